Source: an optimization exercise on an open RTL-to-GDS flow (aim: small area, a short achievable clock period and few clock cycles). Production flows keep margins and buffers that such runs may drop.
The RTL was checked by simulation tests, not by an equivalence proof against the original design.
Order is by start time. A run may have started before the one above it ended, and the first run may already hold edits.
Some runs may be left out. An edit can pass the tests and still lose a function that they never use.

### flow/flow/run.sh
#!/bin/bash
# The standard layout, with timing repair aimed at a shorter period than the
# clock constraint (the constraint itself is unchanged) over all violating
# endpoints, and the port buffers made of plain buffers rather than the delay
# cells buffer_ports picks.
set -euo pipefail
bash standard.sh SETUP_SLACK_MARGIN=9.6 TNS_END_PERCENT=100 \
  "BUFFER_PORTS_ARGS=-buffer_cell sky130_fd_sc_hd__buf_4" finish > standard_flow.log 2>&1
### flow/standard.sh
#!/bin/bash
# synth_recipe.tcl (not shown) runs the flow's synth.tcl, then flattens the netlist and writes it again
# the make line also repeats each setting of config.mk as NAME=value (left out here)
make -C /OpenROAD-flow-scripts/flow DESIGN_CONFIG=/design/flow/config.mk WORK_HOME=/design/flow/orfs CLKGATE_MAP_FILE= SYNTH_SCRIPT=/design/flow/synth_recipe.tcl "${@:-finish}"
### flow/config.mk
export PLATFORM = sky130hd
export DESIGN_NAME = vector_lane
export DESIGN_NICKNAME = vector_lane
export VERILOG_FILES = /design/flow/design.v
export SDC_FILE = /design/flow/constraint.sdc
export NUM_CORES = 4
export LEC_CHECK = 0
export CAP_MARGIN = 20
export CELL_PAD_IN_SITES_DETAIL_PLACEMENT = 1
export CELL_PAD_IN_SITES_GLOBAL_PLACEMENT = 2
export CORE_MARGIN = 2
export CORE_UTILIZATION = 50
export CTS_CLUSTER_DIAMETER = 100
export CTS_CLUSTER_SIZE = 20
export PLACE_DENSITY = 0.6
export SLEW_MARGIN = 20
### flow/constraint.sdc
create_clock -name core_clock -period 14.0 [get_ports {clk_i}]
set_input_delay 2.8000 -clock core_clock [delete_from_list [all_inputs] [get_ports {clk_i}]]
set_output_delay 2.8000 -clock core_clock [all_outputs]
set_load 0.01 [all_outputs]
### flow/design.v
module lane_mul (
  input  logic clk_i,
  input  logic [31:0] a_i,
  input  logic [31:0] b_i,
  output logic [31:0] p_o
);
  logic t1;
  logic t2;
  logic t3;
  logic t4;
  logic t5;
  logic t6;
  logic t7;
  logic t8;
  logic t9;
  logic t10;
  logic t11;
  logic t12;
  logic t13;
  logic t14;
  logic t15;
  logic t16;
  logic t17;
  logic t18;
  logic t19;
  logic t20;
  logic t21;
  logic t22;
  logic t23;
  logic t24;
  logic t25;
  logic t26;
  logic t27;
  logic t28;
  logic t29;
  logic t30;
  logic t31;
  logic t32;
  logic t33;
  logic t34;
  logic t35;
  logic t36;
  logic t37;
  logic t38;
  logic t39;
  logic t40;
  logic t41;
  logic t42;
  logic t43;
  logic t44;
  logic t45;
  logic t46;
  logic t47;
  logic t48;
  logic t49;
  logic t50;
  logic t51;
  logic t52;
  logic t53;
  logic t54;
  logic t55;
  logic t56;
  logic t57;
  logic t58;
  logic t59;
  logic t60;
  logic t61;
  logic t62;
  logic t63;
  logic t64;
  logic t65;
  logic t66;
  logic t67;
  logic t68;
  logic t69;
  logic t70;
  logic t71;
  logic t72;
  logic t73;
  logic t74;
  logic t75;
  logic t76;
  logic t77;
  logic t78;
  logic t79;
  logic t80;
  logic t81;
  logic t82;
  logic t83;
  logic t84;
  logic t85;
  logic t86;
  logic t87;
  logic t88;
  logic t89;
  logic t90;
  logic t91;
  logic t92;
  logic t93;
  logic t94;
  logic t95;
  logic t96;
  logic t97;
  logic t98;
  logic t99;
  logic t100;
  logic t101;
  logic t102;
  logic t103;
  logic t104;
  logic t105;
  logic t106;
  logic t107;
  logic t108;
  logic t109;
  logic t110;
  logic t111;
  logic t112;
  logic t113;
  logic t114;
  logic t115;
  logic t116;
  logic t117;
  logic t118;
  logic t119;
  logic t120;
  logic t121;
  logic t122;
  logic t123;
  logic t124;
  logic t125;
  logic t126;
  logic t127;
  logic t128;
  logic t129;
  logic t130;
  logic t131;
  logic t132;
  logic t133;
  logic t134;
  logic t135;
  logic t136;
  logic t137;
  logic t138;
  logic t139;
  logic t140;
  logic t141;
  logic t142;
  logic t143;
  logic t144;
  logic t145;
  logic t146;
  logic t147;
  logic t148;
  logic t149;
  logic t150;
  logic t151;
  logic t152;
  logic t153;
  logic t154;
  logic t155;
  logic t156;
  logic t157;
  logic t158;
  logic t159;
  logic t160;
  logic t161;
  logic t162;
  logic t163;
  logic t164;
  logic t165;
  logic t166;
  logic t167;
  logic t168;
  logic t169;
  logic t170;
  logic t171;
  logic t172;
  logic t173;
  logic t174;
  logic t175;
  logic t176;
  logic t177;
  logic t178;
  logic t179;
  logic t180;
  logic t181;
  logic t182;
  logic t183;
  logic t184;
  logic t185;
  logic t186;
  logic t187;
  logic t188;
  logic t189;
  logic t190;
  logic t191;
  logic t192;
  logic t193;
  logic t194;
  logic t195;
  logic t196;
  logic t197;
  logic t198;
  logic t199;
  logic t200;
  logic t201;
  logic t202;
  logic t203;
  logic t204;
  logic t205;
  logic t206;
  logic t207;
  logic t208;
  logic t209;
  logic t210;
  logic t211;
  logic t212;
  logic t213;
  logic t214;
  logic t215;
  logic t216;
  logic t217;
  logic t218;
  logic t219;
  logic t220;
  logic t221;
  logic t222;
  logic t223;
  logic t224;
  logic t225;
  logic t226;
  logic t227;
  logic t228;
  logic t229;
  logic t230;
  logic t231;
  logic t232;
  logic t233;
  logic t234;
  logic t235;
  logic t236;
  logic t237;
  logic t238;
  logic t239;
  logic t240;
  logic t241;
  logic t242;
  logic t243;
  logic t244;
  logic t245;
  logic t246;
  logic t247;
  logic t248;
  logic t249;
  logic t250;
  logic t251;
  logic t252;
  logic t253;
  logic t254;
  logic t255;
  logic t256;
  logic t257;
  logic t258;
  logic t259;
  logic t260;
  logic t261;
  logic t262;
  logic t263;
  logic t264;
  logic t265;
  logic t266;
  logic t267;
  logic t268;
  logic t269;
  logic t270;
  logic t271;
  logic t272;
  logic t273;
  logic t274;
  logic t275;
  logic t276;
  logic t277;
  logic t278;
  logic t279;
  logic t280;
  logic t281;
  logic t282;
  logic t283;
  logic t284;
  logic t285;
  logic t286;
  logic t287;
  logic t288;
  logic t289;
  logic t290;
  logic t291;
  logic t292;
  logic t293;
  logic t294;
  logic t295;
  logic t296;
  logic t297;
  logic t298;
  logic t299;
  logic t300;
  logic t301;
  logic t302;
  logic t303;
  logic t304;
  logic t305;
  logic t306;
  logic t307;
  logic t308;
  logic t309;
  logic t310;
  logic t311;
  logic t312;
  logic t313;
  logic t314;
  logic t315;
  logic t316;
  logic t317;
  logic t318;
  logic t319;
  logic t320;
  logic t321;
  logic t322;
  logic t323;
  logic t324;
  logic t325;
  logic t326;
  logic t327;
  logic t328;
  logic t329;
  logic t330;
  logic t331;
  logic t332;
  logic t333;
  logic t334;
  logic t335;
  logic t336;
  logic t337;
  logic t338;
  logic t339;
  logic t340;
  logic t341;
  logic t342;
  logic t343;
  logic t344;
  logic t345;
  logic t346;
  logic t347;
  logic t348;
  logic t349;
  logic t350;
  logic t351;
  logic t352;
  logic t353;
  logic t354;
  logic t355;
  logic t356;
  logic t357;
  logic t358;
  logic t359;
  logic t360;
  logic t361;
  logic t362;
  logic t363;
  logic t364;
  logic t365;
  logic t366;
  logic t367;
  logic t368;
  logic t369;
  logic t370;
  logic t371;
  logic t372;
  logic t373;
  logic t374;
  logic t375;
  logic t376;
  logic t377;
  logic t378;
  logic t379;
  logic t380;
  logic t381;
  logic t382;
  logic t383;
  logic t384;
  logic t385;
  logic t386;
  logic t387;
  logic t388;
  logic t389;
  logic t390;
  logic t391;
  logic t392;
  logic t393;
  logic t394;
  logic t395;
  logic t396;
  logic t397;
  logic t398;
  logic t399;
  logic t400;
  logic t401;
  logic t402;
  logic t403;
  logic t404;
  logic t405;
  logic t406;
  logic t407;
  logic t408;
  logic t409;
  logic t410;
  logic t411;
  logic t412;
  logic t413;
  logic t414;
  logic t415;
  logic t416;
  logic t417;
  logic t418;
  logic t419;
  logic t420;
  logic t421;
  logic t422;
  logic t423;
  logic t424;
  logic t425;
  logic t426;
  logic t427;
  logic t428;
  logic t429;
  logic t430;
  logic t431;
  logic t432;
  logic t433;
  logic t434;
  logic t435;
  logic t436;
  logic t437;
  logic t438;
  logic t439;
  logic t440;
  logic t441;
  logic t442;
  logic t443;
  logic t444;
  logic t445;
  logic t446;
  logic t447;
  logic t448;
  logic t449;
  logic t450;
  logic t451;
  logic t452;
  logic t453;
  logic t454;
  logic t455;
  logic t456;
  logic t457;
  logic t458;
  logic t459;
  logic t460;
  logic t461;
  logic t462;
  logic t463;
  logic t464;
  logic t465;
  logic t466;
  logic t467;
  logic t468;
  logic t469;
  logic t470;
  logic t471;
  logic t472;
  logic t473;
  logic t474;
  logic t475;
  logic t476;
  logic t477;
  logic t478;
  logic t479;
  logic t480;
  logic t481;
  logic t482;
  logic t483;
  logic t484;
  logic t485;
  logic t486;
  logic t487;
  logic t488;
  logic t489;
  logic t490;
  logic t491;
  logic t492;
  logic t493;
  logic t494;
  logic t495;
  logic t496;
  logic t497;
  logic t498;
  logic t499;
  logic t500;
  logic t501;
  logic t502;
  logic t503;
  logic t504;
  logic t505;
  logic t506;
  logic t507;
  logic t508;
  logic t509;
  logic t510;
  logic t511;
  logic t512;
  logic t513;
  logic t514;
  logic t515;
  logic t516;
  logic t517;
  logic t518;
  logic t519;
  logic t520;
  logic t521;
  logic t522;
  logic t523;
  logic t524;
  logic t525;
  logic t526;
  logic t527;
  logic t528;
  logic t529;
  logic t530;
  logic t531;
  logic t532;
  logic t533;
  logic t534;
  logic t535;
  logic t536;
  logic t537;
  logic t538;
  logic t539;
  logic t540;
  logic t541;
  logic t542;
  logic t543;
  logic t544;
  logic t545;
  logic t546;
  logic t547;
  logic t548;
  logic t549;
  logic t550;
  logic t551;
  logic t552;
  logic t553;
  logic t554;
  logic t555;
  logic t556;
  logic t557;
  logic t558;
  logic t559;
  logic t560;
  logic t561;
  logic t562;
  logic t563;
  logic t564;
  logic t565;
  logic t566;
  logic t567;
  logic t568;
  logic t569;
  logic t570;
  logic t571;
  logic t572;
  logic t573;
  logic t574;
  logic t575;
  logic t576;
  logic t577;
  logic t578;
  logic t579;
  logic t580;
  logic t581;
  logic t582;
  logic t583;
  logic t584;
  logic t585;
  logic t586;
  logic t587;
  logic t588;
  logic t589;
  logic t590;
  logic t591;
  logic t592;
  logic t593;
  logic t594;
  logic t595;
  logic t596;
  logic t597;
  logic t598;
  logic t599;
  logic t600;
  logic t601;
  logic t602;
  logic t603;
  logic t604;
  logic t605;
  logic t606;
  logic t607;
  logic t608;
  logic t609;
  logic t610;
  logic t611;
  logic t612;
  logic t613;
  logic t614;
  logic t615;
  logic t616;
  logic t617;
  logic t618;
  logic t619;
  logic t620;
  logic t621;
  logic t622;
  logic t623;
  logic t624;
  logic t625;
  logic t626;
  logic t627;
  logic t628;
  logic t629;
  logic t630;
  logic t631;
  logic t632;
  logic t633;
  logic t634;
  logic t635;
  logic t636;
  logic t637;
  logic t638;
  logic t639;
  logic t640;
  logic t641;
  logic t642;
  logic t643;
  logic t644;
  logic t645;
  logic t646;
  logic t647;
  logic t648;
  logic t649;
  logic t650;
  logic t651;
  logic t652;
  logic t653;
  logic t654;
  logic t655;
  logic t656;
  logic t657;
  logic t658;
  logic t659;
  logic t660;
  logic t661;
  logic t662;
  logic t663;
  logic t664;
  logic t665;
  logic t666;
  logic t667;
  logic t668;
  logic t669;
  logic t670;
  logic t671;
  logic t672;
  logic t673;
  logic t674;
  logic t675;
  logic t676;
  logic t677;
  logic t678;
  logic t679;
  logic t680;
  logic t681;
  logic t682;
  logic t683;
  logic t684;
  logic t685;
  logic t686;
  logic t687;
  logic t688;
  logic t689;
  logic t690;
  logic t691;
  logic t692;
  logic t693;
  logic t694;
  logic t695;
  logic t696;
  logic t697;
  logic t698;
  logic t699;
  logic t700;
  logic t701;
  logic t702;
  logic t703;
  logic t704;
  logic t705;
  logic t706;
  logic t707;
  logic t708;
  logic t709;
  logic t710;
  logic t711;
  logic t712;
  logic t713;
  logic t714;
  logic t715;
  logic t716;
  logic t717;
  logic t718;
  logic t719;
  logic t720;
  logic t721;
  logic t722;
  logic t723;
  logic t724;
  logic t725;
  logic t726;
  logic t727;
  logic t728;
  logic t729;
  logic t730;
  logic t731;
  logic t732;
  logic t733;
  logic t734;
  logic t735;
  logic t736;
  logic t737;
  logic t738;
  logic t739;
  logic t740;
  logic t741;
  logic t742;
  logic t743;
  logic t744;
  logic t745;
  logic t746;
  logic t747;
  logic t748;
  logic t749;
  logic t750;
  logic t751;
  logic t752;
  logic t753;
  logic t754;
  logic t755;
  logic t756;
  logic t757;
  logic t758;
  logic t759;
  logic t760;
  logic t761;
  logic t762;
  logic t763;
  logic t764;
  logic t765;
  logic t766;
  logic t767;
  logic t768;
  logic t769;
  logic t770;
  logic t771;
  logic t772;
  logic t773;
  logic t774;
  logic t775;
  logic t776;
  logic t777;
  logic t778;
  logic t779;
  logic t780;
  logic t781;
  logic t782;
  logic t783;
  logic t784;
  logic t785;
  logic t786;
  logic t787;
  logic t788;
  logic t789;
  logic t790;
  logic t791;
  logic t792;
  logic t793;
  logic t794;
  logic t795;
  logic t796;
  logic t797;
  logic t798;
  logic t799;
  logic t800;
  logic t801;
  logic t802;
  logic t803;
  logic t804;
  logic t805;
  logic t806;
  logic t807;
  logic t808;
  logic t809;
  logic t810;
  logic t811;
  logic t812;
  logic t813;
  logic t814;
  logic t815;
  logic t816;
  logic t817;
  logic t818;
  logic t819;
  logic t820;
  logic t821;
  logic t822;
  logic t823;
  logic t824;
  logic t825;
  logic t826;
  logic t827;
  logic t828;
  logic t829;
  logic t830;
  logic t831;
  logic t832;
  logic t833;
  logic t834;
  logic t835;
  logic t836;
  logic t837;
  logic t838;
  logic t839;
  logic t840;
  logic t841;
  logic t842;
  logic t843;
  logic t844;
  logic t845;
  logic t846;
  logic t847;
  logic t848;
  logic t849;
  logic t850;
  logic t851;
  logic t852;
  logic t853;
  logic t854;
  logic t855;
  logic t856;
  logic t857;
  logic t858;
  logic t859;
  logic t860;
  logic t861;
  logic t862;
  logic t863;
  logic t864;
  logic t865;
  logic t866;
  logic t867;
  logic t868;
  logic t869;
  logic t870;
  logic t871;
  logic t872;
  logic t873;
  logic t874;
  logic t875;
  logic t876;
  logic t877;
  logic t878;
  logic t879;
  logic t880;
  logic t881;
  logic t882;
  logic t883;
  logic t884;
  logic t885;
  logic t886;
  logic t887;
  logic t888;
  logic t889;
  logic t890;
  logic t891;
  logic t892;
  logic t893;
  logic t894;
  logic t895;
  logic t896;
  logic t897;
  logic t898;
  logic t899;
  logic t900;
  logic t901;
  logic t902;
  logic t903;
  logic t904;
  logic t905;
  logic t906;
  logic t907;
  logic t908;
  logic t909;
  logic t910;
  logic t911;
  logic t912;
  logic t913;
  logic t914;
  logic t915;
  logic t916;
  logic t917;
  logic t918;
  logic t919;
  logic t920;
  logic t921;
  logic t922;
  logic t923;
  logic t924;
  logic t925;
  logic t926;
  logic t927;
  logic t928;
  logic t929;
  logic t930;
  logic t931;
  logic t932;
  logic t933;
  logic t934;
  logic t935;
  logic t936;
  logic t937;
  logic t938;
  logic t939;
  logic t940;
  logic t941;
  logic t942;
  logic t943;
  logic t944;
  logic t945;
  logic t946;
  logic t947;
  logic t948;
  logic t949;
  logic t950;
  logic t951;
  logic t952;
  logic t953;
  logic t954;
  logic t955;
  logic t956;
  logic t957;
  logic t958;
  logic t959;
  logic t960;
  logic t961;
  logic t962;
  logic t963;
  logic t964;
  logic t965;
  logic t966;
  logic t967;
  logic t968;
  logic t969;
  logic t970;
  logic t971;
  logic t972;
  logic t973;
  logic t974;
  logic t975;
  logic t976;
  logic t977;
  logic t978;
  logic t979;
  logic t980;
  logic t981;
  logic t982;
  logic t983;
  logic t984;
  logic t985;
  logic t986;
  logic t987;
  logic t988;
  logic t989;
  logic t990;
  logic t991;
  logic t992;
  logic t993;
  logic t994;
  logic t995;
  logic t996;
  logic t997;
  logic t998;
  logic t999;
  logic t1000;
  logic t1001;
  logic t1002;
  logic t1003;
  logic t1004;
  logic t1005;
  logic t1006;
  logic t1007;
  logic t1008;
  logic t1009;
  logic t1010;
  logic t1011;
  logic t1012;
  logic t1013;
  logic t1014;
  logic t1015;
  logic t1016;
  logic t1017;
  logic t1018;
  logic t1019;
  logic t1020;
  logic t1021;
  logic t1022;
  logic t1023;
  logic t1024;
  logic t1025;
  logic t1026;
  logic t1027;
  logic t1028;
  logic t1029;
  logic t1030;
  logic t1031;
  logic t1032;
  logic t1033;
  logic t1034;
  logic t1035;
  logic t1036;
  logic t1037;
  logic t1038;
  logic t1039;
  logic t1040;
  logic t1041;
  logic t1042;
  logic t1043;
  logic t1044;
  logic t1045;
  logic t1046;
  logic t1047;
  logic t1048;
  logic t1049;
  logic t1050;
  logic t1051;
  logic t1052;
  logic t1053;
  logic t1054;
  logic t1055;
  logic t1056;
  logic t1057;
  logic t1058;
  logic t1059;
  logic t1060;
  logic t1061;
  logic t1062;
  logic t1063;
  logic t1064;
  logic t1065;
  logic t1066;
  logic t1067;
  logic t1068;
  logic t1069;
  logic t1070;
  logic t1071;
  logic t1072;
  logic t1073;
  logic t1074;
  logic t1075;
  logic t1076;
  logic t1077;
  logic t1078;
  logic t1079;
  logic t1080;
  logic t1081;
  logic t1082;
  logic t1083;
  logic t1084;
  logic t1085;
  logic t1086;
  logic t1087;
  logic t1088;
  logic t1089;
  logic t1090;
  logic t1091;
  logic t1092;
  logic t1093;
  logic t1094;
  logic t1095;
  logic t1096;
  logic t1097;
  logic t1098;
  logic t1099;
  logic t1100;
  logic t1101;
  logic t1102;
  logic t1103;
  logic t1104;
  logic t1105;
  logic t1106;
  logic t1107;
  logic t1108;
  logic t1109;
  logic t1110;
  logic t1111;
  logic t1112;
  logic t1113;
  logic t1114;
  logic t1115;
  logic t1116;
  logic t1117;
  logic t1118;
  logic t1119;
  logic t1120;
  logic t1121;
  logic t1122;
  logic t1123;
  logic t1124;
  logic t1125;
  logic t1126;
  logic t1127;
  logic t1128;
  logic t1129;
  logic t1130;
  logic t1131;
  logic t1132;
  logic t1133;
  logic t1134;
  logic t1135;
  logic t1136;
  logic t1137;
  logic t1138;
  logic t1139;
  logic t1140;
  logic t1141;
  logic t1142;
  logic t1143;
  logic t1144;
  logic t1145;
  logic t1146;
  logic t1147;
  logic t1148;
  logic t1149;
  logic t1150;
  logic t1151;
  logic t1152;
  logic t1153;
  logic t1154;
  logic t1155;
  logic t1156;
  logic t1157;
  logic t1158;
  logic t1159;
  logic t1160;
  logic t1161;
  logic t1162;
  logic t1163;
  logic t1164;
  logic t1165;
  logic t1166;
  logic t1167;
  logic t1168;
  logic t1169;
  logic t1170;
  logic t1171;
  logic t1172;
  logic t1173;
  logic t1174;
  logic t1175;
  logic t1176;
  logic t1177;
  logic t1178;
  logic t1179;
  logic t1180;
  logic t1181;
  logic t1182;
  logic t1183;
  logic t1184;
  logic t1185;
  logic t1186;
  logic t1187;
  logic t1188;
  logic t1189;
  logic t1190;
  logic t1191;
  logic t1192;
  logic t1193;
  logic t1194;
  logic t1195;
  logic t1196;
  logic t1197;
  logic t1198;
  logic t1199;
  logic t1200;
  logic t1201;
  logic t1202;
  logic t1203;
  logic t1204;
  logic t1205;
  logic t1206;
  logic t1207;
  logic t1208;
  logic t1209;
  logic t1210;
  logic t1211;
  logic t1212;
  logic t1213;
  logic t1214;
  logic t1215;
  logic t1216;
  logic t1217;
  logic t1218;
  logic t1219;
  logic t1220;
  logic t1221;
  logic t1222;
  logic t1223;
  logic t1224;
  logic t1225;
  logic t1226;
  logic t1227;
  logic t1228;
  logic t1229;
  logic t1230;
  logic t1231;
  logic t1232;
  logic t1233;
  logic t1234;
  logic t1235;
  logic t1236;
  logic t1237;
  logic t1238;
  logic t1239;
  logic t1240;
  logic t1241;
  logic t1242;
  logic t1243;
  logic t1244;
  logic t1245;
  logic t1246;
  logic t1247;
  logic t1248;
  logic t1249;
  logic t1250;
  logic t1251;
  logic t1252;
  logic t1253;
  logic t1254;
  logic t1255;
  logic t1256;
  logic t1257;
  logic t1258;
  logic t1259;
  logic t1260;
  logic t1261;
  logic t1262;
  logic t1263;
  logic t1264;
  logic t1265;
  logic t1266;
  logic t1267;
  logic t1268;
  logic t1269;
  logic t1270;
  logic t1271;
  logic t1272;
  logic t1273;
  logic t1274;
  logic t1275;
  logic t1276;
  logic t1277;
  logic t1278;
  logic t1279;
  logic t1280;
  logic t1281;
  logic t1282;
  logic t1283;
  logic t1284;
  logic t1285;
  logic t1286;
  logic t1287;
  logic t1288;
  logic t1289;
  logic t1290;
  logic t1291;
  logic t1292;
  logic t1293;
  logic t1294;
  logic t1295;
  logic t1296;
  logic t1297;
  logic t1298;
  logic t1299;
  logic t1300;
  logic t1301;
  logic t1302;
  logic t1303;
  logic t1304;
  logic t1305;
  logic t1306;
  logic t1307;
  logic t1308;
  logic t1309;
  logic t1310;
  logic t1311;
  logic t1312;
  logic t1313;
  logic t1314;
  logic t1315;
  logic t1316;
  logic t1317;
  logic t1318;
  logic t1319;
  logic t1320;
  logic t1321;
  logic t1322;
  logic t1323;
  logic t1324;
  logic t1325;
  logic t1326;
  logic t1327;
  logic t1328;
  logic t1329;
  logic t1330;
  logic t1331;
  logic t1332;
  logic t1333;
  logic t1334;
  logic t1335;
  logic t1336;
  logic t1337;
  logic t1338;
  logic t1339;
  logic t1340;
  logic t1341;
  logic t1342;
  logic t1343;
  logic t1344;
  logic t1345;
  logic t1346;
  logic t1347;
  logic t1348;
  logic t1349;
  logic t1350;
  logic t1351;
  logic t1352;
  logic t1353;
  logic t1354;
  logic t1355;
  logic t1356;
  logic t1357;
  logic t1358;
  logic t1359;
  logic t1360;
  logic t1361;
  logic t1362;
  logic t1363;
  logic t1364;
  logic t1365;
  logic t1366;
  logic t1367;
  logic t1368;
  logic t1369;
  logic t1370;
  logic t1371;
  logic t1372;
  logic t1373;
  logic t1374;
  logic t1375;
  logic t1376;
  logic t1377;
  logic t1378;
  logic t1379;
  logic t1380;
  logic t1381;
  logic t1382;
  logic t1383;
  logic t1384;
  logic t1385;
  logic t1386;
  logic t1387;
  logic t1388;
  logic t1389;
  logic t1390;
  logic t1391;
  logic t1392;
  logic t1393;
  logic t1394;
  logic t1395;
  logic t1396;
  logic t1397;
  logic t1398;
  logic t1399;
  logic t1400;
  logic t1401;
  logic t1402;
  logic t1403;
  logic t1404;
  logic t1405;
  logic t1406;
  logic t1407;
  logic t1408;
  logic t1409;
  logic t1410;
  logic t1411;
  logic t1412;
  logic t1413;
  logic t1414;
  logic t1415;
  logic t1416;
  logic t1417;
  logic t1418;
  logic t1419;
  logic t1420;
  logic t1421;
  logic t1422;
  logic t1423;
  logic t1424;
  logic t1425;
  logic t1426;
  logic t1427;
  logic t1428;
  logic t1429;
  logic t1430;
  logic t1431;
  logic t1432;
  logic t1433;
  logic t1434;
  logic t1435;
  logic t1436;
  logic t1437;
  logic t1438;
  logic t1439;
  logic t1440;
  logic t1441;
  logic t1442;
  logic t1443;
  logic t1444;
  logic t1445;
  logic t1446;
  logic t1447;
  logic t1448;
  logic t1449;
  logic t1450;
  logic t1451;
  logic t1452;
  logic t1453;
  logic t1454;
  logic t1455;
  logic t1456;
  logic t1457;
  logic t1458;
  logic r0_q;
  logic r1_q;
  logic r2_q;
  logic r3_q;
  logic r4_q;
  logic r5_q;
  logic r6_q;
  logic r7_q;
  logic r8_q;
  logic r9_q;
  logic r10_q;
  logic r11_q;
  logic r12_q;
  logic r13_q;
  logic r14_q;
  logic r15_q;
  logic r16_q;
  logic r17_q;
  logic r18_q;
  logic r19_q;
  logic r20_q;
  logic r21_q;
  logic r22_q;
  logic r23_q;
  logic r24_q;
  logic r25_q;
  logic r26_q;
  logic r27_q;
  logic r28_q;
  logic r29_q;
  logic r30_q;
  logic r31_q;
  logic r32_q;
  logic r33_q;
  logic r34_q;
  logic r35_q;
  logic r36_q;
  logic r37_q;
  logic r38_q;
  logic r39_q;
  logic r40_q;
  logic r41_q;
  logic r42_q;
  logic r43_q;
  logic r44_q;
  logic r45_q;
  logic r46_q;
  logic r47_q;
  logic r48_q;
  logic r49_q;
  logic r50_q;
  logic r51_q;
  logic r52_q;
  logic r53_q;
  logic r54_q;
  logic r55_q;
  logic r56_q;
  logic r57_q;
  logic r58_q;
  logic r59_q;
  logic r60_q;
  logic r61_q;
  logic r62_q;
  logic r63_q;
  logic r64_q;
  logic r65_q;
  logic r66_q;
  logic r67_q;
  logic r68_q;
  logic r69_q;
  logic r70_q;
  logic r71_q;
  logic r72_q;
  logic r73_q;
  logic r74_q;
  logic r75_q;
  logic r76_q;
  logic r77_q;
  logic r78_q;
  logic r79_q;
  logic r80_q;
  logic r81_q;
  logic r82_q;
  logic r83_q;
  logic r84_q;
  logic r85_q;
  logic r86_q;
  logic r87_q;
  logic r88_q;
  logic r89_q;
  logic r90_q;
  logic r91_q;
  logic r92_q;
  logic r93_q;
  logic r94_q;
  logic r95_q;
  logic r96_q;
  logic r97_q;
  logic r98_q;
  logic r99_q;
  logic r100_q;
  logic r101_q;
  logic r102_q;
  logic r103_q;
  logic r104_q;
  logic r105_q;
  logic r106_q;
  logic r107_q;
  logic r108_q;
  logic r109_q;
  logic r110_q;
  logic r111_q;
  logic r112_q;
  logic r113_q;
  logic r114_q;
  logic r115_q;
  logic r116_q;
  logic r117_q;
  logic r118_q;
  logic r119_q;
  logic r120_q;
  logic r121_q;
  assign t1 = a_i[0] & b_i[0];
  assign t2 = a_i[1] & b_i[0];
  assign t3 = a_i[2] & b_i[0];
  assign t4 = a_i[3] & b_i[0];
  assign t5 = a_i[4] & b_i[0];
  assign t6 = a_i[5] & b_i[0];
  assign t7 = a_i[6] & b_i[0];
  assign t8 = a_i[7] & b_i[0];
  assign t9 = a_i[8] & b_i[0];
  assign t10 = a_i[9] & b_i[0];
  assign t11 = a_i[10] & b_i[0];
  assign t12 = a_i[11] & b_i[0];
  assign t13 = a_i[12] & b_i[0];
  assign t14 = a_i[13] & b_i[0];
  assign t15 = a_i[14] & b_i[0];
  assign t16 = a_i[15] & b_i[0];
  assign t17 = a_i[16] & b_i[0];
  assign t18 = a_i[17] & b_i[0];
  assign t19 = a_i[18] & b_i[0];
  assign t20 = a_i[19] & b_i[0];
  assign t21 = a_i[20] & b_i[0];
  assign t22 = a_i[21] & b_i[0];
  assign t23 = a_i[22] & b_i[0];
  assign t24 = a_i[23] & b_i[0];
  assign t25 = a_i[24] & b_i[0];
  assign t26 = a_i[25] & b_i[0];
  assign t27 = a_i[26] & b_i[0];
  assign t28 = a_i[27] & b_i[0];
  assign t29 = a_i[28] & b_i[0];
  assign t30 = a_i[29] & b_i[0];
  assign t31 = a_i[30] & b_i[0];
  assign t32 = a_i[31] & b_i[0];
  assign t33 = a_i[0] & b_i[1];
  assign t34 = a_i[1] & b_i[1];
  assign t35 = a_i[2] & b_i[1];
  assign t36 = a_i[3] & b_i[1];
  assign t37 = a_i[4] & b_i[1];
  assign t38 = a_i[5] & b_i[1];
  assign t39 = a_i[6] & b_i[1];
  assign t40 = a_i[7] & b_i[1];
  assign t41 = a_i[8] & b_i[1];
  assign t42 = a_i[9] & b_i[1];
  assign t43 = a_i[10] & b_i[1];
  assign t44 = a_i[11] & b_i[1];
  assign t45 = a_i[12] & b_i[1];
  assign t46 = a_i[13] & b_i[1];
  assign t47 = a_i[14] & b_i[1];
  assign t48 = a_i[15] & b_i[1];
  assign t49 = a_i[16] & b_i[1];
  assign t50 = a_i[17] & b_i[1];
  assign t51 = a_i[18] & b_i[1];
  assign t52 = a_i[19] & b_i[1];
  assign t53 = a_i[20] & b_i[1];
  assign t54 = a_i[21] & b_i[1];
  assign t55 = a_i[22] & b_i[1];
  assign t56 = a_i[23] & b_i[1];
  assign t57 = a_i[24] & b_i[1];
  assign t58 = a_i[25] & b_i[1];
  assign t59 = a_i[26] & b_i[1];
  assign t60 = a_i[27] & b_i[1];
  assign t61 = a_i[28] & b_i[1];
  assign t62 = a_i[29] & b_i[1];
  assign t63 = a_i[30] & b_i[1];
  assign t64 = a_i[0] & b_i[2];
  assign t65 = a_i[1] & b_i[2];
  assign t66 = a_i[2] & b_i[2];
  assign t67 = a_i[3] & b_i[2];
  assign t68 = a_i[4] & b_i[2];
  assign t69 = a_i[5] & b_i[2];
  assign t70 = a_i[6] & b_i[2];
  assign t71 = a_i[7] & b_i[2];
  assign t72 = a_i[8] & b_i[2];
  assign t73 = a_i[9] & b_i[2];
  assign t74 = a_i[10] & b_i[2];
  assign t75 = a_i[11] & b_i[2];
  assign t76 = a_i[12] & b_i[2];
  assign t77 = a_i[13] & b_i[2];
  assign t78 = a_i[14] & b_i[2];
  assign t79 = a_i[15] & b_i[2];
  assign t80 = a_i[16] & b_i[2];
  assign t81 = a_i[17] & b_i[2];
  assign t82 = a_i[18] & b_i[2];
  assign t83 = a_i[19] & b_i[2];
  assign t84 = a_i[20] & b_i[2];
  assign t85 = a_i[21] & b_i[2];
  assign t86 = a_i[22] & b_i[2];
  assign t87 = a_i[23] & b_i[2];
  assign t88 = a_i[24] & b_i[2];
  assign t89 = a_i[25] & b_i[2];
  assign t90 = a_i[26] & b_i[2];
  assign t91 = a_i[27] & b_i[2];
  assign t92 = a_i[28] & b_i[2];
  assign t93 = a_i[29] & b_i[2];
  assign t94 = a_i[0] & b_i[3];
  assign t95 = a_i[1] & b_i[3];
  assign t96 = a_i[2] & b_i[3];
  assign t97 = a_i[3] & b_i[3];
  assign t98 = a_i[4] & b_i[3];
  assign t99 = a_i[5] & b_i[3];
  assign t100 = a_i[6] & b_i[3];
  assign t101 = a_i[7] & b_i[3];
  assign t102 = a_i[8] & b_i[3];
  assign t103 = a_i[9] & b_i[3];
  assign t104 = a_i[10] & b_i[3];
  assign t105 = a_i[11] & b_i[3];
  assign t106 = a_i[12] & b_i[3];
  assign t107 = a_i[13] & b_i[3];
  assign t108 = a_i[14] & b_i[3];
  assign t109 = a_i[15] & b_i[3];
  assign t110 = a_i[16] & b_i[3];
  assign t111 = a_i[17] & b_i[3];
  assign t112 = a_i[18] & b_i[3];
  assign t113 = a_i[19] & b_i[3];
  assign t114 = a_i[20] & b_i[3];
  assign t115 = a_i[21] & b_i[3];
  assign t116 = a_i[22] & b_i[3];
  assign t117 = a_i[23] & b_i[3];
  assign t118 = a_i[24] & b_i[3];
  assign t119 = a_i[25] & b_i[3];
  assign t120 = a_i[26] & b_i[3];
  assign t121 = a_i[27] & b_i[3];
  assign t122 = a_i[28] & b_i[3];
  assign t123 = a_i[0] & b_i[4];
  assign t124 = a_i[1] & b_i[4];
  assign t125 = a_i[2] & b_i[4];
  assign t126 = a_i[3] & b_i[4];
  assign t127 = a_i[4] & b_i[4];
  assign t128 = a_i[5] & b_i[4];
  assign t129 = a_i[6] & b_i[4];
  assign t130 = a_i[7] & b_i[4];
  assign t131 = a_i[8] & b_i[4];
  assign t132 = a_i[9] & b_i[4];
  assign t133 = a_i[10] & b_i[4];
  assign t134 = a_i[11] & b_i[4];
  assign t135 = a_i[12] & b_i[4];
  assign t136 = a_i[13] & b_i[4];
  assign t137 = a_i[14] & b_i[4];
  assign t138 = a_i[15] & b_i[4];
  assign t139 = a_i[16] & b_i[4];
  assign t140 = a_i[17] & b_i[4];
  assign t141 = a_i[18] & b_i[4];
  assign t142 = a_i[19] & b_i[4];
  assign t143 = a_i[20] & b_i[4];
  assign t144 = a_i[21] & b_i[4];
  assign t145 = a_i[22] & b_i[4];
  assign t146 = a_i[23] & b_i[4];
  assign t147 = a_i[24] & b_i[4];
  assign t148 = a_i[25] & b_i[4];
  assign t149 = a_i[26] & b_i[4];
  assign t150 = a_i[27] & b_i[4];
  assign t151 = a_i[0] & b_i[5];
  assign t152 = a_i[1] & b_i[5];
  assign t153 = a_i[2] & b_i[5];
  assign t154 = a_i[3] & b_i[5];
  assign t155 = a_i[4] & b_i[5];
  assign t156 = a_i[5] & b_i[5];
  assign t157 = a_i[6] & b_i[5];
  assign t158 = a_i[7] & b_i[5];
  assign t159 = a_i[8] & b_i[5];
  assign t160 = a_i[9] & b_i[5];
  assign t161 = a_i[10] & b_i[5];
  assign t162 = a_i[11] & b_i[5];
  assign t163 = a_i[12] & b_i[5];
  assign t164 = a_i[13] & b_i[5];
  assign t165 = a_i[14] & b_i[5];
  assign t166 = a_i[15] & b_i[5];
  assign t167 = a_i[16] & b_i[5];
  assign t168 = a_i[17] & b_i[5];
  assign t169 = a_i[18] & b_i[5];
  assign t170 = a_i[19] & b_i[5];
  assign t171 = a_i[20] & b_i[5];
  assign t172 = a_i[21] & b_i[5];
  assign t173 = a_i[22] & b_i[5];
  assign t174 = a_i[23] & b_i[5];
  assign t175 = a_i[24] & b_i[5];
  assign t176 = a_i[25] & b_i[5];
  assign t177 = a_i[26] & b_i[5];
  assign t178 = a_i[0] & b_i[6];
  assign t179 = a_i[1] & b_i[6];
  assign t180 = a_i[2] & b_i[6];
  assign t181 = a_i[3] & b_i[6];
  assign t182 = a_i[4] & b_i[6];
  assign t183 = a_i[5] & b_i[6];
  assign t184 = a_i[6] & b_i[6];
  assign t185 = a_i[7] & b_i[6];
  assign t186 = a_i[8] & b_i[6];
  assign t187 = a_i[9] & b_i[6];
  assign t188 = a_i[10] & b_i[6];
  assign t189 = a_i[11] & b_i[6];
  assign t190 = a_i[12] & b_i[6];
  assign t191 = a_i[13] & b_i[6];
  assign t192 = a_i[14] & b_i[6];
  assign t193 = a_i[15] & b_i[6];
  assign t194 = a_i[16] & b_i[6];
  assign t195 = a_i[17] & b_i[6];
  assign t196 = a_i[18] & b_i[6];
  assign t197 = a_i[19] & b_i[6];
  assign t198 = a_i[20] & b_i[6];
  assign t199 = a_i[21] & b_i[6];
  assign t200 = a_i[22] & b_i[6];
  assign t201 = a_i[23] & b_i[6];
  assign t202 = a_i[24] & b_i[6];
  assign t203 = a_i[25] & b_i[6];
  assign t204 = a_i[0] & b_i[7];
  assign t205 = a_i[1] & b_i[7];
  assign t206 = a_i[2] & b_i[7];
  assign t207 = a_i[3] & b_i[7];
  assign t208 = a_i[4] & b_i[7];
  assign t209 = a_i[5] & b_i[7];
  assign t210 = a_i[6] & b_i[7];
  assign t211 = a_i[7] & b_i[7];
  assign t212 = a_i[8] & b_i[7];
  assign t213 = a_i[9] & b_i[7];
  assign t214 = a_i[10] & b_i[7];
  assign t215 = a_i[11] & b_i[7];
  assign t216 = a_i[12] & b_i[7];
  assign t217 = a_i[13] & b_i[7];
  assign t218 = a_i[14] & b_i[7];
  assign t219 = a_i[15] & b_i[7];
  assign t220 = a_i[16] & b_i[7];
  assign t221 = a_i[17] & b_i[7];
  assign t222 = a_i[18] & b_i[7];
  assign t223 = a_i[19] & b_i[7];
  assign t224 = a_i[20] & b_i[7];
  assign t225 = a_i[21] & b_i[7];
  assign t226 = a_i[22] & b_i[7];
  assign t227 = a_i[23] & b_i[7];
  assign t228 = a_i[24] & b_i[7];
  assign t229 = a_i[0] & b_i[8];
  assign t230 = a_i[1] & b_i[8];
  assign t231 = a_i[2] & b_i[8];
  assign t232 = a_i[3] & b_i[8];
  assign t233 = a_i[4] & b_i[8];
  assign t234 = a_i[5] & b_i[8];
  assign t235 = a_i[6] & b_i[8];
  assign t236 = a_i[7] & b_i[8];
  assign t237 = a_i[8] & b_i[8];
  assign t238 = a_i[9] & b_i[8];
  assign t239 = a_i[10] & b_i[8];
  assign t240 = a_i[11] & b_i[8];
  assign t241 = a_i[12] & b_i[8];
  assign t242 = a_i[13] & b_i[8];
  assign t243 = a_i[14] & b_i[8];
  assign t244 = a_i[15] & b_i[8];
  assign t245 = a_i[16] & b_i[8];
  assign t246 = a_i[17] & b_i[8];
  assign t247 = a_i[18] & b_i[8];
  assign t248 = a_i[19] & b_i[8];
  assign t249 = a_i[20] & b_i[8];
  assign t250 = a_i[21] & b_i[8];
  assign t251 = a_i[22] & b_i[8];
  assign t252 = a_i[23] & b_i[8];
  assign t253 = a_i[0] & b_i[9];
  assign t254 = a_i[1] & b_i[9];
  assign t255 = a_i[2] & b_i[9];
  assign t256 = a_i[3] & b_i[9];
  assign t257 = a_i[4] & b_i[9];
  assign t258 = a_i[5] & b_i[9];
  assign t259 = a_i[6] & b_i[9];
  assign t260 = a_i[7] & b_i[9];
  assign t261 = a_i[8] & b_i[9];
  assign t262 = a_i[9] & b_i[9];
  assign t263 = a_i[10] & b_i[9];
  assign t264 = a_i[11] & b_i[9];
  assign t265 = a_i[12] & b_i[9];
  assign t266 = a_i[13] & b_i[9];
  assign t267 = a_i[14] & b_i[9];
  assign t268 = a_i[15] & b_i[9];
  assign t269 = a_i[16] & b_i[9];
  assign t270 = a_i[17] & b_i[9];
  assign t271 = a_i[18] & b_i[9];
  assign t272 = a_i[19] & b_i[9];
  assign t273 = a_i[20] & b_i[9];
  assign t274 = a_i[21] & b_i[9];
  assign t275 = a_i[22] & b_i[9];
  assign t276 = a_i[0] & b_i[10];
  assign t277 = a_i[1] & b_i[10];
  assign t278 = a_i[2] & b_i[10];
  assign t279 = a_i[3] & b_i[10];
  assign t280 = a_i[4] & b_i[10];
  assign t281 = a_i[5] & b_i[10];
  assign t282 = a_i[6] & b_i[10];
  assign t283 = a_i[7] & b_i[10];
  assign t284 = a_i[8] & b_i[10];
  assign t285 = a_i[9] & b_i[10];
  assign t286 = a_i[10] & b_i[10];
  assign t287 = a_i[11] & b_i[10];
  assign t288 = a_i[12] & b_i[10];
  assign t289 = a_i[13] & b_i[10];
  assign t290 = a_i[14] & b_i[10];
  assign t291 = a_i[15] & b_i[10];
  assign t292 = a_i[16] & b_i[10];
  assign t293 = a_i[17] & b_i[10];
  assign t294 = a_i[18] & b_i[10];
  assign t295 = a_i[19] & b_i[10];
  assign t296 = a_i[20] & b_i[10];
  assign t297 = a_i[21] & b_i[10];
  assign t298 = a_i[0] & b_i[11];
  assign t299 = a_i[1] & b_i[11];
  assign t300 = a_i[2] & b_i[11];
  assign t301 = a_i[3] & b_i[11];
  assign t302 = a_i[4] & b_i[11];
  assign t303 = a_i[5] & b_i[11];
  assign t304 = a_i[6] & b_i[11];
  assign t305 = a_i[7] & b_i[11];
  assign t306 = a_i[8] & b_i[11];
  assign t307 = a_i[9] & b_i[11];
  assign t308 = a_i[10] & b_i[11];
  assign t309 = a_i[11] & b_i[11];
  assign t310 = a_i[12] & b_i[11];
  assign t311 = a_i[13] & b_i[11];
  assign t312 = a_i[14] & b_i[11];
  assign t313 = a_i[15] & b_i[11];
  assign t314 = a_i[16] & b_i[11];
  assign t315 = a_i[17] & b_i[11];
  assign t316 = a_i[18] & b_i[11];
  assign t317 = a_i[19] & b_i[11];
  assign t318 = a_i[20] & b_i[11];
  assign t319 = a_i[0] & b_i[12];
  assign t320 = a_i[1] & b_i[12];
  assign t321 = a_i[2] & b_i[12];
  assign t322 = a_i[3] & b_i[12];
  assign t323 = a_i[4] & b_i[12];
  assign t324 = a_i[5] & b_i[12];
  assign t325 = a_i[6] & b_i[12];
  assign t326 = a_i[7] & b_i[12];
  assign t327 = a_i[8] & b_i[12];
  assign t328 = a_i[9] & b_i[12];
  assign t329 = a_i[10] & b_i[12];
  assign t330 = a_i[11] & b_i[12];
  assign t331 = a_i[12] & b_i[12];
  assign t332 = a_i[13] & b_i[12];
  assign t333 = a_i[14] & b_i[12];
  assign t334 = a_i[15] & b_i[12];
  assign t335 = a_i[16] & b_i[12];
  assign t336 = a_i[17] & b_i[12];
  assign t337 = a_i[18] & b_i[12];
  assign t338 = a_i[19] & b_i[12];
  assign t339 = a_i[0] & b_i[13];
  assign t340 = a_i[1] & b_i[13];
  assign t341 = a_i[2] & b_i[13];
  assign t342 = a_i[3] & b_i[13];
  assign t343 = a_i[4] & b_i[13];
  assign t344 = a_i[5] & b_i[13];
  assign t345 = a_i[6] & b_i[13];
  assign t346 = a_i[7] & b_i[13];
  assign t347 = a_i[8] & b_i[13];
  assign t348 = a_i[9] & b_i[13];
  assign t349 = a_i[10] & b_i[13];
  assign t350 = a_i[11] & b_i[13];
  assign t351 = a_i[12] & b_i[13];
  assign t352 = a_i[13] & b_i[13];
  assign t353 = a_i[14] & b_i[13];
  assign t354 = a_i[15] & b_i[13];
  assign t355 = a_i[16] & b_i[13];
  assign t356 = a_i[17] & b_i[13];
  assign t357 = a_i[18] & b_i[13];
  assign t358 = a_i[0] & b_i[14];
  assign t359 = a_i[1] & b_i[14];
  assign t360 = a_i[2] & b_i[14];
  assign t361 = a_i[3] & b_i[14];
  assign t362 = a_i[4] & b_i[14];
  assign t363 = a_i[5] & b_i[14];
  assign t364 = a_i[6] & b_i[14];
  assign t365 = a_i[7] & b_i[14];
  assign t366 = a_i[8] & b_i[14];
  assign t367 = a_i[9] & b_i[14];
  assign t368 = a_i[10] & b_i[14];
  assign t369 = a_i[11] & b_i[14];
  assign t370 = a_i[12] & b_i[14];
  assign t371 = a_i[13] & b_i[14];
  assign t372 = a_i[14] & b_i[14];
  assign t373 = a_i[15] & b_i[14];
  assign t374 = a_i[16] & b_i[14];
  assign t375 = a_i[17] & b_i[14];
  assign t376 = a_i[0] & b_i[15];
  assign t377 = a_i[1] & b_i[15];
  assign t378 = a_i[2] & b_i[15];
  assign t379 = a_i[3] & b_i[15];
  assign t380 = a_i[4] & b_i[15];
  assign t381 = a_i[5] & b_i[15];
  assign t382 = a_i[6] & b_i[15];
  assign t383 = a_i[7] & b_i[15];
  assign t384 = a_i[8] & b_i[15];
  assign t385 = a_i[9] & b_i[15];
  assign t386 = a_i[10] & b_i[15];
  assign t387 = a_i[11] & b_i[15];
  assign t388 = a_i[12] & b_i[15];
  assign t389 = a_i[13] & b_i[15];
  assign t390 = a_i[14] & b_i[15];
  assign t391 = a_i[15] & b_i[15];
  assign t392 = a_i[16] & b_i[15];
  assign t393 = a_i[0] & b_i[16];
  assign t394 = a_i[1] & b_i[16];
  assign t395 = a_i[2] & b_i[16];
  assign t396 = a_i[3] & b_i[16];
  assign t397 = a_i[4] & b_i[16];
  assign t398 = a_i[5] & b_i[16];
  assign t399 = a_i[6] & b_i[16];
  assign t400 = a_i[7] & b_i[16];
  assign t401 = a_i[8] & b_i[16];
  assign t402 = a_i[9] & b_i[16];
  assign t403 = a_i[10] & b_i[16];
  assign t404 = a_i[11] & b_i[16];
  assign t405 = a_i[12] & b_i[16];
  assign t406 = a_i[13] & b_i[16];
  assign t407 = a_i[14] & b_i[16];
  assign t408 = a_i[15] & b_i[16];
  assign t409 = a_i[0] & b_i[17];
  assign t410 = a_i[1] & b_i[17];
  assign t411 = a_i[2] & b_i[17];
  assign t412 = a_i[3] & b_i[17];
  assign t413 = a_i[4] & b_i[17];
  assign t414 = a_i[5] & b_i[17];
  assign t415 = a_i[6] & b_i[17];
  assign t416 = a_i[7] & b_i[17];
  assign t417 = a_i[8] & b_i[17];
  assign t418 = a_i[9] & b_i[17];
  assign t419 = a_i[10] & b_i[17];
  assign t420 = a_i[11] & b_i[17];
  assign t421 = a_i[12] & b_i[17];
  assign t422 = a_i[13] & b_i[17];
  assign t423 = a_i[14] & b_i[17];
  assign t424 = a_i[0] & b_i[18];
  assign t425 = a_i[1] & b_i[18];
  assign t426 = a_i[2] & b_i[18];
  assign t427 = a_i[3] & b_i[18];
  assign t428 = a_i[4] & b_i[18];
  assign t429 = a_i[5] & b_i[18];
  assign t430 = a_i[6] & b_i[18];
  assign t431 = a_i[7] & b_i[18];
  assign t432 = a_i[8] & b_i[18];
  assign t433 = a_i[9] & b_i[18];
  assign t434 = a_i[10] & b_i[18];
  assign t435 = a_i[11] & b_i[18];
  assign t436 = a_i[12] & b_i[18];
  assign t437 = a_i[13] & b_i[18];
  assign t438 = a_i[0] & b_i[19];
  assign t439 = a_i[1] & b_i[19];
  assign t440 = a_i[2] & b_i[19];
  assign t441 = a_i[3] & b_i[19];
  assign t442 = a_i[4] & b_i[19];
  assign t443 = a_i[5] & b_i[19];
  assign t444 = a_i[6] & b_i[19];
  assign t445 = a_i[7] & b_i[19];
  assign t446 = a_i[8] & b_i[19];
  assign t447 = a_i[9] & b_i[19];
  assign t448 = a_i[10] & b_i[19];
  assign t449 = a_i[11] & b_i[19];
  assign t450 = a_i[12] & b_i[19];
  assign t451 = a_i[0] & b_i[20];
  assign t452 = a_i[1] & b_i[20];
  assign t453 = a_i[2] & b_i[20];
  assign t454 = a_i[3] & b_i[20];
  assign t455 = a_i[4] & b_i[20];
  assign t456 = a_i[5] & b_i[20];
  assign t457 = a_i[6] & b_i[20];
  assign t458 = a_i[7] & b_i[20];
  assign t459 = a_i[8] & b_i[20];
  assign t460 = a_i[9] & b_i[20];
  assign t461 = a_i[10] & b_i[20];
  assign t462 = a_i[11] & b_i[20];
  assign t463 = a_i[0] & b_i[21];
  assign t464 = a_i[1] & b_i[21];
  assign t465 = a_i[2] & b_i[21];
  assign t466 = a_i[3] & b_i[21];
  assign t467 = a_i[4] & b_i[21];
  assign t468 = a_i[5] & b_i[21];
  assign t469 = a_i[6] & b_i[21];
  assign t470 = a_i[7] & b_i[21];
  assign t471 = a_i[8] & b_i[21];
  assign t472 = a_i[9] & b_i[21];
  assign t473 = a_i[10] & b_i[21];
  assign t474 = a_i[0] & b_i[22];
  assign t475 = a_i[1] & b_i[22];
  assign t476 = a_i[2] & b_i[22];
  assign t477 = a_i[3] & b_i[22];
  assign t478 = a_i[4] & b_i[22];
  assign t479 = a_i[5] & b_i[22];
  assign t480 = a_i[6] & b_i[22];
  assign t481 = a_i[7] & b_i[22];
  assign t482 = a_i[8] & b_i[22];
  assign t483 = a_i[9] & b_i[22];
  assign t484 = a_i[0] & b_i[23];
  assign t485 = a_i[1] & b_i[23];
  assign t486 = a_i[2] & b_i[23];
  assign t487 = a_i[3] & b_i[23];
  assign t488 = a_i[4] & b_i[23];
  assign t489 = a_i[5] & b_i[23];
  assign t490 = a_i[6] & b_i[23];
  assign t491 = a_i[7] & b_i[23];
  assign t492 = a_i[8] & b_i[23];
  assign t493 = a_i[0] & b_i[24];
  assign t494 = a_i[1] & b_i[24];
  assign t495 = a_i[2] & b_i[24];
  assign t496 = a_i[3] & b_i[24];
  assign t497 = a_i[4] & b_i[24];
  assign t498 = a_i[5] & b_i[24];
  assign t499 = a_i[6] & b_i[24];
  assign t500 = a_i[7] & b_i[24];
  assign t501 = a_i[0] & b_i[25];
  assign t502 = a_i[1] & b_i[25];
  assign t503 = a_i[2] & b_i[25];
  assign t504 = a_i[3] & b_i[25];
  assign t505 = a_i[4] & b_i[25];
  assign t506 = a_i[5] & b_i[25];
  assign t507 = a_i[6] & b_i[25];
  assign t508 = a_i[0] & b_i[26];
  assign t509 = a_i[1] & b_i[26];
  assign t510 = a_i[2] & b_i[26];
  assign t511 = a_i[3] & b_i[26];
  assign t512 = a_i[4] & b_i[26];
  assign t513 = a_i[5] & b_i[26];
  assign t514 = a_i[0] & b_i[27];
  assign t515 = a_i[1] & b_i[27];
  assign t516 = a_i[2] & b_i[27];
  assign t517 = a_i[3] & b_i[27];
  assign t518 = a_i[4] & b_i[27];
  assign t519 = a_i[0] & b_i[28];
  assign t520 = a_i[1] & b_i[28];
  assign t521 = a_i[2] & b_i[28];
  assign t522 = a_i[3] & b_i[28];
  assign t523 = a_i[0] & b_i[29];
  assign t524 = a_i[1] & b_i[29];
  assign t525 = a_i[2] & b_i[29];
  assign t526 = a_i[0] & b_i[30];
  assign t527 = a_i[1] & b_i[30];
  assign t528 = a_i[0] & b_i[31];
  assign t529 = t29 ^ t60;
  assign t530 = t29 & t60;
  assign t531 = t30 ^ t61 ^ t91;
  assign t532 = (t30 & t61) | (t30 & t91) | (t61 & t91);
  assign t533 = t120 ^ t148;
  assign t534 = t120 & t148;
  assign t535 = t31 ^ t62 ^ t92;
  assign t536 = (t31 & t62) | (t31 & t92) | (t62 & t92);
  assign t537 = t121 ^ t149 ^ t176;
  assign t538 = (t121 & t149) | (t121 & t176) | (t149 & t176);
  assign t539 = t202 ^ t227;
  assign t540 = t202 & t227;
  assign t541 = t32 ^ t63 ^ t93;
  assign t542 = (t32 & t63) | (t32 & t93) | (t63 & t93);
  assign t543 = t122 ^ t150 ^ t177;
  assign t544 = (t122 & t150) | (t122 & t177) | (t150 & t177);
  assign t545 = t203 ^ t228 ^ t252;
  assign t546 = (t203 & t228) | (t203 & t252) | (t228 & t252);
  assign t547 = t275 ^ t297;
  assign t548 = t275 & t297;
  assign t549 = t20 ^ t51;
  assign t550 = t20 & t51;
  assign t551 = t21 ^ t52 ^ t82;
  assign t552 = (t21 & t52) | (t21 & t82) | (t52 & t82);
  assign t553 = t111 ^ t139;
  assign t554 = t111 & t139;
  assign t555 = t22 ^ t53 ^ t83;
  assign t556 = (t22 & t53) | (t22 & t83) | (t53 & t83);
  assign t557 = t112 ^ t140 ^ t167;
  assign t558 = (t112 & t140) | (t112 & t167) | (t140 & t167);
  assign t559 = t193 ^ t218;
  assign t560 = t193 & t218;
  assign t561 = t23 ^ t54 ^ t84;
  assign t562 = (t23 & t54) | (t23 & t84) | (t54 & t84);
  assign t563 = t113 ^ t141 ^ t168;
  assign t564 = (t113 & t141) | (t113 & t168) | (t141 & t168);
  assign t565 = t194 ^ t219 ^ t243;
  assign t566 = (t194 & t219) | (t194 & t243) | (t219 & t243);
  assign t567 = t266 ^ t288;
  assign t568 = t266 & t288;
  assign t569 = t24 ^ t55 ^ t85;
  assign t570 = (t24 & t55) | (t24 & t85) | (t55 & t85);
  assign t571 = t114 ^ t142 ^ t169;
  assign t572 = (t114 & t142) | (t114 & t169) | (t142 & t169);
  assign t573 = t195 ^ t220 ^ t244;
  assign t574 = (t195 & t220) | (t195 & t244) | (t220 & t244);
  assign t575 = t267 ^ t289 ^ t310;
  assign t576 = (t267 & t289) | (t267 & t310) | (t289 & t310);
  assign t577 = t330 ^ t349;
  assign t578 = t330 & t349;
  assign t579 = t25 ^ t56 ^ t86;
  assign t580 = (t25 & t56) | (t25 & t86) | (t56 & t86);
  assign t581 = t115 ^ t143 ^ t170;
  assign t582 = (t115 & t143) | (t115 & t170) | (t143 & t170);
  assign t583 = t196 ^ t221 ^ t245;
  assign t584 = (t196 & t221) | (t196 & t245) | (t221 & t245);
  assign t585 = t268 ^ t290 ^ t311;
  assign t586 = (t268 & t290) | (t268 & t311) | (t290 & t311);
  assign t587 = t331 ^ t350 ^ t368;
  assign t588 = (t331 & t350) | (t331 & t368) | (t350 & t368);
  assign t589 = t385 ^ t401;
  assign t590 = t385 & t401;
  assign t591 = t26 ^ t57 ^ t87;
  assign t592 = (t26 & t57) | (t26 & t87) | (t57 & t87);
  assign t593 = t116 ^ t144 ^ t171;
  assign t594 = (t116 & t144) | (t116 & t171) | (t144 & t171);
  assign t595 = t197 ^ t222 ^ t246;
  assign t596 = (t197 & t222) | (t197 & t246) | (t222 & t246);
  assign t597 = t269 ^ t291 ^ t312;
  assign t598 = (t269 & t291) | (t269 & t312) | (t291 & t312);
  assign t599 = t332 ^ t351 ^ t369;
  assign t600 = (t332 & t351) | (t332 & t369) | (t351 & t369);
  assign t601 = t386 ^ t402 ^ t417;
  assign t602 = (t386 & t402) | (t386 & t417) | (t402 & t417);
  assign t603 = t431 ^ t444;
  assign t604 = t431 & t444;
  assign t605 = t27 ^ t58 ^ t88;
  assign t606 = (t27 & t58) | (t27 & t88) | (t58 & t88);
  assign t607 = t117 ^ t145 ^ t172;
  assign t608 = (t117 & t145) | (t117 & t172) | (t145 & t172);
  assign t609 = t198 ^ t223 ^ t247;
  assign t610 = (t198 & t223) | (t198 & t247) | (t223 & t247);
  assign t611 = t270 ^ t292 ^ t313;
  assign t612 = (t270 & t292) | (t270 & t313) | (t292 & t313);
  assign t613 = t333 ^ t352 ^ t370;
  assign t614 = (t333 & t352) | (t333 & t370) | (t352 & t370);
  assign t615 = t387 ^ t403 ^ t418;
  assign t616 = (t387 & t403) | (t387 & t418) | (t403 & t418);
  assign t617 = t432 ^ t445 ^ t457;
  assign t618 = (t432 & t445) | (t432 & t457) | (t445 & t457);
  assign t619 = t468 ^ t478;
  assign t620 = t468 & t478;
  assign t621 = t28 ^ t59 ^ t89;
  assign t622 = (t28 & t59) | (t28 & t89) | (t59 & t89);
  assign t623 = t118 ^ t146 ^ t173;
  assign t624 = (t118 & t146) | (t118 & t173) | (t146 & t173);
  assign t625 = t199 ^ t224 ^ t248;
  assign t626 = (t199 & t224) | (t199 & t248) | (t224 & t248);
  assign t627 = t271 ^ t293 ^ t314;
  assign t628 = (t271 & t293) | (t271 & t314) | (t293 & t314);
  assign t629 = t334 ^ t353 ^ t371;
  assign t630 = (t334 & t353) | (t334 & t371) | (t353 & t371);
  assign t631 = t388 ^ t404 ^ t419;
  assign t632 = (t388 & t404) | (t388 & t419) | (t404 & t419);
  assign t633 = t433 ^ t446 ^ t458;
  assign t634 = (t433 & t446) | (t433 & t458) | (t446 & t458);
  assign t635 = t469 ^ t479 ^ t488;
  assign t636 = (t469 & t479) | (t469 & t488) | (t479 & t488);
  assign t637 = t496 ^ t503;
  assign t638 = t496 & t503;
  assign t639 = t529 ^ t90 ^ t119;
  assign t640 = (t529 & t90) | (t529 & t119) | (t90 & t119);
  assign t641 = t147 ^ t174 ^ t200;
  assign t642 = (t147 & t174) | (t147 & t200) | (t174 & t200);
  assign t643 = t225 ^ t249 ^ t272;
  assign t644 = (t225 & t249) | (t225 & t272) | (t249 & t272);
  assign t645 = t294 ^ t315 ^ t335;
  assign t646 = (t294 & t315) | (t294 & t335) | (t315 & t335);
  assign t647 = t354 ^ t372 ^ t389;
  assign t648 = (t354 & t372) | (t354 & t389) | (t372 & t389);
  assign t649 = t405 ^ t420 ^ t434;
  assign t650 = (t405 & t420) | (t405 & t434) | (t420 & t434);
  assign t651 = t447 ^ t459 ^ t470;
  assign t652 = (t447 & t459) | (t447 & t470) | (t459 & t470);
  assign t653 = t480 ^ t489 ^ t497;
  assign t654 = (t480 & t489) | (t480 & t497) | (t489 & t497);
  assign t655 = t504 ^ t510 ^ t515;
  assign t656 = (t504 & t510) | (t504 & t515) | (t510 & t515);
  assign t657 = t530 ^ t531 ^ t533;
  assign t658 = (t530 & t531) | (t530 & t533) | (t531 & t533);
  assign t659 = t175 ^ t201 ^ t226;
  assign t660 = (t175 & t201) | (t175 & t226) | (t201 & t226);
  assign t661 = t250 ^ t273 ^ t295;
  assign t662 = (t250 & t273) | (t250 & t295) | (t273 & t295);
  assign t663 = t316 ^ t336 ^ t355;
  assign t664 = (t316 & t336) | (t316 & t355) | (t336 & t355);
  assign t665 = t373 ^ t390 ^ t406;
  assign t666 = (t373 & t390) | (t373 & t406) | (t390 & t406);
  assign t667 = t421 ^ t435 ^ t448;
  assign t668 = (t421 & t435) | (t421 & t448) | (t435 & t448);
  assign t669 = t460 ^ t471 ^ t481;
  assign t670 = (t460 & t471) | (t460 & t481) | (t471 & t481);
  assign t671 = t490 ^ t498 ^ t505;
  assign t672 = (t490 & t498) | (t490 & t505) | (t498 & t505);
  assign t673 = t511 ^ t516 ^ t520;
  assign t674 = (t511 & t516) | (t511 & t520) | (t516 & t520);
  assign t675 = t532 ^ t534 ^ t535;
  assign t676 = (t532 & t534) | (t532 & t535) | (t534 & t535);
  assign t677 = t537 ^ t539 ^ t251;
  assign t678 = (t537 & t539) | (t537 & t251) | (t539 & t251);
  assign t679 = t274 ^ t296 ^ t317;
  assign t680 = (t274 & t296) | (t274 & t317) | (t296 & t317);
  assign t681 = t337 ^ t356 ^ t374;
  assign t682 = (t337 & t356) | (t337 & t374) | (t356 & t374);
  assign t683 = t391 ^ t407 ^ t422;
  assign t684 = (t391 & t407) | (t391 & t422) | (t407 & t422);
  assign t685 = t436 ^ t449 ^ t461;
  assign t686 = (t436 & t449) | (t436 & t461) | (t449 & t461);
  assign t687 = t472 ^ t482 ^ t491;
  assign t688 = (t472 & t482) | (t472 & t491) | (t482 & t491);
  assign t689 = t499 ^ t506 ^ t512;
  assign t690 = (t499 & t506) | (t499 & t512) | (t506 & t512);
  assign t691 = t517 ^ t521 ^ t524;
  assign t692 = (t517 & t521) | (t517 & t524) | (t521 & t524);
  assign t693 = t536 ^ t538 ^ t540;
  assign t694 = (t536 & t538) | (t536 & t540) | (t538 & t540);
  assign t695 = t541 ^ t543 ^ t545;
  assign t696 = (t541 & t543) | (t541 & t545) | (t543 & t545);
  assign t697 = t547 ^ t318 ^ t338;
  assign t698 = (t547 & t318) | (t547 & t338) | (t318 & t338);
  assign t699 = t357 ^ t375 ^ t392;
  assign t700 = (t357 & t375) | (t357 & t392) | (t375 & t392);
  assign t701 = t408 ^ t423 ^ t437;
  assign t702 = (t408 & t423) | (t408 & t437) | (t423 & t437);
  assign t703 = t450 ^ t462 ^ t473;
  assign t704 = (t450 & t462) | (t450 & t473) | (t462 & t473);
  assign t705 = t483 ^ t492 ^ t500;
  assign t706 = (t483 & t492) | (t483 & t500) | (t492 & t500);
  assign t707 = t507 ^ t513 ^ t518;
  assign t708 = (t507 & t513) | (t507 & t518) | (t513 & t518);
  assign t709 = t522 ^ t525 ^ t527;
  assign t710 = (t522 & t525) | (t522 & t527) | (t525 & t527);
  assign t711 = t14 ^ t45;
  assign t712 = t14 & t45;
  assign t713 = t15 ^ t46 ^ t76;
  assign t714 = (t15 & t46) | (t15 & t76) | (t46 & t76);
  assign t715 = t105 ^ t133;
  assign t716 = t105 & t133;
  assign t717 = t16 ^ t47 ^ t77;
  assign t718 = (t16 & t47) | (t16 & t77) | (t47 & t77);
  assign t719 = t106 ^ t134 ^ t161;
  assign t720 = (t106 & t134) | (t106 & t161) | (t134 & t161);
  assign t721 = t187 ^ t212;
  assign t722 = t187 & t212;
  assign t723 = t17 ^ t48 ^ t78;
  assign t724 = (t17 & t48) | (t17 & t78) | (t48 & t78);
  assign t725 = t107 ^ t135 ^ t162;
  assign t726 = (t107 & t135) | (t107 & t162) | (t135 & t162);
  assign t727 = t188 ^ t213 ^ t237;
  assign t728 = (t188 & t213) | (t188 & t237) | (t213 & t237);
  assign t729 = t260 ^ t282;
  assign t730 = t260 & t282;
  assign t731 = t18 ^ t49 ^ t79;
  assign t732 = (t18 & t49) | (t18 & t79) | (t49 & t79);
  assign t733 = t108 ^ t136 ^ t163;
  assign t734 = (t108 & t136) | (t108 & t163) | (t136 & t163);
  assign t735 = t189 ^ t214 ^ t238;
  assign t736 = (t189 & t214) | (t189 & t238) | (t214 & t238);
  assign t737 = t261 ^ t283 ^ t304;
  assign t738 = (t261 & t283) | (t261 & t304) | (t283 & t304);
  assign t739 = t324 ^ t343;
  assign t740 = t324 & t343;
  assign t741 = t19 ^ t50 ^ t80;
  assign t742 = (t19 & t50) | (t19 & t80) | (t50 & t80);
  assign t743 = t109 ^ t137 ^ t164;
  assign t744 = (t109 & t137) | (t109 & t164) | (t137 & t164);
  assign t745 = t190 ^ t215 ^ t239;
  assign t746 = (t190 & t215) | (t190 & t239) | (t215 & t239);
  assign t747 = t262 ^ t284 ^ t305;
  assign t748 = (t262 & t284) | (t262 & t305) | (t284 & t305);
  assign t749 = t325 ^ t344 ^ t362;
  assign t750 = (t325 & t344) | (t325 & t362) | (t344 & t362);
  assign t751 = t379 ^ t395;
  assign t752 = t379 & t395;
  assign t753 = t549 ^ t81 ^ t110;
  assign t754 = (t549 & t81) | (t549 & t110) | (t81 & t110);
  assign t755 = t138 ^ t165 ^ t191;
  assign t756 = (t138 & t165) | (t138 & t191) | (t165 & t191);
  assign t757 = t216 ^ t240 ^ t263;
  assign t758 = (t216 & t240) | (t216 & t263) | (t240 & t263);
  assign t759 = t285 ^ t306 ^ t326;
  assign t760 = (t285 & t306) | (t285 & t326) | (t306 & t326);
  assign t761 = t345 ^ t363 ^ t380;
  assign t762 = (t345 & t363) | (t345 & t380) | (t363 & t380);
  assign t763 = t396 ^ t411 ^ t425;
  assign t764 = (t396 & t411) | (t396 & t425) | (t411 & t425);
  assign t765 = t550 ^ t551 ^ t553;
  assign t766 = (t550 & t551) | (t550 & t553) | (t551 & t553);
  assign t767 = t166 ^ t192 ^ t217;
  assign t768 = (t166 & t192) | (t166 & t217) | (t192 & t217);
  assign t769 = t241 ^ t264 ^ t286;
  assign t770 = (t241 & t264) | (t241 & t286) | (t264 & t286);
  assign t771 = t307 ^ t327 ^ t346;
  assign t772 = (t307 & t327) | (t307 & t346) | (t327 & t346);
  assign t773 = t364 ^ t381 ^ t397;
  assign t774 = (t364 & t381) | (t364 & t397) | (t381 & t397);
  assign t775 = t412 ^ t426 ^ t439;
  assign t776 = (t412 & t426) | (t412 & t439) | (t426 & t439);
  assign t777 = t552 ^ t554 ^ t555;
  assign t778 = (t552 & t554) | (t552 & t555) | (t554 & t555);
  assign t779 = t557 ^ t559 ^ t242;
  assign t780 = (t557 & t559) | (t557 & t242) | (t559 & t242);
  assign t781 = t265 ^ t287 ^ t308;
  assign t782 = (t265 & t287) | (t265 & t308) | (t287 & t308);
  assign t783 = t328 ^ t347 ^ t365;
  assign t784 = (t328 & t347) | (t328 & t365) | (t347 & t365);
  assign t785 = t382 ^ t398 ^ t413;
  assign t786 = (t382 & t398) | (t382 & t413) | (t398 & t413);
  assign t787 = t427 ^ t440 ^ t452;
  assign t788 = (t427 & t440) | (t427 & t452) | (t440 & t452);
  assign t789 = t556 ^ t558 ^ t560;
  assign t790 = (t556 & t558) | (t556 & t560) | (t558 & t560);
  assign t791 = t561 ^ t563 ^ t565;
  assign t792 = (t561 & t563) | (t561 & t565) | (t563 & t565);
  assign t793 = t567 ^ t309 ^ t329;
  assign t794 = (t567 & t309) | (t567 & t329) | (t309 & t329);
  assign t795 = t348 ^ t366 ^ t383;
  assign t796 = (t348 & t366) | (t348 & t383) | (t366 & t383);
  assign t797 = t399 ^ t414 ^ t428;
  assign t798 = (t399 & t414) | (t399 & t428) | (t414 & t428);
  assign t799 = t441 ^ t453 ^ t464;
  assign t800 = (t441 & t453) | (t441 & t464) | (t453 & t464);
  assign t801 = t562 ^ t564 ^ t566;
  assign t802 = (t562 & t564) | (t562 & t566) | (t564 & t566);
  assign t803 = t568 ^ t569 ^ t571;
  assign t804 = (t568 & t569) | (t568 & t571) | (t569 & t571);
  assign t805 = t573 ^ t575 ^ t577;
  assign t806 = (t573 & t575) | (t573 & t577) | (t575 & t577);
  assign t807 = t367 ^ t384 ^ t400;
  assign t808 = (t367 & t384) | (t367 & t400) | (t384 & t400);
  assign t809 = t415 ^ t429 ^ t442;
  assign t810 = (t415 & t429) | (t415 & t442) | (t429 & t442);
  assign t811 = t454 ^ t465 ^ t475;
  assign t812 = (t454 & t465) | (t454 & t475) | (t465 & t475);
  assign t813 = t570 ^ t572 ^ t574;
  assign t814 = (t570 & t572) | (t570 & t574) | (t572 & t574);
  assign t815 = t576 ^ t578 ^ t579;
  assign t816 = (t576 & t578) | (t576 & t579) | (t578 & t579);
  assign t817 = t581 ^ t583 ^ t585;
  assign t818 = (t581 & t583) | (t581 & t585) | (t583 & t585);
  assign t819 = t587 ^ t589 ^ t416;
  assign t820 = (t587 & t589) | (t587 & t416) | (t589 & t416);
  assign t821 = t430 ^ t443 ^ t455;
  assign t822 = (t430 & t443) | (t430 & t455) | (t443 & t455);
  assign t823 = t466 ^ t476 ^ t485;
  assign t824 = (t466 & t476) | (t466 & t485) | (t476 & t485);
  assign t825 = t580 ^ t582 ^ t584;
  assign t826 = (t580 & t582) | (t580 & t584) | (t582 & t584);
  assign t827 = t586 ^ t588 ^ t590;
  assign t828 = (t586 & t588) | (t586 & t590) | (t588 & t590);
  assign t829 = t591 ^ t593 ^ t595;
  assign t830 = (t591 & t593) | (t591 & t595) | (t593 & t595);
  assign t831 = t597 ^ t599 ^ t601;
  assign t832 = (t597 & t599) | (t597 & t601) | (t599 & t601);
  assign t833 = t603 ^ t456 ^ t467;
  assign t834 = (t603 & t456) | (t603 & t467) | (t456 & t467);
  assign t835 = t477 ^ t486 ^ t494;
  assign t836 = (t477 & t486) | (t477 & t494) | (t486 & t494);
  assign t837 = t592 ^ t594 ^ t596;
  assign t838 = (t592 & t594) | (t592 & t596) | (t594 & t596);
  assign t839 = t598 ^ t600 ^ t602;
  assign t840 = (t598 & t600) | (t598 & t602) | (t600 & t602);
  assign t841 = t604 ^ t605 ^ t607;
  assign t842 = (t604 & t605) | (t604 & t607) | (t605 & t607);
  assign t843 = t609 ^ t611 ^ t613;
  assign t844 = (t609 & t611) | (t609 & t613) | (t611 & t613);
  assign t845 = t615 ^ t617 ^ t619;
  assign t846 = (t615 & t617) | (t615 & t619) | (t617 & t619);
  assign t847 = t487 ^ t495 ^ t502;
  assign t848 = (t487 & t495) | (t487 & t502) | (t495 & t502);
  assign t849 = t606 ^ t608 ^ t610;
  assign t850 = (t606 & t608) | (t606 & t610) | (t608 & t610);
  assign t851 = t612 ^ t614 ^ t616;
  assign t852 = (t612 & t614) | (t612 & t616) | (t614 & t616);
  assign t853 = t618 ^ t620 ^ t621;
  assign t854 = (t618 & t620) | (t618 & t621) | (t620 & t621);
  assign t855 = t623 ^ t625 ^ t627;
  assign t856 = (t623 & t625) | (t623 & t627) | (t625 & t627);
  assign t857 = t629 ^ t631 ^ t633;
  assign t858 = (t629 & t631) | (t629 & t633) | (t631 & t633);
  assign t859 = t635 ^ t637 ^ t509;
  assign t860 = (t635 & t637) | (t635 & t509) | (t637 & t509);
  assign t861 = t622 ^ t624 ^ t626;
  assign t862 = (t622 & t624) | (t622 & t626) | (t624 & t626);
  assign t863 = t628 ^ t630 ^ t632;
  assign t864 = (t628 & t630) | (t628 & t632) | (t630 & t632);
  assign t865 = t634 ^ t636 ^ t638;
  assign t866 = (t634 & t636) | (t634 & t638) | (t636 & t638);
  assign t867 = t639 ^ t641 ^ t643;
  assign t868 = (t639 & t641) | (t639 & t643) | (t641 & t643);
  assign t869 = t645 ^ t647 ^ t649;
  assign t870 = (t645 & t647) | (t645 & t649) | (t647 & t649);
  assign t871 = t651 ^ t653 ^ t655;
  assign t872 = (t651 & t653) | (t651 & t655) | (t653 & t655);
  assign t873 = t640 ^ t642 ^ t644;
  assign t874 = (t640 & t642) | (t640 & t644) | (t642 & t644);
  assign t875 = t646 ^ t648 ^ t650;
  assign t876 = (t646 & t648) | (t646 & t650) | (t648 & t650);
  assign t877 = t652 ^ t654 ^ t656;
  assign t878 = (t652 & t654) | (t652 & t656) | (t654 & t656);
  assign t879 = t657 ^ t659 ^ t661;
  assign t880 = (t657 & t659) | (t657 & t661) | (t659 & t661);
  assign t881 = t663 ^ t665 ^ t667;
  assign t882 = (t663 & t665) | (t663 & t667) | (t665 & t667);
  assign t883 = t669 ^ t671 ^ t673;
  assign t884 = (t669 & t671) | (t669 & t673) | (t671 & t673);
  assign t885 = t658 ^ t660 ^ t662;
  assign t886 = (t658 & t660) | (t658 & t662) | (t660 & t662);
  assign t887 = t664 ^ t666 ^ t668;
  assign t888 = (t664 & t666) | (t664 & t668) | (t666 & t668);
  assign t889 = t670 ^ t672 ^ t674;
  assign t890 = (t670 & t672) | (t670 & t674) | (t672 & t674);
  assign t891 = t675 ^ t677 ^ t679;
  assign t892 = (t675 & t677) | (t675 & t679) | (t677 & t679);
  assign t893 = t681 ^ t683 ^ t685;
  assign t894 = (t681 & t683) | (t681 & t685) | (t683 & t685);
  assign t895 = t687 ^ t689 ^ t691;
  assign t896 = (t687 & t689) | (t687 & t691) | (t689 & t691);
  assign t897 = t676 ^ t678 ^ t680;
  assign t898 = (t676 & t678) | (t676 & t680) | (t678 & t680);
  assign t899 = t682 ^ t684 ^ t686;
  assign t900 = (t682 & t684) | (t682 & t686) | (t684 & t686);
  assign t901 = t688 ^ t690 ^ t692;
  assign t902 = (t688 & t690) | (t688 & t692) | (t690 & t692);
  assign t903 = t693 ^ t695 ^ t697;
  assign t904 = (t693 & t695) | (t693 & t697) | (t695 & t697);
  assign t905 = t699 ^ t701 ^ t703;
  assign t906 = (t699 & t701) | (t699 & t703) | (t701 & t703);
  assign t907 = t705 ^ t707 ^ t709;
  assign t908 = (t705 & t707) | (t705 & t709) | (t707 & t709);
  assign t909 = t10 ^ t41;
  assign t910 = t10 & t41;
  assign t911 = t11 ^ t42 ^ t72;
  assign t912 = (t11 & t42) | (t11 & t72) | (t42 & t72);
  assign t913 = t101 ^ t129;
  assign t914 = t101 & t129;
  assign t915 = t12 ^ t43 ^ t73;
  assign t916 = (t12 & t43) | (t12 & t73) | (t43 & t73);
  assign t917 = t102 ^ t130 ^ t157;
  assign t918 = (t102 & t130) | (t102 & t157) | (t130 & t157);
  assign t919 = t183 ^ t208;
  assign t920 = t183 & t208;
  assign t921 = t13 ^ t44 ^ t74;
  assign t922 = (t13 & t44) | (t13 & t74) | (t44 & t74);
  assign t923 = t103 ^ t131 ^ t158;
  assign t924 = (t103 & t131) | (t103 & t158) | (t131 & t158);
  assign t925 = t184 ^ t209 ^ t233;
  assign t926 = (t184 & t209) | (t184 & t233) | (t209 & t233);
  assign t927 = t256 ^ t278;
  assign t928 = t256 & t278;
  assign t929 = t711 ^ t75 ^ t104;
  assign t930 = (t711 & t75) | (t711 & t104) | (t75 & t104);
  assign t931 = t132 ^ t159 ^ t185;
  assign t932 = (t132 & t159) | (t132 & t185) | (t159 & t185);
  assign t933 = t210 ^ t234 ^ t257;
  assign t934 = (t210 & t234) | (t210 & t257) | (t234 & t257);
  assign t935 = t279 ^ t300 ^ t320;
  assign t936 = (t279 & t300) | (t279 & t320) | (t300 & t320);
  assign t937 = t712 ^ t713 ^ t715;
  assign t938 = (t712 & t713) | (t712 & t715) | (t713 & t715);
  assign t939 = t160 ^ t186 ^ t211;
  assign t940 = (t160 & t186) | (t160 & t211) | (t186 & t211);
  assign t941 = t235 ^ t258 ^ t280;
  assign t942 = (t235 & t258) | (t235 & t280) | (t258 & t280);
  assign t943 = t301 ^ t321 ^ t340;
  assign t944 = (t301 & t321) | (t301 & t340) | (t321 & t340);
  assign t945 = t714 ^ t716 ^ t717;
  assign t946 = (t714 & t716) | (t714 & t717) | (t716 & t717);
  assign t947 = t719 ^ t721 ^ t236;
  assign t948 = (t719 & t721) | (t719 & t236) | (t721 & t236);
  assign t949 = t259 ^ t281 ^ t302;
  assign t950 = (t259 & t281) | (t259 & t302) | (t281 & t302);
  assign t951 = t322 ^ t341 ^ t359;
  assign t952 = (t322 & t341) | (t322 & t359) | (t341 & t359);
  assign t953 = t718 ^ t720 ^ t722;
  assign t954 = (t718 & t720) | (t718 & t722) | (t720 & t722);
  assign t955 = t723 ^ t725 ^ t727;
  assign t956 = (t723 & t725) | (t723 & t727) | (t725 & t727);
  assign t957 = t729 ^ t303 ^ t323;
  assign t958 = (t729 & t303) | (t729 & t323) | (t303 & t323);
  assign t959 = t342 ^ t360 ^ t377;
  assign t960 = (t342 & t360) | (t342 & t377) | (t360 & t377);
  assign t961 = t724 ^ t726 ^ t728;
  assign t962 = (t724 & t726) | (t724 & t728) | (t726 & t728);
  assign t963 = t730 ^ t731 ^ t733;
  assign t964 = (t730 & t731) | (t730 & t733) | (t731 & t733);
  assign t965 = t735 ^ t737 ^ t739;
  assign t966 = (t735 & t737) | (t735 & t739) | (t737 & t739);
  assign t967 = t361 ^ t378 ^ t394;
  assign t968 = (t361 & t378) | (t361 & t394) | (t378 & t394);
  assign t969 = t732 ^ t734 ^ t736;
  assign t970 = (t732 & t734) | (t732 & t736) | (t734 & t736);
  assign t971 = t738 ^ t740 ^ t741;
  assign t972 = (t738 & t740) | (t738 & t741) | (t740 & t741);
  assign t973 = t743 ^ t745 ^ t747;
  assign t974 = (t743 & t745) | (t743 & t747) | (t745 & t747);
  assign t975 = t749 ^ t751 ^ t410;
  assign t976 = (t749 & t751) | (t749 & t410) | (t751 & t410);
  assign t977 = t742 ^ t744 ^ t746;
  assign t978 = (t742 & t744) | (t742 & t746) | (t744 & t746);
  assign t979 = t748 ^ t750 ^ t752;
  assign t980 = (t748 & t750) | (t748 & t752) | (t750 & t752);
  assign t981 = t753 ^ t755 ^ t757;
  assign t982 = (t753 & t755) | (t753 & t757) | (t755 & t757);
  assign t983 = t759 ^ t761 ^ t763;
  assign t984 = (t759 & t761) | (t759 & t763) | (t761 & t763);
  assign t985 = t754 ^ t756 ^ t758;
  assign t986 = (t754 & t756) | (t754 & t758) | (t756 & t758);
  assign t987 = t760 ^ t762 ^ t764;
  assign t988 = (t760 & t762) | (t760 & t764) | (t762 & t764);
  assign t989 = t765 ^ t767 ^ t769;
  assign t990 = (t765 & t767) | (t765 & t769) | (t767 & t769);
  assign t991 = t771 ^ t773 ^ t775;
  assign t992 = (t771 & t773) | (t771 & t775) | (t773 & t775);
  assign t993 = t766 ^ t768 ^ t770;
  assign t994 = (t766 & t768) | (t766 & t770) | (t768 & t770);
  assign t995 = t772 ^ t774 ^ t776;
  assign t996 = (t772 & t774) | (t772 & t776) | (t774 & t776);
  assign t997 = t777 ^ t779 ^ t781;
  assign t998 = (t777 & t779) | (t777 & t781) | (t779 & t781);
  assign t999 = t783 ^ t785 ^ t787;
  assign t1000 = (t783 & t785) | (t783 & t787) | (t785 & t787);
  assign t1001 = t778 ^ t780 ^ t782;
  assign t1002 = (t778 & t780) | (t778 & t782) | (t780 & t782);
  assign t1003 = t784 ^ t786 ^ t788;
  assign t1004 = (t784 & t786) | (t784 & t788) | (t786 & t788);
  assign t1005 = t789 ^ t791 ^ t793;
  assign t1006 = (t789 & t791) | (t789 & t793) | (t791 & t793);
  assign t1007 = t795 ^ t797 ^ t799;
  assign t1008 = (t795 & t797) | (t795 & t799) | (t797 & t799);
  assign t1009 = t790 ^ t792 ^ t794;
  assign t1010 = (t790 & t792) | (t790 & t794) | (t792 & t794);
  assign t1011 = t796 ^ t798 ^ t800;
  assign t1012 = (t796 & t798) | (t796 & t800) | (t798 & t800);
  assign t1013 = t801 ^ t803 ^ t805;
  assign t1014 = (t801 & t803) | (t801 & t805) | (t803 & t805);
  assign t1015 = t807 ^ t809 ^ t811;
  assign t1016 = (t807 & t809) | (t807 & t811) | (t809 & t811);
  assign t1017 = t802 ^ t804 ^ t806;
  assign t1018 = (t802 & t804) | (t802 & t806) | (t804 & t806);
  assign t1019 = t808 ^ t810 ^ t812;
  assign t1020 = (t808 & t810) | (t808 & t812) | (t810 & t812);
  assign t1021 = t813 ^ t815 ^ t817;
  assign t1022 = (t813 & t815) | (t813 & t817) | (t815 & t817);
  assign t1023 = t819 ^ t821 ^ t823;
  assign t1024 = (t819 & t821) | (t819 & t823) | (t821 & t823);
  assign t1025 = t814 ^ t816 ^ t818;
  assign t1026 = (t814 & t816) | (t814 & t818) | (t816 & t818);
  assign t1027 = t820 ^ t822 ^ t824;
  assign t1028 = (t820 & t822) | (t820 & t824) | (t822 & t824);
  assign t1029 = t825 ^ t827 ^ t829;
  assign t1030 = (t825 & t827) | (t825 & t829) | (t827 & t829);
  assign t1031 = t831 ^ t833 ^ t835;
  assign t1032 = (t831 & t833) | (t831 & t835) | (t833 & t835);
  assign t1033 = t826 ^ t828 ^ t830;
  assign t1034 = (t826 & t828) | (t826 & t830) | (t828 & t830);
  assign t1035 = t832 ^ t834 ^ t836;
  assign t1036 = (t832 & t834) | (t832 & t836) | (t834 & t836);
  assign t1037 = t837 ^ t839 ^ t841;
  assign t1038 = (t837 & t839) | (t837 & t841) | (t839 & t841);
  assign t1039 = t843 ^ t845 ^ t847;
  assign t1040 = (t843 & t845) | (t843 & t847) | (t845 & t847);
  assign t1041 = t838 ^ t840 ^ t842;
  assign t1042 = (t838 & t840) | (t838 & t842) | (t840 & t842);
  assign t1043 = t844 ^ t846 ^ t848;
  assign t1044 = (t844 & t846) | (t844 & t848) | (t846 & t848);
  assign t1045 = t849 ^ t851 ^ t853;
  assign t1046 = (t849 & t851) | (t849 & t853) | (t851 & t853);
  assign t1047 = t855 ^ t857 ^ t859;
  assign t1048 = (t855 & t857) | (t855 & t859) | (t857 & t859);
  assign t1049 = t850 ^ t852 ^ t854;
  assign t1050 = (t850 & t852) | (t850 & t854) | (t852 & t854);
  assign t1051 = t856 ^ t858 ^ t860;
  assign t1052 = (t856 & t858) | (t856 & t860) | (t858 & t860);
  assign t1053 = t861 ^ t863 ^ t865;
  assign t1054 = (t861 & t863) | (t861 & t865) | (t863 & t865);
  assign t1055 = t867 ^ t869 ^ t871;
  assign t1056 = (t867 & t869) | (t867 & t871) | (t869 & t871);
  assign t1057 = t862 ^ t864 ^ t866;
  assign t1058 = (t862 & t864) | (t862 & t866) | (t864 & t866);
  assign t1059 = t868 ^ t870 ^ t872;
  assign t1060 = (t868 & t870) | (t868 & t872) | (t870 & t872);
  assign t1061 = t873 ^ t875 ^ t877;
  assign t1062 = (t873 & t875) | (t873 & t877) | (t875 & t877);
  assign t1063 = t879 ^ t881 ^ t883;
  assign t1064 = (t879 & t881) | (t879 & t883) | (t881 & t883);
  assign t1065 = t874 ^ t876 ^ t878;
  assign t1066 = (t874 & t876) | (t874 & t878) | (t876 & t878);
  assign t1067 = t880 ^ t882 ^ t884;
  assign t1068 = (t880 & t882) | (t880 & t884) | (t882 & t884);
  assign t1069 = t885 ^ t887 ^ t889;
  assign t1070 = (t885 & t887) | (t885 & t889) | (t887 & t889);
  assign t1071 = t891 ^ t893 ^ t895;
  assign t1072 = (t891 & t893) | (t891 & t895) | (t893 & t895);
  assign t1073 = t886 ^ t888 ^ t890;
  assign t1074 = (t886 & t888) | (t886 & t890) | (t888 & t890);
  assign t1075 = t892 ^ t894 ^ t896;
  assign t1076 = (t892 & t894) | (t892 & t896) | (t894 & t896);
  assign t1077 = t897 ^ t899 ^ t901;
  assign t1078 = (t897 & t899) | (t897 & t901) | (t899 & t901);
  assign t1079 = t903 ^ t905 ^ t907;
  assign t1080 = (t903 & t905) | (t903 & t907) | (t905 & t907);
  assign t1081 = t7 ^ t38;
  assign t1082 = t7 & t38;
  assign t1083 = t8 ^ t39 ^ t69;
  assign t1084 = (t8 & t39) | (t8 & t69) | (t39 & t69);
  assign t1085 = t98 ^ t126;
  assign t1086 = t98 & t126;
  assign t1087 = t9 ^ t40 ^ t70;
  assign t1088 = (t9 & t40) | (t9 & t70) | (t40 & t70);
  assign t1089 = t99 ^ t127 ^ t154;
  assign t1090 = (t99 & t127) | (t99 & t154) | (t127 & t154);
  assign t1091 = t180 ^ t205;
  assign t1092 = t180 & t205;
  assign t1093 = t909 ^ t71 ^ t100;
  assign t1094 = (t909 & t71) | (t909 & t100) | (t71 & t100);
  assign t1095 = t128 ^ t155 ^ t181;
  assign t1096 = (t128 & t155) | (t128 & t181) | (t155 & t181);
  assign t1097 = t206 ^ t230 ^ t253;
  assign t1098 = (t206 & t230) | (t206 & t253) | (t230 & t253);
  assign t1099 = t910 ^ t911 ^ t913;
  assign t1100 = (t910 & t911) | (t910 & t913) | (t911 & t913);
  assign t1101 = t156 ^ t182 ^ t207;
  assign t1102 = (t156 & t182) | (t156 & t207) | (t182 & t207);
  assign t1103 = t231 ^ t254 ^ t276;
  assign t1104 = (t231 & t254) | (t231 & t276) | (t254 & t276);
  assign t1105 = t912 ^ t914 ^ t915;
  assign t1106 = (t912 & t914) | (t912 & t915) | (t914 & t915);
  assign t1107 = t917 ^ t919 ^ t232;
  assign t1108 = (t917 & t919) | (t917 & t232) | (t919 & t232);
  assign t1109 = t255 ^ t277 ^ t298;
  assign t1110 = (t255 & t277) | (t255 & t298) | (t277 & t298);
  assign t1111 = t916 ^ t918 ^ t920;
  assign t1112 = (t916 & t918) | (t916 & t920) | (t918 & t920);
  assign t1113 = t921 ^ t923 ^ t925;
  assign t1114 = (t921 & t923) | (t921 & t925) | (t923 & t925);
  assign t1115 = t927 ^ t299 ^ t319;
  assign t1116 = (t927 & t299) | (t927 & t319) | (t299 & t319);
  assign t1117 = t922 ^ t924 ^ t926;
  assign t1118 = (t922 & t924) | (t922 & t926) | (t924 & t926);
  assign t1119 = t928 ^ t929 ^ t931;
  assign t1120 = (t928 & t929) | (t928 & t931) | (t929 & t931);
  assign t1121 = t933 ^ t935 ^ t339;
  assign t1122 = (t933 & t935) | (t933 & t339) | (t935 & t339);
  assign t1123 = t930 ^ t932 ^ t934;
  assign t1124 = (t930 & t932) | (t930 & t934) | (t932 & t934);
  assign t1125 = t936 ^ t937 ^ t939;
  assign t1126 = (t936 & t937) | (t936 & t939) | (t937 & t939);
  assign t1127 = t941 ^ t943 ^ t358;
  assign t1128 = (t941 & t943) | (t941 & t358) | (t943 & t358);
  assign t1129 = t938 ^ t940 ^ t942;
  assign t1130 = (t938 & t940) | (t938 & t942) | (t940 & t942);
  assign t1131 = t944 ^ t945 ^ t947;
  assign t1132 = (t944 & t945) | (t944 & t947) | (t945 & t947);
  assign t1133 = t949 ^ t951 ^ t376;
  assign t1134 = (t949 & t951) | (t949 & t376) | (t951 & t376);
  assign t1135 = t946 ^ t948 ^ t950;
  assign t1136 = (t946 & t948) | (t946 & t950) | (t948 & t950);
  assign t1137 = t952 ^ t953 ^ t955;
  assign t1138 = (t952 & t953) | (t952 & t955) | (t953 & t955);
  assign t1139 = t957 ^ t959 ^ t393;
  assign t1140 = (t957 & t959) | (t957 & t393) | (t959 & t393);
  assign t1141 = t954 ^ t956 ^ t958;
  assign t1142 = (t954 & t956) | (t954 & t958) | (t956 & t958);
  assign t1143 = t960 ^ t961 ^ t963;
  assign t1144 = (t960 & t961) | (t960 & t963) | (t961 & t963);
  assign t1145 = t965 ^ t967 ^ t409;
  assign t1146 = (t965 & t967) | (t965 & t409) | (t967 & t409);
  assign t1147 = t962 ^ t964 ^ t966;
  assign t1148 = (t962 & t964) | (t962 & t966) | (t964 & t966);
  assign t1149 = t968 ^ t969 ^ t971;
  assign t1150 = (t968 & t969) | (t968 & t971) | (t969 & t971);
  assign t1151 = t973 ^ t975 ^ t424;
  assign t1152 = (t973 & t975) | (t973 & t424) | (t975 & t424);
  assign t1153 = t970 ^ t972 ^ t974;
  assign t1154 = (t970 & t972) | (t970 & t974) | (t972 & t974);
  assign t1155 = t976 ^ t977 ^ t979;
  assign t1156 = (t976 & t977) | (t976 & t979) | (t977 & t979);
  assign t1157 = t981 ^ t983 ^ t438;
  assign t1158 = (t981 & t983) | (t981 & t438) | (t983 & t438);
  assign t1159 = t978 ^ t980 ^ t982;
  assign t1160 = (t978 & t980) | (t978 & t982) | (t980 & t982);
  assign t1161 = t984 ^ t985 ^ t987;
  assign t1162 = (t984 & t985) | (t984 & t987) | (t985 & t987);
  assign t1163 = t989 ^ t991 ^ t451;
  assign t1164 = (t989 & t991) | (t989 & t451) | (t991 & t451);
  assign t1165 = t986 ^ t988 ^ t990;
  assign t1166 = (t986 & t988) | (t986 & t990) | (t988 & t990);
  assign t1167 = t992 ^ t993 ^ t995;
  assign t1168 = (t992 & t993) | (t992 & t995) | (t993 & t995);
  assign t1169 = t997 ^ t999 ^ t463;
  assign t1170 = (t997 & t999) | (t997 & t463) | (t999 & t463);
  assign t1171 = t994 ^ t996 ^ t998;
  assign t1172 = (t994 & t996) | (t994 & t998) | (t996 & t998);
  assign t1173 = t1000 ^ t1001 ^ t1003;
  assign t1174 = (t1000 & t1001) | (t1000 & t1003) | (t1001 & t1003);
  assign t1175 = t1005 ^ t1007 ^ t474;
  assign t1176 = (t1005 & t1007) | (t1005 & t474) | (t1007 & t474);
  assign t1177 = t1002 ^ t1004 ^ t1006;
  assign t1178 = (t1002 & t1004) | (t1002 & t1006) | (t1004 & t1006);
  assign t1179 = t1008 ^ t1009 ^ t1011;
  assign t1180 = (t1008 & t1009) | (t1008 & t1011) | (t1009 & t1011);
  assign t1181 = t1013 ^ t1015 ^ t484;
  assign t1182 = (t1013 & t1015) | (t1013 & t484) | (t1015 & t484);
  assign t1183 = t1010 ^ t1012 ^ t1014;
  assign t1184 = (t1010 & t1012) | (t1010 & t1014) | (t1012 & t1014);
  assign t1185 = t1016 ^ t1017 ^ t1019;
  assign t1186 = (t1016 & t1017) | (t1016 & t1019) | (t1017 & t1019);
  assign t1187 = t1021 ^ t1023 ^ t493;
  assign t1188 = (t1021 & t1023) | (t1021 & t493) | (t1023 & t493);
  assign t1189 = t1018 ^ t1020 ^ t1022;
  assign t1190 = (t1018 & t1020) | (t1018 & t1022) | (t1020 & t1022);
  assign t1191 = t1024 ^ t1025 ^ t1027;
  assign t1192 = (t1024 & t1025) | (t1024 & t1027) | (t1025 & t1027);
  assign t1193 = t1029 ^ t1031 ^ t501;
  assign t1194 = (t1029 & t1031) | (t1029 & t501) | (t1031 & t501);
  assign t1195 = t1026 ^ t1028 ^ t1030;
  assign t1196 = (t1026 & t1028) | (t1026 & t1030) | (t1028 & t1030);
  assign t1197 = t1032 ^ t1033 ^ t1035;
  assign t1198 = (t1032 & t1033) | (t1032 & t1035) | (t1033 & t1035);
  assign t1199 = t1037 ^ t1039 ^ t508;
  assign t1200 = (t1037 & t1039) | (t1037 & t508) | (t1039 & t508);
  assign t1201 = t1034 ^ t1036 ^ t1038;
  assign t1202 = (t1034 & t1036) | (t1034 & t1038) | (t1036 & t1038);
  assign t1203 = t1040 ^ t1041 ^ t1043;
  assign t1204 = (t1040 & t1041) | (t1040 & t1043) | (t1041 & t1043);
  assign t1205 = t1045 ^ t1047 ^ t514;
  assign t1206 = (t1045 & t1047) | (t1045 & t514) | (t1047 & t514);
  assign t1207 = t1042 ^ t1044 ^ t1046;
  assign t1208 = (t1042 & t1044) | (t1042 & t1046) | (t1044 & t1046);
  assign t1209 = t1048 ^ t1049 ^ t1051;
  assign t1210 = (t1048 & t1049) | (t1048 & t1051) | (t1049 & t1051);
  assign t1211 = t1053 ^ t1055 ^ t519;
  assign t1212 = (t1053 & t1055) | (t1053 & t519) | (t1055 & t519);
  assign t1213 = t1050 ^ t1052 ^ t1054;
  assign t1214 = (t1050 & t1052) | (t1050 & t1054) | (t1052 & t1054);
  assign t1215 = t1056 ^ t1057 ^ t1059;
  assign t1216 = (t1056 & t1057) | (t1056 & t1059) | (t1057 & t1059);
  assign t1217 = t1061 ^ t1063 ^ t523;
  assign t1218 = (t1061 & t1063) | (t1061 & t523) | (t1063 & t523);
  assign t1219 = t1058 ^ t1060 ^ t1062;
  assign t1220 = (t1058 & t1060) | (t1058 & t1062) | (t1060 & t1062);
  assign t1221 = t1064 ^ t1065 ^ t1067;
  assign t1222 = (t1064 & t1065) | (t1064 & t1067) | (t1065 & t1067);
  assign t1223 = t1069 ^ t1071 ^ t526;
  assign t1224 = (t1069 & t1071) | (t1069 & t526) | (t1071 & t526);
  assign t1225 = t1066 ^ t1068 ^ t1070;
  assign t1226 = (t1066 & t1068) | (t1066 & t1070) | (t1068 & t1070);
  assign t1227 = t1072 ^ t1073 ^ t1075;
  assign t1228 = (t1072 & t1073) | (t1072 & t1075) | (t1073 & t1075);
  assign t1229 = t1077 ^ t1079 ^ t528;
  assign t1230 = (t1077 & t1079) | (t1077 & t528) | (t1079 & t528);
  assign t1231 = t5 ^ t36;
  assign t1232 = t5 & t36;
  assign t1233 = t6 ^ t37 ^ t67;
  assign t1234 = (t6 & t37) | (t6 & t67) | (t37 & t67);
  assign t1235 = t96 ^ t124;
  assign t1236 = t96 & t124;
  assign t1237 = t1081 ^ t68 ^ t97;
  assign t1238 = (t1081 & t68) | (t1081 & t97) | (t68 & t97);
  assign t1239 = t125 ^ t152 ^ t178;
  assign t1240 = (t125 & t152) | (t125 & t178) | (t152 & t178);
  assign t1241 = t1082 ^ t1083 ^ t1085;
  assign t1242 = (t1082 & t1083) | (t1082 & t1085) | (t1083 & t1085);
  assign t1243 = t153 ^ t179 ^ t204;
  assign t1244 = (t153 & t179) | (t153 & t204) | (t179 & t204);
  assign t1245 = t1084 ^ t1086 ^ t1087;
  assign t1246 = (t1084 & t1086) | (t1084 & t1087) | (t1086 & t1087);
  assign t1247 = t1089 ^ t1091 ^ t229;
  assign t1248 = (t1089 & t1091) | (t1089 & t229) | (t1091 & t229);
  assign t1249 = t1088 ^ t1090 ^ t1092;
  assign t1250 = (t1088 & t1090) | (t1088 & t1092) | (t1090 & t1092);
  assign t1251 = t1093 ^ t1095 ^ t1097;
  assign t1252 = (t1093 & t1095) | (t1093 & t1097) | (t1095 & t1097);
  assign t1253 = t1094 ^ t1096 ^ t1098;
  assign t1254 = (t1094 & t1096) | (t1094 & t1098) | (t1096 & t1098);
  assign t1255 = t1099 ^ t1101 ^ t1103;
  assign t1256 = (t1099 & t1101) | (t1099 & t1103) | (t1101 & t1103);
  assign t1257 = t1100 ^ t1102 ^ t1104;
  assign t1258 = (t1100 & t1102) | (t1100 & t1104) | (t1102 & t1104);
  assign t1259 = t1105 ^ t1107 ^ t1109;
  assign t1260 = (t1105 & t1107) | (t1105 & t1109) | (t1107 & t1109);
  assign t1261 = t1106 ^ t1108 ^ t1110;
  assign t1262 = (t1106 & t1108) | (t1106 & t1110) | (t1108 & t1110);
  assign t1263 = t1111 ^ t1113 ^ t1115;
  assign t1264 = (t1111 & t1113) | (t1111 & t1115) | (t1113 & t1115);
  assign t1265 = t1112 ^ t1114 ^ t1116;
  assign t1266 = (t1112 & t1114) | (t1112 & t1116) | (t1114 & t1116);
  assign t1267 = t1117 ^ t1119 ^ t1121;
  assign t1268 = (t1117 & t1119) | (t1117 & t1121) | (t1119 & t1121);
  assign t1269 = t1118 ^ t1120 ^ t1122;
  assign t1270 = (t1118 & t1120) | (t1118 & t1122) | (t1120 & t1122);
  assign t1271 = t1123 ^ t1125 ^ t1127;
  assign t1272 = (t1123 & t1125) | (t1123 & t1127) | (t1125 & t1127);
  assign t1273 = t1124 ^ t1126 ^ t1128;
  assign t1274 = (t1124 & t1126) | (t1124 & t1128) | (t1126 & t1128);
  assign t1275 = t1129 ^ t1131 ^ t1133;
  assign t1276 = (t1129 & t1131) | (t1129 & t1133) | (t1131 & t1133);
  assign t1277 = t1130 ^ t1132 ^ t1134;
  assign t1278 = (t1130 & t1132) | (t1130 & t1134) | (t1132 & t1134);
  assign t1279 = t1135 ^ t1137 ^ t1139;
  assign t1280 = (t1135 & t1137) | (t1135 & t1139) | (t1137 & t1139);
  assign t1281 = t1136 ^ t1138 ^ t1140;
  assign t1282 = (t1136 & t1138) | (t1136 & t1140) | (t1138 & t1140);
  assign t1283 = t1141 ^ t1143 ^ t1145;
  assign t1284 = (t1141 & t1143) | (t1141 & t1145) | (t1143 & t1145);
  assign t1285 = t1142 ^ t1144 ^ t1146;
  assign t1286 = (t1142 & t1144) | (t1142 & t1146) | (t1144 & t1146);
  assign t1287 = t1147 ^ t1149 ^ t1151;
  assign t1288 = (t1147 & t1149) | (t1147 & t1151) | (t1149 & t1151);
  assign t1289 = t1148 ^ t1150 ^ t1152;
  assign t1290 = (t1148 & t1150) | (t1148 & t1152) | (t1150 & t1152);
  assign t1291 = t1153 ^ t1155 ^ t1157;
  assign t1292 = (t1153 & t1155) | (t1153 & t1157) | (t1155 & t1157);
  assign t1293 = t1154 ^ t1156 ^ t1158;
  assign t1294 = (t1154 & t1156) | (t1154 & t1158) | (t1156 & t1158);
  assign t1295 = t1159 ^ t1161 ^ t1163;
  assign t1296 = (t1159 & t1161) | (t1159 & t1163) | (t1161 & t1163);
  assign t1297 = t1160 ^ t1162 ^ t1164;
  assign t1298 = (t1160 & t1162) | (t1160 & t1164) | (t1162 & t1164);
  assign t1299 = t1165 ^ t1167 ^ t1169;
  assign t1300 = (t1165 & t1167) | (t1165 & t1169) | (t1167 & t1169);
  assign t1301 = t1166 ^ t1168 ^ t1170;
  assign t1302 = (t1166 & t1168) | (t1166 & t1170) | (t1168 & t1170);
  assign t1303 = t1171 ^ t1173 ^ t1175;
  assign t1304 = (t1171 & t1173) | (t1171 & t1175) | (t1173 & t1175);
  assign t1305 = t1172 ^ t1174 ^ t1176;
  assign t1306 = (t1172 & t1174) | (t1172 & t1176) | (t1174 & t1176);
  assign t1307 = t1177 ^ t1179 ^ t1181;
  assign t1308 = (t1177 & t1179) | (t1177 & t1181) | (t1179 & t1181);
  assign t1309 = t1178 ^ t1180 ^ t1182;
  assign t1310 = (t1178 & t1180) | (t1178 & t1182) | (t1180 & t1182);
  assign t1311 = t1183 ^ t1185 ^ t1187;
  assign t1312 = (t1183 & t1185) | (t1183 & t1187) | (t1185 & t1187);
  assign t1313 = t1184 ^ t1186 ^ t1188;
  assign t1314 = (t1184 & t1186) | (t1184 & t1188) | (t1186 & t1188);
  assign t1315 = t1189 ^ t1191 ^ t1193;
  assign t1316 = (t1189 & t1191) | (t1189 & t1193) | (t1191 & t1193);
  assign t1317 = t1190 ^ t1192 ^ t1194;
  assign t1318 = (t1190 & t1192) | (t1190 & t1194) | (t1192 & t1194);
  assign t1319 = t1195 ^ t1197 ^ t1199;
  assign t1320 = (t1195 & t1197) | (t1195 & t1199) | (t1197 & t1199);
  assign t1321 = t1196 ^ t1198 ^ t1200;
  assign t1322 = (t1196 & t1198) | (t1196 & t1200) | (t1198 & t1200);
  assign t1323 = t1201 ^ t1203 ^ t1205;
  assign t1324 = (t1201 & t1203) | (t1201 & t1205) | (t1203 & t1205);
  assign t1325 = t1202 ^ t1204 ^ t1206;
  assign t1326 = (t1202 & t1204) | (t1202 & t1206) | (t1204 & t1206);
  assign t1327 = t1207 ^ t1209 ^ t1211;
  assign t1328 = (t1207 & t1209) | (t1207 & t1211) | (t1209 & t1211);
  assign t1329 = t1208 ^ t1210 ^ t1212;
  assign t1330 = (t1208 & t1210) | (t1208 & t1212) | (t1210 & t1212);
  assign t1331 = t1213 ^ t1215 ^ t1217;
  assign t1332 = (t1213 & t1215) | (t1213 & t1217) | (t1215 & t1217);
  assign t1333 = t1214 ^ t1216 ^ t1218;
  assign t1334 = (t1214 & t1216) | (t1214 & t1218) | (t1216 & t1218);
  assign t1335 = t1219 ^ t1221 ^ t1223;
  assign t1336 = (t1219 & t1221) | (t1219 & t1223) | (t1221 & t1223);
  assign t1337 = t1220 ^ t1222 ^ t1224;
  assign t1338 = (t1220 & t1222) | (t1220 & t1224) | (t1222 & t1224);
  assign t1339 = t1225 ^ t1227 ^ t1229;
  assign t1340 = (t1225 & t1227) | (t1225 & t1229) | (t1227 & t1229);
  assign t1341 = r6_q ^ r7_q;
  assign t1342 = r6_q & r7_q;
  assign t1343 = r10_q ^ r11_q ^ r12_q;
  assign t1344 = (r10_q & r11_q) | (r10_q & r12_q) | (r11_q & r12_q);
  assign t1345 = r14_q ^ r15_q ^ r16_q;
  assign t1346 = (r14_q & r15_q) | (r14_q & r16_q) | (r15_q & r16_q);
  assign t1347 = r18_q ^ r19_q ^ r20_q;
  assign t1348 = (r18_q & r19_q) | (r18_q & r20_q) | (r19_q & r20_q);
  assign t1349 = r22_q ^ r23_q ^ r24_q;
  assign t1350 = (r22_q & r23_q) | (r22_q & r24_q) | (r23_q & r24_q);
  assign t1351 = r26_q ^ r27_q ^ r28_q;
  assign t1352 = (r26_q & r27_q) | (r26_q & r28_q) | (r27_q & r28_q);
  assign t1353 = r30_q ^ r31_q ^ r32_q;
  assign t1354 = (r30_q & r31_q) | (r30_q & r32_q) | (r31_q & r32_q);
  assign t1355 = r34_q ^ r35_q ^ r36_q;
  assign t1356 = (r34_q & r35_q) | (r34_q & r36_q) | (r35_q & r36_q);
  assign t1357 = r38_q ^ r39_q ^ r40_q;
  assign t1358 = (r38_q & r39_q) | (r38_q & r40_q) | (r39_q & r40_q);
  assign t1359 = r42_q ^ r43_q ^ r44_q;
  assign t1360 = (r42_q & r43_q) | (r42_q & r44_q) | (r43_q & r44_q);
  assign t1361 = r46_q ^ r47_q ^ r48_q;
  assign t1362 = (r46_q & r47_q) | (r46_q & r48_q) | (r47_q & r48_q);
  assign t1363 = r50_q ^ r51_q ^ r52_q;
  assign t1364 = (r50_q & r51_q) | (r50_q & r52_q) | (r51_q & r52_q);
  assign t1365 = r54_q ^ r55_q ^ r56_q;
  assign t1366 = (r54_q & r55_q) | (r54_q & r56_q) | (r55_q & r56_q);
  assign t1367 = r58_q ^ r59_q ^ r60_q;
  assign t1368 = (r58_q & r59_q) | (r58_q & r60_q) | (r59_q & r60_q);
  assign t1369 = r62_q ^ r63_q ^ r64_q;
  assign t1370 = (r62_q & r63_q) | (r62_q & r64_q) | (r63_q & r64_q);
  assign t1371 = r66_q ^ r67_q ^ r68_q;
  assign t1372 = (r66_q & r67_q) | (r66_q & r68_q) | (r67_q & r68_q);
  assign t1373 = r70_q ^ r71_q ^ r72_q;
  assign t1374 = (r70_q & r71_q) | (r70_q & r72_q) | (r71_q & r72_q);
  assign t1375 = r74_q ^ r75_q ^ r76_q;
  assign t1376 = (r74_q & r75_q) | (r74_q & r76_q) | (r75_q & r76_q);
  assign t1377 = r78_q ^ r79_q ^ r80_q;
  assign t1378 = (r78_q & r79_q) | (r78_q & r80_q) | (r79_q & r80_q);
  assign t1379 = r82_q ^ r83_q ^ r84_q;
  assign t1380 = (r82_q & r83_q) | (r82_q & r84_q) | (r83_q & r84_q);
  assign t1381 = r86_q ^ r87_q ^ r88_q;
  assign t1382 = (r86_q & r87_q) | (r86_q & r88_q) | (r87_q & r88_q);
  assign t1383 = r90_q ^ r91_q ^ r92_q;
  assign t1384 = (r90_q & r91_q) | (r90_q & r92_q) | (r91_q & r92_q);
  assign t1385 = r94_q ^ r95_q ^ r96_q;
  assign t1386 = (r94_q & r95_q) | (r94_q & r96_q) | (r95_q & r96_q);
  assign t1387 = r98_q ^ r99_q ^ r100_q;
  assign t1388 = (r98_q & r99_q) | (r98_q & r100_q) | (r99_q & r100_q);
  assign t1389 = r102_q ^ r103_q ^ r104_q;
  assign t1390 = (r102_q & r103_q) | (r102_q & r104_q) | (r103_q & r104_q);
  assign t1391 = r106_q ^ r107_q ^ r108_q;
  assign t1392 = (r106_q & r107_q) | (r106_q & r108_q) | (r107_q & r108_q);
  assign t1393 = r110_q ^ r111_q ^ r112_q;
  assign t1394 = (r110_q & r111_q) | (r110_q & r112_q) | (r111_q & r112_q);
  assign t1395 = r114_q ^ r115_q ^ r116_q;
  assign t1396 = (r114_q & r115_q) | (r114_q & r116_q) | (r115_q & r116_q);
  assign t1397 = r118_q ^ r119_q ^ r120_q;
  assign t1398 = (r118_q & r119_q) | (r118_q & r120_q) | (r119_q & r120_q);
  assign t1399 = r3_q ^ r4_q;
  assign t1400 = r3_q & r4_q;
  assign t1401 = t1341 ^ r8_q ^ r9_q;
  assign t1402 = (t1341 & r8_q) | (t1341 & r9_q) | (r8_q & r9_q);
  assign t1403 = t1342 ^ t1343 ^ r13_q;
  assign t1404 = (t1342 & t1343) | (t1342 & r13_q) | (t1343 & r13_q);
  assign t1405 = t1344 ^ t1345 ^ r17_q;
  assign t1406 = (t1344 & t1345) | (t1344 & r17_q) | (t1345 & r17_q);
  assign t1407 = t1346 ^ t1347 ^ r21_q;
  assign t1408 = (t1346 & t1347) | (t1346 & r21_q) | (t1347 & r21_q);
  assign t1409 = t1348 ^ t1349 ^ r25_q;
  assign t1410 = (t1348 & t1349) | (t1348 & r25_q) | (t1349 & r25_q);
  assign t1411 = t1350 ^ t1351 ^ r29_q;
  assign t1412 = (t1350 & t1351) | (t1350 & r29_q) | (t1351 & r29_q);
  assign t1413 = t1352 ^ t1353 ^ r33_q;
  assign t1414 = (t1352 & t1353) | (t1352 & r33_q) | (t1353 & r33_q);
  assign t1415 = t1354 ^ t1355 ^ r37_q;
  assign t1416 = (t1354 & t1355) | (t1354 & r37_q) | (t1355 & r37_q);
  assign t1417 = t1356 ^ t1357 ^ r41_q;
  assign t1418 = (t1356 & t1357) | (t1356 & r41_q) | (t1357 & r41_q);
  assign t1419 = t1358 ^ t1359 ^ r45_q;
  assign t1420 = (t1358 & t1359) | (t1358 & r45_q) | (t1359 & r45_q);
  assign t1421 = t1360 ^ t1361 ^ r49_q;
  assign t1422 = (t1360 & t1361) | (t1360 & r49_q) | (t1361 & r49_q);
  assign t1423 = t1362 ^ t1363 ^ r53_q;
  assign t1424 = (t1362 & t1363) | (t1362 & r53_q) | (t1363 & r53_q);
  assign t1425 = t1364 ^ t1365 ^ r57_q;
  assign t1426 = (t1364 & t1365) | (t1364 & r57_q) | (t1365 & r57_q);
  assign t1427 = t1366 ^ t1367 ^ r61_q;
  assign t1428 = (t1366 & t1367) | (t1366 & r61_q) | (t1367 & r61_q);
  assign t1429 = t1368 ^ t1369 ^ r65_q;
  assign t1430 = (t1368 & t1369) | (t1368 & r65_q) | (t1369 & r65_q);
  assign t1431 = t1370 ^ t1371 ^ r69_q;
  assign t1432 = (t1370 & t1371) | (t1370 & r69_q) | (t1371 & r69_q);
  assign t1433 = t1372 ^ t1373 ^ r73_q;
  assign t1434 = (t1372 & t1373) | (t1372 & r73_q) | (t1373 & r73_q);
  assign t1435 = t1374 ^ t1375 ^ r77_q;
  assign t1436 = (t1374 & t1375) | (t1374 & r77_q) | (t1375 & r77_q);
  assign t1437 = t1376 ^ t1377 ^ r81_q;
  assign t1438 = (t1376 & t1377) | (t1376 & r81_q) | (t1377 & r81_q);
  assign t1439 = t1378 ^ t1379 ^ r85_q;
  assign t1440 = (t1378 & t1379) | (t1378 & r85_q) | (t1379 & r85_q);
  assign t1441 = t1380 ^ t1381 ^ r89_q;
  assign t1442 = (t1380 & t1381) | (t1380 & r89_q) | (t1381 & r89_q);
  assign t1443 = t1382 ^ t1383 ^ r93_q;
  assign t1444 = (t1382 & t1383) | (t1382 & r93_q) | (t1383 & r93_q);
  assign t1445 = t1384 ^ t1385 ^ r97_q;
  assign t1446 = (t1384 & t1385) | (t1384 & r97_q) | (t1385 & r97_q);
  assign t1447 = t1386 ^ t1387 ^ r101_q;
  assign t1448 = (t1386 & t1387) | (t1386 & r101_q) | (t1387 & r101_q);
  assign t1449 = t1388 ^ t1389 ^ r105_q;
  assign t1450 = (t1388 & t1389) | (t1388 & r105_q) | (t1389 & r105_q);
  assign t1451 = t1390 ^ t1391 ^ r109_q;
  assign t1452 = (t1390 & t1391) | (t1390 & r109_q) | (t1391 & r109_q);
  assign t1453 = t1392 ^ t1393 ^ r113_q;
  assign t1454 = (t1392 & t1393) | (t1392 & r113_q) | (t1393 & r113_q);
  assign t1455 = t1394 ^ t1395 ^ r117_q;
  assign t1456 = (t1394 & t1395) | (t1394 & r117_q) | (t1395 & r117_q);
  assign t1457 = t1396 ^ t1397 ^ r121_q;
  assign t1458 = (t1396 & t1397) | (t1396 & r121_q) | (t1397 & r121_q);
  always_ff @(posedge clk_i) begin
    r0_q <= t1;
    r1_q <= t2;
    r2_q <= t33;
    r3_q <= t3;
    r4_q <= t34;
    r5_q <= t64;
    r6_q <= t4;
    r7_q <= t35;
    r8_q <= t65;
    r9_q <= t94;
    r10_q <= t1231;
    r11_q <= t66;
    r12_q <= t95;
    r13_q <= t123;
    r14_q <= t1232;
    r15_q <= t1233;
    r16_q <= t1235;
    r17_q <= t151;
    r18_q <= t1234;
    r19_q <= t1236;
    r20_q <= t1237;
    r21_q <= t1239;
    r22_q <= t1238;
    r23_q <= t1240;
    r24_q <= t1241;
    r25_q <= t1243;
    r26_q <= t1242;
    r27_q <= t1244;
    r28_q <= t1245;
    r29_q <= t1247;
    r30_q <= t1246;
    r31_q <= t1248;
    r32_q <= t1249;
    r33_q <= t1251;
    r34_q <= t1250;
    r35_q <= t1252;
    r36_q <= t1253;
    r37_q <= t1255;
    r38_q <= t1254;
    r39_q <= t1256;
    r40_q <= t1257;
    r41_q <= t1259;
    r42_q <= t1258;
    r43_q <= t1260;
    r44_q <= t1261;
    r45_q <= t1263;
    r46_q <= t1262;
    r47_q <= t1264;
    r48_q <= t1265;
    r49_q <= t1267;
    r50_q <= t1266;
    r51_q <= t1268;
    r52_q <= t1269;
    r53_q <= t1271;
    r54_q <= t1270;
    r55_q <= t1272;
    r56_q <= t1273;
    r57_q <= t1275;
    r58_q <= t1274;
    r59_q <= t1276;
    r60_q <= t1277;
    r61_q <= t1279;
    r62_q <= t1278;
    r63_q <= t1280;
    r64_q <= t1281;
    r65_q <= t1283;
    r66_q <= t1282;
    r67_q <= t1284;
    r68_q <= t1285;
    r69_q <= t1287;
    r70_q <= t1286;
    r71_q <= t1288;
    r72_q <= t1289;
    r73_q <= t1291;
    r74_q <= t1290;
    r75_q <= t1292;
    r76_q <= t1293;
    r77_q <= t1295;
    r78_q <= t1294;
    r79_q <= t1296;
    r80_q <= t1297;
    r81_q <= t1299;
    r82_q <= t1298;
    r83_q <= t1300;
    r84_q <= t1301;
    r85_q <= t1303;
    r86_q <= t1302;
    r87_q <= t1304;
    r88_q <= t1305;
    r89_q <= t1307;
    r90_q <= t1306;
    r91_q <= t1308;
    r92_q <= t1309;
    r93_q <= t1311;
    r94_q <= t1310;
    r95_q <= t1312;
    r96_q <= t1313;
    r97_q <= t1315;
    r98_q <= t1314;
    r99_q <= t1316;
    r100_q <= t1317;
    r101_q <= t1319;
    r102_q <= t1318;
    r103_q <= t1320;
    r104_q <= t1321;
    r105_q <= t1323;
    r106_q <= t1322;
    r107_q <= t1324;
    r108_q <= t1325;
    r109_q <= t1327;
    r110_q <= t1326;
    r111_q <= t1328;
    r112_q <= t1329;
    r113_q <= t1331;
    r114_q <= t1330;
    r115_q <= t1332;
    r116_q <= t1333;
    r117_q <= t1335;
    r118_q <= t1334;
    r119_q <= t1336;
    r120_q <= t1337;
    r121_q <= t1339;
  end
  logic [32:0] sum;
  lane_add u_add (.a_i({t1456, t1454, t1452, t1450, t1448, t1446, t1444, t1442, t1440, t1438, t1436, t1434, t1432, t1430, t1428, t1426, t1424, t1422, t1420, t1418, t1416, t1414, t1412, t1410, t1408, t1406, t1404, t1402, t1400, t1399, r1_q, r0_q}), .b_i({t1457, t1455, t1453, t1451, t1449, t1447, t1445, t1443, t1441, t1439, t1437, t1435, t1433, t1431, t1429, t1427, t1425, t1423, t1421, t1419, t1417, t1415, t1413, t1411, t1409, t1407, t1405, t1403, t1401, r5_q, r2_q, 1'b0}), .c_i(1'b0), .s_o(sum));
  assign p_o = sum[31:0];
endmodule
module lane_add (
  input  logic [31:0] a_i,
  input  logic [31:0] b_i,
  input  logic        c_i,
  output logic [32:0] s_o
);
  logic [32:0] g [7];
  logic [32:0] p [7];
  always_comb begin
    g[0][0] = c_i;
    p[0][0] = 1'b0;
    for (int i = 0; i < 32; i++) begin
      g[0][i+1] = a_i[i] & b_i[i];
      p[0][i+1] = a_i[i] ^ b_i[i];
    end
    for (int l = 0; l < 6; l++) begin
      for (int i = 0; i <= 32; i++) begin
        if ((i >> l) & 1) begin
          g[l+1][i] = g[l][i] | (p[l][i] & g[l][((i >> l) << l) - 1]);
          p[l+1][i] = p[l][i] & p[l][((i >> l) << l) - 1];
        end else begin
          g[l+1][i] = g[l][i];
          p[l+1][i] = p[l][i];
        end
      end
    end
    for (int i = 0; i < 32; i++) s_o[i] = p[0][i+1] ^ g[6][i];
    s_o[32] = g[6][32];
  end
endmodule
module vector_lane #(
  parameter int QD  = 4,                      
  parameter bit MM2 = 1'b0                    
) (
  input  logic        clk_i,
  input  logic        resetn_i,
  input  logic        psel_i,
  input  logic        penable_i,
  input  logic        pwrite_i,
  input  logic [7:0]  paddr_i,
  input  logic [31:0] pwdata_i,
  output logic [31:0] prdata_o,
  output logic        pready_o,
  output logic        pslverr_o
);
  localparam int QB = $clog2(QD + 1);
  localparam int QW = 46;
  logic [31:0] rf_q [8][8];
  logic [7:0]  val_q [8];
  logic [7:0]  rf_we [8];
  logic [31:0] wd [8];
  always_ff @(posedge clk_i) begin
    for (int r = 0; r < 8; r++)
      for (int e = 0; e < 8; e++)
        if (rf_we[r][e]) rf_q[r][e] <= wd[e];
  end
  always_ff @(posedge clk_i or negedge resetn_i) begin
    if (!resetn_i) begin
      for (int r = 0; r < 8; r++) val_q[r] <= '0;
    end else begin
      for (int r = 0; r < 8; r++) val_q[r] <= val_q[r] | rf_we[r];
    end
  end
  logic [7:0]  ad_q;
  logic        wr_q;
  logic [31:0] wdat_q;
  logic        pready_q;
  logic [31:0] prdata_q;
  logic [31:0] scalar_q;
  logic [16:0] instr_q;
  always_ff @(posedge clk_i) begin
    ad_q   <= paddr_i;
    wr_q   <= pwrite_i;
    wdat_q <= pwdata_i;
  end
  logic in_elem, in_scalar, in_instr, in_status;
  assign in_elem   = (paddr_i[7:6] == 2'b00);
  assign in_scalar = (paddr_i == 8'h40);
  assign in_instr  = (paddr_i == 8'h44);
  assign in_status = (paddr_i == 8'h48);
  logic a_elem, a_scalar, a_instr;
  assign a_elem   = (ad_q[7:6] == 2'b00);
  assign a_scalar = (ad_q == 8'h40);
  assign a_instr  = (ad_q == 8'h44);
  logic done_wr, scalar_wr, instr_wr;
  assign done_wr   = pready_q && wr_q;
  assign scalar_wr = done_wr && a_scalar;
  assign instr_wr  = done_wr && a_instr;
  logic [QW-1:0] q_q [QD];
  logic [QB-1:0] cnt_q;
  logic          pop;
  logic [QW-1:0] newent;
  logic [QW-1:0] hd;
  logic [2:0]    hd_op, hd_vd, hd_vs1, hd_vs2;
  logic          hd_vv, hd_vm;
  logic [31:0]   hd_bc;
  assign hd     = q_q[0];
  assign hd_op  = hd[45:43];
  assign hd_vv  = hd[42];
  assign hd_vm  = hd[41];
  assign hd_vd  = hd[40:38];
  assign hd_vs1 = hd[37:35];
  assign hd_vs2 = hd[34:32];
  assign hd_bc  = hd[31:0];
  assign newent = {wdat_q[16:14], (wdat_q[13:12] == 2'd0), wdat_q[11], wdat_q[10:8],
                   wdat_q[5:3], wdat_q[2:0],
                   (wdat_q[13:12] == 2'd1) ? scalar_q : {27'd0, wdat_q[7:3]}};
  logic [QB-1:0] cnt_pop;
  assign cnt_pop = cnt_q - QB'(pop);
  always_ff @(posedge clk_i) begin
    for (int i = 0; i < QD; i++) begin
      if (instr_wr && (pop ? (cnt_q == QB'(i + 1)) : (cnt_q == QB'(i)))) q_q[i] <= newent;
      else if (pop) begin
        if (i + 1 < QD) q_q[i] <= q_q[i + 1];
      end
    end
  end
  logic       mul_act_q, mul_act_d;
  logic [2:0] mul_e_q;
  logic       m1_v_q, m2_v_q;
  logic [2:0] m1_e_q, m1_vd_q, m2_e_q, m2_vd_q;
  logic       m1_vm_q, m2_vm_q;
  logic [2:0] mul_vd_q;
  logic       mul_vm_q;
  logic        x_v_q;
  logic [2:0]  x_vd_q;
  logic [7:0]  x_we_q;
  logic        x_sub_q, x_sum_q, x_and_q, x_or_q, x_xor_q, x_mm_q, x_min_q, x_pass_q, x_hw_q;
  logic [31:0] ob_q [8];
  logic [31:0] oa_q [8];
  logic aload_q;
  logic hd_mul, hd_mm, hd_sub, hz_a, hz_b, r_free, mm_fire, mm1_q;
  logic [7:0] lt, lt_q;
  logic alu_fire, mul_start, aload, aload_ok, host_go, host_rd2_q, hz_b_q;
  logic idle_now, busy_after;
  assign hd_mul = (hd_op == 3'd7);
  assign hz_a   = x_v_q && (x_vd_q == hd_vs1);
  assign hz_b   = hz_b_q;
  assign r_free = (cnt_q != '0) && !mul_act_q && !m1_v_q;
  assign aload     = r_free && hd_vv && !aload_q;
  assign aload_ok  = aload && !hz_a;
  assign hd_mm     = (hd_op == 3'd5) || (hd_op == 3'd6);
  assign hd_sub    = (hd_op == 3'd1) || hd_mm;
  assign mm_fire   = MM2 && r_free && (!hd_vv || aload_q) && !hz_b && hd_mm && !mm1_q;
  assign alu_fire  = r_free && (!hd_vv || aload_q) && !hz_b && !hd_mul &&
                     (!(MM2 && hd_mm) || mm1_q);
  assign mul_start = r_free && (!hd_vv || aload_q) && !hz_b && hd_mul;
  assign pop       = alu_fire || (mul_act_q && mul_e_q == 3'd7);
  assign idle_now   = (cnt_q == '0) && !mul_act_q && !m1_v_q && !m2_v_q && !x_v_q;
  assign busy_after = (cnt_pop != '0) || mul_act_q || m1_v_q || alu_fire || mul_start;
  assign host_go = idle_now && psel_i && penable_i && !pready_q && a_elem && !host_rd2_q;
  always_ff @(posedge clk_i or negedge resetn_i) begin
    if (!resetn_i) begin
      cnt_q      <= '0;
      mul_act_q  <= 1'b0;
      mul_e_q    <= '0;
      m1_v_q     <= 1'b0;
      m2_v_q     <= 1'b0;
      x_v_q      <= 1'b0;
      aload_q    <= 1'b0;
      hz_b_q     <= 1'b0;
      mm1_q      <= 1'b0;
      host_rd2_q <= 1'b0;
    end else begin
      cnt_q <= cnt_pop + QB'(instr_wr);
      if (mul_start) mul_act_q <= 1'b1;
      else if (mul_act_q && mul_e_q == 3'd7) mul_act_q <= 1'b0;
      if (mul_act_q) mul_e_q <= mul_e_q + 3'd1;
      m1_v_q <= mul_act_q;
      m2_v_q <= m1_v_q;
      x_v_q  <= x_v_d;
      if (pop) aload_q <= 1'b0;
      else if (aload_ok) aload_q <= 1'b1;
      hz_b_q <= hz_b_d;
      if (pop) mm1_q <= 1'b0;
      else if (mm_fire) mm1_q <= 1'b1;
      host_rd2_q <= host_go && !wr_q;
    end
  end
  logic [QW-1:0] nh;
  logic          x_v_d;
  logic [2:0]    x_vd_d;
  logic          hz_b_d;
  assign nh     = (instr_wr && (pop ? (cnt_q == QB'(1)) : (cnt_q == '0))) ? newent
                : (pop ? q_q[1] : q_q[0]);
  assign x_v_d  = alu_fire || m1_v_q || (host_go && wr_q);
  assign x_vd_d = m1_v_q ? m1_vd_q : (idle_now ? ad_q[5:3] : hd_vd);
  assign hz_b_d = x_v_d && ((x_vd_d == nh[34:32]) || (!nh[41] && x_vd_d == 3'd0));
  always_ff @(posedge clk_i) begin
    if (mul_start) begin
      mul_vd_q <= hd_vd;
      mul_vm_q <= hd_vm;
    end
    m1_e_q  <= mul_e_q;
    m1_vd_q <= mul_vd_q;
    m1_vm_q <= mul_vm_q;
    m2_e_q  <= m1_e_q;
    m2_vd_q <= m1_vd_q;
    m2_vm_q <= m1_vm_q;
  end
  logic [31:0] rb [8];
  logic [7:0]  msk;
  logic [QB-1:0] cnt_d;
  logic          aload_q_d, busy_d, aload_d, nh_vv, nh_sub;
  logic [2:0]    bsel_d;
  logic [7:0]    bsel_q;
  logic          oa_ld_rb_q, inv_a_q, bc_host_q;
  assign cnt_d     = cnt_pop + QB'(instr_wr);
  assign aload_q_d = pop ? 1'b0 : (aload_ok ? 1'b1 : aload_q);
  assign busy_d    = (cnt_d != '0) || mul_act_d;
  assign nh_vv     = nh[42];
  assign nh_sub    = (nh[45:43] == 3'd1) || (nh[45:43] == 3'd5) || (nh[45:43] == 3'd6);
  assign aload_d   = (cnt_d != '0) && !mul_act_d && !mul_act_q && nh_vv && !aload_q_d;
  assign bsel_d    = aload_d ? nh[37:35] : (busy_d ? nh[34:32] : paddr_i[5:3]);
  always_ff @(posedge clk_i) begin
    for (int r = 0; r < 8; r++) bsel_q[r] <= (bsel_d == 3'(r));
    oa_ld_rb_q <= nh_vv && (cnt_d != '0);
    inv_a_q    <= nh_sub && (cnt_d != '0);
    bc_host_q  <= (cnt_d == '0);
  end
  always_comb begin
    for (int e = 0; e < 8; e++) begin
      rb[e] = '0;
      for (int r = 0; r < 8; r++)
        rb[e] = rb[e] | ({32{bsel_q[r] && val_q[r][e]}} & rf_q[r][e]);
      msk[e] = val_q[0][e] & rf_q[0][e][0];
    end
  end
  logic oa_hold, oa_ld_rb;
  assign oa_hold  = mul_act_q || aload_q;
  assign oa_ld_rb = oa_ld_rb_q;
  logic inv_a;
  assign inv_a = inv_a_q;
  logic [31:0] bc;
  assign bc = bc_host_q ? wdat_q : hd_bc;
  always_ff @(posedge clk_i) begin
    for (int e = 0; e < 8; e++) begin
      ob_q[e] <= rb[e];
      if (!oa_hold) oa_q[e] <= (oa_ld_rb ? rb[e] : bc) ^ {32{inv_a}};
    end
  end
  logic [2:0]  esel;
  logic [31:0] ob_e, oa_e, mulres;
  logic [2:0]  esel_q;
  assign mul_act_d = mul_start || (mul_act_q && mul_e_q != 3'd7);
  always_ff @(posedge clk_i)
    esel_q <= mul_act_d ? (mul_act_q ? mul_e_q + 3'd1 : mul_e_q) : ad_q[2:0];
  assign esel = esel_q;
  assign ob_e = ob_q[esel];
  assign oa_e = oa_q[esel];
  logic [31:0] ma_q, mb_q;
  always_ff @(posedge clk_i) begin
    ma_q <= oa_e;
    mb_q <= ob_e;
  end
  lane_mul u_mul (.clk_i, .a_i(ma_q), .b_i(mb_q), .p_o(mulres));
  logic [31:0] pdat;
  assign pdat = mulres;
  always_ff @(posedge clk_i) begin
    x_vd_q   <= x_vd_d;
    x_pass_q <= m1_v_q;
    x_hw_q   <= !m1_v_q && idle_now;
    x_sum_q  <= !(m1_v_q || idle_now) && ((hd_op == 3'd0) || (hd_op == 3'd1));
    x_and_q  <= !(m1_v_q || idle_now) && (hd_op == 3'd2);
    x_or_q   <= !(m1_v_q || idle_now) && (hd_op == 3'd3);
    x_xor_q  <= !(m1_v_q || idle_now) && (hd_op == 3'd4);
    x_mm_q   <= !(m1_v_q || idle_now) && hd_mm;
    x_sub_q  <= hd_sub;
    x_min_q  <= (hd_op == 3'd5);
    for (int e = 0; e < 8; e++) begin
      if (m1_v_q)        x_we_q[e] <= (m1_e_q == 3'(e)) && (m1_vm_q || msk[e]);
      else if (idle_now) x_we_q[e] <= host_go && wr_q && (ad_q[2:0] == 3'(e));
      else               x_we_q[e] <= alu_fire && (hd_vm || msk[e]);
    end
  end
  for (genvar e = 0; e < 8; e++) begin : g_alu
    logic [31:0] a, b;
    logic [32:0] s;
    logic [31:0] mm1, mm0;
    logic        ltx;
    assign a = oa_q[e];
    assign b = ob_q[e];
    lane_add u_add (.a_i(b), .b_i(a), .c_i(x_sub_q), .s_o(s));
    assign lt[e] = (b[31] == a[31]) ? b[31] : s[31];
    assign ltx   = MM2 ? lt_q[e] : lt[e];
    assign mm1  = x_min_q ? b : ~a;
    assign mm0  = x_min_q ? ~a : b;
    assign wd[e] = ({32{x_pass_q}} & pdat) | ({32{x_sum_q}} & s[31:0]) |
                   ({32{x_and_q}} & (b & a)) | ({32{x_or_q}} & (b | a)) |
                   ({32{x_xor_q}} & (b ^ a)) | ({32{x_mm_q}} & (ltx ? mm1 : mm0)) |
                   ({32{x_hw_q}} & a);
  end
  always_ff @(posedge clk_i) lt_q <= lt;
  always_comb begin
    for (int r = 0; r < 8; r++)
      for (int e = 0; e < 8; e++)
        rf_we[r][e] = x_v_q && x_we_q[e] && (x_vd_q == 3'(r));
  end
  logic nxt_acc, rdy;
  logic [31:0] rdat;
  assign nxt_acc = psel_i && (!penable_i || !pready_q);
  always_comb begin
    rdy  = 1'b1;
    rdat = '0;
    if (in_elem) begin
      rdy  = (host_go && pwrite_i) || host_rd2_q;
      rdat = ob_e;
    end else if (in_instr) begin
      rdy  = !pwrite_i || (cnt_pop < QB'(QD));
      rdat = {15'd0, instr_q};
    end else if (in_status) begin
      rdy  = pwrite_i || !busy_after;
      rdat = '0;
    end else if (in_scalar) begin
      rdat = scalar_q;
    end
  end
  always_ff @(posedge clk_i or negedge resetn_i) begin
    if (!resetn_i) begin
      pready_q <= 1'b0;
      scalar_q <= '0;
      instr_q  <= '0;
    end else begin
      pready_q <= nxt_acc && rdy;
      if (scalar_wr) scalar_q <= wdat_q;
      if (instr_wr)  instr_q  <= wdat_q[16:0];
    end
  end
  always_ff @(posedge clk_i) prdata_q <= rdat;
  assign prdata_o  = prdata_q;
  assign pready_o  = pready_q;
  assign pslverr_o = 1'b0;
endmodule
==> summary.md, run 1 <==
| Metric | Value |
|---|---|
| Status | `timing/DRC/antenna clean` |
| Register-to-register setup slack | `about 9.5 ns` |
| Core area | `about 310000 µm²` |
| Global-route wire length before repair | `931400 µm` |
| Skew final | `0.06326 ns` |
| Asr flop ratio synth | `4.000%` |
| Metal3 WL | `84540 µm` |
| Min-delay src | `mul_vd_q[1]` |
| Crit share post-route | `around a third` |
| H-tree levels | `4` |
| Commonest cells after routing, fill and taps aside | `2481 x edfxtp_1, 1201 x a22oi_1, 1046 x inv_1` |
| CTS Buffer Depth | `4` |
| Clk slew on worst S/H paths | `roughly 0.090 ns` |
| CP Data Required Time | `~15 ns` |
| Die width | `561.3 µm` |
| Critical Path Most Common Cell | `a21oi_1` |
| Io pins | `79` |
| First drt pass iteration count | `6` |
| Area delta synth->final | `10.94%` |
| Starting Density | `50.28%` |
| Final core occ | `between 50% and 60%` |
| CTS Hold Buffers Added | `0` |
| Largest stage delay on the critical path | `0.80 ns` |
| Crit-path slowest cell | `dfxtp_4` |
| WL/cell | `39.97 µm` |
| Initial antenna violation count | `101` |
| CP Cell Sequence | `buf_4 -> buf_6 -> a21oi_1 -> a21oi_1 -> o221ai_1 -> a221o_1 -> o21a_1 -> a21o_1` |
| Critical Path AT | `around 5.3 ns` |
| Post-synth EDFFs | `roughly 2500` |
| CP Max Fanout | `41` |
| Site row count | `roughly 200` |
| Gpl congestion | `1.051` |
| Syn Area/Cell | `12.26 µm²` |
| Layout Nets | `around 14000` |
| Drt initial violations | `16680` |
| Final setup vio count | `0` |
| Crit. End Element | `register` |
| Root buffer selected by CTS | `clkbuf_16` |
| Final WS setup | `around 9.5 ns` |
| Number of max-cap violations | `0` |
| CTS Buf Count | `around 190` |
| RSZ-0062 raised after global routing | `yes` |
| Yosys reg bits | `around 3200` |
| YS warnings | `13` |
| Vias per Instance | `6.805` |
| Met1 wire length | `roughly 260000 µm` |
| Synth top area cells | `edfxtp_1 48%, dfxtp_1 7.3%, a22oi_1 5.8%, fa_1 5.8%, ha_1 4.6%` |
| FF-to-FF Start | `esel_q[1]` |
| Worst Setup SP | `esel_q[1]` |
| Remaining global-route overflow | `0` |
| Final Critical Period | `between 4 and 5 ns` |
| Final Max Slew Viols | `0` |
| Synth area leader | `edfxtp_1` |
| Clock Sink Count | `around 3200` |
| Buf+Inv Stages, Crit Path | `2` |
| Port Buffers | `just under 80` |
| Commonest non-fill, non-tap cell in the layout | `edfxtp_1` |
| Mapped cell area | `155300 µm²` |
| Vias in the first global route | `113600` |
| Pre-CTS setup slack | `~8 ns` |
| Layout cell share with drive strength beyond 1 | `a little under an eighth` |
| Hold endpoint | `m1_vd_q[1]` |
| Fill count | `approximately 30000` |
| Dpl hpwl | `447800 µm` |
| Top cell type's share of synthesized area | `between 40% and 50%` |
| Syn Inst Count | `12660` |
| Sequential-to-total area share from yosys stat | `a little under three fifths` |
| Mapped Nets | `about 14000` |
| Hold depth | `0` |
| Pin count of the biggest net entering global routing | `94` |
| Worst setup SP type | `register` |
| Worst-Margin Slew | `between 1 and 1.5 ns` |
| Hold Crit Class | `reg2reg` |
| Relative slew slack | `about 7.9%` |
| Worst skew pair latency | `0.96 ns` |
| Top Family by Delay on Critical Path | `compound AO/OA/AOI/OAI gates` |
| Fmax | `between 200 and 250 MHz` |
| Routed via count | `116600` |
| Synth Flop Type | `edfxtp_1` |
| Final wirelength | `685000 µm` |
| CTS tree | `done` |
| Max layer used | `met5` |
| Die area | `approximately 320000 µm²` |
| Setup TNS | `0 ns` |
| # DRC | `0` |
| R2r endpoint | `prdata_q[1]` |
| WL met2 | `roughly 290000 µm` |
| Fin. Hold Viols | `0` |
| Die height | `between 500 and 600 µm` |
| Count of different cell masters after synthesis | `94` |
| Total track usage | `a little over two fifths` |
| R2R depth | `8` |
| Crit Path Class | `reg2reg` |
| Post-route ant nets | `0` |
[flip-flops by register name, indices dropped and copies added (netlist names), 64 cells and up]
name / flops
ob_q: 256
oa_q: 256
rf_q: 2048
q_q: 184
val_q: 64
[worst max-delay path by stage]
stage,to,slack (ns),cells after the start
2_1_floorplan,oa_q[0][0],9.29,2
3_3_place_gp,rf_q[1][20],8.18,15
3_5_place_dp,rf_q[28][2],8.20,12
4_1_cts,prdata_q[17],9.52,9
5_1_grt,rf_q[59][24],9.41,19
6_report,prdata_q[1],9.48,8
[per-layer routing]
layer	GRT usage, %	vias to the layer above
li1	-	46330
met1	56.25	60750
met5	0	-
met4	29.64	38
met3	12.48	1647
met2	60.60	7845
[logic make-up (layout without fill, tap and decap cells)]
kind of cell    count (synthesis)  after routing  synth area share, %
compound gates               2914           2914                13.44
buf+inv                      1810           2027                4.412
simple gates                 2892           2892                8.814
mux                           289            289                2.395
fa+ha+maj                    1026           1026                10.44
xor+xnor                      555            555                3.162
other cells                     1            138             0.002415
flops                        3175           3175                57.33
[cell usage after synthesis (all sizes together), types with 22 or more instances]
library cell,n
mux2i,142
dfxtp,567
xnor2,185
inv,1065
o21bai,30
mux4,57
a21o,115
a22o,63
a31oi,27
nor2,822
a21oi,322
a211oi,78
a22oi,1202
o21a,24
nor2b,62
nand2,887
nand2b,32
clkbuf,668
o21ai,421
or2,73
dfrtp,127
nand4,296
a221oi,99
and2,467
mux2,90
buf,76
o211ai,125
ha,576
fa,450
xor2,370
nand3,134
edfxtp,2481
o22ai,22
a221o,78
o2111ai,146
nor3,39
[metrics by stage]
step	std cells	area [µm²]	hold slack, ns
3_3_place_gp	16450	161900	0.3252
6_report	17140	172300	0.3451
5_1_grt	17030	172000	0.3634
2_1_floorplan	12660	155300	0.3233
4_1_cts	16900	169800	0.3454
3_5_place_dp	16450	161900	0.3308
[worst register-to-register path, delay by kind of cell (launching register included)]
family                 cells  cell delay [ns]
AO/OA/AOI/OAI              6             2.39
buffers and inverters      2             1.22
flip-flops                 1             0.80
[layout make-up]
type	count	area, µm²	share of cell area [%]
clock inverter	23	350.3	0.2034
multi-input combinational	7677	62540	36.30
sequential	3175	89130	51.74
clock buffer	323	5273	3.061
inverter	1066	4040	2.345
tap	4120	5155	2.992
antenna	137	342.8	0.1990
timing repair buffer	615	5440	3.158
[repair_timing]
item	in CTS	in global routing
hold endpoints to repair	0	0
pin swaps	41	50
setup buffers	96	97
gates cloned	2	1
setup endpoints to repair	2068	2059
resized for setup	299	227
Testbench counts, summed over its fixed seeds: cycles 768.
Power of run 1 is not shown: default switching activity piles up to over one toggle a cycle in this logic, so the estimate is an artifact.
==> run 2: changes to the inputs <==
--- a/flow/config.mk
+++ b/flow/config.mk
@@ -6,5 +6,5 @@
 export NUM_CORES = 4
 export LEC_CHECK = 0
-export CAP_MARGIN = 20
+export CAP_MARGIN = 40
 export CELL_PAD_IN_SITES_DETAIL_PLACEMENT = 1
 export CELL_PAD_IN_SITES_GLOBAL_PLACEMENT = 2
@@ -14,3 +14,3 @@
 export CTS_CLUSTER_SIZE = 20
 export PLACE_DENSITY = 0.6
-export SLEW_MARGIN = 20
+export SLEW_MARGIN = 40
==> run 2 against run 1 <==
Area after synthesis stayed put. Clock skew is 0.025 ns higher. Critical path depth is 1 higher. Critical endpoint is now prdata_q[4]. Global-route usage is essentially flat. Fmax decreased by 0.84%. Register-to-register slack worse by 0.04 ns. Synthesized cell count unchanged. Die area unchanged. Wire length rose by 0.12%. Highest routed layer unchanged. Utilization is 0.15 points higher.
==> summary.md, run 2 <==
| Metric | Value |
|---|---|
| Synth area leader | `edfxtp_1` |
| Drt initial violations | `about 16000` |
| Crit. End Element | `register` |
| CTS Hold Buffers Added | `0` |
| Top Family by Delay on Critical Path | `compound AO/OA/AOI/OAI gates` |
| Final wirelength | `roughly 690000 µm` |
| CTS Buf Count | `between 150 and 200` |
| Final Critical Period | `approximately 4.6 ns` |
| CTS tree | `done` |
| Crit share post-route | `around a third` |
| YS warnings | `13` |
| Buf+Inv Stages, Crit Path | `3` |
| Relative slew slack | `30.80%` |
| Synth top area cells | `edfxtp_1 48%, dfxtp_1 7.3%, a22oi_1 5.8%, fa_1 5.8%, ha_1 4.6%` |
| Clock Sink Count | `roughly 3200` |
| Vias per Instance | `around 6.8` |
| Asr flop ratio synth | `under 10%` |
| Count of different cell masters after synthesis | `94` |
| Critical Path Most Common Cell | `a21oi_1` |
| CTS Buffer Depth | `4` |
| Total track usage | `a little over two fifths` |
| Worst skew pair latency | `roughly 0.98 ns` |
| Post-route ant nets | `0` |
| Port Buffers | `77` |
| # DRC | `0` |
| Final core occ | `a little under three fifths` |
| WL/cell | `roughly 40 µm` |
| Die height | `about 560 µm` |
| Layout cell share with drive strength beyond 1 | `around 12%` |
| Hold Crit Class | `reg2reg` |
| Fin. Hold Viols | `0` |
| M1 GR Usage | `56.28%` |
| Crit Path Class | `reg2reg` |
| Vias in the first global route | `around 110k` |
| Remaining global-route overflow | `0` |
| Global Route met3 Usage | `12.19%` |
| Final setup vio count | `0` |
| CP Max Fanout | `slightly above 40` |
| Routed via count | `around 120k` |
| Min Hold Slack | `0.3503 ns` |
| Fmax | `between 200 and 250 MHz` |
| Mapped Nets | `13730` |
| Final Max Slew Viols | `0` |
| Post-synth EDFFs | `between 2000 and 2500` |
| Sequential-to-total area share from yosys stat | `a little under three fifths` |
| CP Cell Sequence | `buf_4 -> buf_6 -> a21oi_1 -> a21oi_1 -> o22ai_1 -> a21oi_1 -> nor3_1 -> buf_4 -> a221o_1` |
| Pre-CTS setup slack | `roughly 8 ns` |
| Top cell type's share of synthesized area | `47.98%` |
| Top post-synthesis cells by count | `2481 x edfxtp_1, 1202 x a22oi_1, 1063 x inv_1` |
| Gpl congestion | `1.051` |
| Initial antenna violation count | `between 90 and 100` |
| H-tree levels | `4` |
| RSZ-0062 raised after global routing | `yes` |
| First drt pass iteration count | `6` |
| Status | `timing/DRC/antenna clean` |
| Area delta synth->final | `11.23%` |
| Clk slew on worst S/H paths | `around 0.09 ns` |
| Setup TNS | `0 ns` |
| Commonest non-fill, non-tap cell in the layout | `edfxtp_1` |
| Final WS setup | `around 9.4 ns` |
| GRT Max-Usage Layer | `met2` |
| Biggest register | `rf_q` |
| Die area | `between 300000 and 400000 µm²` |
| Pin count of the biggest net entering global routing | `94` |
| Top Registers | `rf_q x2048, oa_q x256, ob_q x256` |
| Synth Flop Type | `edfxtp_1` |
| Mapped cell area | `between 150000 and 200000 µm²` |
| Number of max-cap violations | `0` |
| Most instantiated library cell after synthesis | `edfxtp_1` |
| Crit-path slowest cell | `dfxtp_4` |
| Layout Nets | `13820` |
| Root buffer selected by CTS | `clkbuf_16` |
| Dpl hpwl | `roughly 450000 µm` |
| CP Data Required Time | `around 15 ns` |
| Fill count | `around 31000` |
| Critical Path AT | `5.39 ns` |
| Skew final | `between 0.08 and 0.09 ns` |
| Max FFs per register | `2048` |
| Syn Area/Cell | `12.26 µm²` |
| Global-route wire length before repair | `a little over 900000 µm` |
| Core area | `between 300000 and 400000 µm²` |
| Die width | `around 560 µm` |
| Worst setup SP type | `register` |
| Worst-Margin Slew | `~1.0 ns` |
| Starting Density | `roughly half` |
| Site row count | `approximately 200` |
| Syn Inst Count | `about 13000` |
| Largest stage delay on the critical path | `about 0.79 ns` |
| Yosys reg bits | `about 3200` |
| Io pins | `approximately 80` |
| Commonest cells after routing, fill and taps aside | `2481 x edfxtp_1, 1201 x a22oi_1, 1045 x inv_1` |
| M2 GR Usage | `60.78%` |
run 2: cell counts after synthesis:
No cell type changed its count.
run 2: kinds of logic after synthesis:
| group | synth area share, % |
|---|---|
| xor+xnor | 3.162 |
| flops | 57.33 |
| other cells | 0.002415 |
| fa+ha+maj | 10.44 |
| compound gates | 13.44 |
| simple gates | 8.814 |
| buf+inv | 4.412 |
| mux | 2.395 |
run 2: worst paths after layout:
kind | slack, ns | to | from | depth (start not counted)
setup reg to reg | 9.44 | prdata_q[4] | esel_q[1] | 9
hold / removal | 0.35 | m1_vd_q[1] | mul_vd_q[1] | 0
hold reg to reg | 0.35 | m1_vd_q[1] | mul_vd_q[1] | 0
max in group asynchronous | 9.90 | scalar_q[24] | resetn_i | 4
min in group asynchronous | 1.75 | val_q[7][2] | resetn_i | 1
setup / recovery | 9.44 | prdata_q[4] | esel_q[1] | 9
run 2: what timing repair did:
item | 4_1_cts | 5_1_grt
pin swaps | 53 | 74
setup buffers | 102 | 106
resized for setup | 259 | 246
setup endpoints to repair | 2064 | 1988
cloned | 2 | 4
run 2: per-stage QoR:
step	area, µm²	instances
global route	172500	17030
detailed placement	162300	16460
finish	172700	17120
floorplan	155300	12660
CTS	170100	16910
global placement	161900	16450
run 2: final cells by class:
| cell class | count | area (µm²) | share of cell area, % |
|---|---|---|---|
| Clock inverter | 28 | 436.7 | 0.2528 |
| Tap cell | 4120 | 5155 | 2.985 |
| Clock buffer | 318 | 5245 | 3.037 |
| Sequential cell | 3175 | 89150 | 51.61 |
| Inverter | 1066 | 4041 | 2.340 |
| Antenna cell | 98 | 245.2 | 0.1420 |
| Timing Repair Buffer | 641 | 5781 | 3.347 |
| Multi-Input combinational cell | 7677 | 62670 | 36.28 |
run 2: routing by layer:
metal,vias up,share of wire (%)
met2,7504,42
met1,60490,38
met3,1642,12
met4,52,7.6
met5,-,0.055
li1,46300,-
run 2: worst register-to-register path, stage by stage, from the launching register on:
cell	delay (ns)
dfxtp_4	0.79
buf_4	0.69
buf_6	0.55
a21oi_1	0.13
a21oi_1	0.52
o22ai_1	0.34
a21oi_1	0.75
nor3_1	0.17
buf_4	0.23
a221o_1	0.29
Power of run 2 is left out for the same reason.
==> run 3: changes to the inputs <==
--- a/flow/flow/run.sh
+++ b/flow/flow/run.sh
@@ -5,4 +5,4 @@
 # cells buffer_ports picks.
 set -euo pipefail
-bash standard.sh SETUP_SLACK_MARGIN=9.6 TNS_END_PERCENT=100 \
+bash standard.sh SETUP_SLACK_MARGIN=10 TNS_END_PERCENT=100 \
   "BUFFER_PORTS_ARGS=-buffer_cell sky130_fd_sc_hd__buf_4" finish > standard_flow.log 2>&1
--- a/flow/config.mk
+++ b/flow/config.mk
@@ -6,5 +6,5 @@
 export NUM_CORES = 4
 export LEC_CHECK = 0
-export CAP_MARGIN = 40
+export CAP_MARGIN = 20
 export CELL_PAD_IN_SITES_DETAIL_PLACEMENT = 1
 export CELL_PAD_IN_SITES_GLOBAL_PLACEMENT = 2
@@ -14,3 +14,3 @@
 export CTS_CLUSTER_SIZE = 20
 export PLACE_DENSITY = 0.6
-export SLEW_MARGIN = 40
+export SLEW_MARGIN = 20
==> run 3 against run 2 <==
Still clean. Global-route usage rose by 0.95 points. Wire length rose by 2.3%. Synthesized cell count did not move. Sequential share of layout area fell by 1.7 points. Clock skew fell by 0.016 ns. Critical path depth rose by 8. Cell count rose by 1.6%. First-iteration DRC count rose by 11%. Utilization rose by 2.0 points.
==> summary.md, run 3 <==
| Metric | Value |
|---|---|
| CP Max Fanout | `8` |
| Io pins | `between 70 and 80` |
| Mapped cell area | `~160000 µm²` |
| Vias in the first global route | `between 100k and 150k` |
| Worst Setup SP | `u_mul.r24_q` |
| Root buffer selected by CTS | `clkbuf_16` |
| Number of max-cap violations | `0` |
| Sequential-to-total area share from yosys stat | `57.33%` |
| Critical Path AT | `roughly 5.2 ns` |
| Fmax | `217.4 MHz` |
| Critical Path End | `rf_q[6][24]` |
| CTS Buf Count | `roughly 190` |
| Global-route wire length before repair | `948900 µm` |
| Die width | `roughly 560 µm` |
| Worst setup SP type | `register` |
| # DRC | `0` |
| RSZ-0062 raised after global routing | `yes` |
| CTS Buffer Depth | `4` |
| R2r endpoint | `rf_q[6][24]` |
| Top Registers | `rf_q x2048, oa_q x256, ob_q x256` |
| Clk slew on worst S/H paths | `0.09 ns` |
| Syn Inst Count | `12660` |
| Asr flop ratio synth | `around 4%` |
| CTS tree | `done` |
| Setup TNS | `0 ns` |
| CTS Hold Buffers Added | `0` |
| Count of different cell masters after synthesis | `94` |
| YS warnings | `13` |
| Max FFs per register | `a little over 2000` |
| Synth top area cells | `edfxtp_1 48%, dfxtp_1 7.3%, a22oi_1 5.8%, fa_1 5.8%, ha_1 4.6%` |
| Area delta synth->final | `15.21%` |
| Final setup vio count | `0` |
| Starting Density | `between 50 and 60%` |
| H-tree levels | `4` |
| Drt initial violations | `17550` |
| Remaining global-route overflow | `0` |
| Largest stage delay on the critical path | `0.59 ns` |
| Vias per Instance | `6.811` |
| Multi-input gate area | `about 65000 µm²` |
| Most instantiated library cell after synthesis | `edfxtp_1` |
| Register-to-register setup slack | `about 9.4 ns` |
| Site row count | `between 200 and 250` |
| Die area | `around 320000 µm²` |
| Routed via count | `118500` |
| Synth area leader | `edfxtp_1` |
| Top post-synthesis cells by count | `2481 x edfxtp_1, 1202 x a22oi_1, 1063 x inv_1` |
| Core area | `roughly 300000 µm²` |
| Commonest cells after routing, fill and taps aside | `2481 x edfxtp_1, 1200 x a22oi_1, 1025 x inv_1` |
| Skew final | `0.07146 ns` |
| Syn Area/Cell | `12.26 µm²` |
| Fill count | `slightly above 30000` |
| Relative slew slack | `13.37%` |
| Crit. End Element | `register` |
| Clock Sink Count | `~3200` |
| Top cell type's share of synthesized area | `about 48%` |
| WL/cell | `40.30 µm` |
| Synth Flop Type | `edfxtp_1` |
| Sequential Area | `about 89000 µm²` |
| Dpl hpwl | `around 450000 µm` |
| Mapped Nets | `13730` |
| Total track usage | `a little over two fifths` |
| Biggest register | `rf_q` |
| Post-route ant nets | `0` |
| Crit-path slowest cell | `fa_1` |
| Post-synth EDFFs | `around 2500` |
| Port Buffers | `77` |
| Final Max Slew Viols | `0` |
| Fin. Hold Viols | `0` |
| Layout Nets | `~14000` |
| Gpl congestion | `~1.1` |
| Crit Path Class | `reg2reg` |
| Commonest non-fill, non-tap cell in the layout | `edfxtp_1` |
| Crit share post-route | `between 30% and 40%` |
| Initial antenna violation count | `114` |
| Status | `timing/DRC/antenna clean` |
| Yosys reg bits | `between 3000 and 4000` |
| Pin count of the biggest net entering global routing | `98` |
| Hold Crit Class | `reg2reg` |
| Final wirelength | `around 700000 µm` |
| R2R depth | `17` |
| CP Cell Sequence | `inv_1 -> fa_1 -> fa_1 -> inv_1 -> ha_4 -> a211oi_4 -> nand2_2 -> o21ai_4 -> o32a_1 -> nand2b_4 -> buf_6 -> a21oi_4 -> xnor2_2 -> and2_4 -> buf_16 -> nor3_4 -> o221ai_4` |
| First drt pass iteration count | `9` |
| FF-to-FF Start | `u_mul.r24_q` |
| Layout cell share with drive strength beyond 1 | `between 10% and 20%` |
| Worst-Margin Slew | `approximately 1.3 ns` |
| Final Critical Period | `4.601 ns` |
| Worst skew pair latency | `between 0.9 and 1 ns` |
| CP Data Required Time | `14.56 ns` |
| Die height | `around 560 µm` |
-- run 3: cell counts after synthesis --
No cell type changed its count.
-- run 3: repair_timing --
action,in CTS,in global routing
pin swaps,177,118
setup buffers,302,129
gates cloned,19,5
setup endpoints to repair,2237,2146
resized for setup,922,287
-- run 3: per-layer routing --
metal | wire (µm) | global-route usage, %
met5 | 931 | 0
met4 | 56660 | 31.86
met3 | 87410 | 12.37
met2 | 297200 | 61.35
met1 | 259100 | 57.57
-- run 3: cell families (layout without fill, tap and decap cells) --
family / after synthesis / after routing / synth area share, %
buffers and inverters: 1810 / 2293 / 4.412
adder cells (fa/ha/maj): 1026 / 1026 / 10.44
flip-flops: 3175 / 3175 / 57.33
other: 1 / 137 / 0.002415
multiplexers: 289 / 289 / 2.395
AO/OA/AOI/OAI: 2914 / 2915 / 13.44
AND/OR/NAND/NOR: 2892 / 2893 / 8.814
XOR/XNOR: 555 / 555 / 3.162
-- run 3: layout make-up --
| cell class | instances | area share, % |
|---|---|---|
| clock inverters | 27 | 0.2182 |
| diodes | 136 | 0.1902 |
| clock buffers | 320 | 2.977 |
| multi-input cells | 7679 | 36.46 |
| repair buffers | 880 | 5.124 |
| flip-flops and latches | 3175 | 49.87 |
| well taps | 4120 | 2.881 |
| inverters | 1066 | 2.276 |
-- run 3: how the worst min path moves through the flow --
| stage | startpoint | to | slack [ns] | depth (start not counted) |
|---|---|---|---|---|
| floorplan | mul_vd_q[0] | m1_vd_q[0] | 0.32 | 0 |
| global placement | mul_vd_q[0] | m1_vd_q[0] | 0.33 | 0 |
| CTS | mul_vd_q[2] | m1_vd_q[2] | 0.35 | 0 |
| global route | mul_vd_q[2] | m1_vd_q[2] | 0.37 | 0 |
| finish | mul_vd_q[2] | m1_vd_q[2] | 0.34 | 0 |
| detailed placement | mul_vd_q[1] | m1_vd_q[1] | 0.33 | 0 |
-- run 3: critical path: cells and delay by family, from the launching register on --
family,cells,cell delay (ns)
adders and majority gates,3,1.29
AOI/OAI and AO/OA,5,1.27
DFF,1,0.33
buffers and inverters,4,0.48
xor gates and xnor gates,1,0.10
and+or+nand+nor,4,0.68
-- run 3: through the flow --
stage          hold slack (ns)  instance area (µm²)  cells  setup WS [ns]  utilization (%)
2_1_floorplan           0.3233               155400  12660          9.294                -
3_3_place_gp            0.3265               162000  16460          8.407            52.45
3_5_place_dp            0.3306               162000  16460          8.205            52.47
4_1_cts                 0.3515               175700  17130          9.611            56.90
5_1_grt                 0.3676               178600  17290          9.304            57.84
6_report                0.3375               178900  17400          9.399            57.93
Power of run 3 is left out for the same reason.

[re-timing with driven ports]
In the flow no input, the clock included, has a driving cell. The finished layouts below were timed again as built, in two steps. Step 1: set_driving_cell puts a clkbuf_16 on clk_i and a buf_2 on each other input, an assumption about the parent block. Step 2 also shifts input and output timing later by t, the mid clock arrival at the registers, as if the neighbouring blocks saw the same clock. a / b / c = no drivers / after step 1 / after step 2; a / b = the first two.
| run | t, ns | setup WS [ns] | hold WS [ns] | worst setup path at the end |
|---|---|---|---|---|
| run 1 | 1.042 | 9.479 / 9.479 / 8.989 | 0.345 / 0.345 / 0.345 | input, reset recovery |
| run 2 | 1.052 | 9.440 / 9.440 / 8.928 | 0.350 / 0.350 / 0.350 | input, reset recovery |
| run 3 | 1.039 | 9.399 / 9.399 / 9.186 | 0.338 / 0.338 / 0.338 | input to register |
After both steps every run listed still meets setup and hold. The setup slack of run 2, which loses most, moves by 0.000 ns with the drivers and by -0.512 ns with both steps. The worst setup slack also covers recovery checks on asynchronous resets.
